Context: an optimization exercise on an open-source flow, tuned for small area. The choices shown serve that exercise and are no tape-out recipe. In this exercise RTL edits were held to simulation tests only and were not proved equivalent to the original. Runs are listed by start time; runs that overlapped did not see each other's results, and the first one shown may already differ from the original design. The series may have gaps, and a smaller design here may also do less where the tests do not look. Power figures rest on the tool's default switching activity, not on a simulated workload.

[flow/run.sh]
#!/bin/bash
# synth_recipe.tcl (not shown) runs the flow's synth.tcl, then flattens the netlist and writes it again
# the make line also repeats each setting of config.mk as NAME=value (left out here)
make -C /OpenROAD-flow-scripts/flow DESIGN_CONFIG=/design/flow/config.mk WORK_HOME=/design/flow/orfs CLKGATE_MAP_FILE= SYNTH_SCRIPT=/design/flow/synth_recipe.tcl finish
[flow/config.mk]
export PLATFORM = sky130hd
export DESIGN_NAME = tile_ws_grid
export DESIGN_NICKNAME = tile_ws_grid
export VERILOG_FILES = /design/flow/design.v
export SDC_FILE = /design/flow/constraint.sdc
export NUM_CORES = 4
export LEC_CHECK = 0
export CAP_MARGIN = 20
export CORE_MARGIN = 2
export CORE_UTILIZATION = 45
export PLACE_DENSITY = 0.6
export SLEW_MARGIN = 20
[flow/constraint.sdc]
create_clock -name core_clock -period 11.0 [get_ports {clock}]
set_input_delay 2.2000 -clock core_clock [delete_from_list [all_inputs] [get_ports {clock}]]
set_output_delay 2.2000 -clock core_clock [all_outputs]
set_load 0.01 [all_outputs]
[flow/design.v]
package tile_ws_grid_pkg;
  localparam int unsigned TILE_A_W     = 8;
  localparam int unsigned TILE_B_W     = 19;
  localparam int unsigned TILE_D_W     = 32;
  localparam int unsigned TILE_SHIFT_W = 5;
  function automatic logic [63:0] round_shift(input logic [63:0] psum,
                                              input int unsigned s,
                                              input int unsigned w);
    int unsigned       sc;
    logic [63:0]       rnd;
    logic [63:0]       sum;
    logic signed [63:0] sext;
    sc   = (s > w - 1) ? w - 1 : s;
    rnd  = (sc > 0) ? (64'd1 << (sc - 1)) : 64'd0;
    sum  = psum + rnd;
    sext = $signed(sum << (64 - w)) >>> (64 - w);
    round_shift = sext >>> sc;
  endfunction
endpackage
module pe_ws_cell
#(
  parameter int unsigned A_W     = tile_ws_grid_pkg::TILE_A_W,
  parameter int unsigned B_W     = tile_ws_grid_pkg::TILE_B_W,
  parameter int unsigned D_W     = tile_ws_grid_pkg::TILE_D_W,
  parameter int unsigned SHIFT_W = tile_ws_grid_pkg::TILE_SHIFT_W
) (
  input  logic               clock,
  input  logic               reset,
  input  logic [A_W-1:0]     i_a,
  input  logic [B_W-1:0]     i_b,
  input  logic               i_b_shift,
  input  logic [D_W-1:0]     i_d,
  input  logic               i_prop,
  input  logic [SHIFT_W-1:0] i_shift,
  input  logic               i_valid,
  output logic [A_W-1:0]     o_a,
  output logic [B_W-1:0]     o_b,
  output logic [D_W-1:0]     o_psum,
  output logic               o_prop,
  output logic [SHIFT_W-1:0] o_shift,
  output logic               o_valid
);
  localparam int unsigned P_W = (A_W + B_W > D_W) ? A_W + B_W : D_W;
  logic [B_W-1:0]     r_w0, r_w1;
  logic               r_act, r_last_prop;
  logic [A_W-1:0]     r_a;
  logic [D_W-1:0]     r_psum;
  logic               r_prop;
  logic [SHIFT_W-1:0] r_shift;
  logic               r_valid;
  logic               w_flip;
  logic               w_act;
  logic [B_W-1:0]     w_wt;
  logic signed [P_W-1:0] w_prod;
  logic [D_W-1:0]     w_sum;
  assign w_flip = i_valid && (i_prop != r_last_prop);
  assign w_act  = r_act ^ w_flip;
  assign w_wt   = w_act ? r_w1 : r_w0;
  assign w_prod = P_W'($signed(i_a)) * P_W'($signed(w_wt));
  assign w_sum  = i_d + w_prod[D_W-1:0];
  always_ff @(posedge clock) begin
    if (reset) begin
      r_w0        <= '0;
      r_w1        <= '0;
      r_act       <= 1'b0;
      r_last_prop <= 1'b0;
      r_a         <= '0;
      r_psum      <= '0;
      r_prop      <= 1'b0;
      r_shift     <= '0;
      r_valid     <= 1'b0;
    end else begin
      r_a     <= i_a;
      r_valid <= i_valid;
      if (w_flip) begin
        r_act       <= w_act;
        r_last_prop <= i_prop;
      end
      if (i_valid) begin
        r_psum  <= w_sum;
        r_prop  <= i_prop;
        r_shift <= i_shift;
      end
      if (i_b_shift) begin
        if (w_act) r_w0 <= i_b;
        else       r_w1 <= i_b;
      end
    end
  end
  assign o_a     = r_a;
  assign o_b     = r_act ? r_w0 : r_w1;
  assign o_psum  = r_psum;
  assign o_prop  = r_prop;
  assign o_shift = r_shift;
  assign o_valid = r_valid;
endmodule
module tile_ws_grid
#(
  parameter int unsigned ROWS    = 4,
  parameter int unsigned COLS    = 4,
  parameter int unsigned A_W     = tile_ws_grid_pkg::TILE_A_W,
  parameter int unsigned B_W     = tile_ws_grid_pkg::TILE_B_W,
  parameter int unsigned D_W     = tile_ws_grid_pkg::TILE_D_W,
  parameter int unsigned SHIFT_W = tile_ws_grid_pkg::TILE_SHIFT_W
) (
  input  logic                    clock,
  input  logic                    reset,
  input  logic [ROWS*A_W-1:0]     io_in_a,
  input  logic [COLS*B_W-1:0]     io_in_b,
  input  logic [COLS-1:0]         io_in_b_shift,
  input  logic [COLS*D_W-1:0]     io_in_d,
  input  logic [COLS-1:0]         io_in_control_propagate,
  input  logic [COLS*SHIFT_W-1:0] io_in_control_shift,
  input  logic [COLS-1:0]         io_in_valid,
  output logic [ROWS*A_W-1:0]     io_out_a,
  output logic [COLS*B_W-1:0]     io_out_b,
  output logic [COLS*D_W-1:0]     io_out_c,
  output logic [COLS-1:0]         io_out_control_propagate,
  output logic [COLS*SHIFT_W-1:0] io_out_control_shift,
  output logic [COLS-1:0]         io_out_valid
);
  logic [A_W-1:0]     w_a     [ROWS][COLS+1];
  logic [B_W-1:0]     w_b     [ROWS+1][COLS];
  logic [D_W-1:0]     w_d     [ROWS+1][COLS];
  logic               w_prop  [ROWS+1][COLS];
  logic [SHIFT_W-1:0] w_shift [ROWS+1][COLS];
  logic               w_valid [ROWS+1][COLS];
  for (genvar r = 0; r < ROWS; r++) begin : g_row
    assign w_a[r][0]               = io_in_a[r*A_W +: A_W];
    assign io_out_a[r*A_W +: A_W]  = w_a[r][COLS];
    for (genvar c = 0; c < COLS; c++) begin : g_col
      pe_ws_cell #(
        .A_W    (A_W),
        .B_W    (B_W),
        .D_W    (D_W),
        .SHIFT_W(SHIFT_W)
      ) u_cell (
        .clock    (clock),
        .reset    (reset),
        .i_a      (w_a[r][c]),
        .i_b      (w_b[r][c]),
        .i_b_shift(io_in_b_shift[c]),
        .i_d      (w_d[r][c]),
        .i_prop   (w_prop[r][c]),
        .i_shift  (w_shift[r][c]),
        .i_valid  (w_valid[r][c]),
        .o_a      (w_a[r][c+1]),
        .o_b      (w_b[r+1][c]),
        .o_psum   (w_d[r+1][c]),
        .o_prop   (w_prop[r+1][c]),
        .o_shift  (w_shift[r+1][c]),
        .o_valid  (w_valid[r+1][c])
      );
    end
  end
  for (genvar c = 0; c < COLS; c++) begin : g_col_io
    assign w_b[0][c]     = io_in_b[c*B_W +: B_W];
    assign w_d[0][c]     = io_in_d[c*D_W +: D_W];
    assign w_prop[0][c]  = io_in_control_propagate[c];
    assign w_shift[0][c] = io_in_control_shift[c*SHIFT_W +: SHIFT_W];
    assign w_valid[0][c] = io_in_valid[c];
    assign io_out_c[c*D_W +: D_W] =
      D_W'(tile_ws_grid_pkg::round_shift(64'(w_d[ROWS][c]), 32'(w_shift[ROWS][c]), D_W));
    assign io_out_b[c*B_W +: B_W]                 = w_b[ROWS][c];
    assign io_out_control_propagate[c]            = w_prop[ROWS][c];
    assign io_out_control_shift[c*SHIFT_W +: SHIFT_W] = w_shift[ROWS][c];
    assign io_out_valid[c]                        = w_valid[ROWS][c];
  end
endmodule
==> impl_metrics.csv, run 1 <==
group,metric,value,unit
worst_setup_path,worstReg2RegEnd,"g_row[2].g_col[3].u_cell.r_psum[31]$_SDFFE_PP0P_",
timing,slew_headroom,20.6,%
cells_and_area,area_growth,10.4,%
worst_setup_path,cp_top_family,"compound AO/OA/AOI/OAI gates",
placed_design,pre_cts_slack,-0.155,ns
clock_tree,clk_latency,0.93,ns
synthesis,yosysWarnings,14,
timing,finalCritPeriodShare,92.5,%
synthesis,yosys.cell_types.count,117,
global_route,grt_pass1_vias,140375,
timing,finalCriticalPeriod,10.17,ns
floorplanning,initial_core_util,45.3,%
floorplanning,die_x,633,um
detailed_routing,ant_nets,0,
worst_setup_path,cp.required,11.79,ns
global_route,grt_usage,25.5,%
synthesis,yosysTopAreaCellShare,22.0,%
synthesis,synthFlopType,"dfxtp_1",
placed_design,hpwl,417,mm
timing,finalClockSkew,0.0559,ns
synthesis,ys_top_cells_by_count,"2896 x inv_1, 2108 x nor2b_1, 1956 x fa_1, 1815 x nor2_1, 1500 x ha_1",
synthesis,synth_area_leader_cell,"fa_1",
cells_and_area,finalNetCount,24728,
cells_and_area,fillerInstances,37945,
job,max-cap-violations,0,
global_route,antenna_found_initial,69,
floorplanning,core,393000,um2
timing,rsz0062_at_grt,"no",
synthesis,synthArstFlopShare,0,%
worst_setup_path,critical_path_class,"in -> reg",
synthesis,syn_avg_cell_area,8.58,um2
global_route,grt_max_degree,211,
clock_tree,cts_sinks,1392,
detailed_routing,drt-initial-drc-count,8289,
worst_setup_path,reg2reg_slack,1.08,ns
worst_setup_path,worstPathArrival,10.97,ns
worst_setup_path,cp_common_cell,"inv_1",
clock_tree,cts.clk_slew.worst_paths,0.06,ns
cells_and_area,design_area,196000,um2
global_route,gr-total-overflow,0,
cells_and_area,layout-drive-gt1-share,5.21,%
worst_setup_path,worst_setup_path_start_kind,"input port",
clock_tree,htree_num_levels,4,
detailed_routing,wire_per_inst,19.5,um
worst_hold_path,hold_depth,2,
clock_tree,cts_inserted_buffers,180,
floorplanning,dieArea,400000,um2
worst_setup_path,crit_slowest_cell,"or4b_1",
clock_tree,cts_resized,0,
worst_setup_path,path_max_fanout,8,
placed_design,gp_congestion,0.910,
power_and_ir_drop,power.density,99.4,nW/um2
power_and_ir_drop,peakVddDrop,0.114,mV
worst_setup_path,end_kind,"flip-flop",
run_status,status,"finished clean",
timing,tightestPinTransition,1.16,ns
floorplanning,die_h,633,um
detailed_routing,wirelength,516,mm
timing,max_freq,98.3,MHz
cells_and_area,fin_util,50.0,%
synthesis,synth_edf_count,0,
synthesis,ys_seq_area_share,15.7,%
power_and_ir_drop,p_leak,90.7,nW
floorplanning,rows,230,
clock_tree,cts_tree,"done",
worst_setup_path,slowest_delay,0.49,ns
clock_tree,clock_path_buffers,4,
synthesis,ys_ff_latch,1392,
clock_tree,clock-root-buffer,"clkbuf_16",
worst_setup_path,worstSetupStartpoint,"io_in_control_propagate[0]",
timing,tns,0,ns
clock_tree,cts_hold_buffers,0,
cells_and_area,seqCellArea,27900,um2
worst_setup_path,rr_worst_depth,34,
floorplanning,io_pins,534,
timing,drv_slew,0,
synthesis,synth.most_common_cell,"inv_1",
timing,setup_viol,0,
worst_hold_path,hold_end,"g_row[0].g_col[2].u_cell.r_w0[15]$_SDFFE_PP0P_",
detailed_routing,first_pass_iters,6,
detailed_routing,num_vias,141499,
placed_design,placed_area,190000,um2
detailed_routing,viasPerCell,5.36,
synthesis,syn-instance-count,20717,
clock_tree,cts_setup_buffers,0,
synthesis,syn_area,178000,um2
worst_hold_path,hp-class,"reg -> reg",
timing,whs,0.465,ns
timing,finalWorstSetupSlack,0.825,ns
worst_setup_path,timing.rr.start,"g_row[1].g_col[3].u_cell.r_prop$_SDFFE_PP0P_",
global_route,grt_pass1_wl,809,mm
cells_and_area,multiInputGateArea,136000,um2
synthesis,synth_area_leaders,"fa_1 22%, dfxtp_1 16%, ha_1 11%",
placed_design,numPortBuffers,533,
worst_setup_path,crit_buf_inv,8,
detailed_routing,drc,0,
synthesis,synth_nets,24443,
timing,finalHoldViolations,0,
worst_hold_path,worstHoldStart,"g_row[0].g_col[2].u_cell.r_w0[15]$_SDFFE_PP0P_",
[where the power goes]
| part | switching [mW] | internal (mW) |
|---|---|---|
| clock | 2.61 | 3.83 |
| sequential | 0.385 | 5.40 |
| combinational | 4.11 | 3.19 |
[kinds of logic (layout without fill, tap and decap cells)]
logic type / after synthesis / in the layout / share of synthesized area [%]
and+or+nand+nor: 6331 / 6331 / 18.2
buffers and inverters: 3781 / 4213 / 8.02
AOI/OAI and AO/OA: 3521 / 3521 / 13.1
adders and majority gates: 3456 / 3456 / 32.6
DFF: 1392 / 1392 / 15.7
muxes: 1279 / 1279 / 7.62
xor gates and xnor gates: 957 / 957 / 4.75
other: 0 / 25 / 0
[worst max-delay path by stage]
stage,cells after the start,slack [ns],endpoint
final,41,0.83,g_row[0].g_col[0].u_cell.r_psum[31]$_SDFFE_PP0P_
after detailed placement,38,-0.15,g_row[0].g_col[0].u_cell.r_psum[31]$_SDFFE_PP0P_
after floorplan,36,0.03,g_row[0].g_col[0].u_cell.r_psum[31]$_SDFFE_PP0P_
after CTS,41,0.76,g_row[0].g_col[0].u_cell.r_psum[31]$_SDFFE_PP0P_
after global routing,41,0.05,g_row[0].g_col[0].u_cell.r_psum[31]$_SDFFE_PP0P_
after global placement,41,-0.14,g_row[0].g_col[0].u_cell.r_psum[31]$_SDFFE_PP0P_
[cell type report]
cell class | instances | area share, %
antenna | 25 | 0.0319
clock buffer | 231 | 2.57
clock inverter | 98 | 0.652
inverter | 2909 | 5.56
multi-input combinational | 15544 | 69.2
sequential | 1392 | 14.2
tap | 5220 | 3.33
timing repair buffer | 975 | 4.44
[routing by layer]
metal  vias up  global-route usage (%)  wire length (um)
li1      68518                       -                 -
met1     69345                    34.7            234000
met2      2946                    42.5            242000
met3       638                    3.06             24400
met4        52                    7.53             15600
met5         -                       0               336
[tightest hold or removal path, cell delays in order (launching register included)]
cell and delay, ns:
dfxtp_1 0.31, nand2_1 0.05, a21oi_1 0.05
[through the flow]
stage / power [mW] / std cells
4_1_cts: 19.7 / 26369
6_report: 19.5 / 26394
5_1_grt: 20.7 / 26392
3_3_place_gp: 13.1 / 26040
3_5_place_dp: 13.2 / 26040
2_1_floorplan: 10.9 / 20717
[cell usage in the layout (no fill, tap or decap), drive strengths merged, types with 72 or more instances in the layout]
cell type      synthesis  routed
a211oi               670     670
mux2i               1110    1110
a21oi               1058    1058
a31oi                113     113
mux2                 122     122
clkbuf               740     231
xnor2                707     707
fa                  1956    1956
o21ai                442     442
o21bai               130     130
xor2                 246     246
nor2                1817    1817
nand3                187     187
nand2b               407     407
ha                  1500    1500
nand2                935     935
and2                 322     322
o21a                 142     142
inv                 2903    2925
clkdlybuf4s50          0     528
nor2b               2109    2109
o211ai                72      72
dfxtp               1392    1392
a21o                 375     375
buf                  132     447
nor3                 196     196
and3                  91      91
[registers in the layout, indices dropped and copies added, names as in the netlist]
register                        cells
g_row.g_col.u_cell.r_psum         512
g_row.g_col.u_cell.r_shift         80
g_row.g_col.u_cell.r_last_prop     16
g_row.g_col.u_cell.r_w0           304
g_row.g_col.u_cell.r_a            128
g_row.g_col.u_cell.r_act           16
g_row.g_col.u_cell.r_valid         16
g_row.g_col.u_cell.r_prop          16
g_row.g_col.u_cell.r_w1           304
==> run 2: changes to the inputs <==
==> flow/design.v (replaced) <==
package tile_ws_grid_pkg;
  localparam int unsigned TILE_A_W     = 8;
  localparam int unsigned TILE_B_W     = 19;
  localparam int unsigned TILE_D_W     = 32;
  localparam int unsigned TILE_SHIFT_W = 5;
  localparam int unsigned TILE_CY_W    = 1;
  function automatic logic [63:0] round_shift(input logic [63:0] psum,
                                              input int unsigned s,
                                              input int unsigned w);
    int unsigned       sc;
    logic [63:0]       rnd;
    logic [63:0]       sum;
    logic signed [63:0] sext;
    sc   = (s > w - 1) ? w - 1 : s;
    rnd  = (sc > 0) ? (64'd1 << (sc - 1)) : 64'd0;
    sum  = psum + rnd;
    sext = $signed(sum << (64 - w)) >>> (64 - w);
    round_shift = sext >>> sc;
  endfunction
endpackage
module pe_ws_cell
#(
  parameter int unsigned A_W     = tile_ws_grid_pkg::TILE_A_W,
  parameter int unsigned B_W     = tile_ws_grid_pkg::TILE_B_W,
  parameter int unsigned D_W     = tile_ws_grid_pkg::TILE_D_W,
  parameter int unsigned SHIFT_W = tile_ws_grid_pkg::TILE_SHIFT_W,
  parameter int unsigned CY_W    = tile_ws_grid_pkg::TILE_CY_W,
  parameter bit          FIRST   = 1'b1,
  parameter bit          LAST    = 1'b0
) (
  input  logic               clock,
  input  logic               reset,
  input  logic [A_W-1:0]     i_a,
  input  logic [B_W-1:0]     i_b,
  input  logic               i_b_shift,
  input  logic [D_W-1:0]     i_d,
  input  logic [CY_W-1:0]    i_cy,
  input  logic               i_prop,
  input  logic [SHIFT_W-1:0] i_shift,
  input  logic               i_valid,
  output logic [A_W-1:0]     o_a,
  output logic [B_W-1:0]     o_b,
  output logic [D_W-1:0]     o_psum,
  output logic [CY_W-1:0]    o_cy,
  output logic               o_prop,
  output logic [SHIFT_W-1:0] o_shift,
  output logic               o_valid
);
  logic [B_W-1:0]     r_w0, r_w1;
  logic               r_prop;
  logic [A_W-1:0]     r_a;
  logic [D_W-1:0]     r_psum;
  logic [SHIFT_W-1:0] r_shift;
  logic               r_valid;
  logic               w_act;
  logic [B_W-1:0]     w_wt;
  logic [D_W-1:0]     w_sum;
  assign w_act = i_valid ? i_prop : r_prop;
  assign w_wt  = w_act ? r_w1 : r_w0;
  always_ff @(posedge clock) begin
    if (reset) begin
      r_w0    <= '0;
      r_w1    <= '0;
      r_prop  <= 1'b0;
      r_a     <= '0;
      r_valid <= 1'b0;
    end else begin
      r_a     <= i_a;
      r_valid <= i_valid;
      r_prop  <= w_act;
      if (i_b_shift) begin
        if (w_act) r_w0 <= i_b;
        else       r_w1 <= i_b;
      end
    end
  end
  if (LAST) begin : g_bot
    if (FIRST) begin : g_mac
      tile_ws_grid_mac_bot u_mac (.a(i_a), .w(w_wt), .d(i_d), .ci('0), .y(w_sum));
    end else begin : g_mac
      tile_ws_grid_mac_bot u_mac (.a(i_a), .w(w_wt), .d(i_d), .ci(i_cy), .y(w_sum));
    end
    always_ff @(posedge clock) begin
      if (reset) begin
        r_psum  <= '0;
        r_shift <= '0;
      end else if (i_valid) begin
        r_psum  <= w_sum;
        r_shift <= i_shift;
      end
    end
    assign o_cy = '0;
  end else begin : g_mid
    logic [CY_W-1:0] w_co;
    logic [CY_W-1:0] r_cy;
    if (FIRST) begin : g_mac
      tile_ws_grid_mac_top u_mac (.a(i_a), .w(w_wt), .d(i_d), .co(w_co), .y(w_sum));
    end else begin : g_mac
      tile_ws_grid_mac_mid u_mac (.a(i_a), .w(w_wt), .d(i_d), .ci(i_cy), .co(w_co), .y(w_sum));
    end
    always_ff @(posedge clock) begin
      r_psum  <= w_sum;
      r_cy    <= w_co;
      r_shift <= i_shift;
    end
    assign o_cy = r_cy;
  end
  assign o_a     = r_a;
  assign o_b     = r_prop ? r_w0 : r_w1;
  assign o_psum  = r_psum;
  assign o_prop  = r_prop;
  assign o_shift = r_shift;
  assign o_valid = r_valid;
endmodule
module tile_ws_grid_mac_top (
  input  logic [7:0] a,
  input  logic [18:0] w,
  input  logic [31:0] d,
  output logic [0:0] co,
  output logic [31:0] y
);
  wire neg0 = a[1];
  wire one0 = a[0] ^ 1'b0;
  wire two0 = (a[1] & ~a[0] & ~1'b0) | (~a[1] & a[0] & 1'b0);
  wire pp0_0 = ((one0 & w[0]) | (two0 & 1'b0)) ^ neg0;
  wire pp0_1 = ((one0 & w[1]) | (two0 & w[0])) ^ neg0;
  wire pp0_2 = ((one0 & w[2]) | (two0 & w[1])) ^ neg0;
  wire pp0_3 = ((one0 & w[3]) | (two0 & w[2])) ^ neg0;
  wire pp0_4 = ((one0 & w[4]) | (two0 & w[3])) ^ neg0;
  wire pp0_5 = ((one0 & w[5]) | (two0 & w[4])) ^ neg0;
  wire pp0_6 = ((one0 & w[6]) | (two0 & w[5])) ^ neg0;
  wire pp0_7 = ((one0 & w[7]) | (two0 & w[6])) ^ neg0;
  wire pp0_8 = ((one0 & w[8]) | (two0 & w[7])) ^ neg0;
  wire pp0_9 = ((one0 & w[9]) | (two0 & w[8])) ^ neg0;
  wire pp0_10 = ((one0 & w[10]) | (two0 & w[9])) ^ neg0;
  wire pp0_11 = ((one0 & w[11]) | (two0 & w[10])) ^ neg0;
  wire pp0_12 = ((one0 & w[12]) | (two0 & w[11])) ^ neg0;
  wire pp0_13 = ((one0 & w[13]) | (two0 & w[12])) ^ neg0;
  wire pp0_14 = ((one0 & w[14]) | (two0 & w[13])) ^ neg0;
  wire pp0_15 = ((one0 & w[15]) | (two0 & w[14])) ^ neg0;
  wire pp0_16 = ((one0 & w[16]) | (two0 & w[15])) ^ neg0;
  wire pp0_17 = ((one0 & w[17]) | (two0 & w[16])) ^ neg0;
  wire pp0_18 = ((one0 & w[18]) | (two0 & w[17])) ^ neg0;
  wire pp0_19 = ((one0 & w[18]) | (two0 & w[18])) ^ neg0;
  wire neg1 = a[3];
  wire one1 = a[2] ^ a[1];
  wire two1 = (a[3] & ~a[2] & ~a[1]) | (~a[3] & a[2] & a[1]);
  wire pp1_0 = ((one1 & w[0]) | (two1 & 1'b0)) ^ neg1;
  wire pp1_1 = ((one1 & w[1]) | (two1 & w[0])) ^ neg1;
  wire pp1_2 = ((one1 & w[2]) | (two1 & w[1])) ^ neg1;
  wire pp1_3 = ((one1 & w[3]) | (two1 & w[2])) ^ neg1;
  wire pp1_4 = ((one1 & w[4]) | (two1 & w[3])) ^ neg1;
  wire pp1_5 = ((one1 & w[5]) | (two1 & w[4])) ^ neg1;
  wire pp1_6 = ((one1 & w[6]) | (two1 & w[5])) ^ neg1;
  wire pp1_7 = ((one1 & w[7]) | (two1 & w[6])) ^ neg1;
  wire pp1_8 = ((one1 & w[8]) | (two1 & w[7])) ^ neg1;
  wire pp1_9 = ((one1 & w[9]) | (two1 & w[8])) ^ neg1;
  wire pp1_10 = ((one1 & w[10]) | (two1 & w[9])) ^ neg1;
  wire pp1_11 = ((one1 & w[11]) | (two1 & w[10])) ^ neg1;
  wire pp1_12 = ((one1 & w[12]) | (two1 & w[11])) ^ neg1;
  wire pp1_13 = ((one1 & w[13]) | (two1 & w[12])) ^ neg1;
  wire pp1_14 = ((one1 & w[14]) | (two1 & w[13])) ^ neg1;
  wire pp1_15 = ((one1 & w[15]) | (two1 & w[14])) ^ neg1;
  wire pp1_16 = ((one1 & w[16]) | (two1 & w[15])) ^ neg1;
  wire pp1_17 = ((one1 & w[17]) | (two1 & w[16])) ^ neg1;
  wire pp1_18 = ((one1 & w[18]) | (two1 & w[17])) ^ neg1;
  wire pp1_19 = ((one1 & w[18]) | (two1 & w[18])) ^ neg1;
  wire neg2 = a[5];
  wire one2 = a[4] ^ a[3];
  wire two2 = (a[5] & ~a[4] & ~a[3]) | (~a[5] & a[4] & a[3]);
  wire pp2_0 = ((one2 & w[0]) | (two2 & 1'b0)) ^ neg2;
  wire pp2_1 = ((one2 & w[1]) | (two2 & w[0])) ^ neg2;
  wire pp2_2 = ((one2 & w[2]) | (two2 & w[1])) ^ neg2;
  wire pp2_3 = ((one2 & w[3]) | (two2 & w[2])) ^ neg2;
  wire pp2_4 = ((one2 & w[4]) | (two2 & w[3])) ^ neg2;
  wire pp2_5 = ((one2 & w[5]) | (two2 & w[4])) ^ neg2;
  wire pp2_6 = ((one2 & w[6]) | (two2 & w[5])) ^ neg2;
  wire pp2_7 = ((one2 & w[7]) | (two2 & w[6])) ^ neg2;
  wire pp2_8 = ((one2 & w[8]) | (two2 & w[7])) ^ neg2;
  wire pp2_9 = ((one2 & w[9]) | (two2 & w[8])) ^ neg2;
  wire pp2_10 = ((one2 & w[10]) | (two2 & w[9])) ^ neg2;
  wire pp2_11 = ((one2 & w[11]) | (two2 & w[10])) ^ neg2;
  wire pp2_12 = ((one2 & w[12]) | (two2 & w[11])) ^ neg2;
  wire pp2_13 = ((one2 & w[13]) | (two2 & w[12])) ^ neg2;
  wire pp2_14 = ((one2 & w[14]) | (two2 & w[13])) ^ neg2;
  wire pp2_15 = ((one2 & w[15]) | (two2 & w[14])) ^ neg2;
  wire pp2_16 = ((one2 & w[16]) | (two2 & w[15])) ^ neg2;
  wire pp2_17 = ((one2 & w[17]) | (two2 & w[16])) ^ neg2;
  wire pp2_18 = ((one2 & w[18]) | (two2 & w[17])) ^ neg2;
  wire pp2_19 = ((one2 & w[18]) | (two2 & w[18])) ^ neg2;
  wire neg3 = a[7];
  wire one3 = a[6] ^ a[5];
  wire two3 = (a[7] & ~a[6] & ~a[5]) | (~a[7] & a[6] & a[5]);
  wire pp3_0 = ((one3 & w[0]) | (two3 & 1'b0)) ^ neg3;
  wire pp3_1 = ((one3 & w[1]) | (two3 & w[0])) ^ neg3;
  wire pp3_2 = ((one3 & w[2]) | (two3 & w[1])) ^ neg3;
  wire pp3_3 = ((one3 & w[3]) | (two3 & w[2])) ^ neg3;
  wire pp3_4 = ((one3 & w[4]) | (two3 & w[3])) ^ neg3;
  wire pp3_5 = ((one3 & w[5]) | (two3 & w[4])) ^ neg3;
  wire pp3_6 = ((one3 & w[6]) | (two3 & w[5])) ^ neg3;
  wire pp3_7 = ((one3 & w[7]) | (two3 & w[6])) ^ neg3;
  wire pp3_8 = ((one3 & w[8]) | (two3 & w[7])) ^ neg3;
  wire pp3_9 = ((one3 & w[9]) | (two3 & w[8])) ^ neg3;
  wire pp3_10 = ((one3 & w[10]) | (two3 & w[9])) ^ neg3;
  wire pp3_11 = ((one3 & w[11]) | (two3 & w[10])) ^ neg3;
  wire pp3_12 = ((one3 & w[12]) | (two3 & w[11])) ^ neg3;
  wire pp3_13 = ((one3 & w[13]) | (two3 & w[12])) ^ neg3;
  wire pp3_14 = ((one3 & w[14]) | (two3 & w[13])) ^ neg3;
  wire pp3_15 = ((one3 & w[15]) | (two3 & w[14])) ^ neg3;
  wire pp3_16 = ((one3 & w[16]) | (two3 & w[15])) ^ neg3;
  wire pp3_17 = ((one3 & w[17]) | (two3 & w[16])) ^ neg3;
  wire pp3_18 = ((one3 & w[18]) | (two3 & w[17])) ^ neg3;
  wire pp3_19 = ((one3 & w[18]) | (two3 & w[18])) ^ neg3;
  wire s1 = d[0] ^ neg0 ^ pp0_0;
  wire c2 = (d[0] & neg0) | (d[0] & pp0_0) | (neg0 & pp0_0);
  wire s3 = d[1] ^ pp0_1 ^ c2;
  wire c4 = (d[1] & pp0_1) | (d[1] & c2) | (pp0_1 & c2);
  wire s5 = d[2] ^ neg1 ^ pp0_2;
  wire c6 = (d[2] & neg1) | (d[2] & pp0_2) | (neg1 & pp0_2);
  wire s7 = pp1_0 ^ s5 ^ c4;
  wire c8 = (pp1_0 & s5) | (pp1_0 & c4) | (s5 & c4);
  wire s9 = d[3] ^ pp0_3 ^ pp1_1;
  wire c10 = (d[3] & pp0_3) | (d[3] & pp1_1) | (pp0_3 & pp1_1);
  wire s11 = c6 ^ s9 ^ c8;
  wire c12 = (c6 & s9) | (c6 & c8) | (s9 & c8);
  wire s13 = d[4] ^ neg2 ^ pp0_4;
  wire c14 = (d[4] & neg2) | (d[4] & pp0_4) | (neg2 & pp0_4);
  wire s15 = pp1_2 ^ pp2_0 ^ c10;
  wire c16 = (pp1_2 & pp2_0) | (pp1_2 & c10) | (pp2_0 & c10);
  wire s17 = s13 ^ s15 ^ c12;
  wire c18 = (s13 & s15) | (s13 & c12) | (s15 & c12);
  wire s19 = d[5] ^ pp0_5 ^ pp1_3;
  wire c20 = (d[5] & pp0_5) | (d[5] & pp1_3) | (pp0_5 & pp1_3);
  wire s21 = pp2_1 ^ c14 ^ s19;
  wire c22 = (pp2_1 & c14) | (pp2_1 & s19) | (c14 & s19);
  wire s23 = c16 ^ s21 ^ c18;
  wire c24 = (c16 & s21) | (c16 & c18) | (s21 & c18);
  wire s25 = d[6] ^ neg3 ^ pp0_6;
  wire c26 = (d[6] & neg3) | (d[6] & pp0_6) | (neg3 & pp0_6);
  wire s27 = pp1_4 ^ pp2_2 ^ pp3_0;
  wire c28 = (pp1_4 & pp2_2) | (pp1_4 & pp3_0) | (pp2_2 & pp3_0);
  wire s29 = c20 ^ s25 ^ s27;
  wire c30 = (c20 & s25) | (c20 & s27) | (s25 & s27);
  wire s31 = c22 ^ s29 ^ c24;
  wire c32 = (c22 & s29) | (c22 & c24) | (s29 & c24);
  wire s33 = d[7] ^ pp0_7 ^ pp1_5;
  wire c34 = (d[7] & pp0_7) | (d[7] & pp1_5) | (pp0_7 & pp1_5);
  wire s35 = pp2_3 ^ pp3_1 ^ c26;
  wire c36 = (pp2_3 & pp3_1) | (pp2_3 & c26) | (pp3_1 & c26);
  wire s37 = c28 ^ s33 ^ s35;
  wire c38 = (c28 & s33) | (c28 & s35) | (s33 & s35);
  wire s39 = c30 ^ s37 ^ c32;
  wire c40 = (c30 & s37) | (c30 & c32) | (s37 & c32);
  wire s41 = d[8] ^ pp0_8 ^ pp1_6;
  wire c42 = (d[8] & pp0_8) | (d[8] & pp1_6) | (pp0_8 & pp1_6);
  wire s43 = pp2_4 ^ pp3_2 ^ c34;
  wire c44 = (pp2_4 & pp3_2) | (pp2_4 & c34) | (pp3_2 & c34);
  wire s45 = s41 ^ c36 ^ s43;
  wire c46 = (s41 & c36) | (s41 & s43) | (c36 & s43);
  wire s47 = c38 ^ s45 ^ c40;
  wire c48 = (c38 & s45) | (c38 & c40) | (s45 & c40);
  wire s49 = d[9] ^ pp0_9 ^ pp1_7;
  wire c50 = (d[9] & pp0_9) | (d[9] & pp1_7) | (pp0_9 & pp1_7);
  wire s51 = pp2_5 ^ pp3_3 ^ c42;
  wire c52 = (pp2_5 & pp3_3) | (pp2_5 & c42) | (pp3_3 & c42);
  wire s53 = s49 ^ c44 ^ s51;
  wire c54 = (s49 & c44) | (s49 & s51) | (c44 & s51);
  wire s55 = c46 ^ s53 ^ c48;
  wire c56 = (c46 & s53) | (c46 & c48) | (s53 & c48);
  wire s57 = d[10] ^ pp0_10 ^ pp1_8;
  wire c58 = (d[10] & pp0_10) | (d[10] & pp1_8) | (pp0_10 & pp1_8);
  wire s59 = pp2_6 ^ pp3_4 ^ c50;
  wire c60 = (pp2_6 & pp3_4) | (pp2_6 & c50) | (pp3_4 & c50);
  wire s61 = s57 ^ c52 ^ s59;
  wire c62 = (s57 & c52) | (s57 & s59) | (c52 & s59);
  wire s63 = c54 ^ s61 ^ c56;
  wire c64 = (c54 & s61) | (c54 & c56) | (s61 & c56);
  wire s65 = d[11] ^ pp0_11 ^ pp1_9;
  wire c66 = (d[11] & pp0_11) | (d[11] & pp1_9) | (pp0_11 & pp1_9);
  wire s67 = pp2_7 ^ pp3_5 ^ c58;
  wire c68 = (pp2_7 & pp3_5) | (pp2_7 & c58) | (pp3_5 & c58);
  wire s69 = s65 ^ c60 ^ s67;
  wire c70 = (s65 & c60) | (s65 & s67) | (c60 & s67);
  wire s71 = c62 ^ s69 ^ c64;
  wire c72 = (c62 & s69) | (c62 & c64) | (s69 & c64);
  wire s73 = d[12] ^ pp0_12 ^ pp1_10;
  wire c74 = (d[12] & pp0_12) | (d[12] & pp1_10) | (pp0_12 & pp1_10);
  wire s75 = pp2_8 ^ pp3_6 ^ c66;
  wire c76 = (pp2_8 & pp3_6) | (pp2_8 & c66) | (pp3_6 & c66);
  wire s77 = s73 ^ c68 ^ s75;
  wire c78 = (s73 & c68) | (s73 & s75) | (c68 & s75);
  wire s79 = c70 ^ s77 ^ c72;
  wire c80 = (c70 & s77) | (c70 & c72) | (s77 & c72);
  wire s81 = d[13] ^ pp0_13 ^ pp1_11;
  wire c82 = (d[13] & pp0_13) | (d[13] & pp1_11) | (pp0_13 & pp1_11);
  wire s83 = pp2_9 ^ pp3_7 ^ c74;
  wire c84 = (pp2_9 & pp3_7) | (pp2_9 & c74) | (pp3_7 & c74);
  wire s85 = s81 ^ c76 ^ s83;
  wire c86 = (s81 & c76) | (s81 & s83) | (c76 & s83);
  wire s87 = c78 ^ s85 ^ c80;
  wire c88 = (c78 & s85) | (c78 & c80) | (s85 & c80);
  wire s89 = d[14] ^ pp0_14 ^ pp1_12;
  wire c90 = (d[14] & pp0_14) | (d[14] & pp1_12) | (pp0_14 & pp1_12);
  wire s91 = pp2_10 ^ pp3_8 ^ c82;
  wire c92 = (pp2_10 & pp3_8) | (pp2_10 & c82) | (pp3_8 & c82);
  wire s93 = s89 ^ c84 ^ s91;
  wire c94 = (s89 & c84) | (s89 & s91) | (c84 & s91);
  wire s95 = c86 ^ s93 ^ c88;
  wire c96 = (c86 & s93) | (c86 & c88) | (s93 & c88);
  wire s97 = d[15] ^ pp0_15 ^ pp1_13;
  wire c98 = (d[15] & pp0_15) | (d[15] & pp1_13) | (pp0_15 & pp1_13);
  wire s99 = pp2_11 ^ pp3_9 ^ c90;
  wire c100 = (pp2_11 & pp3_9) | (pp2_11 & c90) | (pp3_9 & c90);
  wire s101 = s97 ^ c92 ^ s99;
  wire c102 = (s97 & c92) | (s97 & s99) | (c92 & s99);
  wire s103 = c94 ^ s101 ^ c96;
  wire c104 = (c94 & s101) | (c94 & c96) | (s101 & c96);
  wire s105 = d[16] ^ pp0_16 ^ pp1_14;
  wire c106 = (d[16] & pp0_16) | (d[16] & pp1_14) | (pp0_16 & pp1_14);
  wire s107 = pp2_12 ^ pp3_10 ^ c98;
  wire c108 = (pp2_12 & pp3_10) | (pp2_12 & c98) | (pp3_10 & c98);
  wire s109 = s105 ^ c100 ^ s107;
  wire c110 = (s105 & c100) | (s105 & s107) | (c100 & s107);
  wire s111 = c102 ^ s109;
  wire c112 = c102 & s109;
  wire s113 = d[17] ^ pp0_17 ^ pp1_15;
  wire c114 = (d[17] & pp0_17) | (d[17] & pp1_15) | (pp0_17 & pp1_15);
  wire s115 = pp2_13 ^ pp3_11 ^ c106;
  wire c116 = (pp2_13 & pp3_11) | (pp2_13 & c106) | (pp3_11 & c106);
  wire s117 = s113 ^ c108 ^ s115;
  wire c118 = (s113 & c108) | (s113 & s115) | (c108 & s115);
  wire s119 = c110 ^ s117 ^ c112;
  wire c120 = (c110 & s117) | (c110 & c112) | (s117 & c112);
  wire s121 = d[18] ^ pp0_18 ^ pp1_16;
  wire c122 = (d[18] & pp0_18) | (d[18] & pp1_16) | (pp0_18 & pp1_16);
  wire s123 = pp2_14 ^ pp3_12 ^ c114;
  wire c124 = (pp2_14 & pp3_12) | (pp2_14 & c114) | (pp3_12 & c114);
  wire s125 = s121 ^ c116 ^ s123;
  wire c126 = (s121 & c116) | (s121 & s123) | (c116 & s123);
  wire s127 = c118 ^ s125 ^ c120;
  wire c128 = (c118 & s125) | (c118 & c120) | (s125 & c120);
  wire s129 = 1'b1 ^ d[19] ^ ~pp0_19;
  wire c130 = (1'b1 & d[19]) | (1'b1 & ~pp0_19) | (d[19] & ~pp0_19);
  wire s131 = pp1_17 ^ pp2_15 ^ pp3_13;
  wire c132 = (pp1_17 & pp2_15) | (pp1_17 & pp3_13) | (pp2_15 & pp3_13);
  wire s133 = c122 ^ s129 ^ s131;
  wire c134 = (c122 & s129) | (c122 & s131) | (s129 & s131);
  wire s135 = c124 ^ s133 ^ c126;
  wire c136 = (c124 & s133) | (c124 & c126) | (s133 & c126);
  wire s137 = s135 ^ c128;
  wire c138 = s135 & c128;
  wire s139 = 1'b1 ^ d[20] ^ pp1_18;
  wire c140 = (1'b1 & d[20]) | (1'b1 & pp1_18) | (d[20] & pp1_18);
  wire s141 = pp2_16 ^ pp3_14 ^ c130;
  wire c142 = (pp2_16 & pp3_14) | (pp2_16 & c130) | (pp3_14 & c130);
  wire s143 = c132 ^ s139 ^ s141;
  wire c144 = (c132 & s139) | (c132 & s141) | (s139 & s141);
  wire s145 = c134 ^ s143 ^ c136;
  wire c146 = (c134 & s143) | (c134 & c136) | (s143 & c136);
  wire s147 = s145 ^ c138;
  wire c148 = s145 & c138;
  wire s149 = d[21] ^ ~pp1_19 ^ pp2_17;
  wire c150 = (d[21] & ~pp1_19) | (d[21] & pp2_17) | (~pp1_19 & pp2_17);
  wire s151 = pp3_15 ^ c140 ^ s149;
  wire c152 = (pp3_15 & c140) | (pp3_15 & s149) | (c140 & s149);
  wire s153 = c142 ^ s151 ^ c144;
  wire c154 = (c142 & s151) | (c142 & c144) | (s151 & c144);
  wire s155 = s153 ^ c146 ^ c148;
  wire c156 = (s153 & c146) | (s153 & c148) | (c146 & c148);
  wire s157 = 1'b1 ^ d[22] ^ pp2_18;
  wire c158 = (1'b1 & d[22]) | (1'b1 & pp2_18) | (d[22] & pp2_18);
  wire s159 = pp3_16 ^ c150 ^ s157;
  wire c160 = (pp3_16 & c150) | (pp3_16 & s157) | (c150 & s157);
  wire s161 = c152 ^ s159 ^ c154;
  wire c162 = (c152 & s159) | (c152 & c154) | (s159 & c154);
  wire s163 = s161 ^ c156;
  wire c164 = s161 & c156;
  wire s165 = d[23] ^ ~pp2_19 ^ pp3_17;
  wire c166 = (d[23] & ~pp2_19) | (d[23] & pp3_17) | (~pp2_19 & pp3_17);
  wire s167 = c158 ^ s165 ^ c160;
  wire c168 = (c158 & s165) | (c158 & c160) | (s165 & c160);
  wire s169 = s167 ^ c162 ^ c164;
  wire c170 = (s167 & c162) | (s167 & c164) | (c162 & c164);
  wire s171 = 1'b1 ^ d[24] ^ pp3_18;
  wire c172 = (1'b1 & d[24]) | (1'b1 & pp3_18) | (d[24] & pp3_18);
  wire s173 = c166 ^ s171 ^ c168;
  wire c174 = (c166 & s171) | (c166 & c168) | (s171 & c168);
  wire s175 = s173 ^ c170;
  wire c176 = s173 & c170;
  wire s177 = d[25] ^ ~pp3_19 ^ c172;
  wire c178 = (d[25] & ~pp3_19) | (d[25] & c172) | (~pp3_19 & c172);
  wire s179 = s177 ^ c174 ^ c176;
  wire c180 = (s177 & c174) | (s177 & c176) | (c174 & c176);
  wire s181 = 1'b1 ^ d[26] ^ c178;
  wire c182 = (1'b1 & d[26]) | (1'b1 & c178) | (d[26] & c178);
  wire s183 = s181 ^ c180;
  wire c184 = s181 & c180;
  wire s185 = 1'b1 ^ d[27] ^ c182;
  wire c186 = (1'b1 & d[27]) | (1'b1 & c182) | (d[27] & c182);
  wire s187 = s185 ^ c184;
  wire c188 = s185 & c184;
  wire s189 = 1'b1 ^ d[28] ^ c186;
  wire c190 = (1'b1 & d[28]) | (1'b1 & c186) | (d[28] & c186);
  wire s191 = s189 ^ c188;
  wire c192 = s189 & c188;
  wire s193 = 1'b1 ^ d[29] ^ c190;
  wire c194 = (1'b1 & d[29]) | (1'b1 & c190) | (d[29] & c190);
  wire s195 = s193 ^ c192;
  wire c196 = s193 & c192;
  wire s197 = 1'b1 ^ d[30] ^ c194;
  wire c198 = (1'b1 & d[30]) | (1'b1 & c194) | (d[30] & c194);
  wire s199 = s197 ^ c196;
  wire c200 = s197 & c196;
  wire s201 = 1'b1 ^ d[31] ^ c198;
  wire s202 = s201 ^ c200;
  assign y[0] = s1;
  assign y[1] = s3;
  assign y[2] = s7;
  assign y[3] = s11;
  assign y[4] = s17;
  assign y[5] = s23;
  assign y[6] = s31;
  assign y[7] = s39;
  assign y[8] = s47;
  assign y[9] = s55;
  assign y[10] = s63;
  assign y[11] = s71;
  assign y[12] = s79;
  assign y[13] = s87;
  assign y[14] = s95;
  assign y[15] = s103;
  assign y[16] = s111;
  assign y[17] = s119;
  assign y[18] = s127;
  assign y[19] = s137;
  assign y[20] = s147;
  assign y[21] = s155;
  assign y[22] = s163;
  assign y[23] = s169;
  assign y[24] = s175;
  assign y[25] = s179;
  assign y[26] = s183;
  assign y[27] = s187;
  assign y[28] = s191;
  assign y[29] = s195;
  assign y[30] = s199;
  assign y[31] = s202;
  assign co[0] = c104;
endmodule
module tile_ws_grid_mac_mid (
  input  logic [7:0] a,
  input  logic [18:0] w,
  input  logic [31:0] d,
  input  logic [0:0] ci,
  output logic [0:0] co,
  output logic [31:0] y
);
  wire neg0 = a[1];
  wire one0 = a[0] ^ 1'b0;
  wire two0 = (a[1] & ~a[0] & ~1'b0) | (~a[1] & a[0] & 1'b0);
  wire pp0_0 = ((one0 & w[0]) | (two0 & 1'b0)) ^ neg0;
  wire pp0_1 = ((one0 & w[1]) | (two0 & w[0])) ^ neg0;
  wire pp0_2 = ((one0 & w[2]) | (two0 & w[1])) ^ neg0;
  wire pp0_3 = ((one0 & w[3]) | (two0 & w[2])) ^ neg0;
  wire pp0_4 = ((one0 & w[4]) | (two0 & w[3])) ^ neg0;
  wire pp0_5 = ((one0 & w[5]) | (two0 & w[4])) ^ neg0;
  wire pp0_6 = ((one0 & w[6]) | (two0 & w[5])) ^ neg0;
  wire pp0_7 = ((one0 & w[7]) | (two0 & w[6])) ^ neg0;
  wire pp0_8 = ((one0 & w[8]) | (two0 & w[7])) ^ neg0;
  wire pp0_9 = ((one0 & w[9]) | (two0 & w[8])) ^ neg0;
  wire pp0_10 = ((one0 & w[10]) | (two0 & w[9])) ^ neg0;
  wire pp0_11 = ((one0 & w[11]) | (two0 & w[10])) ^ neg0;
  wire pp0_12 = ((one0 & w[12]) | (two0 & w[11])) ^ neg0;
  wire pp0_13 = ((one0 & w[13]) | (two0 & w[12])) ^ neg0;
  wire pp0_14 = ((one0 & w[14]) | (two0 & w[13])) ^ neg0;
  wire pp0_15 = ((one0 & w[15]) | (two0 & w[14])) ^ neg0;
  wire pp0_16 = ((one0 & w[16]) | (two0 & w[15])) ^ neg0;
  wire pp0_17 = ((one0 & w[17]) | (two0 & w[16])) ^ neg0;
  wire pp0_18 = ((one0 & w[18]) | (two0 & w[17])) ^ neg0;
  wire pp0_19 = ((one0 & w[18]) | (two0 & w[18])) ^ neg0;
  wire neg1 = a[3];
  wire one1 = a[2] ^ a[1];
  wire two1 = (a[3] & ~a[2] & ~a[1]) | (~a[3] & a[2] & a[1]);
  wire pp1_0 = ((one1 & w[0]) | (two1 & 1'b0)) ^ neg1;
  wire pp1_1 = ((one1 & w[1]) | (two1 & w[0])) ^ neg1;
  wire pp1_2 = ((one1 & w[2]) | (two1 & w[1])) ^ neg1;
  wire pp1_3 = ((one1 & w[3]) | (two1 & w[2])) ^ neg1;
  wire pp1_4 = ((one1 & w[4]) | (two1 & w[3])) ^ neg1;
  wire pp1_5 = ((one1 & w[5]) | (two1 & w[4])) ^ neg1;
  wire pp1_6 = ((one1 & w[6]) | (two1 & w[5])) ^ neg1;
  wire pp1_7 = ((one1 & w[7]) | (two1 & w[6])) ^ neg1;
  wire pp1_8 = ((one1 & w[8]) | (two1 & w[7])) ^ neg1;
  wire pp1_9 = ((one1 & w[9]) | (two1 & w[8])) ^ neg1;
  wire pp1_10 = ((one1 & w[10]) | (two1 & w[9])) ^ neg1;
  wire pp1_11 = ((one1 & w[11]) | (two1 & w[10])) ^ neg1;
  wire pp1_12 = ((one1 & w[12]) | (two1 & w[11])) ^ neg1;
  wire pp1_13 = ((one1 & w[13]) | (two1 & w[12])) ^ neg1;
  wire pp1_14 = ((one1 & w[14]) | (two1 & w[13])) ^ neg1;
  wire pp1_15 = ((one1 & w[15]) | (two1 & w[14])) ^ neg1;
  wire pp1_16 = ((one1 & w[16]) | (two1 & w[15])) ^ neg1;
  wire pp1_17 = ((one1 & w[17]) | (two1 & w[16])) ^ neg1;
  wire pp1_18 = ((one1 & w[18]) | (two1 & w[17])) ^ neg1;
  wire pp1_19 = ((one1 & w[18]) | (two1 & w[18])) ^ neg1;
  wire neg2 = a[5];
  wire one2 = a[4] ^ a[3];
  wire two2 = (a[5] & ~a[4] & ~a[3]) | (~a[5] & a[4] & a[3]);
  wire pp2_0 = ((one2 & w[0]) | (two2 & 1'b0)) ^ neg2;
  wire pp2_1 = ((one2 & w[1]) | (two2 & w[0])) ^ neg2;
  wire pp2_2 = ((one2 & w[2]) | (two2 & w[1])) ^ neg2;
  wire pp2_3 = ((one2 & w[3]) | (two2 & w[2])) ^ neg2;
  wire pp2_4 = ((one2 & w[4]) | (two2 & w[3])) ^ neg2;
  wire pp2_5 = ((one2 & w[5]) | (two2 & w[4])) ^ neg2;
  wire pp2_6 = ((one2 & w[6]) | (two2 & w[5])) ^ neg2;
  wire pp2_7 = ((one2 & w[7]) | (two2 & w[6])) ^ neg2;
  wire pp2_8 = ((one2 & w[8]) | (two2 & w[7])) ^ neg2;
  wire pp2_9 = ((one2 & w[9]) | (two2 & w[8])) ^ neg2;
  wire pp2_10 = ((one2 & w[10]) | (two2 & w[9])) ^ neg2;
  wire pp2_11 = ((one2 & w[11]) | (two2 & w[10])) ^ neg2;
  wire pp2_12 = ((one2 & w[12]) | (two2 & w[11])) ^ neg2;
  wire pp2_13 = ((one2 & w[13]) | (two2 & w[12])) ^ neg2;
  wire pp2_14 = ((one2 & w[14]) | (two2 & w[13])) ^ neg2;
  wire pp2_15 = ((one2 & w[15]) | (two2 & w[14])) ^ neg2;
  wire pp2_16 = ((one2 & w[16]) | (two2 & w[15])) ^ neg2;
  wire pp2_17 = ((one2 & w[17]) | (two2 & w[16])) ^ neg2;
  wire pp2_18 = ((one2 & w[18]) | (two2 & w[17])) ^ neg2;
  wire pp2_19 = ((one2 & w[18]) | (two2 & w[18])) ^ neg2;
  wire neg3 = a[7];
  wire one3 = a[6] ^ a[5];
  wire two3 = (a[7] & ~a[6] & ~a[5]) | (~a[7] & a[6] & a[5]);
  wire pp3_0 = ((one3 & w[0]) | (two3 & 1'b0)) ^ neg3;
  wire pp3_1 = ((one3 & w[1]) | (two3 & w[0])) ^ neg3;
  wire pp3_2 = ((one3 & w[2]) | (two3 & w[1])) ^ neg3;
  wire pp3_3 = ((one3 & w[3]) | (two3 & w[2])) ^ neg3;
  wire pp3_4 = ((one3 & w[4]) | (two3 & w[3])) ^ neg3;
  wire pp3_5 = ((one3 & w[5]) | (two3 & w[4])) ^ neg3;
  wire pp3_6 = ((one3 & w[6]) | (two3 & w[5])) ^ neg3;
  wire pp3_7 = ((one3 & w[7]) | (two3 & w[6])) ^ neg3;
  wire pp3_8 = ((one3 & w[8]) | (two3 & w[7])) ^ neg3;
  wire pp3_9 = ((one3 & w[9]) | (two3 & w[8])) ^ neg3;
  wire pp3_10 = ((one3 & w[10]) | (two3 & w[9])) ^ neg3;
  wire pp3_11 = ((one3 & w[11]) | (two3 & w[10])) ^ neg3;
  wire pp3_12 = ((one3 & w[12]) | (two3 & w[11])) ^ neg3;
  wire pp3_13 = ((one3 & w[13]) | (two3 & w[12])) ^ neg3;
  wire pp3_14 = ((one3 & w[14]) | (two3 & w[13])) ^ neg3;
  wire pp3_15 = ((one3 & w[15]) | (two3 & w[14])) ^ neg3;
  wire pp3_16 = ((one3 & w[16]) | (two3 & w[15])) ^ neg3;
  wire pp3_17 = ((one3 & w[17]) | (two3 & w[16])) ^ neg3;
  wire pp3_18 = ((one3 & w[18]) | (two3 & w[17])) ^ neg3;
  wire pp3_19 = ((one3 & w[18]) | (two3 & w[18])) ^ neg3;
  wire s1 = d[0] ^ neg0 ^ pp0_0;
  wire c2 = (d[0] & neg0) | (d[0] & pp0_0) | (neg0 & pp0_0);
  wire s3 = d[1] ^ pp0_1 ^ c2;
  wire c4 = (d[1] & pp0_1) | (d[1] & c2) | (pp0_1 & c2);
  wire s5 = d[2] ^ neg1 ^ pp0_2;
  wire c6 = (d[2] & neg1) | (d[2] & pp0_2) | (neg1 & pp0_2);
  wire s7 = pp1_0 ^ s5 ^ c4;
  wire c8 = (pp1_0 & s5) | (pp1_0 & c4) | (s5 & c4);
  wire s9 = d[3] ^ pp0_3 ^ pp1_1;
  wire c10 = (d[3] & pp0_3) | (d[3] & pp1_1) | (pp0_3 & pp1_1);
  wire s11 = c6 ^ s9 ^ c8;
  wire c12 = (c6 & s9) | (c6 & c8) | (s9 & c8);
  wire s13 = d[4] ^ neg2 ^ pp0_4;
  wire c14 = (d[4] & neg2) | (d[4] & pp0_4) | (neg2 & pp0_4);
  wire s15 = pp1_2 ^ pp2_0 ^ c10;
  wire c16 = (pp1_2 & pp2_0) | (pp1_2 & c10) | (pp2_0 & c10);
  wire s17 = s13 ^ s15 ^ c12;
  wire c18 = (s13 & s15) | (s13 & c12) | (s15 & c12);
  wire s19 = d[5] ^ pp0_5 ^ pp1_3;
  wire c20 = (d[5] & pp0_5) | (d[5] & pp1_3) | (pp0_5 & pp1_3);
  wire s21 = pp2_1 ^ c14 ^ s19;
  wire c22 = (pp2_1 & c14) | (pp2_1 & s19) | (c14 & s19);
  wire s23 = c16 ^ s21 ^ c18;
  wire c24 = (c16 & s21) | (c16 & c18) | (s21 & c18);
  wire s25 = d[6] ^ neg3 ^ pp0_6;
  wire c26 = (d[6] & neg3) | (d[6] & pp0_6) | (neg3 & pp0_6);
  wire s27 = pp1_4 ^ pp2_2 ^ pp3_0;
  wire c28 = (pp1_4 & pp2_2) | (pp1_4 & pp3_0) | (pp2_2 & pp3_0);
  wire s29 = c20 ^ s25 ^ s27;
  wire c30 = (c20 & s25) | (c20 & s27) | (s25 & s27);
  wire s31 = c22 ^ s29 ^ c24;
  wire c32 = (c22 & s29) | (c22 & c24) | (s29 & c24);
  wire s33 = d[7] ^ pp0_7 ^ pp1_5;
  wire c34 = (d[7] & pp0_7) | (d[7] & pp1_5) | (pp0_7 & pp1_5);
  wire s35 = pp2_3 ^ pp3_1 ^ c26;
  wire c36 = (pp2_3 & pp3_1) | (pp2_3 & c26) | (pp3_1 & c26);
  wire s37 = c28 ^ s33 ^ s35;
  wire c38 = (c28 & s33) | (c28 & s35) | (s33 & s35);
  wire s39 = c30 ^ s37 ^ c32;
  wire c40 = (c30 & s37) | (c30 & c32) | (s37 & c32);
  wire s41 = d[8] ^ pp0_8 ^ pp1_6;
  wire c42 = (d[8] & pp0_8) | (d[8] & pp1_6) | (pp0_8 & pp1_6);
  wire s43 = pp2_4 ^ pp3_2 ^ c34;
  wire c44 = (pp2_4 & pp3_2) | (pp2_4 & c34) | (pp3_2 & c34);
  wire s45 = s41 ^ c36 ^ s43;
  wire c46 = (s41 & c36) | (s41 & s43) | (c36 & s43);
  wire s47 = c38 ^ s45 ^ c40;
  wire c48 = (c38 & s45) | (c38 & c40) | (s45 & c40);
  wire s49 = d[9] ^ pp0_9 ^ pp1_7;
  wire c50 = (d[9] & pp0_9) | (d[9] & pp1_7) | (pp0_9 & pp1_7);
  wire s51 = pp2_5 ^ pp3_3 ^ c42;
  wire c52 = (pp2_5 & pp3_3) | (pp2_5 & c42) | (pp3_3 & c42);
  wire s53 = s49 ^ c44 ^ s51;
  wire c54 = (s49 & c44) | (s49 & s51) | (c44 & s51);
  wire s55 = c46 ^ s53 ^ c48;
  wire c56 = (c46 & s53) | (c46 & c48) | (s53 & c48);
  wire s57 = d[10] ^ pp0_10 ^ pp1_8;
  wire c58 = (d[10] & pp0_10) | (d[10] & pp1_8) | (pp0_10 & pp1_8);
  wire s59 = pp2_6 ^ pp3_4 ^ c50;
  wire c60 = (pp2_6 & pp3_4) | (pp2_6 & c50) | (pp3_4 & c50);
  wire s61 = s57 ^ c52 ^ s59;
  wire c62 = (s57 & c52) | (s57 & s59) | (c52 & s59);
  wire s63 = c54 ^ s61 ^ c56;
  wire c64 = (c54 & s61) | (c54 & c56) | (s61 & c56);
  wire s65 = d[11] ^ pp0_11 ^ pp1_9;
  wire c66 = (d[11] & pp0_11) | (d[11] & pp1_9) | (pp0_11 & pp1_9);
  wire s67 = pp2_7 ^ pp3_5 ^ c58;
  wire c68 = (pp2_7 & pp3_5) | (pp2_7 & c58) | (pp3_5 & c58);
  wire s69 = s65 ^ c60 ^ s67;
  wire c70 = (s65 & c60) | (s65 & s67) | (c60 & s67);
  wire s71 = c62 ^ s69 ^ c64;
  wire c72 = (c62 & s69) | (c62 & c64) | (s69 & c64);
  wire s73 = d[12] ^ pp0_12 ^ pp1_10;
  wire c74 = (d[12] & pp0_12) | (d[12] & pp1_10) | (pp0_12 & pp1_10);
  wire s75 = pp2_8 ^ pp3_6 ^ c66;
  wire c76 = (pp2_8 & pp3_6) | (pp2_8 & c66) | (pp3_6 & c66);
  wire s77 = s73 ^ c68 ^ s75;
  wire c78 = (s73 & c68) | (s73 & s75) | (c68 & s75);
  wire s79 = c70 ^ s77 ^ c72;
  wire c80 = (c70 & s77) | (c70 & c72) | (s77 & c72);
  wire s81 = d[13] ^ pp0_13 ^ pp1_11;
  wire c82 = (d[13] & pp0_13) | (d[13] & pp1_11) | (pp0_13 & pp1_11);
  wire s83 = pp2_9 ^ pp3_7 ^ c74;
  wire c84 = (pp2_9 & pp3_7) | (pp2_9 & c74) | (pp3_7 & c74);
  wire s85 = s81 ^ c76 ^ s83;
  wire c86 = (s81 & c76) | (s81 & s83) | (c76 & s83);
  wire s87 = c78 ^ s85 ^ c80;
  wire c88 = (c78 & s85) | (c78 & c80) | (s85 & c80);
  wire s89 = d[14] ^ pp0_14 ^ pp1_12;
  wire c90 = (d[14] & pp0_14) | (d[14] & pp1_12) | (pp0_14 & pp1_12);
  wire s91 = pp2_10 ^ pp3_8 ^ c82;
  wire c92 = (pp2_10 & pp3_8) | (pp2_10 & c82) | (pp3_8 & c82);
  wire s93 = s89 ^ c84 ^ s91;
  wire c94 = (s89 & c84) | (s89 & s91) | (c84 & s91);
  wire s95 = c86 ^ s93 ^ c88;
  wire c96 = (c86 & s93) | (c86 & c88) | (s93 & c88);
  wire s97 = d[15] ^ pp0_15 ^ pp1_13;
  wire c98 = (d[15] & pp0_15) | (d[15] & pp1_13) | (pp0_15 & pp1_13);
  wire s99 = pp2_11 ^ pp3_9 ^ c90;
  wire c100 = (pp2_11 & pp3_9) | (pp2_11 & c90) | (pp3_9 & c90);
  wire s101 = s97 ^ c92 ^ s99;
  wire c102 = (s97 & c92) | (s97 & s99) | (c92 & s99);
  wire s103 = c94 ^ s101 ^ c96;
  wire c104 = (c94 & s101) | (c94 & c96) | (s101 & c96);
  wire s105 = d[16] ^ ci[0] ^ pp0_16;
  wire c106 = (d[16] & ci[0]) | (d[16] & pp0_16) | (ci[0] & pp0_16);
  wire s107 = pp1_14 ^ pp2_12 ^ pp3_10;
  wire c108 = (pp1_14 & pp2_12) | (pp1_14 & pp3_10) | (pp2_12 & pp3_10);
  wire s109 = c98 ^ s105 ^ s107;
  wire c110 = (c98 & s105) | (c98 & s107) | (s105 & s107);
  wire s111 = c100 ^ s109 ^ c102;
  wire c112 = (c100 & s109) | (c100 & c102) | (s109 & c102);
  wire s113 = d[17] ^ pp0_17 ^ pp1_15;
  wire c114 = (d[17] & pp0_17) | (d[17] & pp1_15) | (pp0_17 & pp1_15);
  wire s115 = pp2_13 ^ pp3_11 ^ c106;
  wire c116 = (pp2_13 & pp3_11) | (pp2_13 & c106) | (pp3_11 & c106);
  wire s117 = c108 ^ s113 ^ s115;
  wire c118 = (c108 & s113) | (c108 & s115) | (s113 & s115);
  wire s119 = c110 ^ s117 ^ c112;
  wire c120 = (c110 & s117) | (c110 & c112) | (s117 & c112);
  wire s121 = d[18] ^ pp0_18 ^ pp1_16;
  wire c122 = (d[18] & pp0_18) | (d[18] & pp1_16) | (pp0_18 & pp1_16);
  wire s123 = pp2_14 ^ pp3_12 ^ c114;
  wire c124 = (pp2_14 & pp3_12) | (pp2_14 & c114) | (pp3_12 & c114);
  wire s125 = s121 ^ c116 ^ s123;
  wire c126 = (s121 & c116) | (s121 & s123) | (c116 & s123);
  wire s127 = c118 ^ s125 ^ c120;
  wire c128 = (c118 & s125) | (c118 & c120) | (s125 & c120);
  wire s129 = 1'b1 ^ d[19] ^ ~pp0_19;
  wire c130 = (1'b1 & d[19]) | (1'b1 & ~pp0_19) | (d[19] & ~pp0_19);
  wire s131 = pp1_17 ^ pp2_15 ^ pp3_13;
  wire c132 = (pp1_17 & pp2_15) | (pp1_17 & pp3_13) | (pp2_15 & pp3_13);
  wire s133 = c122 ^ s129 ^ s131;
  wire c134 = (c122 & s129) | (c122 & s131) | (s129 & s131);
  wire s135 = c124 ^ s133 ^ c126;
  wire c136 = (c124 & s133) | (c124 & c126) | (s133 & c126);
  wire s137 = s135 ^ c128;
  wire c138 = s135 & c128;
  wire s139 = 1'b1 ^ d[20] ^ pp1_18;
  wire c140 = (1'b1 & d[20]) | (1'b1 & pp1_18) | (d[20] & pp1_18);
  wire s141 = pp2_16 ^ pp3_14 ^ c130;
  wire c142 = (pp2_16 & pp3_14) | (pp2_16 & c130) | (pp3_14 & c130);
  wire s143 = c132 ^ s139 ^ s141;
  wire c144 = (c132 & s139) | (c132 & s141) | (s139 & s141);
  wire s145 = c134 ^ s143 ^ c136;
  wire c146 = (c134 & s143) | (c134 & c136) | (s143 & c136);
  wire s147 = s145 ^ c138;
  wire c148 = s145 & c138;
  wire s149 = d[21] ^ ~pp1_19 ^ pp2_17;
  wire c150 = (d[21] & ~pp1_19) | (d[21] & pp2_17) | (~pp1_19 & pp2_17);
  wire s151 = pp3_15 ^ c140 ^ s149;
  wire c152 = (pp3_15 & c140) | (pp3_15 & s149) | (c140 & s149);
  wire s153 = c142 ^ s151 ^ c144;
  wire c154 = (c142 & s151) | (c142 & c144) | (s151 & c144);
  wire s155 = s153 ^ c146 ^ c148;
  wire c156 = (s153 & c146) | (s153 & c148) | (c146 & c148);
  wire s157 = 1'b1 ^ d[22] ^ pp2_18;
  wire c158 = (1'b1 & d[22]) | (1'b1 & pp2_18) | (d[22] & pp2_18);
  wire s159 = pp3_16 ^ c150 ^ s157;
  wire c160 = (pp3_16 & c150) | (pp3_16 & s157) | (c150 & s157);
  wire s161 = c152 ^ s159 ^ c154;
  wire c162 = (c152 & s159) | (c152 & c154) | (s159 & c154);
  wire s163 = s161 ^ c156;
  wire c164 = s161 & c156;
  wire s165 = d[23] ^ ~pp2_19 ^ pp3_17;
  wire c166 = (d[23] & ~pp2_19) | (d[23] & pp3_17) | (~pp2_19 & pp3_17);
  wire s167 = c158 ^ s165 ^ c160;
  wire c168 = (c158 & s165) | (c158 & c160) | (s165 & c160);
  wire s169 = s167 ^ c162 ^ c164;
  wire c170 = (s167 & c162) | (s167 & c164) | (c162 & c164);
  wire s171 = 1'b1 ^ d[24] ^ pp3_18;
  wire c172 = (1'b1 & d[24]) | (1'b1 & pp3_18) | (d[24] & pp3_18);
  wire s173 = c166 ^ s171 ^ c168;
  wire c174 = (c166 & s171) | (c166 & c168) | (s171 & c168);
  wire s175 = s173 ^ c170;
  wire c176 = s173 & c170;
  wire s177 = d[25] ^ ~pp3_19 ^ c172;
  wire c178 = (d[25] & ~pp3_19) | (d[25] & c172) | (~pp3_19 & c172);
  wire s179 = s177 ^ c174 ^ c176;
  wire c180 = (s177 & c174) | (s177 & c176) | (c174 & c176);
  wire s181 = 1'b1 ^ d[26] ^ c178;
  wire c182 = (1'b1 & d[26]) | (1'b1 & c178) | (d[26] & c178);
  wire s183 = s181 ^ c180;
  wire c184 = s181 & c180;
  wire s185 = 1'b1 ^ d[27] ^ c182;
  wire c186 = (1'b1 & d[27]) | (1'b1 & c182) | (d[27] & c182);
  wire s187 = s185 ^ c184;
  wire c188 = s185 & c184;
  wire s189 = 1'b1 ^ d[28] ^ c186;
  wire c190 = (1'b1 & d[28]) | (1'b1 & c186) | (d[28] & c186);
  wire s191 = s189 ^ c188;
  wire c192 = s189 & c188;
  wire s193 = 1'b1 ^ d[29] ^ c190;
  wire c194 = (1'b1 & d[29]) | (1'b1 & c190) | (d[29] & c190);
  wire s195 = s193 ^ c192;
  wire c196 = s193 & c192;
  wire s197 = 1'b1 ^ d[30] ^ c194;
  wire c198 = (1'b1 & d[30]) | (1'b1 & c194) | (d[30] & c194);
  wire s199 = s197 ^ c196;
  wire c200 = s197 & c196;
  wire s201 = 1'b1 ^ d[31] ^ c198;
  wire s202 = s201 ^ c200;
  assign y[0] = s1;
  assign y[1] = s3;
  assign y[2] = s7;
  assign y[3] = s11;
  assign y[4] = s17;
  assign y[5] = s23;
  assign y[6] = s31;
  assign y[7] = s39;
  assign y[8] = s47;
  assign y[9] = s55;
  assign y[10] = s63;
  assign y[11] = s71;
  assign y[12] = s79;
  assign y[13] = s87;
  assign y[14] = s95;
  assign y[15] = s103;
  assign y[16] = s111;
  assign y[17] = s119;
  assign y[18] = s127;
  assign y[19] = s137;
  assign y[20] = s147;
  assign y[21] = s155;
  assign y[22] = s163;
  assign y[23] = s169;
  assign y[24] = s175;
  assign y[25] = s179;
  assign y[26] = s183;
  assign y[27] = s187;
  assign y[28] = s191;
  assign y[29] = s195;
  assign y[30] = s199;
  assign y[31] = s202;
  assign co[0] = c104;
endmodule
module tile_ws_grid_mac_bot (
  input  logic [7:0] a,
  input  logic [18:0] w,
  input  logic [31:0] d,
  input  logic [0:0] ci,
  output logic [31:0] y
);
  wire neg0 = a[1];
  wire one0 = a[0] ^ 1'b0;
  wire two0 = (a[1] & ~a[0] & ~1'b0) | (~a[1] & a[0] & 1'b0);
  wire pp0_0 = ((one0 & w[0]) | (two0 & 1'b0)) ^ neg0;
  wire pp0_1 = ((one0 & w[1]) | (two0 & w[0])) ^ neg0;
  wire pp0_2 = ((one0 & w[2]) | (two0 & w[1])) ^ neg0;
  wire pp0_3 = ((one0 & w[3]) | (two0 & w[2])) ^ neg0;
  wire pp0_4 = ((one0 & w[4]) | (two0 & w[3])) ^ neg0;
  wire pp0_5 = ((one0 & w[5]) | (two0 & w[4])) ^ neg0;
  wire pp0_6 = ((one0 & w[6]) | (two0 & w[5])) ^ neg0;
  wire pp0_7 = ((one0 & w[7]) | (two0 & w[6])) ^ neg0;
  wire pp0_8 = ((one0 & w[8]) | (two0 & w[7])) ^ neg0;
  wire pp0_9 = ((one0 & w[9]) | (two0 & w[8])) ^ neg0;
  wire pp0_10 = ((one0 & w[10]) | (two0 & w[9])) ^ neg0;
  wire pp0_11 = ((one0 & w[11]) | (two0 & w[10])) ^ neg0;
  wire pp0_12 = ((one0 & w[12]) | (two0 & w[11])) ^ neg0;
  wire pp0_13 = ((one0 & w[13]) | (two0 & w[12])) ^ neg0;
  wire pp0_14 = ((one0 & w[14]) | (two0 & w[13])) ^ neg0;
  wire pp0_15 = ((one0 & w[15]) | (two0 & w[14])) ^ neg0;
  wire pp0_16 = ((one0 & w[16]) | (two0 & w[15])) ^ neg0;
  wire pp0_17 = ((one0 & w[17]) | (two0 & w[16])) ^ neg0;
  wire pp0_18 = ((one0 & w[18]) | (two0 & w[17])) ^ neg0;
  wire pp0_19 = ((one0 & w[18]) | (two0 & w[18])) ^ neg0;
  wire neg1 = a[3];
  wire one1 = a[2] ^ a[1];
  wire two1 = (a[3] & ~a[2] & ~a[1]) | (~a[3] & a[2] & a[1]);
  wire pp1_0 = ((one1 & w[0]) | (two1 & 1'b0)) ^ neg1;
  wire pp1_1 = ((one1 & w[1]) | (two1 & w[0])) ^ neg1;
  wire pp1_2 = ((one1 & w[2]) | (two1 & w[1])) ^ neg1;
  wire pp1_3 = ((one1 & w[3]) | (two1 & w[2])) ^ neg1;
  wire pp1_4 = ((one1 & w[4]) | (two1 & w[3])) ^ neg1;
  wire pp1_5 = ((one1 & w[5]) | (two1 & w[4])) ^ neg1;
  wire pp1_6 = ((one1 & w[6]) | (two1 & w[5])) ^ neg1;
  wire pp1_7 = ((one1 & w[7]) | (two1 & w[6])) ^ neg1;
  wire pp1_8 = ((one1 & w[8]) | (two1 & w[7])) ^ neg1;
  wire pp1_9 = ((one1 & w[9]) | (two1 & w[8])) ^ neg1;
  wire pp1_10 = ((one1 & w[10]) | (two1 & w[9])) ^ neg1;
  wire pp1_11 = ((one1 & w[11]) | (two1 & w[10])) ^ neg1;
  wire pp1_12 = ((one1 & w[12]) | (two1 & w[11])) ^ neg1;
  wire pp1_13 = ((one1 & w[13]) | (two1 & w[12])) ^ neg1;
  wire pp1_14 = ((one1 & w[14]) | (two1 & w[13])) ^ neg1;
  wire pp1_15 = ((one1 & w[15]) | (two1 & w[14])) ^ neg1;
  wire pp1_16 = ((one1 & w[16]) | (two1 & w[15])) ^ neg1;
  wire pp1_17 = ((one1 & w[17]) | (two1 & w[16])) ^ neg1;
  wire pp1_18 = ((one1 & w[18]) | (two1 & w[17])) ^ neg1;
  wire pp1_19 = ((one1 & w[18]) | (two1 & w[18])) ^ neg1;
  wire neg2 = a[5];
  wire one2 = a[4] ^ a[3];
  wire two2 = (a[5] & ~a[4] & ~a[3]) | (~a[5] & a[4] & a[3]);
  wire pp2_0 = ((one2 & w[0]) | (two2 & 1'b0)) ^ neg2;
  wire pp2_1 = ((one2 & w[1]) | (two2 & w[0])) ^ neg2;
  wire pp2_2 = ((one2 & w[2]) | (two2 & w[1])) ^ neg2;
  wire pp2_3 = ((one2 & w[3]) | (two2 & w[2])) ^ neg2;
  wire pp2_4 = ((one2 & w[4]) | (two2 & w[3])) ^ neg2;
  wire pp2_5 = ((one2 & w[5]) | (two2 & w[4])) ^ neg2;
  wire pp2_6 = ((one2 & w[6]) | (two2 & w[5])) ^ neg2;
  wire pp2_7 = ((one2 & w[7]) | (two2 & w[6])) ^ neg2;
  wire pp2_8 = ((one2 & w[8]) | (two2 & w[7])) ^ neg2;
  wire pp2_9 = ((one2 & w[9]) | (two2 & w[8])) ^ neg2;
  wire pp2_10 = ((one2 & w[10]) | (two2 & w[9])) ^ neg2;
  wire pp2_11 = ((one2 & w[11]) | (two2 & w[10])) ^ neg2;
  wire pp2_12 = ((one2 & w[12]) | (two2 & w[11])) ^ neg2;
  wire pp2_13 = ((one2 & w[13]) | (two2 & w[12])) ^ neg2;
  wire pp2_14 = ((one2 & w[14]) | (two2 & w[13])) ^ neg2;
  wire pp2_15 = ((one2 & w[15]) | (two2 & w[14])) ^ neg2;
  wire pp2_16 = ((one2 & w[16]) | (two2 & w[15])) ^ neg2;
  wire pp2_17 = ((one2 & w[17]) | (two2 & w[16])) ^ neg2;
  wire pp2_18 = ((one2 & w[18]) | (two2 & w[17])) ^ neg2;
  wire pp2_19 = ((one2 & w[18]) | (two2 & w[18])) ^ neg2;
  wire neg3 = a[7];
  wire one3 = a[6] ^ a[5];
  wire two3 = (a[7] & ~a[6] & ~a[5]) | (~a[7] & a[6] & a[5]);
  wire pp3_0 = ((one3 & w[0]) | (two3 & 1'b0)) ^ neg3;
  wire pp3_1 = ((one3 & w[1]) | (two3 & w[0])) ^ neg3;
  wire pp3_2 = ((one3 & w[2]) | (two3 & w[1])) ^ neg3;
  wire pp3_3 = ((one3 & w[3]) | (two3 & w[2])) ^ neg3;
  wire pp3_4 = ((one3 & w[4]) | (two3 & w[3])) ^ neg3;
  wire pp3_5 = ((one3 & w[5]) | (two3 & w[4])) ^ neg3;
  wire pp3_6 = ((one3 & w[6]) | (two3 & w[5])) ^ neg3;
  wire pp3_7 = ((one3 & w[7]) | (two3 & w[6])) ^ neg3;
  wire pp3_8 = ((one3 & w[8]) | (two3 & w[7])) ^ neg3;
  wire pp3_9 = ((one3 & w[9]) | (two3 & w[8])) ^ neg3;
  wire pp3_10 = ((one3 & w[10]) | (two3 & w[9])) ^ neg3;
  wire pp3_11 = ((one3 & w[11]) | (two3 & w[10])) ^ neg3;
  wire pp3_12 = ((one3 & w[12]) | (two3 & w[11])) ^ neg3;
  wire pp3_13 = ((one3 & w[13]) | (two3 & w[12])) ^ neg3;
  wire pp3_14 = ((one3 & w[14]) | (two3 & w[13])) ^ neg3;
  wire pp3_15 = ((one3 & w[15]) | (two3 & w[14])) ^ neg3;
  wire pp3_16 = ((one3 & w[16]) | (two3 & w[15])) ^ neg3;
  wire pp3_17 = ((one3 & w[17]) | (two3 & w[16])) ^ neg3;
  wire pp3_18 = ((one3 & w[18]) | (two3 & w[17])) ^ neg3;
  wire pp3_19 = ((one3 & w[18]) | (two3 & w[18])) ^ neg3;
  wire s1 = d[0] ^ neg0 ^ pp0_0;
  wire c2 = (d[0] & neg0) | (d[0] & pp0_0) | (neg0 & pp0_0);
  wire s3 = d[1] ^ pp0_1 ^ c2;
  wire c4 = (d[1] & pp0_1) | (d[1] & c2) | (pp0_1 & c2);
  wire s5 = d[2] ^ neg1 ^ pp0_2;
  wire c6 = (d[2] & neg1) | (d[2] & pp0_2) | (neg1 & pp0_2);
  wire s7 = pp1_0 ^ s5 ^ c4;
  wire c8 = (pp1_0 & s5) | (pp1_0 & c4) | (s5 & c4);
  wire s9 = d[3] ^ pp0_3 ^ pp1_1;
  wire c10 = (d[3] & pp0_3) | (d[3] & pp1_1) | (pp0_3 & pp1_1);
  wire s11 = c6 ^ s9 ^ c8;
  wire c12 = (c6 & s9) | (c6 & c8) | (s9 & c8);
  wire s13 = d[4] ^ neg2 ^ pp0_4;
  wire c14 = (d[4] & neg2) | (d[4] & pp0_4) | (neg2 & pp0_4);
  wire s15 = pp1_2 ^ pp2_0 ^ c10;
  wire c16 = (pp1_2 & pp2_0) | (pp1_2 & c10) | (pp2_0 & c10);
  wire s17 = s13 ^ s15 ^ c12;
  wire c18 = (s13 & s15) | (s13 & c12) | (s15 & c12);
  wire s19 = d[5] ^ pp0_5 ^ pp1_3;
  wire c20 = (d[5] & pp0_5) | (d[5] & pp1_3) | (pp0_5 & pp1_3);
  wire s21 = pp2_1 ^ c14 ^ s19;
  wire c22 = (pp2_1 & c14) | (pp2_1 & s19) | (c14 & s19);
  wire s23 = c16 ^ s21 ^ c18;
  wire c24 = (c16 & s21) | (c16 & c18) | (s21 & c18);
  wire s25 = d[6] ^ neg3 ^ pp0_6;
  wire c26 = (d[6] & neg3) | (d[6] & pp0_6) | (neg3 & pp0_6);
  wire s27 = pp1_4 ^ pp2_2 ^ pp3_0;
  wire c28 = (pp1_4 & pp2_2) | (pp1_4 & pp3_0) | (pp2_2 & pp3_0);
  wire s29 = c20 ^ s25 ^ s27;
  wire c30 = (c20 & s25) | (c20 & s27) | (s25 & s27);
  wire s31 = c22 ^ s29 ^ c24;
  wire c32 = (c22 & s29) | (c22 & c24) | (s29 & c24);
  wire s33 = d[7] ^ pp0_7 ^ pp1_5;
  wire c34 = (d[7] & pp0_7) | (d[7] & pp1_5) | (pp0_7 & pp1_5);
  wire s35 = pp2_3 ^ pp3_1 ^ c26;
  wire c36 = (pp2_3 & pp3_1) | (pp2_3 & c26) | (pp3_1 & c26);
  wire s37 = c28 ^ s33 ^ s35;
  wire c38 = (c28 & s33) | (c28 & s35) | (s33 & s35);
  wire s39 = c30 ^ s37 ^ c32;
  wire c40 = (c30 & s37) | (c30 & c32) | (s37 & c32);
  wire s41 = d[8] ^ pp0_8 ^ pp1_6;
  wire c42 = (d[8] & pp0_8) | (d[8] & pp1_6) | (pp0_8 & pp1_6);
  wire s43 = pp2_4 ^ pp3_2 ^ c34;
  wire c44 = (pp2_4 & pp3_2) | (pp2_4 & c34) | (pp3_2 & c34);
  wire s45 = s41 ^ c36 ^ s43;
  wire c46 = (s41 & c36) | (s41 & s43) | (c36 & s43);
  wire s47 = c38 ^ s45 ^ c40;
  wire c48 = (c38 & s45) | (c38 & c40) | (s45 & c40);
  wire s49 = d[9] ^ pp0_9 ^ pp1_7;
  wire c50 = (d[9] & pp0_9) | (d[9] & pp1_7) | (pp0_9 & pp1_7);
  wire s51 = pp2_5 ^ pp3_3 ^ c42;
  wire c52 = (pp2_5 & pp3_3) | (pp2_5 & c42) | (pp3_3 & c42);
  wire s53 = s49 ^ c44 ^ s51;
  wire c54 = (s49 & c44) | (s49 & s51) | (c44 & s51);
  wire s55 = c46 ^ s53 ^ c48;
  wire c56 = (c46 & s53) | (c46 & c48) | (s53 & c48);
  wire s57 = d[10] ^ pp0_10 ^ pp1_8;
  wire c58 = (d[10] & pp0_10) | (d[10] & pp1_8) | (pp0_10 & pp1_8);
  wire s59 = pp2_6 ^ pp3_4 ^ c50;
  wire c60 = (pp2_6 & pp3_4) | (pp2_6 & c50) | (pp3_4 & c50);
  wire s61 = s57 ^ c52 ^ s59;
  wire c62 = (s57 & c52) | (s57 & s59) | (c52 & s59);
  wire s63 = c54 ^ s61 ^ c56;
  wire c64 = (c54 & s61) | (c54 & c56) | (s61 & c56);
  wire s65 = d[11] ^ pp0_11 ^ pp1_9;
  wire c66 = (d[11] & pp0_11) | (d[11] & pp1_9) | (pp0_11 & pp1_9);
  wire s67 = pp2_7 ^ pp3_5 ^ c58;
  wire c68 = (pp2_7 & pp3_5) | (pp2_7 & c58) | (pp3_5 & c58);
  wire s69 = s65 ^ c60 ^ s67;
  wire c70 = (s65 & c60) | (s65 & s67) | (c60 & s67);
  wire s71 = c62 ^ s69 ^ c64;
  wire c72 = (c62 & s69) | (c62 & c64) | (s69 & c64);
  wire s73 = d[12] ^ pp0_12 ^ pp1_10;
  wire c74 = (d[12] & pp0_12) | (d[12] & pp1_10) | (pp0_12 & pp1_10);
  wire s75 = pp2_8 ^ pp3_6 ^ c66;
  wire c76 = (pp2_8 & pp3_6) | (pp2_8 & c66) | (pp3_6 & c66);
  wire s77 = s73 ^ c68 ^ s75;
  wire c78 = (s73 & c68) | (s73 & s75) | (c68 & s75);
  wire s79 = c70 ^ s77 ^ c72;
  wire c80 = (c70 & s77) | (c70 & c72) | (s77 & c72);
  wire s81 = d[13] ^ pp0_13 ^ pp1_11;
  wire c82 = (d[13] & pp0_13) | (d[13] & pp1_11) | (pp0_13 & pp1_11);
  wire s83 = pp2_9 ^ pp3_7 ^ c74;
  wire c84 = (pp2_9 & pp3_7) | (pp2_9 & c74) | (pp3_7 & c74);
  wire s85 = s81 ^ c76 ^ s83;
  wire c86 = (s81 & c76) | (s81 & s83) | (c76 & s83);
  wire s87 = c78 ^ s85 ^ c80;
  wire c88 = (c78 & s85) | (c78 & c80) | (s85 & c80);
  wire s89 = d[14] ^ pp0_14 ^ pp1_12;
  wire c90 = (d[14] & pp0_14) | (d[14] & pp1_12) | (pp0_14 & pp1_12);
  wire s91 = pp2_10 ^ pp3_8 ^ c82;
  wire c92 = (pp2_10 & pp3_8) | (pp2_10 & c82) | (pp3_8 & c82);
  wire s93 = s89 ^ c84 ^ s91;
  wire c94 = (s89 & c84) | (s89 & s91) | (c84 & s91);
  wire s95 = c86 ^ s93 ^ c88;
  wire c96 = (c86 & s93) | (c86 & c88) | (s93 & c88);
  wire s97 = d[15] ^ pp0_15 ^ pp1_13;
  wire c98 = (d[15] & pp0_15) | (d[15] & pp1_13) | (pp0_15 & pp1_13);
  wire s99 = pp2_11 ^ pp3_9 ^ c90;
  wire c100 = (pp2_11 & pp3_9) | (pp2_11 & c90) | (pp3_9 & c90);
  wire s101 = s97 ^ c92 ^ s99;
  wire c102 = (s97 & c92) | (s97 & s99) | (c92 & s99);
  wire s103 = c94 ^ s101 ^ c96;
  wire c104 = (c94 & s101) | (c94 & c96) | (s101 & c96);
  wire s105 = d[16] ^ ci[0] ^ pp0_16;
  wire c106 = (d[16] & ci[0]) | (d[16] & pp0_16) | (ci[0] & pp0_16);
  wire s107 = pp1_14 ^ pp2_12 ^ pp3_10;
  wire c108 = (pp1_14 & pp2_12) | (pp1_14 & pp3_10) | (pp2_12 & pp3_10);
  wire s109 = c98 ^ s105 ^ s107;
  wire c110 = (c98 & s105) | (c98 & s107) | (s105 & s107);
  wire s111 = c100 ^ s109 ^ c102;
  wire c112 = (c100 & s109) | (c100 & c102) | (s109 & c102);
  wire s113 = d[17] ^ pp0_17 ^ pp1_15;
  wire c114 = (d[17] & pp0_17) | (d[17] & pp1_15) | (pp0_17 & pp1_15);
  wire s115 = pp2_13 ^ pp3_11 ^ c106;
  wire c116 = (pp2_13 & pp3_11) | (pp2_13 & c106) | (pp3_11 & c106);
  wire s117 = c108 ^ s113 ^ s115;
  wire c118 = (c108 & s113) | (c108 & s115) | (s113 & s115);
  wire s119 = c110 ^ s117 ^ c112;
  wire c120 = (c110 & s117) | (c110 & c112) | (s117 & c112);
  wire s121 = d[18] ^ pp0_18 ^ pp1_16;
  wire c122 = (d[18] & pp0_18) | (d[18] & pp1_16) | (pp0_18 & pp1_16);
  wire s123 = pp2_14 ^ pp3_12 ^ c114;
  wire c124 = (pp2_14 & pp3_12) | (pp2_14 & c114) | (pp3_12 & c114);
  wire s125 = s121 ^ c116 ^ s123;
  wire c126 = (s121 & c116) | (s121 & s123) | (c116 & s123);
  wire s127 = c118 ^ s125 ^ c120;
  wire c128 = (c118 & s125) | (c118 & c120) | (s125 & c120);
  wire s129 = 1'b1 ^ d[19] ^ ~pp0_19;
  wire c130 = (1'b1 & d[19]) | (1'b1 & ~pp0_19) | (d[19] & ~pp0_19);
  wire s131 = pp1_17 ^ pp2_15 ^ pp3_13;
  wire c132 = (pp1_17 & pp2_15) | (pp1_17 & pp3_13) | (pp2_15 & pp3_13);
  wire s133 = c122 ^ s129 ^ s131;
  wire c134 = (c122 & s129) | (c122 & s131) | (s129 & s131);
  wire s135 = c124 ^ s133 ^ c126;
  wire c136 = (c124 & s133) | (c124 & c126) | (s133 & c126);
  wire s137 = s135 ^ c128;
  wire c138 = s135 & c128;
  wire s139 = 1'b1 ^ d[20] ^ pp1_18;
  wire c140 = (1'b1 & d[20]) | (1'b1 & pp1_18) | (d[20] & pp1_18);
  wire s141 = pp2_16 ^ pp3_14 ^ c130;
  wire c142 = (pp2_16 & pp3_14) | (pp2_16 & c130) | (pp3_14 & c130);
  wire s143 = c132 ^ s139 ^ s141;
  wire c144 = (c132 & s139) | (c132 & s141) | (s139 & s141);
  wire s145 = c134 ^ s143 ^ c136;
  wire c146 = (c134 & s143) | (c134 & c136) | (s143 & c136);
  wire s147 = s145 ^ c138;
  wire c148 = s145 & c138;
  wire s149 = d[21] ^ ~pp1_19 ^ pp2_17;
  wire c150 = (d[21] & ~pp1_19) | (d[21] & pp2_17) | (~pp1_19 & pp2_17);
  wire s151 = pp3_15 ^ c140 ^ s149;
  wire c152 = (pp3_15 & c140) | (pp3_15 & s149) | (c140 & s149);
  wire s153 = c142 ^ s151 ^ c144;
  wire c154 = (c142 & s151) | (c142 & c144) | (s151 & c144);
  wire s155 = s153 ^ c146 ^ c148;
  wire c156 = (s153 & c146) | (s153 & c148) | (c146 & c148);
  wire s157 = 1'b1 ^ d[22] ^ pp2_18;
  wire c158 = (1'b1 & d[22]) | (1'b1 & pp2_18) | (d[22] & pp2_18);
  wire s159 = pp3_16 ^ c150 ^ s157;
  wire c160 = (pp3_16 & c150) | (pp3_16 & s157) | (c150 & s157);
  wire s161 = c152 ^ s159 ^ c154;
  wire c162 = (c152 & s159) | (c152 & c154) | (s159 & c154);
  wire s163 = s161 ^ c156;
  wire c164 = s161 & c156;
  wire s165 = d[23] ^ ~pp2_19 ^ pp3_17;
  wire c166 = (d[23] & ~pp2_19) | (d[23] & pp3_17) | (~pp2_19 & pp3_17);
  wire s167 = c158 ^ s165 ^ c160;
  wire c168 = (c158 & s165) | (c158 & c160) | (s165 & c160);
  wire s169 = s167 ^ c162 ^ c164;
  wire c170 = (s167 & c162) | (s167 & c164) | (c162 & c164);
  wire s171 = 1'b1 ^ d[24] ^ pp3_18;
  wire c172 = (1'b1 & d[24]) | (1'b1 & pp3_18) | (d[24] & pp3_18);
  wire s173 = c166 ^ s171 ^ c168;
  wire c174 = (c166 & s171) | (c166 & c168) | (s171 & c168);
  wire s175 = s173 ^ c170;
  wire c176 = s173 & c170;
  wire s177 = d[25] ^ ~pp3_19 ^ c172;
  wire c178 = (d[25] & ~pp3_19) | (d[25] & c172) | (~pp3_19 & c172);
  wire s179 = s177 ^ c174 ^ c176;
  wire c180 = (s177 & c174) | (s177 & c176) | (c174 & c176);
  wire s181 = 1'b1 ^ d[26] ^ c178;
  wire c182 = (1'b1 & d[26]) | (1'b1 & c178) | (d[26] & c178);
  wire s183 = s181 ^ c180;
  wire c184 = s181 & c180;
  wire s185 = 1'b1 ^ d[27] ^ c182;
  wire c186 = (1'b1 & d[27]) | (1'b1 & c182) | (d[27] & c182);
  wire s187 = s185 ^ c184;
  wire c188 = s185 & c184;
  wire s189 = 1'b1 ^ d[28] ^ c186;
  wire c190 = (1'b1 & d[28]) | (1'b1 & c186) | (d[28] & c186);
  wire s191 = s189 ^ c188;
  wire c192 = s189 & c188;
  wire s193 = 1'b1 ^ d[29] ^ c190;
  wire c194 = (1'b1 & d[29]) | (1'b1 & c190) | (d[29] & c190);
  wire s195 = s193 ^ c192;
  wire c196 = s193 & c192;
  wire s197 = 1'b1 ^ d[30] ^ c194;
  wire c198 = (1'b1 & d[30]) | (1'b1 & c194) | (d[30] & c194);
  wire s199 = s197 ^ c196;
  wire c200 = s197 & c196;
  wire s201 = 1'b1 ^ d[31] ^ c198;
  wire s202 = s201 ^ c200;
  wire r203 = s111 ^ c104;
  wire g204 = c104 & s111;
  wire r205 = s119 ^ g204;
  wire q206 = s111 & s119;
  wire g207 = c104 & q206;
  wire r208 = s127 ^ g207;
  wire q209 = q206 & s127;
  wire g210 = c104 & q209;
  wire r211 = s137 ^ g210;
  wire q212 = q209 & s137;
  wire g213 = c104 & q212;
  wire r214 = s147 ^ g213;
  wire q215 = q212 & s147;
  wire g216 = c104 & q215;
  wire r217 = s155 ^ g216;
  wire q218 = q215 & s155;
  wire g219 = c104 & q218;
  wire r220 = s163 ^ g219;
  wire q221 = q218 & s163;
  wire g222 = c104 & q221;
  wire r223 = s169 ^ g222;
  wire q224 = q221 & s169;
  wire g225 = c104 & q224;
  wire r226 = s175 ^ g225;
  wire q227 = q224 & s175;
  wire g228 = c104 & q227;
  wire r229 = s179 ^ g228;
  wire q230 = q227 & s179;
  wire g231 = c104 & q230;
  wire r232 = s183 ^ g231;
  wire q233 = q230 & s183;
  wire g234 = c104 & q233;
  wire r235 = s187 ^ g234;
  wire q236 = q233 & s187;
  wire g237 = c104 & q236;
  wire r238 = s191 ^ g237;
  wire q239 = q236 & s191;
  wire g240 = c104 & q239;
  wire r241 = s195 ^ g240;
  wire q242 = q239 & s195;
  wire g243 = c104 & q242;
  wire r244 = s199 ^ g243;
  wire q245 = q242 & s199;
  wire g246 = c104 & q245;
  wire r247 = s202 ^ g246;
  assign y[0] = s1;
  assign y[1] = s3;
  assign y[2] = s7;
  assign y[3] = s11;
  assign y[4] = s17;
  assign y[5] = s23;
  assign y[6] = s31;
  assign y[7] = s39;
  assign y[8] = s47;
  assign y[9] = s55;
  assign y[10] = s63;
  assign y[11] = s71;
  assign y[12] = s79;
  assign y[13] = s87;
  assign y[14] = s95;
  assign y[15] = s103;
  assign y[16] = r203;
  assign y[17] = r205;
  assign y[18] = r208;
  assign y[19] = r211;
  assign y[20] = r214;
  assign y[21] = r217;
  assign y[22] = r220;
  assign y[23] = r223;
  assign y[24] = r226;
  assign y[25] = r229;
  assign y[26] = r232;
  assign y[27] = r235;
  assign y[28] = r238;
  assign y[29] = r241;
  assign y[30] = r244;
  assign y[31] = r247;
endmodule
module tile_ws_grid
#(
  parameter int unsigned ROWS    = 4,
  parameter int unsigned COLS    = 4,
  parameter int unsigned A_W     = tile_ws_grid_pkg::TILE_A_W,
  parameter int unsigned B_W     = tile_ws_grid_pkg::TILE_B_W,
  parameter int unsigned D_W     = tile_ws_grid_pkg::TILE_D_W,
  parameter int unsigned SHIFT_W = tile_ws_grid_pkg::TILE_SHIFT_W,
  parameter int unsigned CY_W    = tile_ws_grid_pkg::TILE_CY_W
) (
  input  logic                    clock,
  input  logic                    reset,
  input  logic [ROWS*A_W-1:0]     io_in_a,
  input  logic [COLS*B_W-1:0]     io_in_b,
  input  logic [COLS-1:0]         io_in_b_shift,
  input  logic [COLS*D_W-1:0]     io_in_d,
  input  logic [COLS-1:0]         io_in_control_propagate,
  input  logic [COLS*SHIFT_W-1:0] io_in_control_shift,
  input  logic [COLS-1:0]         io_in_valid,
  output logic [ROWS*A_W-1:0]     io_out_a,
  output logic [COLS*B_W-1:0]     io_out_b,
  output logic [COLS*D_W-1:0]     io_out_c,
  output logic [COLS-1:0]         io_out_control_propagate,
  output logic [COLS*SHIFT_W-1:0] io_out_control_shift,
  output logic [COLS-1:0]         io_out_valid
);
  logic [A_W-1:0]     w_a     [ROWS][COLS+1];
  logic [B_W-1:0]     w_b     [ROWS+1][COLS];
  logic [D_W-1:0]     w_d     [ROWS+1][COLS];
  logic [CY_W-1:0]    w_cy    [ROWS+1][COLS];
  logic               w_prop  [ROWS+1][COLS];
  logic [SHIFT_W-1:0] w_shift [ROWS+1][COLS];
  logic               w_valid [ROWS+1][COLS];
  for (genvar r = 0; r < ROWS; r++) begin : g_row
    assign w_a[r][0]               = io_in_a[r*A_W +: A_W];
    assign io_out_a[r*A_W +: A_W]  = w_a[r][COLS];
    for (genvar c = 0; c < COLS; c++) begin : g_col
      pe_ws_cell #(
        .A_W    (A_W),
        .B_W    (B_W),
        .D_W    (D_W),
        .SHIFT_W(SHIFT_W),
        .CY_W   (CY_W),
        .FIRST  (r == 0),
        .LAST   (r == ROWS - 1)
      ) u_cell (
        .clock    (clock),
        .reset    (reset),
        .i_a      (w_a[r][c]),
        .i_b      (w_b[r][c]),
        .i_b_shift(io_in_b_shift[c]),
        .i_d      (w_d[r][c]),
        .i_cy     (w_cy[r][c]),
        .i_prop   (w_prop[r][c]),
        .i_shift  (w_shift[r][c]),
        .i_valid  (w_valid[r][c]),
        .o_a      (w_a[r][c+1]),
        .o_b      (w_b[r+1][c]),
        .o_psum   (w_d[r+1][c]),
        .o_cy     (w_cy[r+1][c]),
        .o_prop   (w_prop[r+1][c]),
        .o_shift  (w_shift[r+1][c]),
        .o_valid  (w_valid[r+1][c])
      );
    end
  end
  for (genvar c = 0; c < COLS; c++) begin : g_col_io
    assign w_b[0][c]     = io_in_b[c*B_W +: B_W];
    assign w_d[0][c]     = io_in_d[c*D_W +: D_W];
    assign w_cy[0][c]    = '0;
    assign w_prop[0][c]  = io_in_control_propagate[c];
    assign w_shift[0][c] = io_in_control_shift[c*SHIFT_W +: SHIFT_W];
    assign w_valid[0][c] = io_in_valid[c];
    tile_ws_grid_rshift #(.D_W(D_W), .SHIFT_W(SHIFT_W)) u_rshift (
      .p(w_d[ROWS][c]),
      .s(w_shift[ROWS][c]),
      .y(io_out_c[c*D_W +: D_W])
    );
    assign io_out_b[c*B_W +: B_W]                 = w_b[ROWS][c];
    assign io_out_control_propagate[c]            = w_prop[ROWS][c];
    assign io_out_control_shift[c*SHIFT_W +: SHIFT_W] = w_shift[ROWS][c];
    assign io_out_valid[c]                        = w_valid[ROWS][c];
  end
endmodule
module tile_ws_grid_rshift
#(
  parameter int unsigned D_W     = 32,
  parameter int unsigned SHIFT_W = 5
) (
  input  logic [D_W-1:0]     p,
  input  logic [SHIFT_W-1:0] s,
  output logic [D_W-1:0]     y
);
  logic [D_W-1:0] t;
  logic [D_W-1:0] pa;
  logic [D_W-1:0] sum;
  for (genvar i = 0; i < D_W; i++) begin : g_bit
    assign t[i] = (s != '0) && ({1'b0, s} <= (SHIFT_W + 1)'(i + 1));
    if (i == 0) begin : g_lsb
      assign pa[i] = 1'b1;
    end else begin : g_up
      assign pa[i] = pa[i-1] & (p[i-1] | ~t[i-1]);
    end
    assign sum[i] = p[i] ^ (t[i] & pa[i]);
  end
  assign y = $signed(sum) >>> s;
endmodule
--- a/flow/config.mk
+++ b/flow/config.mk
@@ -5,8 +5,10 @@
 export SDC_FILE = /design/flow/constraint.sdc
 export NUM_CORES = 4
 export LEC_CHECK = 0
+export ABC_AREA = 1
 export CAP_MARGIN = 20
 export CORE_MARGIN = 2
 export CORE_UTILIZATION = 45
+export GPL_TIMING_DRIVEN = 0
 export PLACE_DENSITY = 0.6
 export SLEW_MARGIN = 20
==> impl_metrics.csv, run 2 <==
group,metric,value,unit
run_status,status,"finished clean",
synthesis,yosysTopAreaCellShare,23.8,%
clock_tree,clk_latency,0.88,ns
synthesis,synth_nets,16423,
cells_and_area,final_common_cell,"inv_1",
clock_tree,clock_path_buffers,3,
detailed_routing,first_pass_iters,7,
cells_and_area,fillerInstances,25258,
floorplanning,core,255000,um2
synthesis,syn-instance-count,14560,
timing,finalCritPeriodShare,97.4,%
worst_hold_path,hp-class,"reg -> reg",
floorplanning,die_h,511,um
timing,drv_slew,0,
clock_tree,cts_inserted_buffers,164,
worst_setup_path,cp.required,11.74,ns
timing,finalClockSkew,0.0543,ns
clock_tree,cts_tree,"done",
timing,rsz0062_at_grt,"no",
detailed_routing,drc,0,
global_route,grt_pass1_wl,582,mm
floorplanning,rows,185,
timing,finalHoldViolations,0,
power_and_ir_drop,power.density,231,nW/um2
floorplanning,io_pins,534,
synthesis,yosys.cell_types.count,58,
synthesis,ys_ff_latch,1372,
synthesis,synth.most_common_cell,"inv_1",
global_route,gr-total-overflow,0,
cells_and_area,largest_register_ffs,512,
cells_and_area,layout_common_cells,"2523 x inv_1, 1897 x nand2_1, 1372 x dfxtp_1, 1312 x xor2_1, 1292 x fa_1",
placed_design,gp_congestion,0.983,
global_route,antenna_found_initial,21,
cells_and_area,seqCellArea,27500,um2
floorplanning,initial_core_util,45.3,%
timing,finalCriticalPeriod,10.71,ns
global_route,grt_pass1_vias,95090,
timing,tightestPinTransition,1.33,ns
synthesis,synth_area_leaders,"dfxtp_1 24%, fa_1 22%, xor2_1 10%",
detailed_routing,ant_nets,0,
job,max-cap-violations,0,
placed_design,numPortBuffers,524,
cells_and_area,reg_top3,"g_row.g_col.u_cell.r_psum (512), g_row.g_col.u_cell.r_w0 (304), g_row.g_col.u_cell.r_w1 (304)",
clock_tree,cts.clk_slew.worst_paths,0.06,ns
power_and_ir_drop,total_power,30.2,mW
synthesis,synthArstFlopShare,0,%
floorplanning,die_x,511,um
clock_tree,cts_hold_buffers,0,
detailed_routing,drt-initial-drc-count,10426,
clock_tree,htree_num_levels,4,
synthesis,syn_avg_cell_area,7.93,um2
floorplanning,dieArea,261000,um2
cells_and_area,regMostFlops,"g_row.g_col.u_cell.r_psum",
detailed_routing,viasPerCell,5.35,
detailed_routing,wirelength,386,mm
cells_and_area,layout.cells.non_filler,18768,
worst_setup_path,path_max_fanout,12,
placed_design,hpwl,313,mm
power_and_ir_drop,peakVddDrop,0.226,mV
detailed_routing,num_vias,100429,
clock_tree,cts_sinks,1372,
cells_and_area,multiInputGateArea,75000,um2
worst_setup_path,worst_setup_path_start_kind,"input port",
timing,max_freq,93.4,MHz
timing,setup_viol,0,
placed_design,placed_area,125000,um2
cells_and_area,finalNetCount,17115,
global_route,grt_usage,29.0,%
synthesis,synth_area_leader_cell,"dfxtp_1",
global_route,grt_max_degree,17,
placed_design,dp_cells,18453,
timing,slew_headroom,10.2,%
worst_setup_path,worstPathArrival,11.45,ns
synthesis,yosysWarnings,18,
synthesis,ys_top_cells_by_count,"2523 x inv_1, 1897 x nand2_1, 1372 x dfxtp_1, 1312 x xor2_1, 1292 x fa_1",
cells_and_area,design_area,131000,um2
timing,whs,0.299,ns
cells_and_area,area_growth,13.3,%
timing,tns,0,ns
synthesis,synthFlopType,"dfxtp_1",
worst_setup_path,critical_path_class,"in -> reg",
clock_tree,clock-root-buffer,"clkbuf_16",
worst_setup_path,end_kind,"flip-flop",
cells_and_area,layout-drive-gt1-share,3.67,%
synthesis,syn_area,115000,um2
power_and_ir_drop,p_leak,58.3,nW
synthesis,ys_seq_area_share,23.8,%
detailed_routing,wire_per_inst,20.6,um
synthesis,synth_edf_count,0,
==> run 2: logic make-up (layout without fill, tap and decap cells) <==
| family | after synthesis | after routing | share of synthesized area [%] |
|---|---|---|---|
| AO/OA/AOI/OAI | 3574 | 3574 | 17.0 |
| XOR/XNOR | 1363 | 1363 | 10.3 |
| adder cells (fa/ha/maj) | 1593 | 1593 | 25.7 |
| buffers and inverters | 3442 | 4270 | 11.3 |
| flip-flops | 1372 | 1372 | 23.8 |
| multiplexers | 41 | 41 | 0.355 |
| other | 0 | 14 | 0 |
| AND/OR/NAND/NOR | 3175 | 3175 | 11.5 |
==> run 2: cell type report <==
| cell class | count | area share, % |
|---|---|---|
| Inverter | 2644 | 7.59 |
| Buffer | 796 | 2.41 |
| Clock buffer | 211 | 3.48 |
| Antenna cell | 14 | 0.0268 |
| Tap cell | 3366 | 3.22 |
| Clock inverter | 91 | 0.885 |
| Multi-Input combinational cell | 9746 | 57.3 |
| Timing Repair Buffer | 528 | 4.05 |
| Sequential cell | 1372 | 21.0 |
==> run 2: worst max-delay path, cell delays in order <==
cell and delay, ns:
clkdlybuf4s50_1 0.45, inv_1 0.07, o21ai_0 0.29, inv_1 0.29, buf_1 0.31, o21ai_2 0.41
o22ai_1 0.16, xor2_1 0.20, fa_1 0.43, fa_1 0.46, fa_1 0.48, fa_1 0.47
fa_1 0.46, fa_1 0.46, fa_1 0.51, fa_1 0.50, fa_1 0.48, fa_1 0.47
fa_1 0.47, fa_1 0.46, fa_1 0.46, fa_1 0.47, fa_1 0.47
==> run 2: where the power goes <==
part	switching [mW]	internal [mW]	leakage, nW
sequential	0.443	6.23	11.3
clock	2.39	3.28	2.78
combinational	10.7	7.19	44.2
total	13.5	16.7	58.3
==> run 2: repair_timing <==
item,in CTS,in global routing
setup buffers,0,0
pin swaps,0,0
setup endpoints to repair,4,25
gates resized for setup,6,39
==> run 2: metrics by stage <==
| stage | setup WS [ns] | util [%] |
|---|---|---|
| global placement | -1.07 | 49.1 |
| floorplan | 0.418 | - |
| detailed placement | -1.09 | 49.1 |
| CTS | 0.0346 | 51.3 |
| global route | 0.0138 | 51.4 |
| finish | 0.290 | 51.4 |
==> run 2: worst paths after layout <==
check | endpoint | start | cells after the start | slack, ns
worst max-delay path | g_row[0].g_col[0].u_cell.r_psum[15]$_DFF_P_ | io_in_valid[0] | 23 | 0.29
worst min-delay path | g_row[1].g_col[3].u_cell.r_shift[4]$_DFF_P_ | g_row[0].g_col[3].u_cell.r_shift[4]$_DFF_P_ | 0 | 0.30
worst max register to register | g_row[3].g_col[0].u_cell.r_psum[31]$_SDFFE_PP0P_ | g_row[3].g_col[0].u_cell.r_prop$_SDFF_PP0_ | 43 | 0.58
worst min register to register | g_row[1].g_col[3].u_cell.r_shift[4]$_DFF_P_ | g_row[0].g_col[3].u_cell.r_shift[4]$_DFF_P_ | 0 | 0.30
==> run 2: metal layers <==
layer	wire length, um	GRT usage, %	up-vias
met1	179000	43.8	47676
li1	-	-	47868
met4	14000	9.85	16
met5	106	0	-
met2	159000	41.9	4346
met3	33500	4.72	523
==> run 3: changes to the inputs <==
--- a/flow/config.mk
+++ b/flow/config.mk
@@ -9,6 +9,5 @@
 export CAP_MARGIN = 20
 export CORE_MARGIN = 2
 export CORE_UTILIZATION = 45
-export GPL_TIMING_DRIVEN = 0
 export PLACE_DENSITY = 0.6
 export SLEW_MARGIN = 20
==> impl_metrics.csv, run 3 <==
group,metric,value,unit
detailed_routing,wirelength,342,mm
floorplanning,io_pins,534,
worst_setup_path,timing.rr.start,"g_row[2].g_col[3].u_cell.r_valid$_SDFF_PP0_",
placed_design,gp_congestion,0.929,
detailed_routing,wl_met1,169,mm
worst_setup_path,path_max_fanout,6,
synthesis,synthArstFlopShare,0,%
power_and_ir_drop,total_power,29.0,mW
placed_design,hpwl,265,mm
timing,slew_headroom,17.1,%
timing,drv_slew,0,
detailed_routing,viasPerCell,5.26,
worst_setup_path,worstReg2RegEnd,"g_row[3].g_col[3].u_cell.r_psum[31]$_SDFFE_PP0P_",
timing,setup_viol,0,
detailed_routing,drc,0,
floorplanning,die_x,511,um
worst_setup_path,worst_setup_path_start_kind,"input port",
global_route,gr-total-overflow,0,
clock_tree,cts_tree,"done",
floorplanning,initial_core_util,45.3,%
synthesis,yosys.cell_types.count,58,
worst_hold_path,hp-class,"reg -> reg",
power_and_ir_drop,p_leak,58.6,nW
clock_tree,clock-root-buffer,"clkbuf_16",
synthesis,yosysWarnings,18,
power_and_ir_drop,power.density,223,nW/um2
timing,finalClockSkew,0.0403,ns
cells_and_area,final_common_cell,"inv_1",
cells_and_area,area_growth,12.5,%
global_route,antenna_found_initial,22,
timing,tightestPinTransition,1.23,ns
detailed_routing,wire_per_inst,18.7,um
clock_tree,cts.clk_slew.worst_paths,0.06,ns
cells_and_area,fin_util,51.0,%
floorplanning,dieArea,261000,um2
global_route,grt_max_degree,209,
detailed_routing,drt-initial-drc-count,8230,
placed_design,numPortBuffers,533,
clock_tree,htree_num_levels,4,
placed_design,dp_cells,17996,
global_route,grt_usage,25.8,%
worst_setup_path,critPathCapture,"g_row[0].g_col[0].u_cell.r_psum[15]$_DFF_P_",
cells_and_area,largest_register_ffs,512,
worst_setup_path,rr_worst_depth,45,
clock_tree,clock_path_buffers,3,
run_status,status,"finished clean",
clock_tree,cts_setup_buffers,0,
clock_tree,clk_latency,0.85,ns
cells_and_area,layout-drive-gt1-share,5.35,%
synthesis,ys_seq_area_share,23.8,%
global_route,grt_pass1_wl,532,mm
timing,finalHoldViolations,0,
power_and_ir_drop,peakVddDrop,0.222,mV
synthesis,ys_top_cells_by_count,"2523 x inv_1, 1897 x nand2_1, 1372 x dfxtp_1, 1312 x xor2_1, 1292 x fa_1",
timing,max_freq,96.9,MHz
cells_and_area,layout_common_cells,"2523 x inv_1, 1890 x nand2_1, 1372 x dfxtp_1, 1312 x xor2_1, 1292 x fa_1",
cells_and_area,regMostFlops,"g_row.g_col.u_cell.r_psum",
detailed_routing,num_vias,96300,
synthesis,synth_nets,16423,
synthesis,syn-instance-count,14560,
clock_tree,cts_sinks,1372,
synthesis,syn_area,115000,um2
global_route,grt_pass1_vias,90400,
worst_setup_path,cp.required,11.72,ns
detailed_routing,top_layer,"met5",
timing,finalCriticalPeriod,10.32,ns
synthesis,synth.most_common_cell,"inv_1",
cells_and_area,layout.cells.non_filler,18293,
detailed_routing,dr_wl_met3,25.7,mm
floorplanning,core,255000,um2
detailed_routing,met2WireLength,139,mm
detailed_routing,first_pass_iters,6,
worst_setup_path,worstSetupStartpoint,"io_in_valid[0]",
worst_setup_path,end_kind,"flip-flop",
synthesis,synth_area_leader_cell,"dfxtp_1",
synthesis,synth_edf_count,0,
floorplanning,rows,185,
worst_setup_path,reg2reg_slack,1.11,ns
worst_setup_path,worstPathArrival,11.05,ns
clock_tree,cts_hold_buffers,0,
clock_tree,cts_resized,0,
synthesis,yosysTopAreaCellShare,23.8,%
synthesis,synth_area_leaders,"dfxtp_1 24%, fa_1 22%, xor2_1 10%",
synthesis,ys_ff_latch,1372,
timing,finalCritPeriodShare,93.9,%
worst_hold_path,hold_depth,0,
clock_tree,cts_inserted_buffers,159,
cells_and_area,reg_top3,"g_row.g_col.u_cell.r_psum (512), g_row.g_col.u_cell.r_w0 (304), g_row.g_col.u_cell.r_w1 (304)",
synthesis,synthFlopType,"dfxtp_1",
job,max-cap-violations,0,
detailed_routing,ant_nets,0,
worst_setup_path,critical_path_class,"in -> reg",
synthesis,syn_avg_cell_area,7.93,um2
timing,rsz0062_at_grt,"no",
floorplanning,die_h,511,um
cells_and_area,finalNetCount,16654,
==> run 3: per-layer routing <==
layer	global-route usage, %	up-vias
met1	40.4	45518
met3	4.31	397
li1	-	46913
met2	36.5	3454
met5	0	-
met4	6.54	18
==> run 3: final cells by class <==
type | instances | area, um2
clock buffers | 210 | 4480
flip-flops and latches | 1372 | 27500
inverters | 2644 | 9940
fillers | 24983 | 125000
multi-input cells | 9746 | 75000
well taps | 3366 | 4210
clock inverters | 81 | 1000
repair buffers | 868 | 7870
diodes | 6 | 15.0
==> run 3: worst min-delay path by stage <==
stage                                                 from                                     endpoint  slack (ns)
6_report       g_row[1].g_col[2].u_cell.r_shift[1]$_DFF_P_  g_row[2].g_col[2].u_cell.r_shift[1]$_DFF_P_        0.32
5_1_grt        g_row[1].g_col[1].u_cell.r_shift[0]$_DFF_P_  g_row[2].g_col[1].u_cell.r_shift[0]$_DFF_P_        0.32
4_1_cts        g_row[1].g_col[2].u_cell.r_shift[1]$_DFF_P_  g_row[2].g_col[2].u_cell.r_shift[1]$_DFF_P_        0.32
3_5_place_dp   g_row[0].g_col[1].u_cell.r_shift[4]$_DFF_P_  g_row[1].g_col[1].u_cell.r_shift[4]$_DFF_P_        0.31
3_3_place_gp   g_row[1].g_col[3].u_cell.r_shift[1]$_DFF_P_  g_row[2].g_col[3].u_cell.r_shift[1]$_DFF_P_        0.31
2_1_floorplan  g_row[0].g_col[0].u_cell.r_shift[0]$_DFF_P_  g_row[1].g_col[0].u_cell.r_shift[0]$_DFF_P_        0.31
==> run 3: stage by stage <==
stage,hold slack (ns),area [um2],setup WS [ns],setup TNS (ns)
CTS,0.324,130000,0.689,0
detailed placement,0.312,124000,-0.222,-0.404
global route,0.325,130000,0.337,0
floorplan,0.310,115000,0.418,0
finish,0.320,130000,0.675,0
global placement,0.312,124000,-0.216,-0.382
==> run 3: power by group <==
part / internal, mW / total (mW) / leakage [nW] / switching [mW]
clock network: 3.21 / 5.53 / 2.69 / 2.32
registers: 6.23 / 6.69 / 11.3 / 0.459
logic: 6.99 / 16.8 / 44.6 / 9.79
total: 16.4 / 29.0 / 58.6 / 12.6
==> run 3: critical path: stages <==
cell and delay, ns:
clkdlybuf4s50_1 0.45, inv_1 0.05, o21ai_0 0.37, inv_1 0.22, buf_4 0.19, nand2_1 0.04, o21ai_1 0.12, o22ai_1 0.20
xor2_1 0.19, fa_1 0.46, fa_1 0.43, fa_1 0.48, fa_1 0.48, fa_1 0.46, fa_1 0.49, fa_1 0.48
fa_1 0.48, fa_1 0.47, fa_1 0.47, fa_1 0.47, fa_1 0.46, fa_1 0.46, fa_1 0.46, fa_1 0.47
==> run 3: kinds of logic (layout without fill, tap and decap cells) <==
group,after synthesis,after routing,synth area share [%]
adders and majority gates,1593,1593,25.7
muxes,41,41,0.355
buffers and inverters,3442,3803,11.3
DFF,1372,1372,23.8
AOI/OAI and AO/OA,3574,3574,17.0
and+or+nand+nor,3175,3175,11.5
other,0,6,0
xor gates and xnor gates,1363,1363,10.3
==> run 4: changes to the inputs <==
==> flow/flow/run.sh (new file) <==
#!/bin/bash
# The standard layout (standard.sh, the standard flow's own ORFS run) with two changes:
#  - synthesis skips the ABC pass inside Yosys's generic synth script (SYNTH_ARGS=-noabc),
#    so the full adders written in the RTL reach extract_fa as written instead of being
#    re-expressed with inverted signals first; registers are mapped exactly as before;
#  - every port still gets its buffer, but the smallest one (buf_1) rather than the
#    delay buffer buffer_ports picks by default.
# The whole make output goes to flow_make.log in the work folder; ORFS keeps each
# step's own log under orfs/logs/.
set -euo pipefail
bash standard.sh \
  SYNTH_ARGS=-noabc \
  "BUFFER_PORTS_ARGS=-buffer_cell sky130_fd_sc_hd__buf_1" \
  finish > flow_make.log 2>&1
test -s out/final.def
==> flow/standard.sh (new file) <==
#!/bin/bash
# synth_recipe.tcl (not shown) runs the flow's synth.tcl, then flattens the netlist and writes it again
# the make line also repeats each setting of config.mk as NAME=value (left out here)
make -C /OpenROAD-flow-scripts/flow DESIGN_CONFIG=/design/flow/config.mk WORK_HOME=/design/flow/orfs CLKGATE_MAP_FILE= SYNTH_SCRIPT=/design/flow/synth_recipe.tcl "${@:-finish}"
removed: flow/run.sh
==> impl_metrics.csv, run 4 <==
group,metric,value,unit
run_status,status,"finished clean",
cells_and_area,area_growth,9.53,%
synthesis,ys_ff_latch,1372,
floorplanning,initial_core_util,45.1,%
cells_and_area,layout_common_cells,"1780 x nand2_1, 1611 x inv_1, 1372 x dfxtp_1, 1337 x xor2_1, 1308 x fa_1",
worst_setup_path,cp_common_cell,"fa_1",
floorplanning,die_x,503,um
clock_tree,clk_latency,0.85,ns
floorplanning,core,248000,um2
detailed_routing,first_pass_iters,6,
timing,finalHoldViolations,0,
detailed_routing,met2WireLength,128,mm
clock_tree,cts_inserted_buffers,160,
cells_and_area,design_area,123000,um2
clock_tree,clock_path_buffers,3,
global_route,grt_pass1_vias,85080,
worst_hold_path,hp-class,"reg -> reg",
synthesis,synthArstFlopShare,0,%
worst_setup_path,critical_path_class,"reg -> reg",
worst_setup_path,cp.required,11.70,ns
power_and_ir_drop,total_power,28.8,mW
timing,tns,0,ns
power_and_ir_drop,p_leak,56.6,nW
placed_design,dp_cells,16790,
clock_tree,cts_hold_buffers,0,
detailed_routing,wl_met1,166,mm
floorplanning,dieArea,253000,um2
detailed_routing,wirelength,326,mm
job,max-cap-violations,0,
synthesis,yosysTopAreaCellShare,24.6,%
worst_hold_path,worstHoldStart,"g_row[0].g_col[0].u_cell.r_shift[2]$_DFF_P_",
synthesis,synth_area_leader_cell,"dfxtp_1",
synthesis,syn_area,112000,um2
worst_setup_path,worstPathArrival,10.85,ns
worst_setup_path,path_max_fanout,21,
floorplanning,die_h,503,um
cells_and_area,regMostFlops,"g_row.g_col.u_cell.r_psum",
synthesis,synth_area_leaders,"dfxtp_1 25%, fa_1 23%, xor2_1 10%",
timing,setup_viol,0,
worst_setup_path,timing.rr.start,"g_row[2].g_col[1].u_cell.r_valid$_SDFF_PP0_",
detailed_routing,viasPerCell,5.33,
clock_tree,cts_tree,"done",
clock_tree,cts_resized,0,
detailed_routing,ant_nets,0,
worst_setup_path,worst_setup_path_start_kind,"flip-flop",
clock_tree,cts_sinks,1372,
detailed_routing,dr_wl_met3,23.8,mm
synthesis,syn_avg_cell_area,8.31,um2
placed_design,numPortBuffers,533,
cells_and_area,reg_top3,"g_row.g_col.u_cell.r_psum (512), g_row.g_col.u_cell.r_w0 (304), g_row.g_col.u_cell.r_w1 (304)",
power_and_ir_drop,peakVddDrop,0.186,mV
worst_setup_path,slowest_delay,0.47,ns
synthesis,synthFlopType,"dfxtp_1",
timing,rsz0062_at_grt,"no",
placed_design,gp_congestion,0.916,
timing,finalCriticalPeriod,10.15,ns
synthesis,syn-instance-count,13464,
cells_and_area,finalNetCount,15516,
clock_tree,cts_setup_buffers,0,
global_route,grt_usage,25.3,%
detailed_routing,drt-initial-drc-count,7500,
synthesis,yosys.cell_types.count,58,
global_route,grt_max_degree,129,
cells_and_area,layout-drive-gt1-share,5.09,%
power_and_ir_drop,power.density,235,nW/um2
timing,slew_headroom,16.2,%
detailed_routing,num_vias,91083,
worst_setup_path,worstSetupStartpoint,"g_row[2].g_col[1].u_cell.r_valid$_SDFF_PP0_",
synthesis,synth_nets,15358,
cells_and_area,fillerInstances,24118,
clock_tree,clock-root-buffer,"clkbuf_16",
placed_design,hpwl,255,mm
synthesis,ys_top_cells_by_count,"1787 x nand2_1, 1611 x inv_1, 1372 x dfxtp_1, 1337 x xor2_1, 1308 x fa_1",
timing,max_freq,98.5,MHz
cells_and_area,layout.cells.non_filler,17084,
synthesis,synth_edf_count,0,
detailed_routing,top_layer,"met5",
floorplanning,rows,183,
global_route,antenna_found_initial,26,
synthesis,yosysWarnings,18,
detailed_routing,drc,0,
detailed_routing,wire_per_inst,19.1,um
clock_tree,cts.clk_slew.worst_paths,0.06,ns
synthesis,synth.most_common_cell,"nand2_1",
placed_design,placed_area,117000,um2
timing,finalClockSkew,0.0316,ns
floorplanning,io_pins,534,
synthesis,ys_seq_area_share,24.6,%
cells_and_area,largest_register_ffs,512,
global_route,gr-total-overflow,0,
clock_tree,htree_num_levels,4,
timing,finalCritPeriodShare,92.3,%
worst_setup_path,end_kind,"flip-flop",
global_route,grt_pass1_wl,504,mm
cells_and_area,final_common_cell,"nand2_1",
timing,drv_slew,0,
worst_setup_path,crit_slowest_cell,"fa_1",
timing,tightestPinTransition,1.24,ns
-- run 4: cells by family (layout without fill, tap and decap cells) --
kind of cell    after synthesis  after routing  synth area share, %
fa+ha+maj                  1624           1624                 26.9
compound gates             3676           3676                 18.0
flops                      1372           1372                 24.6
buf+inv                    2494           2775                 8.49
simple gates               2882           2882                 10.8
other cells                   0              9                    0
xor+xnor                   1383           1383                 10.8
mux                          33             33                0.295
-- run 4: cell type report --
type                       count  area (um2)  area share (%)
clock inverter                71        1020           0.832
inverter                    1689        6350            5.18
timing repair buffer         801        4030            3.29
clock buffer                 214        4530            3.69
antenna                        9        22.5          0.0184
sequential                  1372       27500            22.4
multi-input combinational   9598       74900            61.2
tap                         3330        4170            3.40
-- run 4: metal layers --
layer	up-vias	global-route usage [%]
met5	-	0
met4	20	6.18
met3	357	4.34
li1	44467	-
met2	3019	34.7
met1	43220	40.4
-- run 4: final timing paths --
kind / endpoint / slack, ns / depth (start not counted)
max: g_row[3].g_col[1].u_cell.r_psum[27]$_SDFFE_PP0P_ / 0.85 / 35
min: g_row[1].g_col[0].u_cell.r_shift[2]$_DFF_P_ / 0.32 / 0
max reg2reg: g_row[3].g_col[1].u_cell.r_psum[27]$_SDFFE_PP0P_ / 0.85 / 35
min reg2reg: g_row[1].g_col[0].u_cell.r_shift[2]$_DFF_P_ / 0.32 / 0
-- run 4: critical path, delay by kind of cell, from the launching register on --
kind                     cells  cell delay, ns
buffers and inverters        5            0.54
AND/OR/NAND/NOR              9            1.10
AO/OA/AOI/OAI                4            0.90
adder cells (fa/ha/maj)     17            7.17
flip-flops                   1            0.31
-- run 4: through the flow --
stage	hold slack (ns)	util [%]	worst slack [ns]
2_1_floorplan	0.310	-	0.565
3_3_place_gp	0.310	47.2	0.283
3_5_place_dp	0.312	47.2	0.257
4_1_cts	0.322	49.4	0.793
5_1_grt	0.325	49.4	0.313
6_report	0.321	49.4	0.847
-- run 4: where the power goes --
part | internal, mW | total, mW | leakage [nW] | switching, mW
Sequential | 6.28 | 6.98 | 11.4 | 0.705
Clock | 3.30 | 5.58 | 2.71 | 2.28
Combinational | 6.93 | 16.2 | 42.6 | 9.32
==> run 5: changes to the inputs <==
==> flow/flow/run.sh (replaced) <==
#!/bin/bash
# The standard layout (standard.sh, the standard flow's own ORFS run) with these changes:
#  - synthesis skips the ABC pass inside Yosys's generic synth script (SYNTH_ARGS=-noabc),
#    so the full adders written in the RTL reach extract_fa as written; registers are
#    mapped exactly as in the standard synthesis;
#  - after synthesis, remap.tcl re-maps only the plain gates of that netlist with the
#    area-oriented ABC script remap.abc (registers, adders and tie cells untouched), and the
#    flow continues from that netlist;
#  - every port still gets its buffer, but the smallest one (buf_1) rather than the
#    delay buffer buffer_ports picks by default.
# Logs: flow_synth.log, flow_remap.log, flow_layout.log in the work folder, and ORFS's own
# per-step logs under orfs/logs/.
set -euo pipefail
ARGS=(SYNTH_ARGS=-noabc "BUFFER_PORTS_ARGS=-buffer_cell sky130_fd_sc_hd__buf_1")
RES=orfs/results/${FLOW_PLATFORM}/tile_ws_grid/base
bash standard.sh "${ARGS[@]}" synth > flow_synth.log 2>&1
cp "$RES/1_2_yosys.v" "$RES/1_2_yosys.standard.v"
IN="$RES/1_2_yosys.standard.v" OUT="$RES/1_2_yosys.v" TOP="$FLOW_TOP" \
  LIB="$FLOW_HOME/platforms/sky130hd/lib/sky130_fd_sc_hd__tt_025C_1v80.lib" \
  SCRIPT="$PWD/flow/remap.abc" \
  yosys -c flow/remap.tcl > flow_remap.log 2>&1
rm -f "$RES/1_synth.odb" "$RES/1_synth.sdc"
bash standard.sh "${ARGS[@]}" finish > flow_layout.log 2>&1
test -s out/final.def
==> flow/flow/remap.abc (new file) <==
strash
dc2
dch -f
amap
topo
==> flow/flow/remap.tcl (new file) <==
# Re-map the combinational logic of the standard synthesis netlist with an area-oriented
# ABC script. Registers, full and half adders and tie cells stay exactly as synthesis
# left them (same instances, same names); only the plain gates between them are remapped.
# Usage: yosys -c remap.tcl  (with env IN, OUT, LIB, SCRIPT)
yosys -import
set lib $::env(LIB)
read_liberty -ignore_miss_func $lib
read_verilog $::env(IN)
hierarchy -top $::env(TOP)
setattr -mod -set keep_hierarchy 1 sky130_fd_sc_hd__fa_1 sky130_fd_sc_hd__ha_1 sky130_fd_sc_hd__dfxtp_1 sky130_fd_sc_hd__edfxtp_1 sky130_fd_sc_hd__conb_1
flatten
opt -fast
abc -liberty $lib -dont_use sky130_fd_sc_hd__probe_p_8 -dont_use sky130_fd_sc_hd__probec_p_8 -dont_use sky130_fd_sc_hd__lpflow_bleeder_1 -dont_use sky130_fd_sc_hd__lpflow_clkbufkapwr_1 -dont_use sky130_fd_sc_hd__lpflow_clkbufkapwr_16 -dont_use sky130_fd_sc_hd__lpflow_clkbufkapwr_2 -dont_use sky130_fd_sc_hd__lpflow_clkbufkapwr_4 -dont_use sky130_fd_sc_hd__lpflow_clkbufkapwr_8 -dont_use sky130_fd_sc_hd__lpflow_clkinvkapwr_1 -dont_use sky130_fd_sc_hd__lpflow_clkinvkapwr_16 -dont_use sky130_fd_sc_hd__lpflow_clkinvkapwr_2 -dont_use sky130_fd_sc_hd__lpflow_clkinvkapwr_4 -dont_use sky130_fd_sc_hd__lpflow_clkinvkapwr_8 -dont_use sky130_fd_sc_hd__lpflow_decapkapwr_12 -dont_use sky130_fd_sc_hd__lpflow_decapkapwr_3 -dont_use sky130_fd_sc_hd__lpflow_decapkapwr_4 -dont_use sky130_fd_sc_hd__lpflow_decapkapwr_6 -dont_use sky130_fd_sc_hd__lpflow_decapkapwr_8 -dont_use sky130_fd_sc_hd__lpflow_inputiso0n_1 -dont_use sky130_fd_sc_hd__lpflow_inputiso0p_1 -dont_use sky130_fd_sc_hd__lpflow_inputiso1n_1 -dont_use sky130_fd_sc_hd__lpflow_inputiso1p_1 -dont_use sky130_fd_sc_hd__lpflow_inputisolatch_1 -dont_use sky130_fd_sc_hd__lpflow_isobufsrc_1 -dont_use sky130_fd_sc_hd__lpflow_isobufsrc_16 -dont_use sky130_fd_sc_hd__lpflow_isobufsrc_2 -dont_use sky130_fd_sc_hd__lpflow_isobufsrc_4 -dont_use sky130_fd_sc_hd__lpflow_isobufsrc_8 -dont_use sky130_fd_sc_hd__lpflow_isobufsrckapwr_16 -dont_use sky130_fd_sc_hd__lpflow_lsbuf_lh_hl_isowell_tap_1 -dont_use sky130_fd_sc_hd__lpflow_lsbuf_lh_hl_isowell_tap_2 -dont_use sky130_fd_sc_hd__lpflow_lsbuf_lh_hl_isowell_tap_4 -dont_use sky130_fd_sc_hd__lpflow_lsbuf_lh_isowell_4 -dont_use sky130_fd_sc_hd__lpflow_lsbuf_lh_isowell_tap_1 -dont_use sky130_fd_sc_hd__lpflow_lsbuf_lh_isowell_tap_2 -dont_use sky130_fd_sc_hd__lpflow_lsbuf_lh_isowell_tap_4  -script $::env(SCRIPT)
opt_clean -purge
delete sky130_fd_sc_hd__*
setundef -zero
hilomap -singleton -hicell sky130_fd_sc_hd__conb_1 HI -locell sky130_fd_sc_hd__conb_1 LO
splitnets
opt_clean -purge
insbuf -buf sky130_fd_sc_hd__buf_4 A X
read_liberty -lib -ignore_miss_func $lib
check -assert
tee -o $::env(OUT).stat stat -liberty $lib
write_verilog -noattr -noexpr -nohex -nodec $::env(OUT)
--- a/flow/config.mk
+++ b/flow/config.mk
@@ -9,5 +9,6 @@
 export CAP_MARGIN = 20
 export CORE_MARGIN = 2
 export CORE_UTILIZATION = 45
+export CTS_BUF_LIST = sky130_fd_sc_hd__clkbuf_4 sky130_fd_sc_hd__clkbuf_8
 export PLACE_DENSITY = 0.6
 export SLEW_MARGIN = 20
==> impl_metrics.csv, run 5 <==
group,metric,value,unit
cells_and_area,finalNetCount,15383,
clock_tree,clk_latency,1.07,ns
timing,finalHoldViolations,0,
power_and_ir_drop,power.density,229,nW/um2
worst_hold_path,hp-class,"reg -> reg",
placed_design,gp_congestion,0.945,
detailed_routing,drt-initial-drc-count,8134,
clock_tree,cts_hold_buffers,0,
cells_and_area,fin_util,52.3,%
worst_setup_path,worstPathArrival,11.42,ns
global_route,grt_pass1_vias,96399,
worst_setup_path,worst_setup_path_start_kind,"flip-flop",
timing,finalWorstSetupSlack,0.439,ns
synthesis,synth_nets,14082,
worst_setup_path,timing.rr.start,"g_row[2].g_col[1].u_cell.r_valid$_SDFF_PP0_",
global_route,grt_usage,30.9,%
cells_and_area,regMostFlops,"g_row.g_col.u_cell.r_psum",
clock_tree,cts_sinks,1372,
floorplanning,core,230000,um2
global_route,antenna_found_initial,63,
cells_and_area,final_common_cell,"o21ai_0",
worst_setup_path,cp.required,11.86,ns
cells_and_area,layout-drive-gt1-share,7.88,%
worst_hold_path,worstHoldStart,"g_row[0].g_col[0].u_cell.r_shift[4]$_DFF_P_",
synthesis,syn_area,104000,um2
cells_and_area,area_growth,15.5,%
cells_and_area,design_area,120000,um2
worst_hold_path,hold_end,"g_row[1].g_col[0].u_cell.r_shift[4]$_DFF_P_",
floorplanning,die_h,485,um
worst_setup_path,path_max_fanout,8,
floorplanning,dieArea,235000,um2
worst_setup_path,worstReg2RegEnd,"g_row[3].g_col[1].u_cell.r_psum[31]$_SDFFE_PP0P_",
global_route,grt_pass1_wl,571,mm
timing,whs,0.323,ns
floorplanning,rows,176,
detailed_routing,drc,0,
placed_design,placed_area,114000,um2
clock_tree,cts_inserted_buffers,275,
detailed_routing,first_pass_iters,6,
detailed_routing,wire_per_inst,22.4,um
timing,finalCriticalPeriod,10.56,ns
cells_and_area,largest_register_ffs,512,
worst_setup_path,slowest_delay,0.46,ns
placed_design,numPortBuffers,533,
timing,drv_slew,0,
synthesis,yosysWarnings,18,
timing,rsz0062_at_grt,"yes",
timing,finalCritPeriodShare,96.0,%
global_route,gr-total-overflow,0,
worst_setup_path,end_kind,"flip-flop",
timing,finalClockSkew,0.100,ns
timing,max_freq,94.7,MHz
detailed_routing,viasPerCell,5.94,
placed_design,pre_cts_slack,-0.480,ns
worst_setup_path,reg2reg_slack,0.44,ns
timing,slew_headroom,20.3,%
floorplanning,io_pins,534,
power_and_ir_drop,p_leak,44.2,nW
clock_tree,clock-root-buffer,"clkbuf_8",
clock_tree,cts.clk_slew.worst_paths,0.06,ns
worst_setup_path,critical_path_class,"reg -> reg",
cells_and_area,layout_common_cells,"1841 x o21ai_0, 1671 x o22ai_1, 1362 x dfxtp_1, 1309 x clkinv_1, 1301 x fa_1",
clock_tree,clock_path_buffers,4,
floorplanning,die_x,485,um
cells_and_area,reg_top3,"g_row.g_col.u_cell.r_psum (512), g_row.g_col.u_cell.r_w0 (304), g_row.g_col.u_cell.r_w1 (304)",
power_and_ir_drop,peakVddDrop,0.184,mV
worst_setup_path,cp_common_cell,"fa_1",
timing,setup_viol,0,
global_route,grt_max_degree,202,
job,max-cap-violations,0,
clock_tree,htree_num_levels,5,
detailed_routing,wirelength,375,mm
placed_design,hpwl,287,mm
clock_tree,cts_tree,"done",
detailed_routing,ant_nets,0,
detailed_routing,num_vias,99492,
worst_setup_path,crit_slowest_cell,"fa_1",
worst_hold_path,hold_depth,0,
timing,tightestPinTransition,1.20,ns
synthesis,syn_avg_cell_area,8.55,um2
worst_setup_path,rr_worst_depth,37,
run_status,status,"finished clean",
floorplanning,initial_core_util,45.3,%
synthesis,syn-instance-count,12188,
-- run 5: metrics by stage --
step           power, mW  setup TNS, ns  instances
6_report            27.5              0      16740
5_1_grt             30.1         -0.318      16732
4_1_cts             27.8              0      16687
3_5_place_dp        22.0          -2.85      16221
3_3_place_gp        21.6          -3.55      16220
2_1_floorplan       16.6              0      12188
-- run 5: timing repair --
| item | 4_1_cts | 5_1_grt |
|---|---|---|
| endpoints found under the hold margin | 0 | 0 |
| setup endpoints to repair | 105 | 132 |
| pin swaps | 6 | 26 |
| resized for setup | 39 | 129 |
| setup buffers | 2 | 14 |
-- run 5: metal layers --
metal,global-route usage (%),wire length [um],vias up
li1,-,-,47144
met1,39.2,153000,47467
met2,51.0,177000,3989
met3,3.80,22300,880
met4,17.6,22800,12
met5,0,84,-
-- run 5: worst max-delay path by stage --
stage	slack (ns)	from	cells after the start	end
after floorplan	0.01	io_in_valid[3]	24	g_row[0].g_col[3].u_cell.r_psum[15]$_DFF_P_
after global placement	-0.56	io_in_a[24]	35	g_row[3].g_col[0].u_cell.r_psum[30]$_SDFFE_PP0P_
after detailed placement	-0.48	io_in_a[24]	35	g_row[3].g_col[0].u_cell.r_psum[30]$_SDFFE_PP0P_
after CTS	0.02	g_row[3].g_col[2].u_cell.r_shift[3]$_SDFFE_PP0P_	43	io_out_c[64]
after global routing	-0.04	g_row[3].g_col[1].u_cell.r_shift[1]$_SDFFE_PP0P_	44	io_out_c[46]
final	0.44	g_row[2].g_col[1].u_cell.r_valid$_SDFF_PP0_	37	g_row[3].g_col[1].u_cell.r_psum[31]$_SDFFE_PP0P_
-- run 5: power by group --
| part | leakage [nW] | switching [mW] | internal [mW] | total [mW] |
|---|---|---|---|---|
| clock network | 3.10 | 2.34 | 3.35 | 5.69 |
| logic | 29.7 | 8.63 | 6.33 | 15.0 |
| registers | 11.3 | 0.668 | 6.22 | 6.88 |
-- run 5: critical path: cells and delay by family, from the launching register on --
| family | cells | cell delay (ns) |
|---|---|---|
| fa+ha+maj | 17 | 7.20 |
| simple gates | 11 | 1.76 |
| compound gates | 5 | 0.64 |
| flops | 1 | 0.39 |
| buf+inv | 4 | 0.39 |
-- run 5: layout make-up --
cell class	count	area (um2)
Clock inverter	63	707
Antenna cell	38	95.1
Tap cell	3026	3790
Fill cell	21789	110000
Timing Repair Buffer	1024	5840
Multi-Input combinational cell	9490	72200
Clock buffer	401	5190
Inverter	1326	5030
Sequential cell	1372	27500
==> run 6: changes to the inputs <==
--- a/flow/config.mk
+++ b/flow/config.mk
@@ -8,7 +8,7 @@
 export ABC_AREA = 1
 export CAP_MARGIN = 20
 export CORE_MARGIN = 2
-export CORE_UTILIZATION = 45
+export CORE_UTILIZATION = 60
 export CTS_BUF_LIST = sky130_fd_sc_hd__clkbuf_4 sky130_fd_sc_hd__clkbuf_8
-export PLACE_DENSITY = 0.6
+export PLACE_DENSITY = 0.7
 export SLEW_MARGIN = 20
==> impl_metrics.csv, run 6 <==
group,metric,value,unit
worst_setup_path,slowest_delay,0.39,ns
clock_tree,cts_tree,"done",
cells_and_area,finalNetCount,15315,
placed_design,dp_cells,15482,
worst_setup_path,cp_common_cell,"nor2_1",
clock_tree,htree_num_levels,4,
cells_and_area,layout.cells.non_filler,15953,
global_route,grt_usage,39.9,%
placed_design,hpwl,274,mm
floorplanning,die_h,421,um
worst_setup_path,timing.rr.start,"g_row[2].g_col[2].u_cell.r_valid$_SDFF_PP0_",
floorplanning,initial_core_util,60.5,%
synthesis,syn_avg_cell_area,8.55,um2
power_and_ir_drop,p_leak,43.9,nW
synthesis,syn_area,104000,um2
cells_and_area,reg_top3,"g_row.g_col.u_cell.r_psum (512), g_row.g_col.u_cell.r_w0 (304), g_row.g_col.u_cell.r_w1 (304)",
worst_setup_path,worstSetupStartpoint,"g_row[3].g_col[1].u_cell.r_shift[3]$_SDFFE_PP0P_",
clock_tree,clock-root-buffer,"clkbuf_8",
detailed_routing,ant_nets,0,
synthesis,syn-instance-count,12188,
worst_hold_path,hp-class,"reg -> reg",
timing,tightestPinTransition,1.19,ns
worst_hold_path,worstHoldStart,"g_row[1].g_col[2].u_cell.r_shift[4]$_DFF_P_",
worst_setup_path,reg2reg_slack,0.50,ns
timing,finalCritPeriodShare,96.2,%
power_and_ir_drop,peakVddDrop,0.199,mV
cells_and_area,layout_common_cells,"1841 x o21ai_0, 1670 x o22ai_1, 1363 x dfxtp_1, 1306 x clkinv_1, 1301 x fa_1",
timing,drv_slew,0,
timing,finalCriticalPeriod,10.59,ns
detailed_routing,wire_per_inst,22.7,um
clock_tree,cts_sinks,1372,
clock_tree,cts.clk_slew.worst_paths,0.07,ns
cells_and_area,area_growth,14.0,%
synthesis,yosysWarnings,18,
global_route,grt_pass1_vias,97749,
run_status,status,"finished clean",
timing,slew_headroom,21.0,%
worst_setup_path,rr_worst_depth,36,
placed_design,numPortBuffers,533,
cells_and_area,regMostFlops,"g_row.g_col.u_cell.r_psum",
timing,finalClockSkew,0.0558,ns
detailed_routing,drt-initial-drc-count,12146,
floorplanning,rows,152,
cells_and_area,largest_register_ffs,512,
placed_design,gp_congestion,1.01,
cells_and_area,layout-drive-gt1-share,7.44,%
worst_setup_path,cp.required,8.80,ns
timing,setup_viol,0,
worst_setup_path,critPathCapture,"io_out_c[42]",
worst_setup_path,path_max_fanout,14,
clock_tree,clk_latency,1.04,ns
global_route,grt_max_degree,153,
floorplanning,io_pins,534,
worst_setup_path,worstPathArrival,8.39,ns
detailed_routing,drc,0,
floorplanning,die_x,421,um
clock_tree,cts_hold_buffers,0,
cells_and_area,fillerInstances,14132,
synthesis,synth_nets,14082,
worst_setup_path,worstReg2RegEnd,"g_row[3].g_col[2].u_cell.r_psum[30]$_SDFFE_PP0P_",
placed_design,placed_area,113000,um2
worst_setup_path,crit_slowest_cell,"dfxtp_2",
cells_and_area,final_common_cell,"o21ai_0",
worst_hold_path,hold_depth,0,
clock_tree,clock_path_buffers,3,
detailed_routing,viasPerCell,6.44,
detailed_routing,first_pass_iters,9,
detailed_routing,wirelength,362,mm
cells_and_area,design_area,119000,um2
job,max-cap-violations,0,
floorplanning,dieArea,177000,um2
power_and_ir_drop,power.density,235,nW/um2
timing,max_freq,94.5,MHz
worst_setup_path,end_kind,"primary output",
detailed_routing,num_vias,102703,
timing,finalHoldViolations,0,
worst_setup_path,critical_path_class,"reg -> out",
worst_setup_path,worst_setup_path_start_kind,"flip-flop",
global_route,grt_pass1_wl,552,mm
floorplanning,core,172000,um2
clock_tree,cts_inserted_buffers,230,
global_route,antenna_found_initial,53,
global_route,gr-total-overflow,0,
## run 6: where the power goes
| part | internal (mW) | switching, mW |
|---|---|---|
| sequential | 6.22 | 0.673 |
| combinational | 6.60 | 9.12 |
| clock | 3.01 | 2.26 |
## run 6: repair_timing
action                     4_1_cts  5_1_grt
resized for setup               27      132
cloned                           0        1
pin swaps                        5       33
setup endpoints to repair      115      127
setup buffers                    0       14
## run 6: how the worst min path moves through the flow
stage,to,slack (ns)
finish,g_row[2].g_col[2].u_cell.r_shift[4]$_DFF_P_,0.32
global route,g_row[1].g_col[0].u_cell.r_shift[2]$_DFF_P_,0.32
CTS,g_row[2].g_col[2].u_cell.r_shift[4]$_DFF_P_,0.32
detailed placement,g_row[1].g_col[2].u_cell.r_shift[1]$_DFF_P_,0.31
global placement,g_row[2].g_col[0].u_cell.r_shift[3]$_DFF_P_,0.31
floorplan,g_row[1].g_col[0].u_cell.r_shift[0]$_DFF_P_,0.31
## run 6: critical path, delay by kind of cell, from the launching register on
family / cells / cell delay [ns]
AND/OR/NAND/NOR: 13 / 1.63
AO/OA/AOI/OAI: 24 / 4.07
buffers and inverters: 8 / 1.08
adder cells (fa/ha/maj): 1 / 0.20
flip-flops: 1 / 0.39
## run 6: through the flow
| step | hold WS (ns) | setup TNS (ns) | total power, mW | worst slack [ns] | util [%] |
|---|---|---|---|---|---|
| finish | 0.323 | 0 | 27.9 | 0.415 | 69.0 |
| global route | 0.324 | -0.996 | 30.0 | -0.120 | 69.0 |
| CTS | 0.322 | 0 | 27.7 | 0.00928 | 68.6 |
| detailed placement | 0.313 | -2.27 | 22.4 | -0.422 | 65.4 |
| global placement | 0.311 | -2.24 | 21.7 | -0.408 | 65.4 |
| floorplan | 0.310 | 0 | 16.6 | 0.0132 | - |
## run 6: cell type report
class | instances | area (um2) | area share (%)
clock buffers | 348 | 4410 | 3.71
repair buffers | 1001 | 5660 | 4.76
inverters | 1326 | 5060 | 4.26
clock inverters | 66 | 978 | 0.824
diodes | 40 | 100 | 0.0843
flip-flops and latches | 1372 | 27500 | 23.1
well taps | 2310 | 2890 | 2.43
multi-input cells | 9490 | 72200 | 60.8
## run 6: routing by layer
layer / up-vias / wire [um] / GRT usage [%]
met4: 14 / 29600 / 29.5
li1: 46998 / - / -
met2: 5869 / 169000 / 64.7
met3: 1253 / 30800 / 6.52
met1: 48569 / 133000 / 48.0
met5: - / 82 / 0
==> run 7: changes to the inputs <==
--- a/flow/config.mk
+++ b/flow/config.mk
@@ -8,7 +8,6 @@
 export ABC_AREA = 1
 export CAP_MARGIN = 20
 export CORE_MARGIN = 2
-export CORE_UTILIZATION = 60
-export CTS_BUF_LIST = sky130_fd_sc_hd__clkbuf_4 sky130_fd_sc_hd__clkbuf_8
-export PLACE_DENSITY = 0.7
+export CORE_UTILIZATION = 45
+export PLACE_DENSITY = 0.6
 export SLEW_MARGIN = 20
==> impl_metrics.csv, run 7 <==
group,metric,value,unit
detailed_routing,wire_per_inst,22.5,um
cells_and_area,regMostFlops,"g_row.g_col.u_cell.r_psum",
timing,finalWorstSetupSlack,0.440,ns
global_route,grt_max_degree,202,
cells_and_area,finalNetCount,15266,
clock_tree,cts_tree,"done",
placed_design,hpwl,287,mm
global_route,grt_pass1_wl,569,mm
floorplanning,die_h,485,um
timing,max_freq,94.7,MHz
worst_setup_path,cp.required,11.73,ns
cells_and_area,layout-drive-gt1-share,6.35,%
worst_setup_path,critical_path_class,"in -> reg",
detailed_routing,num_vias,98887,
global_route,grt_usage,30.8,%
power_and_ir_drop,seqPwrFrac,24.9,%
worst_setup_path,path_max_fanout,4,
timing,whs,0.320,ns
cells_and_area,design_area,120000,um2
timing,drv_slew,0,
detailed_routing,wirelength,373,mm
synthesis,yosysWarnings,18,
placed_design,numPortBuffers,533,
cells_and_area,final_common_cell,"o21ai_0",
detailed_routing,first_pass_iters,6,
synthesis,syn_area,104000,um2
power_and_ir_drop,power.share.clock,21.1,%
detailed_routing,drc,0,
worst_setup_path,rr_worst_depth,36,
floorplanning,dieArea,235000,um2
global_route,gr-total-overflow,0,
global_route,grt_pass1_vias,95302,
synthesis,syn_avg_cell_area,8.55,um2
clock_tree,clock_path_buffers,3,
timing,setup_viol,0,
clock_tree,cts_sinks,1372,
floorplanning,rows,176,
clock_tree,cts_hold_buffers,0,
cells_and_area,reg_top3,"g_row.g_col.u_cell.r_psum (512), g_row.g_col.u_cell.r_w0 (304), g_row.g_col.u_cell.r_w1 (304)",
floorplanning,core,230000,um2
detailed_routing,drt-initial-drc-count,8386,
placed_design,gp_congestion,0.945,
global_route,antenna_found_initial,58,
detailed_routing,viasPerCell,5.97,
timing,tightestPinTransition,1.19,ns
run_status,status,"finished clean",
timing,finalHoldViolations,0,
worst_setup_path,slowest_delay,0.44,ns
job,max-cap-violations,0,
detailed_routing,ant_nets,0,
synthesis,synth_nets,14082,
timing,finalClockSkew,0.0387,ns
cells_and_area,fin_util,52.2,%
timing,finalCritPeriodShare,96.0,%
placed_design,pre_cts_slack,-0.480,ns
cells_and_area,layout_common_cells,"1846 x o21ai_0, 1674 x o22ai_1, 1362 x dfxtp_1, 1310 x clkinv_1, 1300 x fa_1",
worst_setup_path,crit_slowest_cell,"fa_1",
worst_setup_path,worst_setup_path_start_kind,"input port",
power_and_ir_drop,power_switching_share,41.9,%
worst_setup_path,end_kind,"flip-flop",
floorplanning,io_pins,534,
worst_setup_path,worstPathArrival,11.29,ns
timing,slew_headroom,20.6,%
clock_tree,clk_latency,0.83,ns
cells_and_area,area_growth,15.3,%
worst_hold_path,hold_depth,0,
floorplanning,die_x,485,um
clock_tree,clock-root-buffer,"clkbuf_16",
floorplanning,initial_core_util,45.3,%
placed_design,placed_area,114000,um2
clock_tree,cts.clk_slew.worst_paths,0.07,ns
worst_hold_path,hp-class,"reg -> reg",
power_and_ir_drop,power_frac_comb,54.0,%
power_and_ir_drop,peakVddDrop,0.190,mV
power_and_ir_drop,p_leak,43.9,nW
power_and_ir_drop,power.density,231,nW/um2
synthesis,syn-instance-count,12188,
power_and_ir_drop,intPower,16.1,mW
timing,finalCriticalPeriod,10.56,ns
power_and_ir_drop,power_switching,11.6,mW
clock_tree,htree_num_levels,4,
clock_tree,cts_inserted_buffers,161,
cells_and_area,largest_register_ffs,512,
cells_and_area,fillerInstances,21760,
==> run 7: per-stage QoR <==
step           TNS (ns)  power, mW  cells
6_report              0       27.7  16568
3_3_place_gp      -3.55       21.6  16220
4_1_cts               0       28.0  16517
3_5_place_dp      -2.85       22.0  16221
2_1_floorplan         0       16.6  12188
5_1_grt         -0.0768       30.3  16557
==> run 7: worst max-delay path: cells and delay by family <==
family                   cells  cell delay, ns
buffers and inverters        5            0.41
adder cells (fa/ha/maj)     17            6.79
AO/OA/AOI/OAI                2            0.38
AND/OR/NAND/NOR             11            1.53
==> run 7: metal layers <==
layer / global-route usage, % / part of all wire [%] / vias up
met5: 0 / 0.018 / -
met4: 16.6 / 5.9 / 10
met3: 3.70 / 5.9 / 757
met2: 50.9 / 47 / 3902
met1: 39.3 / 41 / 47318
li1: - / - / 46900
==> run 7: final timing paths <==
path | startpoint | slack (ns) | to
worst max-delay path | io_in_a[24] | 0.44 | g_row[3].g_col[0].u_cell.r_psum[30]$_SDFFE_PP0P_
worst max register to register | g_row[2].g_col[2].u_cell.r_valid$_SDFF_PP0_ | 0.50 | g_row[3].g_col[2].u_cell.r_psum[30]$_SDFFE_PP0P_
worst min register to register | g_row[1].g_col[3].u_cell.r_shift[4]$_DFF_P_ | 0.32 | g_row[2].g_col[3].u_cell.r_shift[4]$_DFF_P_
worst min-delay path | g_row[1].g_col[3].u_cell.r_shift[4]$_DFF_P_ | 0.32 | g_row[2].g_col[3].u_cell.r_shift[4]$_DFF_P_
==> run 7: power by group through the flow <==
stage	clock network, mW	registers (mW)	logic [mW]
CTS	5.97	6.89	15.1
floorplan	0	6.78	9.87
finish	5.84	6.88	15.0
global route	6.16	6.98	17.1
global placement	0	6.98	14.7
detailed placement	0	7.00	15.0
==> run 7: area by class of cell <==
| class | instances | area (um2) | share of cell area, % |
|---|---|---|---|
| sequential | 1372 | 27500 | 22.9 |
| tap | 3026 | 3790 | 3.15 |
| inverter | 1326 | 5030 | 4.19 |
| clock buffer | 218 | 4560 | 3.80 |
| clock inverter | 77 | 1260 | 1.05 |
| antenna | 38 | 95.1 | 0.0792 |
| multi-input combinational | 9490 | 72100 | 60.0 |
| timing repair buffer | 1021 | 5800 | 4.83 |
==> run 7: repair_timing <==
action / 4_1_cts / 5_1_grt
setup buffers: 1 / 12
endpoints found under the setup margin: 18 / 133
pin swaps: 4 / 24
gates resized for setup: 13 / 120
==> run 8: changes to the inputs <==
--- a/flow/flow/run.sh
+++ b/flow/flow/run.sh
@@ -6,12 +6,15 @@
 #  - after synthesis, remap.tcl re-maps only the plain gates of that netlist with the
 #    area-oriented ABC script remap.abc (registers, adders and tie cells untouched), and the
 #    flow continues from that netlist;
+#  - clock tree synthesis runs with ORFS's usual arguments plus -dont_use_dummy_load (no
+#    extra dummy loads to balance the tree) and larger sink clusters (25 sinks, 100 um);
 #  - every port still gets its buffer, but the smallest one (buf_1) rather than the
 #    delay buffer buffer_ports picks by default.
 # Logs: flow_synth.log, flow_remap.log, flow_layout.log in the work folder, and ORFS's own
 # per-step logs under orfs/logs/.
 set -euo pipefail
-ARGS=(SYNTH_ARGS=-noabc "BUFFER_PORTS_ARGS=-buffer_cell sky130_fd_sc_hd__buf_1")
+ARGS=(SYNTH_ARGS=-noabc "BUFFER_PORTS_ARGS=-buffer_cell sky130_fd_sc_hd__buf_1"
+  "CTS_ARGS=-sink_clustering_enable -repair_clock_nets -dont_use_dummy_load -sink_clustering_size 25 -sink_clustering_max_diameter 100")
 RES=orfs/results/${FLOW_PLATFORM}/tile_ws_grid/base
 bash standard.sh "${ARGS[@]}" synth > flow_synth.log 2>&1
 cp "$RES/1_2_yosys.v" "$RES/1_2_yosys.standard.v"
==> impl_metrics.csv, run 8 <==
group,metric,value,unit
timing,finalHoldViolations,0,
synthesis,syn_avg_cell_area,8.55,um2
detailed_routing,viasPerCell,6.00,
detailed_routing,wirelength,370,mm
worst_hold_path,hold_end,"g_row[2].g_col[0].u_cell.r_shift[3]$_DFF_P_",
floorplanning,initial_core_util,45.3,%
worst_setup_path,critical_path_class,"reg -> reg",
detailed_routing,num_vias,98071,
job,max-cap-violations,0,
placed_design,pre_cts_slack,-0.480,ns
power_and_ir_drop,power.density,214,nW/um2
timing,slew_headroom,20.4,%
detailed_routing,first_pass_iters,6,
clock_tree,clock-root-buffer,"clkbuf_16",
clock_tree,cts_sinks,1372,
timing,finalClockSkew,0.0791,ns
floorplanning,die_h,485,um
worst_setup_path,cp_common_cell,"fa_1",
floorplanning,core,230000,um2
detailed_routing,ant_nets,0,
cells_and_area,area_growth,11.7,%
power_and_ir_drop,p_leak,42.0,nW
global_route,grt_usage,30.5,%
floorplanning,die_x,485,um
global_route,grt_pass1_vias,94271,
detailed_routing,wire_per_inst,22.6,um
worst_hold_path,hp-class,"reg -> reg",
worst_setup_path,worstPathArrival,11.15,ns
cells_and_area,largest_register_ffs,512,
synthesis,syn_area,104000,um2
clock_tree,htree_num_levels,3,
placed_design,placed_area,114000,um2
timing,rsz0062_at_grt,"yes",
timing,finalWorstSetupSlack,0.440,ns
power_and_ir_drop,peakVddDrop,0.187,mV
worst_hold_path,hold_depth,0,
worst_setup_path,worst_setup_path_start_kind,"flip-flop",
timing,finalCriticalPeriod,10.56,ns
timing,tightestPinTransition,1.19,ns
placed_design,numPortBuffers,533,
worst_setup_path,rr_worst_depth,37,
cells_and_area,layout-drive-gt1-share,5.06,%
synthesis,yosysWarnings,18,
timing,drv_slew,0,
cells_and_area,regMostFlops,"g_row.g_col.u_cell.r_psum",
cells_and_area,final_common_cell,"o21ai_0",
global_route,grt_pass1_wl,564,mm
cells_and_area,design_area,116000,um2
detailed_routing,drc,0,
worst_setup_path,end_kind,"flip-flop",
floorplanning,io_pins,534,
worst_setup_path,reg2reg_slack,0.44,ns
timing,max_freq,94.7,MHz
timing,tns,0,ns
run_status,status,"finished clean",
floorplanning,dieArea,235000,um2
clock_tree,cts_inserted_buffers,83,
worst_setup_path,worstReg2RegEnd,"g_row[3].g_col[1].u_cell.r_psum[31]$_SDFFE_PP0P_",
worst_hold_path,worstHoldStart,"g_row[1].g_col[0].u_cell.r_shift[3]$_DFF_P_",
global_route,grt_max_degree,202,
power_and_ir_drop,total_power,24.9,mW
global_route,antenna_found_initial,59,
cells_and_area,layout_common_cells,"1852 x o21ai_0, 1676 x o22ai_1, 1359 x dfxtp_1, 1312 x clkinv_1, 1298 x fa_1",
worst_setup_path,timing.rr.start,"g_row[2].g_col[1].u_cell.r_valid$_SDFF_PP0_",
synthesis,synth_nets,14082,
clock_tree,clock_path_buffers,3,
timing,setup_viol,0,
clock_tree,cts_tree,"done",
placed_design,hpwl,287,mm
global_route,gr-total-overflow,0,
timing,finalCritPeriodShare,96.0,%
worst_setup_path,cp.required,11.59,ns
cells_and_area,fin_util,50.5,%
synthesis,syn-instance-count,12188,
clock_tree,clk_latency,0.76,ns
worst_setup_path,slowest_delay,0.46,ns
placed_design,gp_congestion,0.945,
worst_setup_path,path_max_fanout,8,
floorplanning,rows,176,
clock_tree,cts.clk_slew.worst_paths,0.10,ns
worst_setup_path,crit_slowest_cell,"fa_1",
cells_and_area,reg_top3,"g_row.g_col.u_cell.r_psum (512), g_row.g_col.u_cell.r_w0 (304), g_row.g_col.u_cell.r_w1 (304)",
detailed_routing,drt-initial-drc-count,7824,
cells_and_area,finalNetCount,15188,
## run 8: changes by cell type in the layout (fill, tap and decap cells not counted), moves of 5 or more
cell	before	now
clkinv_4	9	4
o21ai_1	55	49
o21ai_0	1846	1852
clkbuf_1	29	0
clkbuf_8	25	0
bufinv_16	26	0
clkinvlp_4	8	1
clkbuf_16	164	83
clkinv_2	28	4
## run 8: power breakdown
part	internal, mW	switching, mW	total [mW]
combinational	6.34	8.61	14.9
clock	1.34	1.73	3.07
sequential	6.21	0.662	6.87
## run 8: final cells by class
type / count / area [um2]
Inverter: 1326 / 5030
Antenna cell: 34 / 85.1
Multi-Input combinational cell: 9490 / 72000
Fill cell: 22063 / 114000
Clock buffer: 83 / 2080
Tap cell: 3026 / 3790
Timing Repair Buffer: 1021 / 5780
Sequential cell: 1372 / 27500
## run 8: metrics by stage
stage / hold slack (ns) / std cells
3_5_place_dp: 0.312 / 16221
4_1_cts: 0.288 / 16305
6_report: 0.288 / 16352
2_1_floorplan: 0.310 / 12188
3_3_place_gp: 0.310 / 16220
5_1_grt: 0.301 / 16345
## run 8: worst max-delay path by stage
| stage | from | endpoint | slack (ns) | cells after the start |
|---|---|---|---|---|
| after floorplan | io_in_valid[3] | g_row[0].g_col[3].u_cell.r_psum[15]$_DFF_P_ | 0.01 | 24 |
| after global placement | io_in_a[24] | g_row[3].g_col[0].u_cell.r_psum[30]$_SDFFE_PP0P_ | -0.56 | 35 |
| after detailed placement | io_in_a[24] | g_row[3].g_col[0].u_cell.r_psum[30]$_SDFFE_PP0P_ | -0.48 | 35 |
| after CTS | g_row[3].g_col[0].u_cell.r_shift[4]$_SDFFE_PP0P_ | io_out_c[14] | 0.02 | 46 |
| after global routing | g_row[3].g_col[1].u_cell.r_shift[2]$_SDFFE_PP0P_ | io_out_c[46] | -0.05 | 45 |
| final | g_row[2].g_col[1].u_cell.r_valid$_SDFF_PP0_ | g_row[3].g_col[1].u_cell.r_psum[31]$_SDFFE_PP0P_ | 0.44 | 37 |
## run 8: layer usage
layer	vias to the layer above	track usage (%)	part of all wire, %
li1	46590	-	-
met1	46925	39.4	41
met2	3849	50.8	47
met4	12	15.7	5.6
met5	-	0	0.024
met3	695	2.84	5.7
## run 8: repair_timing
| item | CTS | global route |
|---|---|---|
| setup endpoints to repair | 10 | 135 |
| gates resized for setup | 10 | 113 |
| hold buffers | 0 | 0 |
| pin swaps | 1 | 21 |
| setup buffers | 1 | 12 |
## run 8: critical path, delay by kind of cell, from the launching register on
kind                       cells  cell delay [ns]
and+or+nand+nor               11             1.77
buffers and inverters          4             0.39
DFF                            1             0.41
AOI/OAI and AO/OA              5             0.64
adders and majority gates     17             7.18
==> run 9: changes to the inputs <==
--- a/flow/config.mk
+++ b/flow/config.mk
@@ -8,6 +8,6 @@
 export ABC_AREA = 1
 export CAP_MARGIN = 20
 export CORE_MARGIN = 2
-export CORE_UTILIZATION = 45
-export PLACE_DENSITY = 0.6
+export CORE_UTILIZATION = 60
+export PLACE_DENSITY = 0.7
 export SLEW_MARGIN = 20
==> impl_metrics.csv, run 9 <==
group,metric,value,unit
synthesis,yosysWarnings,18,
floorplanning,initial_core_util,60.5,%
timing,whs,0.317,ns
timing,setup_viol,0,
detailed_routing,viasPerCell,6.48,
cells_and_area,design_area,115000,um2
clock_tree,clock_path_buffers,3,
worst_setup_path,crit_slowest_cell,"fa_1",
cells_and_area,final_common_cell,"o21ai_0",
synthesis,syn-instance-count,12188,
clock_tree,cts_sinks,1372,
worst_setup_path,critical_path_class,"in -> reg",
global_route,grt_pass1_vias,95813,
worst_setup_path,end_kind,"flip-flop",
clock_tree,htree_num_levels,3,
detailed_routing,wirelength,358,mm
global_route,grt_pass1_wl,546,mm
floorplanning,rows,152,
global_route,grt_usage,39.5,%
worst_setup_path,crit_buf_inv,5,
clock_tree,clk_latency,0.74,ns
power_and_ir_drop,p_leak,41.9,nW
global_route,gr-total-overflow,0,
timing,tightestPinTransition,1.18,ns
cells_and_area,finalNetCount,15157,
timing,finalCriticalPeriod,10.65,ns
detailed_routing,num_vias,101153,
global_route,antenna_found_initial,50,
job,max-cap-violations,0,
floorplanning,dieArea,177000,um2
clock_tree,cts_inserted_buffers,74,
worst_hold_path,hp-class,"reg -> reg",
clock_tree,cts_tree,"done",
detailed_routing,drc,0,
floorplanning,core,172000,um2
synthesis,syn_area,104000,um2
worst_setup_path,cp_top_family,"adder cells",
placed_design,hpwl,274,mm
timing,slew_headroom,21.3,%
worst_setup_path,slowest_delay,0.44,ns
cells_and_area,largest_register_ffs,512,
clock_tree,cts.clk_slew.worst_paths,0.09,ns
cells_and_area,area_growth,10.5,%
cells_and_area,regMostFlops,"g_row.g_col.u_cell.r_psum",
worst_setup_path,worst_setup_path_start_kind,"input port",
global_route,grt_max_degree,153,
timing,finalCritPeriodShare,96.8,%
power_and_ir_drop,peakVddDrop,0.199,mV
floorplanning,io_pins,534,
worst_setup_path,path_max_fanout,4,
synthesis,syn_avg_cell_area,8.55,um2
detailed_routing,drt-initial-drc-count,12583,
detailed_routing,ant_nets,0,
placed_design,numPortBuffers,533,
floorplanning,die_h,421,um
clock_tree,clock-root-buffer,"clkbuf_16",
timing,max_freq,93.9,MHz
placed_design,placed_area,113000,um2
timing,finalClockSkew,0.0609,ns
synthesis,synth_nets,14082,
cells_and_area,layout-drive-gt1-share,4.89,%
run_status,status,"finished clean",
timing,finalHoldViolations,0,
worst_setup_path,cp.required,11.59,ns
detailed_routing,wire_per_inst,23.0,um
cells_and_area,layout_common_cells,"1852 x o21ai_0, 1672 x o22ai_1, 1362 x dfxtp_1, 1308 x clkinv_1, 1300 x fa_1",
cells_and_area,reg_top3,"g_row.g_col.u_cell.r_psum (512), g_row.g_col.u_cell.r_w0 (304), g_row.g_col.u_cell.r_w1 (304)",
floorplanning,die_x,421,um
worst_setup_path,worstPathArrival,11.24,ns
timing,drv_slew,0,
detailed_routing,first_pass_iters,7,
placed_design,gp_congestion,1.01,
power_and_ir_drop,power.density,221,nW/um2
-- run 9: cell type report --
| cell class | count | area [um2] |
|---|---|---|
| Timing Repair Buffer | 999 | 5640 |
| Inverter | 1326 | 5050 |
| Clock buffer | 74 | 1850 |
| Multi-Input combinational cell | 9490 | 72100 |
| Antenna cell | 40 | 100 |
| Sequential cell | 1372 | 27500 |
| Tap cell | 2310 | 2890 |
| Fill cell | 14562 | 57000 |
-- run 9: report_power, final --
group          internal [mW]  switching, mW
sequential              6.21          0.672
combinational           6.60           9.10
clock                   1.20           1.69
-- run 9: final timing paths --
| path | start | to | slack (ns) | cells past startpoint |
|---|---|---|---|---|
| worst min register to register | g_row[0].g_col[0].u_cell.r_shift[4]$_DFF_P_ | g_row[1].g_col[0].u_cell.r_shift[4]$_DFF_P_ | 0.32 | 0 |
| worst max-delay path | io_in_a[24] | g_row[3].g_col[0].u_cell.r_psum[30]$_SDFFE_PP0P_ | 0.35 | 35 |
| worst max register to register | g_row[2].g_col[2].u_cell.r_valid$_SDFF_PP0_ | g_row[3].g_col[2].u_cell.r_psum[30]$_SDFFE_PP0P_ | 0.52 | 36 |
| worst min-delay path | g_row[0].g_col[0].u_cell.r_shift[4]$_DFF_P_ | g_row[1].g_col[0].u_cell.r_shift[4]$_DFF_P_ | 0.32 | 0 |
-- run 9: through the flow --
stage / setup TNS, ns / std cells / power [mW] / setup slack, ns / util [%]
2_1_floorplan: 0 / 12188 / 16.6 / 0.0132 / -
3_3_place_gp: -2.24 / 15482 / 21.7 / -0.408 / 65.4
3_5_place_dp: -2.27 / 15482 / 22.4 / -0.422 / 65.4
4_1_cts: 0 / 15556 / 25.3 / 0.00240 / 66.5
5_1_grt: -0.594 / 15606 / 27.5 / -0.0722 / 66.9
6_report: 0 / 15611 / 25.5 / 0.350 / 66.9
-- run 9: worst reg2reg max path, delay by kind of cell (launching register included) --
family,cells,cell delay [ns]
DFF,1,0.40
adders and majority gates,17,7.26
buffers and inverters,4,0.37
and+or+nand+nor,11,1.69
AOI/OAI and AO/OA,4,0.65
-- run 9: what timing repair did --
item,4_1_cts,5_1_grt
pin swaps,0,20
gates resized for setup,9,112
setup buffers,0,12
endpoints found under the setup margin,49,129
hold buffers,0,0
-- run 9: per-layer routing --
| metal | global-route usage (%) | wire length (um) |
|---|---|---|
| met1 | 48.2 | 133000 |
| met2 | 64.7 | 168000 |
| met3 | 5.11 | 28800 |
| met4 | 27.9 | 28300 |
| met5 | 0 | 47 |

==> static timing again, ports no longer ideal <==
The results above use ideal ports. As a check the final layouts listed here were re-extracted and re-timed, cells and wires unchanged. Step 1: set_driving_cell puts a clkbuf_16 on clock and a buf_2 on each other input, an assumption about the parent block. Step 2 times the ports against the registers' clock, not the clock port: input delays grow and output delays shrink by t, the midpoint of the rising clock arrivals with the driver on. a / b / c = ideal / step 1 / step 2; a / b = the first two.
run	shift t [ns]	setup slack, ns	worst hold slack (ns)
run 1	1.026	0.825 / 0.927 / -0.099	0.465 / 0.465 / 0.465
run 2	0.943	0.290 / 0.360 / -0.583	0.299 / 0.299 / 0.299
run 3	0.928	0.675 / 0.752 / -0.176	0.320 / 0.320 / 0.320
run 4	0.936	0.847 / 0.847 / 0.315	0.321 / 0.321 / 0.321
run 5	1.115	0.439 / 0.439 / -0.456	0.323 / 0.323 / 0.323
run 6	1.109	0.415 / 0.319 / -0.431	0.323 / 0.323 / 0.323
run 7	0.911	0.440 / 0.498 / -0.400	0.320 / 0.320 / 0.320
run 8	0.826	0.440 / 0.440 / -0.310	0.288 / 0.288 / 0.288
run 9	0.827	0.350 / 0.317 / -0.397	0.317 / 0.317 / 0.317
With both steps, setup timing fails in 8 of these runs, where it was met with ideal ports. For run 1, which loses most, drivers alone change the setup slack by +0.102 ns; drivers and shift together by -0.924 ns.
